From an optimization exercise on the open Yosys and OpenROAD flow, aimed at small area; shortcuts taken in it are not production practice. At most, simulation tests tie the RTL to the original design; equivalence was not proved. The runs stand in the order in which they began. Some may have run side by side, so a run need not build on the results above it, and the first need not be the original design. The series may have gaps, and a smaller design here may also do less where the tests do not look. No functional check of the RTL was part of runs 1, 3 and 4.

$ cat flow/run.sh
#!/bin/bash
# synth_recipe.tcl (not shown) runs the flow's synth.tcl, then flattens the netlist and writes it again
# the make line also repeats each setting of config.mk as NAME=value (left out here)
make -C /OpenROAD-flow-scripts/flow DESIGN_CONFIG=/design/flow/config.mk WORK_HOME=/design/flow/orfs CLKGATE_MAP_FILE= SYNTH_SCRIPT=/design/flow/synth_recipe.tcl finish
$ cat flow/config.mk
export PLATFORM = sky130hd
export DESIGN_NAME = chip
export DESIGN_NICKNAME = chip
export VERILOG_FILES = /design/flow/design.v
export SDC_FILE = /design/flow/constraint.sdc
export NUM_CORES = 4
export LEC_CHECK = 0
export CAP_MARGIN = 20
export CORE_MARGIN = 2
export CORE_UTILIZATION = 40
export SLEW_MARGIN = 20
$ cat flow/constraint.sdc
create_clock -name core_clock -period 10.0 [get_ports {clk}]
set_input_delay 2.0000 -clock core_clock [delete_from_list [all_inputs] [get_ports {clk}]]
set_output_delay 2.0000 -clock core_clock [all_outputs]
set_load 0.01 [all_outputs]
$ cat flow/design.v
`timescale 1ns/1ps
package chip_pkg;
	typedef enum logic [3:0] {
		OP_NOP  = 4'd0,
		OP_LI   = 4'd1,
		OP_ADD  = 4'd2,
		OP_SUB  = 4'd3,
		OP_XOR  = 4'd4,
		OP_OUT  = 4'd5,
		OP_HALT = 4'd15
	} opcode_e;
	typedef struct packed {
		opcode_e opcode;
		logic [3:0] rd;
		logic [3:0] rs1;
		logic [3:0] rs2;
		logic [15:0] unused;
	} instr_reg_t;
	typedef struct packed {
		opcode_e opcode;
		logic [3:0] rd;
		logic [7:0] unused;
		logic [15:0] imm;
	} instr_imm_t;
	typedef union packed {
		instr_reg_t r;
		instr_imm_t i;
	} instr_u;
	typedef struct packed {
		logic [6-1:0] addr;
		logic [31:0] data;
		logic valid;
	} imem_wr_t;
	typedef struct packed {
		logic loading;
		logic loaded;
		logic halted;
		logic rx_lost;
	} chip_status_t;
endpackage
`timescale 1ns/1ps
module uart_link (
	input logic clk,
	input logic reset,
	input logic rx,
	output logic tx,
	output logic [7:0] rx_data,
	output logic rx_valid,
	output logic lost,
	input logic tx_push,
	input logic [7:0] tx_data,
	output logic tx_credit
);
	localparam int CYC_BITS = $clog2(8);
	localparam int PTR_BITS = $clog2(4);
	localparam int CNT_BITS = $clog2(4 + 1);
	localparam logic [CYC_BITS-1:0] BIT_LAST = CYC_BITS'(8 - 1);
	localparam logic [CYC_BITS-1:0] HALF_LAST = CYC_BITS'(8 / 2 - 1);
	localparam logic [PTR_BITS-1:0] PTR_LAST = PTR_BITS'(4 - 1);
	localparam logic [CNT_BITS-1:0] FIFO_FULL = CNT_BITS'(4);
	localparam logic [1:0] RX_IDLE = 2'd0;
	localparam logic [1:0] RX_START = 2'd1;
	localparam logic [1:0] RX_DATA = 2'd2;
	localparam logic [1:0] RX_STOP = 2'd3;
	logic rx_meta, rx_sync;
	logic [1:0] rx_state;
	logic [CYC_BITS-1:0] rx_cyc;
	logic [2:0] rx_bit;
	logic [7:0] rx_shift;
	logic [7:0] fifo_mem [4];
	logic [PTR_BITS-1:0] wr_ptr, rd_ptr;
	logic [CNT_BITS-1:0] fifo_count;
	logic [9:0] tx_shift;
	logic [3:0] tx_bits;  
	logic [CYC_BITS-1:0] tx_cyc;
	logic tx_ready, pop;
	always_ff @(posedge clk) begin
		if (reset) begin
			rx_meta <= 1'b1;
			rx_sync <= 1'b1;
			rx_state <= RX_IDLE;
			rx_cyc <= '0;
			rx_bit <= '0;
			rx_valid <= 1'b0;
			lost <= 1'b0;
		end else begin
			rx_meta <= rx;
			rx_sync <= rx_meta;
			rx_valid <= 1'b0;
			case (rx_state)
				RX_IDLE: begin
					if (!rx_sync) begin
						rx_state <= RX_START;
						rx_cyc <= HALF_LAST;
					end
				end
				RX_START: begin
					if (rx_cyc != 0)
						rx_cyc <= rx_cyc - 1'b1;
					else if (rx_sync)
						rx_state <= RX_IDLE;  
					else begin
						rx_state <= RX_DATA;
						rx_cyc <= BIT_LAST;
						rx_bit <= '0;
					end
				end
				RX_DATA: begin
					if (rx_cyc != 0)
						rx_cyc <= rx_cyc - 1'b1;
					else begin
						rx_cyc <= BIT_LAST;
						rx_bit <= rx_bit + 1'b1;
						if (rx_bit == 3'd7)
							rx_state <= RX_STOP;
					end
				end
				default: begin
					if (rx_cyc != 0)
						rx_cyc <= rx_cyc - 1'b1;
					else begin
						rx_state <= RX_IDLE;
						if (rx_sync)
							rx_valid <= 1'b1;
						else
							lost <= 1'b1;  
					end
				end
			endcase
		end
	end
	always_ff @(posedge clk) begin
		if (rx_state == RX_DATA && rx_cyc == 0)
			rx_shift <= {rx_sync, rx_shift[7:1]};  
	end
	assign rx_data = rx_shift;
	assign tx_ready = (tx_bits == 0) || (tx_bits == 4'd1 && tx_cyc == 0);
	assign pop = tx_ready && (fifo_count != 0);
	assign tx_credit = pop;
	always_ff @(posedge clk) begin
		if (reset) begin
			wr_ptr <= '0;
			rd_ptr <= '0;
			fifo_count <= '0;
		end else begin
			if (tx_push)
				wr_ptr <= (wr_ptr == PTR_LAST) ? '0 : wr_ptr + 1'b1;
			if (pop)
				rd_ptr <= (rd_ptr == PTR_LAST) ? '0 : rd_ptr + 1'b1;
			fifo_count <= fifo_count + CNT_BITS'(tx_push) - CNT_BITS'(pop);
		end
	end
	always_ff @(posedge clk) begin
		if (tx_push)
			fifo_mem[wr_ptr] <= tx_data;
	end
	always_ff @(posedge clk) begin
		if (reset) begin
			tx_shift <= '1;  
			tx_bits <= '0;
			tx_cyc <= '0;
		end else if (pop) begin
			tx_shift <= {1'b1, fifo_mem[rd_ptr], 1'b0};
			tx_bits <= 4'd10;
			tx_cyc <= BIT_LAST;
		end else if (tx_bits != 0) begin
			if (tx_cyc == 0) begin
				tx_shift <= {1'b1, tx_shift[9:1]};
				tx_bits <= tx_bits - 1'b1;
				tx_cyc <= BIT_LAST;
			end else
				tx_cyc <= tx_cyc - 1'b1;
		end
	end
	assign tx = tx_shift[0];
endmodule
`timescale 1ns/1ps
module program_loader (
	input logic clk,
	input logic reset,
	input logic [7:0] rx_data,
	input logic rx_valid,
	output chip_pkg::imem_wr_t imem_wr,
	output logic loaded
);
	localparam logic [1:0] LD_COUNT = 2'd0;
	localparam logic [1:0] LD_BYTES = 2'd1;
	localparam logic [1:0] LD_DONE = 2'd2;
	logic [1:0] state;
	logic [7:0] n_words;
	logic [7:0] word_cnt;
	logic [1:0] byte_idx;
	logic [23:0] word_sh;  
	logic [6-1:0] wr_addr;
	logic [31:0] wr_data;
	logic wr_valid;
	logic word_done;
	assign word_done = (state == LD_BYTES) && rx_valid && (byte_idx == 2'd3);
	always_ff @(posedge clk) begin
		if (reset) begin
			state <= LD_COUNT;
			word_cnt <= '0;
			byte_idx <= '0;
			wr_valid <= 1'b0;
		end else begin
			wr_valid <= word_done;
			case (state)
				LD_COUNT: begin
					if (rx_valid) begin
						word_cnt <= '0;
						byte_idx <= '0;
						state <= (rx_data == 8'd0) ? LD_DONE : LD_BYTES;
					end
				end
				LD_BYTES: begin
					if (rx_valid) begin
						byte_idx <= byte_idx + 1'b1;
						if (byte_idx == 2'd3) begin
							word_cnt <= word_cnt + 1'b1;
							if (word_cnt == n_words - 1'b1)
								state <= LD_DONE;
						end
					end
				end
				default: ;
			endcase
		end
	end
	always_ff @(posedge clk) begin
		if (state == LD_COUNT && rx_valid)
			n_words <= rx_data;
		if (state == LD_BYTES && rx_valid)
			word_sh <= {rx_data, word_sh[23:8]};
		if (word_done) begin
			wr_data <= {rx_data, word_sh};
			wr_addr <= word_cnt[6-1:0];
		end
	end
	assign imem_wr.addr = wr_addr;
	assign imem_wr.data = wr_data;
	assign imem_wr.valid = wr_valid;
	assign loaded = (state == LD_DONE) && !wr_valid;
endmodule
`timescale 1ns/1ps
module inst_mem (
	input logic clk,
	input chip_pkg::imem_wr_t wr,
	input logic [6-1:0] rd_addr,
	output logic [31:0] rd_data
);
	localparam int DEPTH = 2 ** 6;
	logic [31:0] mem [DEPTH];
	always_ff @(posedge clk) begin
		if (wr.valid)
			mem[wr.addr] <= wr.data;
	end
	always_ff @(posedge clk) begin
		rd_data <= mem[rd_addr];
	end
endmodule
`timescale 1ns/1ps
module core (
	input logic clk,
	input logic reset,
	output logic [6-1:0] rd_addr,
	input logic [31:0] rd_data,
	output logic tx_push,
	output logic [7:0] tx_data,
	input logic tx_credit,
	output logic halted
);
	localparam int CRED_BITS = $clog2(4 + 1);
	localparam logic [CRED_BITS-1:0] CRED_INIT = CRED_BITS'(4);
	localparam logic [1:0] S_FETCH = 2'd0;
	localparam logic [1:0] S_WAIT = 2'd1;
	localparam logic [1:0] S_EXEC = 2'd2;
	logic [1:0] state;
	logic [6-1:0] pc;
	logic [15:0] regs [16];
	chip_pkg::instr_u ir;
	logic [CRED_BITS-1:0] credits;
	logic exec, is_out, is_halt, out_stall;
	logic wr_en;
	logic [15:0] wr_val;
	assign rd_addr = pc;
	assign exec = (state == S_EXEC) && !halted;
	assign is_out = exec && (ir.r.opcode == chip_pkg::OP_OUT);
	assign is_halt = exec && (ir.r.opcode == chip_pkg::OP_HALT);
	assign out_stall = is_out && (credits == 0);  
	assign tx_push = is_out && (credits != 0);
	assign tx_data = regs[ir.r.rd][7:0];
	always_comb begin
		wr_en = 1'b0;
		wr_val = '0;
		if (exec) begin
			case (ir.r.opcode)
				chip_pkg::OP_LI: begin
					wr_en = 1'b1;
					wr_val = ir.i.imm;
				end
				chip_pkg::OP_ADD: begin
					wr_en = 1'b1;
					wr_val = regs[ir.r.rs1] + regs[ir.r.rs2];
				end
				chip_pkg::OP_SUB: begin
					wr_en = 1'b1;
					wr_val = regs[ir.r.rs1] - regs[ir.r.rs2];  
				end
				chip_pkg::OP_XOR: begin
					wr_en = 1'b1;
					wr_val = regs[ir.r.rs1] ^ regs[ir.r.rs2];
				end
				default: ;
			endcase
		end
	end
	always_ff @(posedge clk) begin
		if (wr_en)
			regs[ir.r.rd] <= wr_val;
	end
	always_ff @(posedge clk) begin
		if (state == S_WAIT)
			ir <= rd_data;
	end
	always_ff @(posedge clk) begin
		if (reset) begin
			state <= S_FETCH;
			pc <= '0;
			halted <= 1'b0;
			credits <= CRED_INIT;
		end else begin
			credits <= credits + CRED_BITS'(tx_credit) - CRED_BITS'(tx_push);
			case (state)
				S_FETCH: state <= S_WAIT;
				S_WAIT: state <= S_EXEC;
				default: begin
					if (is_halt)
						halted <= 1'b1;  
					else if (exec && !out_stall) begin
						pc <= pc + 1'b1;
						state <= S_FETCH;
					end
				end
			endcase
		end
	end
endmodule
`timescale 1ns/1ps
module chip (
	input logic clk,
	input logic chip_reset,
	input logic uart_rx,
	output logic uart_tx,
	output logic [3:0] status  
);
	localparam int HOLD_BITS = $clog2(15 + 1);
	logic [HOLD_BITS-1:0] reset_count;
	logic loader_reset, uart_reset, core_reset;
	logic [7:0] rx_data;
	logic rx_valid, rx_lost;
	logic tx_push, tx_credit;
	logic [7:0] tx_data;
	chip_pkg::imem_wr_t imem_wr;
	logic [6-1:0] rd_addr;
	logic [31:0] rd_data;
	logic loaded, halted;
	always_ff @(posedge clk) begin
		if (chip_reset)
			reset_count <= HOLD_BITS'(15);
		else if (reset_count != 0)
			reset_count <= reset_count - 1'b1;
	end
	assign loader_reset = (reset_count != 0);
	assign uart_reset = (reset_count != 0);
	assign core_reset = !loaded;  
	chip_pkg::chip_status_t status_s;
	assign status = status_s;
	assign status_s.loading = !loader_reset && !loaded;
	assign status_s.loaded = loaded;
	assign status_s.halted = halted;
	assign status_s.rx_lost = rx_lost;
	uart_link uart_i (
		.clk(clk),
		.reset(uart_reset),
		.rx(uart_rx),
		.tx(uart_tx),
		.rx_data(rx_data),
		.rx_valid(rx_valid),
		.lost(rx_lost),
		.tx_push(tx_push),
		.tx_data(tx_data),
		.tx_credit(tx_credit)
	);
	program_loader loader_i (
		.clk(clk),
		.reset(loader_reset),
		.rx_data(rx_data),
		.rx_valid(rx_valid),
		.imem_wr(imem_wr),
		.loaded(loaded)
	);
	inst_mem imem_i (
		.clk(clk),
		.wr(imem_wr),
		.rd_addr(rd_addr),
		.rd_data(rd_data)
	);
	core core_i (
		.clk(clk),
		.reset(core_reset),
		.rd_addr(rd_addr),
		.rd_data(rd_data),
		.tx_push(tx_push),
		.tx_data(tx_data),
		.tx_credit(tx_credit),
		.halted(halted)
	);
endmodule
==> impl_metrics.toml, run 1 <==
[cts]
cts.sinks = 1892
cts_inserted_buffers = 183
clk_pin_slew_ns = 0.06
cts_resized = 0
cts_tree = "built"
htreeDepth = 4
post_cts_buffers = 0
root_buffer = "clkbuf_16"
worstSkewPairLatency_ns = 0.82
hold_buffers = 0
cts.path.max_buffers = 3

[routing]
routed_wirelength_mm = 177.6
post_drt_wl_per_cell_um = 29.32
vias = 34290
drtIter0Drc = 3968
drc = 0
vias_per_cell = 5.660
ant_nets = 0
dr.pass1.iters = 7

[critical_path]
path_max_fanout = 10
cp-end-kind = "output pin"
crit_required_ns = 8.00
r2r_setup_slack_ns = 5.41
crit_type = "reg2out"
worstPathArrival_ns = 2.92
crit_path_start_kind = "flop"

[layout]
finalNonFillerCells = 6058
final_nets = 3454
area_growth_pct = 14.05
drive_gt1_share_pct = 30.70

[synthesis]
synth_top_area_share_pct = 72.35
synth_nets = 3308
syn_inst = 3266
yosys_register_bits = 1892
syn_avg_cell_area_um2 = 22.75
ys_top_cells_by_area = "edfxtp_1 72%, mux4_2 18%, dfxtp_1 2.7%"
ys_types = 62
synth_ff_type = "edfxtp_1"
synth_top_area_cell = "edfxtp_1"
synthTopCellsByCount = "1790 x edfxtp_1, 599 x mux4_2, 129 x nor2_1"
synth_area_um2 = 74290
yosys_warnings = 5
synth-async-reset-ratio_pct = 0
synth.most_common_cell = "edfxtp_1"
synth_edf_count = 1790
yosysSeqAreaShare_pct = 75.10

[placement]
dpl.hpwl_mm = 97.57
place.gp.congestion = 0.7911
io_buffer_count = 7
place_inst = 5690

[sta]
rsz0062_at_grt = "no"
skew_ns = 0.06198
hold_viol_final = 0
maxSlewViolCount = 0
setup_viol = 0
finalSetupTns_ns = 0
min_period_ns = 4.919
relSlewSlack_pct = 23.54
clock.fmax_mhz = 203.3
hold_ws_ns = 0.4197
final.period_utilization_pct = 49.19
worstMarginPinSlew_ns = 1.144

[global_routing]
grt_pass1_vias = 34360
grt_util_all_layers_pct = 18.70
antenna_found_initial = 24
grt_max_degree = 143
grt_pass1_wl_mm = 252.9
grt_remaining_overflow = 0

[floorplanning]
die_area_um2 = 189200
io_pins = 8
start_util_pct = 40.15
die_w_um = 435.0
die_y_um = 435.0
fp-row-count = 158
core_um2 = 185000

[worst_hold_path]
hold_class = "reg2reg"

[flow_run]
maxCapViolations = 0

[outcome]
status = "finished clean"
final timing paths:
| path | start | endpoint | depth (start not counted) |
|---|---|---|---|
| worst max-delay path | loader_i.wr_valid | status[3] | 5 |
| worst min register to register | loader_i.word_sh[4] | loader_i.wr_data[4] | 0 |
| worst max register to register | flop | core_i.regs[3][7] | 15 |
| worst min-delay path | loader_i.word_sh[4] | loader_i.wr_data[4] | 0 |
worst max-delay path: stages, from the launching register on:
cell	delay (ns)
dfxtp_1	0.65
nor2_1	0.11
nand2_1	0.32
inv_1	0.20
nor2_1	0.25
clkdlybuf4s50_1	0.60
cells by family (layout without fill, tap and decap cells):
kind of cell	count (synthesis)	count (layout)	share of synthesized area [%]
flip-flops	1892	1892	75.10
XOR/XNOR	49	49	0.5962
AND/OR/NAND/NOR	334	334	2.092
other	0	5	0
buffers and inverters	207	514	1.339
adder cells (fa/ha/maj)	39	39	0.6872
multiplexers	640	640	19.28
AO/OA/AOI/OAI	105	105	0.9027
flip-flops by register name (all words and copies together), names as in the netlist, 4 cells and up, named ones only:
name               cells
loader_i.word_sh      24
core_i.regs          128
core_i.ir             24
uart_i.rx_shift        8
imem_i.rd_data        24
reset_count            4
core_i.pc              6
loader_i.wr_addr       6
uart_i.fifo_mem       32
loader_i.word_cnt      8
loader_i.wr_data      24
uart_i.tx_shift        9
uart_i.tx_bits         4
imem_i.mem          1536
loader_i.n_words       8
placed cells by master (no fill, tap or decap), types with 10 or more instances in the layout:
cell type,count
nor2_4,55
nand3_1,24
nor3_1,17
buf_12,12
and2_1,11
nand2b_1,15
mux4_1,25
ha_1,36
mux2_2,12
buf_4,91
clkinvlp_4,11
bufinv_16,20
xnor2_1,20
nand2_1,75
or3_1,10
xor2_1,28
mux4_2,599
clkbuf_1,29
a21oi_1,27
clkinv_2,39
o21ai_0,27
clkbuf_16,189
dfxtp_1,94
inv_1,34
a22oi_1,17
edfxtp_1,1790
nor2_1,73
buf_16,18
nor2b_1,13
clkinv_1,42
metrics by stage:
stage | setup WS [ns] | util (%) | instance area (um2)
after floorplan | 5.963 | - | 74290
final | 5.081 | 45.79 | 84720
after CTS | 4.935 | 45.57 | 84320
after global routing | 4.856 | 45.78 | 84710
after detailed placement | 5.001 | 42.26 | 78200
after global placement | 5.116 | 42.06 | 77820
layer usage:
layer	up-vias	GRT usage (%)	wire, um
li1	14170	-	-
met1	18530	26.28	73520
met2	1287	29.14	83750
met3	283	4.311	15120
met4	20	5.808	5108
met5	-	0	133
layout make-up:
type	instances	area, um2
fillers	15310	100300
flip-flops and latches	1892	55810
multi-input cells	1167	17980
clock buffers	220	4866
well taps	2480	3103
repair buffers	134	1564
clock inverters	126	1259
inverters	34	127.6
diodes	5	12.51
Power of run 1 is not shown: the default activity estimate is doubtful for this run.
==> run 2, diff against run 1 <==
==> flow/design.v (replaced) <==
`timescale 1ns/1ps
package chip_pkg;
	typedef enum logic [3:0] {
		OP_NOP  = 4'd0,
		OP_LI   = 4'd1,
		OP_ADD  = 4'd2,
		OP_SUB  = 4'd3,
		OP_XOR  = 4'd4,
		OP_OUT  = 4'd5,
		OP_HALT = 4'd15
	} opcode_e;
endpackage
`timescale 1ns/1ps
module uart_link (
	input logic clk,
	input logic reset,
	input logic rx,
	output logic tx,
	output logic [7:0] rx_data,
	output logic rx_valid,
	output logic lost,
	input logic tx_push,
	input logic [7:0] tx_data,
	output logic tx_full
);
	localparam int CYC_BITS = $clog2(8);
	localparam int PTR_BITS = $clog2(4);
	localparam int CNT_BITS = $clog2(4 + 1);
	localparam logic [CYC_BITS-1:0] BIT_LAST = CYC_BITS'(8 - 1);
	localparam logic [CYC_BITS-1:0] HALF_LAST = CYC_BITS'(8 / 2 - 1);
	localparam logic [PTR_BITS-1:0] PTR_LAST = PTR_BITS'(4 - 1);
	localparam logic [CNT_BITS-1:0] FIFO_FULL = CNT_BITS'(4);
	localparam logic [1:0] RX_IDLE = 2'd0;
	localparam logic [1:0] RX_START = 2'd1;
	localparam logic [1:0] RX_DATA = 2'd2;
	localparam logic [1:0] RX_STOP = 2'd3;
	logic rx_meta, rx_sync;
	logic [1:0] rx_state;
	logic [CYC_BITS-1:0] rx_cyc;
	logic [2:0] rx_bit;
	logic [7:0] rx_shift;
	logic [7:0] fifo_mem [4];
	logic [PTR_BITS-1:0] wr_ptr, rd_ptr;
	logic [CNT_BITS-1:0] fifo_count;
	logic [9:0] tx_shift;
	logic [3:0] tx_bits;  
	logic [CYC_BITS-1:0] tx_cyc;
	logic tx_ready, pop;
	always_ff @(posedge clk) begin
		if (reset) begin
			rx_meta <= 1'b1;
			rx_sync <= 1'b1;
			rx_state <= RX_IDLE;
			rx_cyc <= '0;
			rx_bit <= '0;
			rx_valid <= 1'b0;
			lost <= 1'b0;
		end else begin
			rx_meta <= rx;
			rx_sync <= rx_meta;
			rx_valid <= 1'b0;
			case (rx_state)
				RX_IDLE: begin
					if (!rx_sync) begin
						rx_state <= RX_START;
						rx_cyc <= HALF_LAST;
					end
				end
				RX_START: begin
					if (rx_cyc != 0)
						rx_cyc <= rx_cyc - 1'b1;
					else if (rx_sync)
						rx_state <= RX_IDLE;  
					else begin
						rx_state <= RX_DATA;
						rx_cyc <= BIT_LAST;
						rx_bit <= '0;
					end
				end
				RX_DATA: begin
					if (rx_cyc != 0)
						rx_cyc <= rx_cyc - 1'b1;
					else begin
						rx_cyc <= BIT_LAST;
						rx_bit <= rx_bit + 1'b1;
						if (rx_bit == 3'd7)
							rx_state <= RX_STOP;
					end
				end
				default: begin
					if (rx_cyc != 0)
						rx_cyc <= rx_cyc - 1'b1;
					else begin
						rx_state <= RX_IDLE;
						if (rx_sync)
							rx_valid <= 1'b1;
						else
							lost <= 1'b1;  
					end
				end
			endcase
		end
	end
	always_ff @(posedge clk) begin
		if (rx_state == RX_DATA && rx_cyc == 0)
			rx_shift <= {rx_sync, rx_shift[7:1]};  
	end
	assign rx_data = rx_shift;
	assign tx_ready = (tx_bits == 0) || (tx_bits == 4'd1 && tx_cyc == 0);
	assign pop = tx_ready && (fifo_count != 0);
	assign tx_full = (fifo_count == FIFO_FULL);
	always_ff @(posedge clk) begin
		if (reset) begin
			wr_ptr <= '0;
			rd_ptr <= '0;
			fifo_count <= '0;
		end else begin
			if (tx_push)
				wr_ptr <= (wr_ptr == PTR_LAST) ? '0 : wr_ptr + 1'b1;
			if (pop)
				rd_ptr <= (rd_ptr == PTR_LAST) ? '0 : rd_ptr + 1'b1;
			fifo_count <= fifo_count + CNT_BITS'(tx_push) - CNT_BITS'(pop);
		end
	end
	always_ff @(posedge clk) begin
		if (tx_push)
			fifo_mem[wr_ptr] <= tx_data;
	end
	always_ff @(posedge clk) begin
		if (reset) begin
			tx_shift <= '1;  
			tx_bits <= '0;
			tx_cyc <= '0;
		end else if (pop) begin
			tx_shift <= {1'b1, fifo_mem[rd_ptr], 1'b0};
			tx_bits <= 4'd10;
			tx_cyc <= BIT_LAST;
		end else if (tx_bits != 0) begin
			if (tx_cyc == 0) begin
				tx_shift <= {1'b1, tx_shift[9:1]};
				tx_bits <= tx_bits - 1'b1;
				tx_cyc <= BIT_LAST;
			end else
				tx_cyc <= tx_cyc - 1'b1;
		end
	end
	assign tx = tx_shift[0];
endmodule
`timescale 1ns/1ps
module program_loader (
	input logic clk,
	input logic reset,
	input logic [7:0] rx_data,
	input logic rx_valid,
	input logic wr_done,  
	output logic [6-1:0] wr_addr,
	output logic [31:0] wr_word,
	output logic wr_pend,
	output logic loaded
);
	localparam logic [1:0] LD_COUNT = 2'd0;
	localparam logic [1:0] LD_BYTES = 2'd1;
	localparam logic [1:0] LD_LAST = 2'd2;  
	localparam logic [1:0] LD_DONE = 2'd3;
	logic [1:0] state;
	logic [7:0] words_left;
	logic [1:0] byte_idx;
	logic [31:0] word_sh;
	logic word_done, count_in, byte_in;
	assign count_in = !reset && (state == LD_COUNT) && rx_valid;
	assign byte_in = (state == LD_BYTES) && rx_valid;
	assign word_done = !reset && byte_in && (byte_idx == 2'd3);
	always_ff @(posedge clk) begin
		if (reset)
			state <= LD_COUNT;
		else case (state)
			LD_COUNT: if (rx_valid) state <= (rx_data == 8'd0) ? LD_DONE : LD_BYTES;
			LD_BYTES: if (word_done && words_left == 8'd1) state <= LD_LAST;
			LD_LAST: state <= LD_DONE;
			default: ;
		endcase
	end
	always_ff @(posedge clk) begin
		if (count_in) begin
			words_left <= rx_data;
			byte_idx <= 2'd0;
		end else if (!reset && byte_in) begin
			byte_idx <= byte_idx + 1'b1;
			if (byte_idx == 2'd3)
				words_left <= words_left - 1'b1;
		end
	end
	always_ff @(posedge clk) begin
		if (byte_in)
			word_sh <= {rx_data, word_sh[31:8]};
	end
	always_ff @(posedge clk) begin
		if (word_done)
			wr_pend <= 1'b1;
		else if (wr_done)
			wr_pend <= 1'b0;
	end
	always_ff @(posedge clk) begin
		if (count_in)
			wr_addr <= '0;
		else if (wr_done)
			wr_addr <= wr_addr + 1'b1;
	end
	assign wr_word = word_sh;
	assign loaded = (state == LD_DONE);
endmodule
`timescale 1ns/1ps
module inst_mem (
	input logic clk,
	input logic [6-1:0] wr_addr,
	input logic [31:0] wr_word,
	input logic wr_pend,
	output logic wr_done,
	input logic [6-1:0] rd_addr,
	output logic [20:0] rd_data
);
	localparam int DEPTH = 2 ** 6;
	logic [20:0] ring [DEPTH];
	logic [6-1:0] rot;
	logic [6-1:0] pos;
	logic [20:0] packed_w;
	function automatic logic [20:0] pack_instr(input logic [31:0] w);
		logic [3:0] op;
		logic is_li, is_out;
		op = w[31:28];
		is_li = (op == 4'd1);
		is_out = (op == 4'd5);
		pack_instr[20] = is_li;
		pack_instr[19:16] = w[27:24];
		if (is_li) begin
			pack_instr[15:0] = w[15:0];
		end else begin
			pack_instr[15:12] = w[23:20];
			pack_instr[11:8] = is_out ? w[27:24] : w[19:16];
			pack_instr[7] = (op == 4'd2) || (op == 4'd3) || (op == 4'd4);
			pack_instr[6] = (op == 4'd3);
			pack_instr[5] = (op == 4'd4);
			pack_instr[4] = is_out;
			pack_instr[3] = (op == 4'd15);
			pack_instr[2:0] = w[2:0];
		end
	endfunction
	assign packed_w = pack_instr(wr_word);
	assign wr_done = wr_pend && (rot == wr_addr);
	always_ff @(posedge clk) begin
		rot <= rot + 1'b1;
		for (int j = 0; j < DEPTH - 1; j++)
			ring[j] <= ring[j + 1];
		ring[DEPTH - 1] <= wr_done ? packed_w : ring[0];
	end
	assign pos = rd_addr - rot;
	assign rd_data = (wr_pend && rd_addr == wr_addr) ? packed_w : ring[pos];
endmodule
`timescale 1ns/1ps
module core (
	input logic clk,
	input logic reset,
	output logic [6-1:0] rd_addr,
	input logic [20:0] rd_data,
	output logic tx_push,
	output logic [7:0] tx_data,
	input logic tx_full,
	output logic halted
);
	localparam logic [1:0] S_FETCH = 2'd0;
	localparam logic [1:0] S_WAIT = 2'd1;
	localparam logic [1:0] S_EXEC = 2'd2;
	logic [1:0] state;
	logic [6-1:0] pc;
	logic [15:0] regs [16];
	logic [15:0] rs_val, op_a, wr_val;
	logic [3:0] rd, rs1, rs2, raddr;
	logic is_li, is_alu, is_sub, is_xor, is_out, is_halt;
	logic exec, wr_en;
	assign rd_addr = pc;
	assign is_li = rd_data[20];
	assign rd = rd_data[19:16];
	assign rs1 = rd_data[15:12];
	assign rs2 = rd_data[11:8];
	assign is_alu = !is_li && rd_data[7];
	assign is_sub = rd_data[6];
	assign is_xor = rd_data[5];
	assign is_out = !is_li && rd_data[4];
	assign is_halt = !is_li && rd_data[3];
	assign exec = (state == S_EXEC) && !halted;
	assign raddr = (state == S_EXEC) ? rs2 : rs1;
	assign rs_val = regs[raddr];
	always_ff @(posedge clk)
		op_a <= rs_val;
	assign tx_push = exec && is_out && !tx_full;
	assign tx_data = rs_val[7:0];
	always_comb begin
		if (is_li)
			wr_val = rd_data[15:0];
		else if (is_xor)
			wr_val = op_a ^ rs_val;
		else if (is_sub)
			wr_val = op_a - rs_val;
		else
			wr_val = op_a + rs_val;
	end
	assign wr_en = exec && (is_li || is_alu);
	always_ff @(posedge clk) begin
		if (wr_en)
			regs[rd] <= wr_val;
	end
	always_ff @(posedge clk) begin
		if (reset) begin
			state <= S_FETCH;
			pc <= '0;
			halted <= 1'b0;
		end else begin
			case (state)
				S_FETCH: state <= S_WAIT;
				S_WAIT: state <= S_EXEC;
				default: begin
					if (exec && is_halt)
						halted <= 1'b1;
					else if (exec && !(is_out && tx_full)) begin
						pc <= pc + 1'b1;
						state <= S_FETCH;
					end
				end
			endcase
		end
	end
endmodule
`timescale 1ns/1ps
module chip (
	input logic clk,
	input logic chip_reset,
	input logic uart_rx,
	output logic uart_tx,
	output logic [3:0] status  
);
	localparam int HOLD_BITS = $clog2(15 + 1);
	logic [HOLD_BITS-1:0] reset_count;
	logic hold;
	logic [7:0] rx_data;
	logic rx_valid, rx_lost;
	logic tx_push, tx_full;
	logic [7:0] tx_data;
	logic [6-1:0] wr_addr, rd_addr;
	logic [31:0] wr_word;
	logic wr_pend, wr_done;
	logic [20:0] rd_data;
	logic loaded, halted;
	always_ff @(posedge clk) begin
		if (chip_reset)
			reset_count <= HOLD_BITS'(15);
		else if (reset_count != 0)
			reset_count <= reset_count - 1'b1;
	end
	assign hold = (reset_count != 0);
	assign status = {!hold && !loaded, loaded, halted, rx_lost};
	uart_link uart_i (
		.clk(clk),
		.reset(hold),
		.rx(uart_rx),
		.tx(uart_tx),
		.rx_data(rx_data),
		.rx_valid(rx_valid),
		.lost(rx_lost),
		.tx_push(tx_push),
		.tx_data(tx_data),
		.tx_full(tx_full)
	);
	program_loader loader_i (
		.clk(clk),
		.reset(hold),
		.rx_data(rx_data),
		.rx_valid(rx_valid),
		.wr_done(wr_done),
		.wr_addr(wr_addr),
		.wr_word(wr_word),
		.wr_pend(wr_pend),
		.loaded(loaded)
	);
	inst_mem imem_i (
		.clk(clk),
		.wr_addr(wr_addr),
		.wr_word(wr_word),
		.wr_pend(wr_pend),
		.wr_done(wr_done),
		.rd_addr(rd_addr),
		.rd_data(rd_data)
	);
	core core_i (
		.clk(clk),
		.reset(!loaded),
		.rd_addr(rd_addr),
		.rd_data(rd_data),
		.tx_push(tx_push),
		.tx_data(tx_data),
		.tx_full(tx_full),
		.halted(halted)
	);
endmodule
==> impl_metrics.toml, run 2 <==
[outcome]
status = "finished clean"

[cts]
post_cts_buffers = 0
cts_inserted_buffers = 155
root_buffer = "clkbuf_16"
cts_resized = 0
worstSkewPairLatency_ns = 0.81
cts.sinks = 1627
htreeDepth = 4
hold_buffers = 0
cts_tree = "built"
cts.path.max_buffers = 3
clk_pin_slew_ns = 0.06

[routing]
drtIter0Drc = 5232
post_drt_wl_per_cell_um = 29.61
vias = 35820
dr.pass1.iters = 7
vias_per_cell = 6.064
ant_nets = 0
drc = 0
routed_wirelength_mm = 174.9

[floorplanning]
core_um2 = 125400
die_area_um2 = 129000
die_w_um = 359.2
io_pins = 8
die_y_um = 359.2
start_util_pct = 40.24
fp-row-count = 130

[placement]
dpl.hpwl_mm = 111.2
io_buffer_count = 7
place.gp.congestion = 0.9918

[synthesis]
syn_avg_cell_area_um2 = 12.60
synth_top_area_share_pct = 56.30
yosys_warnings = 6
syn_inst = 4005
synth_top_area_cell = "dfxtp_1"
synthTopCellsByCount = "1419 x dfxtp_1, 246 x nand2_1, 226 x a22oi_1"
synth_area_um2 = 50460
synth_edf_count = 208
synth.most_common_cell = "dfxtp_1"
synth-async-reset-ratio_pct = 0
synth_nets = 4055
yosys_register_bits = 1627
synth_ff_type = "dfxtp_1"
yosysSeqAreaShare_pct = 68.68
ys_types = 116
ys_top_cells_by_area = "dfxtp_1 56%, edfxtp_1 12%, a22oi_1 3.4%"

[critical_path]
crit_type = "reg2reg"
rr_endpoint = "core_i.regs[1][7]"
path_max_fanout = 24
crit_required_ns = 10.45
cp-end-kind = "flop"
worstPathArrival_ns = 9.84
cp_slowest_cell = "nor2_1"
max_stage_delay_ns = 0.90
r2r-start = "imem_i.rot[0]"
ff2ff_path_depth = 31
crit_family = "compound AO/OA/AOI/OAI gates"
r2r_setup_slack_ns = 0.62
cp_common_cell = "a21o_1"
crit_path_start_kind = "flop"
critical_path_buf_inv_count = 3

[layout]
reg_top3 = "imem_i.ring (1344), core_i.regs (128)"
layout.cells.most_common_list = "1419 x dfxtp_1, 246 x nand2_1, 226 x a22oi_1, 208 x edfxtp_1, 175 x buf_4"
layout_commonest_cell = "dfxtp_1"
drive_gt1_share_pct = 14.34
largest_register_ffs = 1344
ff_latch_area_um2 = 34650
area_growth_pct = 16.02
fill_cells = 11160
multi_input_area_um2 = 14890
regMostFlops = "imem_i.ring"
final_nets = 4176

[global_routing]
grt_pass1_vias = 34850
grt_remaining_overflow = 0
antenna_found_initial = 7
grt_pass1_wl_mm = 248.0
grt_max_degree = 58
grt_util_all_layers_pct = 26.39

[sta]
final.period_utilization_pct = 93.83
rsz0062_at_grt = "no"
relSlewSlack_pct = 15.66
maxSlewViolCount = 0
hold_viol_final = 0
worstMarginPinSlew_ns = 1.261
min_period_ns = 9.383
finalSetupTns_ns = 0
skew_ns = 0.04765
clock.fmax_mhz = 106.6
setup_viol = 0

[flow_run]
maxCapViolations = 0

[worst_hold_path]
hold_class = "reg2reg"
hold_depth = 0
hp-start = "imem_i.ring[52][13]"
min_to = "imem_i.ring[51][13]"
[run 2: stage by stage]
step                      setup WS (ns)  area [um2]  hold slack, ns  std cells  util (%)
final                            0.6165       58540          0.3188       5906     46.68
after global routing            0.01733       58540          0.3348       5905     46.68
after CTS                        0.7968       58530          0.3351       5905     46.68
after detailed placement         0.8429       53270          0.3295       5619     42.48
after global placement           0.8551       53240          0.3257       5618     42.45
after floorplan                   2.492       50460          0.3231       4005         -
[run 2: kinds of logic (layout without fill, tap and decap cells)]
kind of cell	count (synthesis)	after routing	synth area share (%)
other	0	1	0
adders and majority gates	47	47	1.210
AOI/OAI and AO/OA	938	938	14.23
buffers and inverters	280	530	2.539
muxes	137	137	3.052
DFF	1627	1627	68.68
xor gates and xnor gates	62	62	1.143
and+or+nand+nor	914	914	9.155
[run 2: layer usage]
| layer | GRT usage [%] | wire [um] |
|---|---|---|
| met1 | 35.81 | 70490 |
| met2 | 38.18 | 72730 |
| met3 | 7.119 | 21220 |
| met4 | 14.39 | 10340 |
| met5 | 0 | 84 |
[run 2: cell type report]
class                   instances  area share, %
well taps                    1650          3.527
clock inverters                63          1.257
diodes                          1       0.004275
repair buffers                185          2.466
multi-input cells            2098          25.44
inverters                      59         0.3783
flip-flops and latches       1627          59.19
clock buffers                 223          7.733
[run 2: worst max path at each step]
stage	start	endpoint	slack [ns]	cells after the start
3_3_place_gp	imem_i.rot[3]	core_i.regs[15][7]	0.86	32
5_1_grt	imem_i.rot[1]	core_i.regs[12][7]	0.02	31
3_5_place_dp	imem_i.rot[0]	core_i.regs[13][7]	0.84	30
6_report	imem_i.rot[0]	core_i.regs[1][7]	0.62	31
4_1_cts	imem_i.rot[0]	core_i.regs[1][7]	0.80	30
2_1_floorplan	imem_i.rot[0]	core_i.regs[0][7]	2.49	34
Power of run 2 is not shown: the default activity estimate is doubtful for this run.
==> run 3, diff against run 2 <==
--- a/flow/design.v
+++ b/flow/design.v
@@ -154,7 +154,7 @@
 	input logic rx_valid,
 	input logic wr_done,  
 	output logic [6-1:0] wr_addr,
-	output logic [31:0] wr_word,
+	output logic [23:0] wr_word,  
 	output logic wr_pend,
 	output logic loaded
 );
@@ -165,7 +165,7 @@
 	logic [1:0] state;
 	logic [7:0] words_left;
 	logic [1:0] byte_idx;
-	logic [31:0] word_sh;
+	logic [7:0] b0, b2, b3;
 	logic word_done, count_in, byte_in;
 	assign count_in = !reset && (state == LD_COUNT) && rx_valid;
 	assign byte_in = (state == LD_BYTES) && rx_valid;
@@ -191,8 +191,9 @@
 		end
 	end
 	always_ff @(posedge clk) begin
-		if (byte_in)
-			word_sh <= {rx_data, word_sh[31:8]};
+		if (byte_in && byte_idx == 2'd0) b0 <= rx_data;
+		if (byte_in && byte_idx == 2'd2) b2 <= rx_data;
+		if (byte_in && byte_idx == 2'd3) b3 <= rx_data;
 	end
 	always_ff @(posedge clk) begin
 		if (word_done)
@@ -206,44 +207,46 @@
 		else if (wr_done)
 			wr_addr <= wr_addr + 1'b1;
 	end
-	assign wr_word = word_sh;
+	assign wr_word = {b3, b2, b0};
 	assign loaded = (state == LD_DONE);
 endmodule
 `timescale 1ns/1ps
 module inst_mem (
 	input logic clk,
 	input logic [6-1:0] wr_addr,
-	input logic [31:0] wr_word,
+	input logic [23:0] wr_word,
 	input logic wr_pend,
 	output logic wr_done,
 	input logic [6-1:0] rd_addr,
-	output logic [20:0] rd_data
+	input logic [6-1:0] rd_addr_next,
+	output logic [13:0] rd_data,
+	output logic rd_ok  
 );
 	localparam int DEPTH = 2 ** 6;
-	logic [20:0] ring [DEPTH];
+	logic [13:0] ring [DEPTH];
 	logic [6-1:0] rot;
-	logic [6-1:0] pos;
-	logic [20:0] packed_w;
-	function automatic logic [20:0] pack_instr(input logic [31:0] w);
-		logic [3:0] op;
-		logic is_li, is_out;
-		op = w[31:28];
-		is_li = (op == 4'd1);
-		is_out = (op == 4'd5);
-		pack_instr[20] = is_li;
-		pack_instr[19:16] = w[27:24];
-		if (is_li) begin
-			pack_instr[15:0] = w[15:0];
-		end else begin
-			pack_instr[15:12] = w[23:20];
-			pack_instr[11:8] = is_out ? w[27:24] : w[19:16];
-			pack_instr[7] = (op == 4'd2) || (op == 4'd3) || (op == 4'd4);
-			pack_instr[6] = (op == 4'd3);
-			pack_instr[5] = (op == 4'd4);
-			pack_instr[4] = is_out;
-			pack_instr[3] = (op == 4'd15);
-			pack_instr[2:0] = w[2:0];
-		end
+	logic [6-1:0] pos_next;
+	logic [DEPTH/2-1:0] tap_sel;
+	logic tap_even;
+	logic [5:0] pos_q;
+	logic [13:0] packed_w;
+	logic bypass;
+	logic [13:0] tap;
+	function automatic logic [13:0] pack_instr(input logic [23:0] w);
+		logic [3:0] op, rd, rs1, rs2;
+		op = w[23:20];
+		rd = w[19:16];
+		rs1 = w[15:12];
+		rs2 = w[11:8];
+		case (op)
+			4'd1: pack_instr = {2'd0, rd, w[7:0]};
+			4'd2: pack_instr = {2'd1, rd, rs1, rs2};
+			4'd3: pack_instr = (rs1 == rs2) ? {2'd0, rd, 8'd0} : {2'd2, rd, rs1, rs2};
+			4'd4: pack_instr = {2'd3, rd, rs1, rs2};
+			4'd5: pack_instr = {2'd2, rd, 4'd1, 4'd1};
+			4'd15: pack_instr = {2'd2, rd, 4'd2, 4'd2};
+			default: pack_instr = {2'd2, rd, 4'd0, 4'd0};
+		endcase
 	endfunction
 	assign packed_w = pack_instr(wr_word);
 	assign wr_done = wr_pend && (rot == wr_addr);
@@ -253,15 +256,32 @@
 			ring[j] <= ring[j + 1];
 		ring[DEPTH - 1] <= wr_done ? packed_w : ring[0];
 	end
-	assign pos = rd_addr - rot;
-	assign rd_data = (wr_pend && rd_addr == wr_addr) ? packed_w : ring[pos];
+	assign pos_next = rd_addr_next - (rot + 1'b1);
+	always_ff @(posedge clk) begin
+		pos_q <= pos_next;
+	end
+	always_comb begin
+		for (int k = 0; k < DEPTH / 2; k++)
+			tap_sel[k] = (pos_q[5:1] == 5'(k));
+		tap_even = !pos_q[0];
+	end
+	assign bypass = wr_pend && (rd_addr == wr_addr);
+	assign rd_ok = bypass || tap_even;
+	always_comb begin
+		tap = '0;
+		for (int k = 0; k < DEPTH / 2; k++)
+			tap = tap | (ring[2 * k] & {14{tap_sel[k]}});
+	end
+	assign rd_data = bypass ? packed_w : tap;
 endmodule
 `timescale 1ns/1ps
 module core (
 	input logic clk,
 	input logic reset,
 	output logic [6-1:0] rd_addr,
-	input logic [20:0] rd_data,
+	output logic [6-1:0] rd_addr_next,
+	input logic [13:0] rd_data,
+	input logic rd_ok,
 	output logic tx_push,
 	output logic [7:0] tx_data,
 	input logic tx_full,
@@ -272,31 +292,36 @@
 	localparam logic [1:0] S_EXEC = 2'd2;
 	logic [1:0] state;
 	logic [6-1:0] pc;
-	logic [15:0] regs [16];
-	logic [15:0] rs_val, op_a, wr_val;
+	logic [7:0] regs [16];
+	logic [13:0] ir;
+	logic [7:0] rs_val, op_a, wr_val;
 	logic [3:0] rd, rs1, rs2, raddr;
-	logic is_li, is_alu, is_sub, is_xor, is_out, is_halt;
-	logic exec, wr_en;
+	logic is_misc, is_li, is_sub, is_xor, is_out, is_halt;
+	logic exec, wr_en, advance;
 	assign rd_addr = pc;
-	assign is_li = rd_data[20];
-	assign rd = rd_data[19:16];
-	assign rs1 = rd_data[15:12];
-	assign rs2 = rd_data[11:8];
-	assign is_alu = !is_li && rd_data[7];
-	assign is_sub = rd_data[6];
-	assign is_xor = rd_data[5];
-	assign is_out = !is_li && rd_data[4];
-	assign is_halt = !is_li && rd_data[3];
+	always_ff @(posedge clk) begin
+		if (state != S_EXEC && rd_ok)
+			ir <= rd_data;
+	end
+	assign rd = ir[11:8];
+	assign rs1 = rd_ok ? rd_data[7:4] : ir[7:4];
+	assign rs2 = ir[3:0];
+	assign is_misc = (ir[13:12] == 2'd2) && (ir[7:4] == ir[3:0]);
+	assign is_li = (ir[13:12] == 2'd0);
+	assign is_sub = (ir[13:12] == 2'd2);
+	assign is_xor = (ir[13:12] == 2'd3);
+	assign is_out = is_misc && (ir[3:0] == 4'd1);
+	assign is_halt = is_misc && (ir[3:0] == 4'd2);
 	assign exec = (state == S_EXEC) && !halted;
-	assign raddr = (state == S_EXEC) ? rs2 : rs1;
+	assign raddr = (state != S_EXEC) ? rs1 : is_misc ? rd : rs2;
 	assign rs_val = regs[raddr];
 	always_ff @(posedge clk)
 		op_a <= rs_val;
 	assign tx_push = exec && is_out && !tx_full;
-	assign tx_data = rs_val[7:0];
+	assign tx_data = rs_val;
 	always_comb begin
 		if (is_li)
-			wr_val = rd_data[15:0];
+			wr_val = ir[7:0];
 		else if (is_xor)
 			wr_val = op_a ^ rs_val;
 		else if (is_sub)
@@ -304,15 +329,18 @@
 		else
 			wr_val = op_a + rs_val;
 	end
-	assign wr_en = exec && (is_li || is_alu);
+	assign wr_en = exec && !is_misc;
 	always_ff @(posedge clk) begin
 		if (wr_en)
 			regs[rd] <= wr_val;
 	end
+	assign advance = exec && !is_halt && !(is_out && tx_full);
+	assign rd_addr_next = reset ? '0 : pc + {5'd0, advance};
+	always_ff @(posedge clk)
+		pc <= rd_addr_next;
 	always_ff @(posedge clk) begin
 		if (reset) begin
 			state <= S_FETCH;
-			pc <= '0;
 			halted <= 1'b0;
 		end else begin
 			case (state)
@@ -321,10 +349,8 @@
 				default: begin
 					if (exec && is_halt)
 						halted <= 1'b1;
-					else if (exec && !(is_out && tx_full)) begin
-						pc <= pc + 1'b1;
+					else if (advance)
 						state <= S_FETCH;
-					end
 				end
 			endcase
 		end
@@ -345,10 +371,11 @@
 	logic rx_valid, rx_lost;
 	logic tx_push, tx_full;
 	logic [7:0] tx_data;
-	logic [6-1:0] wr_addr, rd_addr;
-	logic [31:0] wr_word;
+	logic [6-1:0] wr_addr, rd_addr, rd_addr_next;
+	logic [23:0] wr_word;
 	logic wr_pend, wr_done;
-	logic [20:0] rd_data;
+	logic [13:0] rd_data;
+	logic rd_ok;
 	logic loaded, halted;
 	always_ff @(posedge clk) begin
 		if (chip_reset)
@@ -388,13 +415,17 @@
 		.wr_pend(wr_pend),
 		.wr_done(wr_done),
 		.rd_addr(rd_addr),
-		.rd_data(rd_data)
+		.rd_addr_next(rd_addr_next),
+		.rd_data(rd_data),
+		.rd_ok(rd_ok)
 	);
 	core core_i (
 		.clk(clk),
 		.reset(!loaded),
 		.rd_addr(rd_addr),
+		.rd_addr_next(rd_addr_next),
 		.rd_data(rd_data),
+		.rd_ok(rd_ok),
 		.tx_push(tx_push),
 		.tx_data(tx_data),
 		.tx_full(tx_full),
--- a/flow/config.mk
+++ b/flow/config.mk
@@ -8,4 +8,7 @@
 export CAP_MARGIN = 20
 export CORE_MARGIN = 2
 export CORE_UTILIZATION = 40
+export CTS_BUF_LIST = sky130_fd_sc_hd__clkbuf_16
+export CTS_CLUSTER_DIAMETER = 80
+export CTS_CLUSTER_SIZE = 30
 export SLEW_MARGIN = 20
==> impl_metrics.toml, run 3 <==
[synthesis]
ys_types = 81
synthTopCellsByCount = "977 x dfxtp_1, 214 x edfxtp_1, 121 x a22oi_1"
ys_top_cells_by_area = "dfxtp_1 57%, edfxtp_1 19%, a22oi_1 2.6%"
synth_top_area_cell = "dfxtp_1"
synth_edf_count = 214
synth_nets = 2485
synth_ff_type = "dfxtp_1"
syn_avg_cell_area_um2 = 14.18
yosys_warnings = 6
synth.most_common_cell = "dfxtp_1"
yosys_register_bits = 1191
synth_top_area_share_pct = 56.67
syn_inst = 2433
synth-async-reset-ratio_pct = 0
synth_area_um2 = 34510
yosysSeqAreaShare_pct = 75.29

[critical_path]
critical_path_buf_inv_count = 2
worstPathArrival_ns = 8.01
endpoint = "core_i.regs[13][7]"
max_stage_delay_ns = 1.02
cp_slowest_cell = "dfxtp_1"
cp-end-kind = "flop"
path_max_fanout = 32
r2r_setup_slack_ns = 2.32
crit_type = "reg2reg"
cp_common_cell = "a21o_1"
crit_path_start_kind = "flop"
startpoint = "imem_i.pos_q[2]"
r2r-start = "imem_i.pos_q[2]"
cp.depth = 23
rr_endpoint = "core_i.regs[13][7]"
crit_chain = "nand2b_1 > nor2_1 > a2111o_1 > or4_1 > o31a_1 > a221o_1 > buf_4 > mux4_2 > mux2i_1 > mux2i_1 > inv_1 > ha_1 > a21oi_1 > ha_1 > a21o_1 > a21o_1 > a21oi_1 > o21bai_1 > a21o_1 > a21o_1 > nor4bb_1 > or2_0 > a211o_1"
ff2ff_path_depth = 23
crit_required_ns = 10.32
crit_family = "compound AO/OA/AOI/OAI gates"

[routing]
vias_per_cell = 5.204
dr.pass1.iters = 5
ant_nets = 0
post_drt_wl_per_cell_um = 21.64
drtIter0Drc = 1532
routed_wirelength_mm = 78.35
drc = 0
vias = 18840

[floorplanning]
fp-row-count = 107
core_um2 = 85280
die_area_um2 = 88650
die_y_um = 297.7
start_util_pct = 40.47
die_w_um = 297.7
io_pins = 8

[cts]
cts.sinks = 1191
cts_tree = "built"
root_buffer = "clkbuf_16"
cts_resized = 0
clk_pin_slew_ns = 0.10
post_cts_buffers = 0
hold_buffers = 0
worstSkewPairLatency_ns = 0.67
cts.path.max_buffers = 3
cts_inserted_buffers = 51
htreeDepth = 2

[layout]
layout_commonest_cell = "dfxtp_1"
largest_register_ffs = 896
reg_top3 = "imem_i.ring (896), core_i.regs (128), uart_i.fifo_mem (32)"
diodes = 0
layout.cells.most_common_list = "977 x dfxtp_1, 214 x edfxtp_1, 121 x a22oi_1, 102 x nor2_1, 100 x nand2_1"
final_util_pct = 44.23
regMostFlops = "imem_i.ring"
drive_gt1_share_pct = 8.599
area_growth_pct = 9.288
final_nets = 2506

[global_routing]
grt_util_all_layers_pct = 17.43
grt_remaining_overflow = 0
grt_pass1_wl_mm = 117.6
grt_max_degree = 33
grt_pass1_vias = 18490
antenna_found_initial = 0

[sta]
finalSetupTns_ns = 0
rsz0062_at_grt = "no"
maxSlewViolCount = 0
clock.fmax_mhz = 130.2
worstMarginPinSlew_ns = 1.177
hold_viol_final = 0
skew_ns = 0.03877
final.period_utilization_pct = 76.83
setup_viol = 0
relSlewSlack_pct = 20.94
min_period_ns = 7.683

[placement]
io_buffer_count = 7
place.gp.congestion = 0.8753
dpl.hpwl_mm = 49.43

[worst_hold_path]
hold_class = "reg2reg"

[flow_run]
maxCapViolations = 0

[outcome]
status = "finished clean"
## run 3: cell types whose count changed in the layout (fill, tap and decap cells not counted), sizes merged, moves of 62 or more
cell and change:
nor2 -65, a22oi -105, dfxtp -442, clkbuf -172, a222oi -62, nand2 -147, nand4 -88, buf -123
nand3 -68
## run 3: kinds of logic after synthesis
logic type	synth area share (%)
AO/OA/AOI/OAI	8.386
XOR/XNOR	1.642
adder cells (fa/ha/maj)	1.842
buffers and inverters	1.921
flip-flops	75.29
multiplexers	3.731
AND/OR/NAND/NOR	7.186
## run 3: worst register-to-register path, cell delays in order (launching register included)
cell	delay [ns]
dfxtp_1	1.02
nand2b_1	0.49
nor2_1	0.15
a2111o_1	0.43
or4_1	0.40
o31a_1	0.42
a221o_1	0.36
buf_4	0.27
mux4_2	0.28
mux2i_1	0.07
mux2i_1	0.69
inv_1	0.16
ha_1	0.33
a21oi_1	0.22
ha_1	0.27
a21o_1	0.16
a21o_1	0.19
a21oi_1	0.16
o21bai_1	0.11
a21o_1	0.19
a21o_1	0.20
nor4bb_1	0.16
or2_0	0.21
a211o_1	0.43
## run 3: worst min path at each step
| stage | startpoint | endpoint | slack [ns] | cells past startpoint |
|---|---|---|---|---|
| final | imem_i.ring[11][9] | imem_i.ring[10][9] | 0.32 | 0 |
| after detailed placement | imem_i.ring[33][13] | imem_i.ring[32][13] | 0.31 | 0 |
| after floorplan | imem_i.ring[1][0] | imem_i.ring[0][0] | 0.31 | 0 |
| after global routing | imem_i.ring[21][13] | imem_i.ring[20][13] | 0.31 | 0 |
| after CTS | imem_i.ring[11][9] | imem_i.ring[10][9] | 0.31 | 0 |
| after global placement | imem_i.ring[7][8] | imem_i.ring[6][8] | 0.31 | 0 |
## run 3: through the flow
| stage | setup slack (ns) | area [um2] | hold slack (ns) | instances |
|---|---|---|---|---|
| floorplan | 3.989 | 34510 | 0.3096 | 2433 |
| global placement | 2.545 | 36030 | 0.3096 | 3543 |
| detailed placement | 2.463 | 36040 | 0.3121 | 3543 |
| CTS | 2.386 | 37680 | 0.3141 | 3619 |
| global route | 1.806 | 37720 | 0.3144 | 3621 |
| finish | 2.317 | 37720 | 0.3151 | 3621 |
## run 3: cell type report
type	instances	area (um2)
clock buffer	51	1276
timing repair buffer	62	486.7
inverter	55	206.4
tap	1144	1431
fill	7652	47560
multi-input combinational	1093	7965
sequential	1191	25980
clock inverter	25	366.6
## run 3: metal layers
metal	vias up	track usage, %	share of wire, %
met5	-	0	0
met4	0	5.375	2.9
met3	124	2.458	6.9
met2	624	26.51	44
met1	9381	25.73	46
li1	8714	-	-
Power of run 3 is not shown: the default activity estimate is doubtful for this run.
==> run 4, diff against run 3 <==
--- a/flow/config.mk
+++ b/flow/config.mk
@@ -8,7 +8,7 @@
 export CAP_MARGIN = 20
 export CORE_MARGIN = 2
 export CORE_UTILIZATION = 40
-export CTS_BUF_LIST = sky130_fd_sc_hd__clkbuf_16
-export CTS_CLUSTER_DIAMETER = 80
-export CTS_CLUSTER_SIZE = 30
+export CTS_BUF_LIST = sky130_fd_sc_hd__clkbuf_8
+export CTS_CLUSTER_DIAMETER = 60
+export CTS_CLUSTER_SIZE = 16
 export SLEW_MARGIN = 20
==> impl_metrics.toml, run 4 <==
[cts]
htreeDepth = 3
clk_pin_slew_ns = 0.10
hold_buffers = 0
cts_resized = 0
root_buffer = "clkbuf_8"
worstSkewPairLatency_ns = 0.74
cts.path.max_buffers = 3
cts.sinks = 1191
cts_tree = "built"
post_cts_buffers = 0
cts_inserted_buffers = 92

[routing]
highest_layer = "met5"
ant_nets = 0
vias = 19060
wl_met2_mm = 34.65
post_drt_wl_per_cell_um = 21.48
dr.pass1.iters = 6
routed_wirelength_mm = 79.08
drt-met1-wl_mm = 37.00
vias_per_cell = 5.178
drc = 0
wl_met3_mm = 5.289
drtIter0Drc = 1517

[synthesis]
synth_nets = 2485
syn_avg_cell_area_um2 = 14.18
syn_inst = 2433
synth_top_area_share_pct = 56.67
synth-async-reset-ratio_pct = 0
yosys_register_bits = 1191
synth.most_common_cell = "dfxtp_1"
ys_top_cells_by_area = "dfxtp_1 57%, edfxtp_1 19%, a22oi_1 2.6%"
synth_top_area_cell = "dfxtp_1"
synth_ff_type = "dfxtp_1"
synth_area_um2 = 34510
synthTopCellsByCount = "977 x dfxtp_1, 214 x edfxtp_1, 121 x a22oi_1"
synth_edf_count = 214
yosys_warnings = 6
ys_types = 81
yosysSeqAreaShare_pct = 75.29

[floorplanning]
die_w_um = 297.7
die_y_um = 297.7
core_um2 = 85280
start_util_pct = 40.47
fp-row-count = 107
io_pins = 8
die_area_um2 = 88650

[critical_path]
r2r-start = "imem_i.pos_q[4]"
cp-end-kind = "flop"
path_max_fanout = 30
worstPathArrival_ns = 8.03
crit_required_ns = 10.41
crit_type = "reg2reg"
crit_path_start_kind = "flop"
r2r_setup_slack_ns = 2.38
ff2ff_path_depth = 23
rr_endpoint = "core_i.regs[13][7]"

[layout]
finalNonFillerCells = 3681
final_nets = 2547
reg_top3 = "imem_i.ring (896), core_i.regs (128), uart_i.fifo_mem (32)"
regMostFlops = "imem_i.ring"
layout.cells.most_common_list = "977 x dfxtp_1, 214 x edfxtp_1, 121 x a22oi_1, 102 x nor2_1, 100 x nand2_1"
layout_commonest_cell = "dfxtp_1"
fill_cells = 7652
area_growth_pct = 9.278
largest_register_ffs = 896
drive_gt1_share_pct = 10.22

[placement]
place_inst = 3543
place.gp.congestion = 0.8753
dpl.hpwl_mm = 49.43
place_worst_setup_slack_ns = 2.463
io_buffer_count = 7

[sta]
rsz0062_at_grt = "no"
worstMarginPinSlew_ns = 1.166
maxSlewViolCount = 0
clock.fmax_mhz = 131.2
min_period_ns = 7.622
hold_ws_ns = 0.3057
skew_ns = 0.04854
finalSetupTns_ns = 0
setup_viol = 0
relSlewSlack_pct = 21.97
hold_viol_final = 0
layout_setup_ws_ns = 2.378
final.period_utilization_pct = 76.22

[global_routing]
grt_remaining_overflow = 0
grt_util_all_layers_pct = 17.71
grt_pass1_vias = 18990
antenna_found_initial = 3
grt_max_degree = 33
grt_pass1_wl_mm = 119.1

[worst_hold_path]
min_to = "imem_i.ring[0][0]"
hp-start = "imem_i.ring[1][0]"
hold_class = "reg2reg"
hold_depth = 0

[flow_run]
maxCapViolations = 0

[outcome]
status = "finished clean"
run 4: cell type report:
type / count / area [um2] / share of cell area, %
diodes: 2 / 5.005 / 0.01327
clock buffers: 94 / 1294 / 3.430
clock inverters: 40 / 346.6 / 0.9190
inverters: 55 / 206.4 / 0.5474
multi-input cells: 1093 / 7965 / 21.12
flip-flops and latches: 1191 / 25980 / 68.90
well taps: 1144 / 1431 / 3.795
repair buffers: 62 / 480.5 / 1.274
run 4: how the worst max path moves through the flow:
stage	start	end	slack [ns]
finish	imem_i.pos_q[4]	core_i.regs[13][7]	2.38
global route	imem_i.pos_q[4]	core_i.regs[12][7]	1.83
CTS	imem_i.pos_q[2]	core_i.regs[12][7]	2.40
detailed placement	imem_i.pos_q[4]	core_i.regs[5][7]	2.46
global placement	imem_i.pos_q[4]	core_i.regs[9][7]	2.54
floorplan	imem_i.pos_q[2]	core_i.regs[0][7]	3.99
run 4: critical path: stages (launching register included):
cell	delay [ns]
dfxtp_1	1.00
nor2b_1	0.22
a311o_1	0.42
a221o_1	0.32
or3_1	0.31
or4_1	0.68
o21a_1	0.24
buf_4	0.24
mux4_2	0.38
mux2i_1	0.07
mux2i_1	0.68
inv_1	0.15
ha_1	0.32
a21oi_1	0.22
ha_1	0.27
a21o_1	0.16
a21o_1	0.19
a21oi_1	0.15
o21bai_1	0.10
a21o_1	0.19
a21o_1	0.20
nor4bb_1	0.15
or2_0	0.21
a211o_1	0.42
run 4: kinds of logic after synthesis:
family,after synthesis,share of synthesized area [%]
DFF,1191,75.29
AOI/OAI and AO/OA,396,8.386
buffers and inverters,149,1.921
muxes,92,3.731
and+or+nand+nor,493,7.186
xor gates and xnor gates,63,1.642
adders and majority gates,49,1.842
run 4: metrics by stage:
step,cell area [um2],utilization [%]
final,37710,44.22
after detailed placement,36040,42.26
after global routing,37710,44.22
after floorplan,34510,-
after CTS,37680,44.18
after global placement,36030,42.25
run 4: layer usage:
layer	global-route usage (%)	vias to the layer above
li1	-	8805
met1	25.85	9480
met2	26.82	640
met3	3.128	132
met4	5.387	2
met5	0	-
Power of run 4 is not shown: the default activity estimate is doubtful for this run.
==> run 5, diff against run 4 <==
--- a/flow/design.v
+++ b/flow/design.v
@@ -43,9 +43,8 @@
 	logic [PTR_BITS-1:0] wr_ptr, rd_ptr;
 	logic [CNT_BITS-1:0] fifo_count;
 	logic [9:0] tx_shift;
-	logic [3:0] tx_bits;  
 	logic [CYC_BITS-1:0] tx_cyc;
-	logic tx_ready, pop;
+	logic tx_ready, tx_stop, pop;
 	always_ff @(posedge clk) begin
 		if (reset) begin
 			rx_meta <= 1'b1;
@@ -106,19 +105,18 @@
 			rx_shift <= {rx_sync, rx_shift[7:1]};  
 	end
 	assign rx_data = rx_shift;
-	assign tx_ready = (tx_bits == 0) || (tx_bits == 4'd1 && tx_cyc == 0);
+	assign tx_stop = (tx_shift[9:1] == 9'd0);
+	assign tx_ready = tx_stop && (tx_cyc == 0);
 	assign pop = tx_ready && (fifo_count != 0);
 	assign tx_full = (fifo_count == FIFO_FULL);
+	assign wr_ptr = rd_ptr + fifo_count[PTR_BITS-1:0];
 	always_ff @(posedge clk) begin
 		if (reset) begin
-			wr_ptr <= '0;
 			rd_ptr <= '0;
 			fifo_count <= '0;
 		end else begin
-			if (tx_push)
-				wr_ptr <= (wr_ptr == PTR_LAST) ? '0 : wr_ptr + 1'b1;
 			if (pop)
-				rd_ptr <= (rd_ptr == PTR_LAST) ? '0 : rd_ptr + 1'b1;
+				rd_ptr <= rd_ptr + 1'b1;
 			fifo_count <= fifo_count + CNT_BITS'(tx_push) - CNT_BITS'(pop);
 		end
 	end
@@ -128,17 +126,14 @@
 	end
 	always_ff @(posedge clk) begin
 		if (reset) begin
-			tx_shift <= '1;  
-			tx_bits <= '0;
+			tx_shift <= 10'd1;  
 			tx_cyc <= '0;
 		end else if (pop) begin
 			tx_shift <= {1'b1, fifo_mem[rd_ptr], 1'b0};
-			tx_bits <= 4'd10;
 			tx_cyc <= BIT_LAST;
-		end else if (tx_bits != 0) begin
+		end else if (!tx_ready) begin
 			if (tx_cyc == 0) begin
-				tx_shift <= {1'b1, tx_shift[9:1]};
-				tx_bits <= tx_bits - 1'b1;
+				tx_shift <= {1'b0, tx_shift[9:1]};
 				tx_cyc <= BIT_LAST;
 			end else
 				tx_cyc <= tx_cyc - 1'b1;
@@ -152,10 +147,9 @@
 	input logic reset,
 	input logic [7:0] rx_data,
 	input logic rx_valid,
-	input logic wr_done,  
-	output logic [6-1:0] wr_addr,
+	output logic load_start,
+	output logic word_done,
 	output logic [23:0] wr_word,  
-	output logic wr_pend,
 	output logic loaded
 );
 	localparam logic [1:0] LD_COUNT = 2'd0;
@@ -166,7 +160,7 @@
 	logic [7:0] words_left;
 	logic [1:0] byte_idx;
 	logic [7:0] b0, b2, b3;
-	logic word_done, count_in, byte_in;
+	logic count_in, byte_in;
 	assign count_in = !reset && (state == LD_COUNT) && rx_valid;
 	assign byte_in = (state == LD_BYTES) && rx_valid;
 	assign word_done = !reset && byte_in && (byte_idx == 2'd3);
@@ -195,43 +189,26 @@
 		if (byte_in && byte_idx == 2'd2) b2 <= rx_data;
 		if (byte_in && byte_idx == 2'd3) b3 <= rx_data;
 	end
-	always_ff @(posedge clk) begin
-		if (word_done)
-			wr_pend <= 1'b1;
-		else if (wr_done)
-			wr_pend <= 1'b0;
-	end
-	always_ff @(posedge clk) begin
-		if (count_in)
-			wr_addr <= '0;
-		else if (wr_done)
-			wr_addr <= wr_addr + 1'b1;
-	end
+	assign load_start = count_in;
 	assign wr_word = {b3, b2, b0};
 	assign loaded = (state == LD_DONE);
 endmodule
 `timescale 1ns/1ps
 module inst_mem (
 	input logic clk,
-	input logic [6-1:0] wr_addr,
+	input logic load_start,  
+	input logic word_done,   
 	input logic [23:0] wr_word,
-	input logic wr_pend,
-	output logic wr_done,
-	input logic [6-1:0] rd_addr,
-	input logic [6-1:0] rd_addr_next,
+	input logic core_reset,  
+	input logic advance,     
 	output logic [13:0] rd_data,
 	output logic rd_ok  
 );
 	localparam int DEPTH = 2 ** 6;
 	logic [13:0] ring [DEPTH];
-	logic [6-1:0] rot;
-	logic [6-1:0] pos_next;
-	logic [DEPTH/2-1:0] tap_sel;
-	logic tap_even;
-	logic [5:0] pos_q;
-	logic [13:0] packed_w;
-	logic bypass;
-	logic [13:0] tap;
+	logic [6-1:0] rot, rd_pos, wr_pos;
+	logic [13:0] packed_w, tap;
+	logic wr_pend, wr_done, bypass;
 	function automatic logic [13:0] pack_instr(input logic [23:0] w);
 		logic [3:0] op, rd, rs1, rs2;
 		op = w[23:20];
@@ -249,37 +226,41 @@
 		endcase
 	endfunction
 	assign packed_w = pack_instr(wr_word);
-	assign wr_done = wr_pend && (rot == wr_addr);
+	assign wr_done = wr_pend && (wr_pos == 0);
 	always_ff @(posedge clk) begin
 		rot <= rot + 1'b1;
 		for (int j = 0; j < DEPTH - 1; j++)
 			ring[j] <= ring[j + 1];
 		ring[DEPTH - 1] <= wr_done ? packed_w : ring[0];
 	end
-	assign pos_next = rd_addr_next - (rot + 1'b1);
 	always_ff @(posedge clk) begin
-		pos_q <= pos_next;
-	end
-	always_comb begin
-		for (int k = 0; k < DEPTH / 2; k++)
-			tap_sel[k] = (pos_q[5:1] == 5'(k));
-		tap_even = !pos_q[0];
+		if (load_start)
+			wr_pos <= ~rot;
+		else
+			wr_pos <= wr_pos - {5'd0, !wr_done};
+		if (word_done)
+			wr_pend <= 1'b1;
+		else if (wr_done)
+			wr_pend <= 1'b0;
+		if (core_reset)
+			rd_pos <= ~rot;
+		else
+			rd_pos <= rd_pos - {5'd0, !advance};
 	end
-	assign bypass = wr_pend && (rd_addr == wr_addr);
-	assign rd_ok = bypass || tap_even;
 	always_comb begin
 		tap = '0;
 		for (int k = 0; k < DEPTH / 2; k++)
-			tap = tap | (ring[2 * k] & {14{tap_sel[k]}});
+			tap = tap | (ring[2 * k] & {14{rd_pos[5:1] == 5'(k)}});
 	end
+	assign bypass = wr_pend && (rd_pos == wr_pos);
+	assign rd_ok = bypass || !rd_pos[0];
 	assign rd_data = bypass ? packed_w : tap;
 endmodule
 `timescale 1ns/1ps
 module core (
 	input logic clk,
 	input logic reset,
-	output logic [6-1:0] rd_addr,
-	output logic [6-1:0] rd_addr_next,
+	output logic advance,
 	input logic [13:0] rd_data,
 	input logic rd_ok,
 	output logic tx_push,
@@ -291,14 +272,12 @@
 	localparam logic [1:0] S_WAIT = 2'd1;
 	localparam logic [1:0] S_EXEC = 2'd2;
 	logic [1:0] state;
-	logic [6-1:0] pc;
 	logic [7:0] regs [16];
 	logic [13:0] ir;
 	logic [7:0] rs_val, op_a, wr_val;
 	logic [3:0] rd, rs1, rs2, raddr;
 	logic is_misc, is_li, is_sub, is_xor, is_out, is_halt;
-	logic exec, wr_en, advance;
-	assign rd_addr = pc;
+	logic exec, wr_en;
 	always_ff @(posedge clk) begin
 		if (state != S_EXEC && rd_ok)
 			ir <= rd_data;
@@ -335,9 +314,6 @@
 			regs[rd] <= wr_val;
 	end
 	assign advance = exec && !is_halt && !(is_out && tx_full);
-	assign rd_addr_next = reset ? '0 : pc + {5'd0, advance};
-	always_ff @(posedge clk)
-		pc <= rd_addr_next;
 	always_ff @(posedge clk) begin
 		if (reset) begin
 			state <= S_FETCH;
@@ -371,9 +347,8 @@
 	logic rx_valid, rx_lost;
 	logic tx_push, tx_full;
 	logic [7:0] tx_data;
-	logic [6-1:0] wr_addr, rd_addr, rd_addr_next;
 	logic [23:0] wr_word;
-	logic wr_pend, wr_done;
+	logic load_start, word_done, advance;
 	logic [13:0] rd_data;
 	logic rd_ok;
 	logic loaded, halted;
@@ -402,28 +377,25 @@
 		.reset(hold),
 		.rx_data(rx_data),
 		.rx_valid(rx_valid),
-		.wr_done(wr_done),
-		.wr_addr(wr_addr),
+		.load_start(load_start),
+		.word_done(word_done),
 		.wr_word(wr_word),
-		.wr_pend(wr_pend),
 		.loaded(loaded)
 	);
 	inst_mem imem_i (
 		.clk(clk),
-		.wr_addr(wr_addr),
+		.load_start(load_start),
+		.word_done(word_done),
 		.wr_word(wr_word),
-		.wr_pend(wr_pend),
-		.wr_done(wr_done),
-		.rd_addr(rd_addr),
-		.rd_addr_next(rd_addr_next),
+		.core_reset(!loaded),
+		.advance(advance),
 		.rd_data(rd_data),
 		.rd_ok(rd_ok)
 	);
 	core core_i (
 		.clk(clk),
 		.reset(!loaded),
-		.rd_addr(rd_addr),
-		.rd_addr_next(rd_addr_next),
+		.advance(advance),
 		.rd_data(rd_data),
 		.rd_ok(rd_ok),
 		.tx_push(tx_push),
==> impl_metrics.toml, run 5 <==
[outcome]
status = "finished clean"

[cts]
root_buffer = "clkbuf_8"
post_cts_buffers = 0
cts_inserted_buffers = 88
cts.sinks = 1180
worstSkewPairLatency_ns = 0.75
hold_buffers = 0
htreeDepth = 3
cts_resized = 0
cts.path.max_buffers = 3
cts_tree = "built"
clk_pin_slew_ns = 0.10

[critical_path]
ff2ff_path_depth = 24
crit_type = "reg2reg"
r2r_setup_slack_ns = 2.01
crit_required_ns = 10.58
worstPathArrival_ns = 8.57
r2r-start = "imem_i.rd_pos[1]"
rr_endpoint = "core_i.regs[0][7]"
crit_path_start_kind = "flop"
cp-end-kind = "flop"
path_max_fanout = 27

[placement]
place.gp.congestion = 0.8693
place_worst_setup_slack_ns = 2.061
place_area_um2 = 35550
io_buffer_count = 7
dpl.hpwl_mm = 51.33

[layout]
drive_gt1_share_pct = 9.106
largest_register_ffs = 896
final_cell_area_um2 = 37090
diodes = 0
multi_input_area_um2 = 7766
layout.cells.most_common_list = "965 x dfxtp_1, 214 x edfxtp_1, 103 x nor2_1, 93 x a22oi_1, 93 x clkbuf_8"
regMostFlops = "imem_i.ring"
fill_cells = 7675
final_nets = 2474
area_growth_pct = 8.619
layout_commonest_cell = "dfxtp_1"
reg_top3 = "imem_i.ring (896), core_i.regs (128), uart_i.fifo_mem (32)"
ff_latch_area_um2 = 25770

[global_routing]
grt_pass1_wl_mm = 118.8
grt_max_degree = 45
antenna_found_initial = 2
grt_pass1_vias = 18980
grt_remaining_overflow = 0
grt_util_all_layers_pct = 18.12

[synthesis]
synth-async-reset-ratio_pct = 0
syn_avg_cell_area_um2 = 14.33
synth_ff_type = "dfxtp_1"
ys_types = 86
synth_nets = 2424
syn_inst = 2383
synth_top_area_cell = "dfxtp_1"
yosysSeqAreaShare_pct = 75.46
synth.most_common_cell = "dfxtp_1"
synth_top_area_share_pct = 56.64
synthTopCellsByCount = "966 x dfxtp_1, 214 x edfxtp_1, 114 x nor2_1"
yosys_register_bits = 1180
synth_area_um2 = 34150
synth_edf_count = 214
yosys_warnings = 6
ys_top_cells_by_area = "dfxtp_1 57%, edfxtp_1 19%, mux2i_1 2.5%"

[sta]
skew_ns = 0.06361
setup_viol = 0
hold_viol_final = 0
finalSetupTns_ns = 0
maxSlewViolCount = 0
layout_setup_ws_ns = 2.011
clock.fmax_mhz = 125.2
min_period_ns = 7.989
rsz0062_at_grt = "no"
worstMarginPinSlew_ns = 1.167
final.period_utilization_pct = 79.89
relSlewSlack_pct = 21.92

[floorplanning]
die_area_um2 = 87720
start_util_pct = 40.23
die_w_um = 296.2
fp-row-count = 107
io_pins = 8
die_y_um = 296.2
core_um2 = 84880

[worst_hold_path]
min_to = "imem_i.ring[56][1]"
hold_class = "reg2reg"
hp-start = "imem_i.ring[57][1]"
hold_depth = 0

[routing]
dr.pass1.iters = 6
drc = 0
vias = 18730
drtIter0Drc = 1722
post_drt_wl_per_cell_um = 21.95
vias_per_cell = 5.182
routed_wirelength_mm = 79.34
ant_nets = 0

[flow_run]
maxCapViolations = 0
run 5: cell count changes in the layout (fill, tap and decap cells not counted), sizes merged, moves of 8 or more:
cell | previous run | this run
dfxtp | 977 | 966
inv | 84 | 72
a21oi | 57 | 72
nand2 | 100 | 70
nand2b | 26 | 18
mux4 | 25 | 9
nand3 | 72 | 37
mux2i | 42 | 86
ha | 46 | 36
a211oi | 9 | 22
a221oi | 33 | 50
a22o | 40 | 51
a22oi | 121 | 93
run 5: critical path, cell delays in order (launching register included):
cell      delay [ns]
dfxtp_1         1.05
xnor2_2         0.19
nand3_1         0.15
or3_1           0.79
and4_1          0.40
a32oi_4         0.81
inv_2           0.46
nor4_4          0.36
a222oi_1        0.17
nor4b_2         0.19
nor2_1          0.41
inv_1           0.12
ha_1            0.31
a21oi_1         0.21
ha_1            0.27
a21o_1          0.15
a21o_1          0.19
a21oi_1         0.14
o21bai_1        0.10
a21o_1          0.19
a21o_1          0.21
and3_1          0.19
o211a_1         0.21
nor3_1          0.29
buf_4           0.26
run 5: cell type report:
type                       count  area share, %
timing repair buffer          56          1.181
clock inverter                35         0.6410
inverter                      45         0.4554
multi-input combinational   1062          20.94
clock buffer                  93          3.451
tap                         1144          3.859
sequential                  1180          69.47
run 5: through the flow:
stage          hold WS [ns]  instances  utilization (%)
6_report             0.2859       3615            43.70
5_1_grt              0.3135       3615            43.70
4_1_cts              0.3017       3614            43.68
3_5_place_dp         0.3121       3486            41.89
3_3_place_gp         0.3097       3485            41.87
2_1_floorplan        0.3096       2383                -
run 5: cells by family (layout without fill, tap and decap cells):
family | after synthesis | in the layout | share of synthesized area (%)
AND/OR/NAND/NOR | 433 | 433 | 6.772
AO/OA/AOI/OAI | 419 | 419 | 9.088
flip-flops | 1180 | 1180 | 75.46
buffers and inverters | 141 | 229 | 1.997
multiplexers | 114 | 114 | 3.741
XOR/XNOR | 58 | 58 | 1.510
adder cells (fa/ha/maj) | 38 | 38 | 1.436
run 5: worst max-delay path by stage:
stage                     start                end  slack (ns)  cells past startpoint
2_1_floorplan  imem_i.rd_pos[2]  core_i.regs[0][7]        3.97                     25
3_3_place_gp   imem_i.rd_pos[2]  core_i.regs[4][7]        2.13                     24
3_5_place_dp   imem_i.rd_pos[2]  core_i.regs[7][7]        2.06                     24
4_1_cts        imem_i.rd_pos[2]  core_i.regs[0][7]        2.04                     24
5_1_grt        imem_i.rd_pos[1]  core_i.regs[0][7]        1.42                     24
6_report       imem_i.rd_pos[1]  core_i.regs[0][7]        2.01                     24
run 5: layer usage:
| metal | global-route usage (%) | part of all wire [%] |
|---|---|---|
| met1 | 24.99 | 45 |
| met3 | 3.980 | 7.3 |
| met4 | 6.504 | 3.5 |
| met2 | 28.06 | 45 |
| met5 | 0 | 0.034 |
Power of run 5 is not shown: the default activity estimate is doubtful for this run.
==> run 6, diff against run 5 <==
==> flow/config.mk (replaced) <==
export PLATFORM = sky130hd
export DESIGN_NAME = chip
export DESIGN_NICKNAME = chip
export VERILOG_FILES = /design/flow/design.v
export SDC_FILE = /design/flow/constraint.sdc
export NUM_CORES = 4
export LEC_CHECK = 0
export CAP_MARGIN = 10
export CORE_MARGIN = 2
export CORE_UTILIZATION = 55
export CTS_BUF_LIST = sky130_fd_sc_hd__clkbuf_16
export CTS_CLUSTER_DIAMETER = 80
export CTS_CLUSTER_SIZE = 30
export GPL_TIMING_DRIVEN = 0
export SLEW_MARGIN = 10
==> impl_metrics.toml, run 6 <==
[sta]
hold_viol_final = 0
layout_setup_ws_ns = 2.351
setup_viol = 0
final.period_utilization_pct = 76.49
skew_ns = 0.03670
worstMarginPinSlew_ns = 1.332
clock.fmax_mhz = 130.7
relSlewSlack_pct = 11.21
finalSetupTns_ns = 0
maxSlewViolCount = 0
rsz0062_at_grt = "no"
min_period_ns = 7.649

[synthesis]
synthTopCellsByCount = "966 x dfxtp_1, 214 x edfxtp_1, 114 x nor2_1"
syn_avg_cell_area_um2 = 14.33
yosys_warnings = 6
synth.most_common_cell = "dfxtp_1"
synth_top_area_cell = "dfxtp_1"
yosys_register_bits = 1180
synth_area_um2 = 34150
synth_edf_count = 214
synth-async-reset-ratio_pct = 0
synth_ff_type = "dfxtp_1"
synth_top_area_share_pct = 56.64
syn_inst = 2383
yosysSeqAreaShare_pct = 75.46
ys_top_cells_by_area = "dfxtp_1 57%, edfxtp_1 19%, mux2i_1 2.5%"
synth_nets = 2424
ys_types = 86

[cts]
post_cts_buffers = 0
cts.path.max_buffers = 3
htreeDepth = 2
cts.sinks = 1180
root_buffer = "clkbuf_16"
cts_inserted_buffers = 48
clk_pin_slew_ns = 0.10
hold_buffers = 0
cts_tree = "built"
worstSkewPairLatency_ns = 0.65
cts_resized = 0

[routing]
drtIter0Drc = 1735
routed_wirelength_mm = 80.92
drc = 0
ant_nets = 0
post_drt_wl_per_cell_um = 24.44
vias = 18770
dr.pass1.iters = 7
vias_per_cell = 5.669

[global_routing]
grt_pass1_wl_mm = 119.4
grt_pass1_vias = 18540
grt_remaining_overflow = 0
antenna_found_initial = 0
grt_util_all_layers_pct = 25.40
grt_max_degree = 32

[layout]
largest_register_ffs = 896
layout_commonest_cell = "dfxtp_1"
area_growth_pct = 8.223
reg_top3 = "imem_i.ring (896), core_i.regs (128), uart_i.fifo_mem (32)"
layout.cells.most_common_list = "966 x dfxtp_1, 214 x edfxtp_1, 108 x nor2_1, 93 x a22oi_1, 85 x mux2i_1"
drive_gt1_share_pct = 7.478
regMostFlops = "imem_i.ring"
final_nets = 2497
diodes = 0
final_util_pct = 59.99

[floorplanning]
die_w_um = 253.2
core_um2 = 61600
die_area_um2 = 64090
io_pins = 8
fp-row-count = 91
die_y_um = 253.2
start_util_pct = 55.43

[critical_path]
cp-end-kind = "flop"
worstPathArrival_ns = 7.98
path_max_fanout = 16
crit_path_start_kind = "flop"
crit_required_ns = 10.33
crit_type = "reg2reg"

[flow_run]
maxCapViolations = 0

[placement]
place.gp.congestion = 0.8998
io_buffer_count = 7
dpl.hpwl_mm = 54.20
place_worst_setup_slack_ns = 2.333

[outcome]
status = "finished clean"

[worst_hold_path]
hold_class = "reg2reg"
==> run 6: area by class of cell <==
type | count | area (um2)
flip-flops and latches | 1180 | 25760
repair buffers | 23 | 230.2
inverters | 45 | 168.9
fillers | 4817 | 24640
plain buffers | 96 | 519.2
well taps | 837 | 1047
clock buffers | 48 | 1201
multi-input cells | 1062 | 7751
clock inverters | 20 | 270.3
==> run 6: stage by stage <==
step	cells	cell area (um2)	hold WS (ns)
floorplan	2383	34150	0.3096
global placement	3227	35260	0.3096
detailed placement	3243	35460	0.3121
CTS	3311	36930	0.3118
global route	3311	36950	0.3216
finish	3311	36950	0.3118
==> run 6: cell families after synthesis <==
family / after synthesis / synth area share (%)
buf+inv: 141 / 1.997
mux: 114 / 3.741
compound gates: 419 / 9.088
flops: 1180 / 75.46
fa+ha+maj: 38 / 1.436
simple gates: 433 / 6.772
xor+xnor: 58 / 1.510
==> run 6: worst max-delay path, cell delays in order, from the launching register on <==
cell,delay [ns]
dfxtp_1,0.39
buf_6,0.19
buf_8,0.16
buf_2,0.31
mux2i_1,0.30
o32ai_1,0.12
a211oi_1,0.34
nand4_1,0.39
o32a_1,0.45
buf_6,0.16
buf_6,0.16
mux2_1,0.32
a222oi_1,0.39
nor4b_2,0.43
nor2_1,0.22
inv_1,0.12
ha_1,0.23
a21oi_1,0.21
ha_1,0.27
a21o_1,0.18
a21o_1,0.20
a21oi_1,0.15
o21bai_1,0.10
a21o_1,0.19
a21o_1,0.21
and3_1,0.19
o211a_1,0.22
nor3_2,0.71
==> run 6: worst paths after layout <==
| check | startpoint | to | slack [ns] | cells past startpoint |
|---|---|---|---|---|
| worst min-delay path | imem_i.ring[1][1] | imem_i.ring[0][1] | 0.31 | 0 |
| worst max register to register | imem_i.rd_pos[3] | core_i.regs[10][7] | 2.35 | 27 |
| worst min register to register | imem_i.ring[1][1] | imem_i.ring[0][1] | 0.31 | 0 |
| worst max-delay path | imem_i.rd_pos[3] | core_i.regs[10][7] | 2.35 | 27 |
==> run 6: layer usage <==
| layer | up-vias | routed length [um] | global-route usage (%) |
|---|---|---|---|
| li1 | 8702 | - | - |
| met1 | 9366 | 38650 | 38.10 |
| met2 | 570 | 35210 | 38.24 |
| met3 | 131 | 5129 | 4.441 |
| met4 | 0 | 1927 | 6.492 |
| met5 | - | 0 | 0 |
Power of run 6 is not shown: the default activity estimate is doubtful for this run.
==> run 7, diff against run 6 <==
==> flow/flow/run.sh (new file) <==
#!/bin/bash
# Standard layout, except that the combinational logic of the standard
# synthesis netlist is re-mapped by ABC for area before floorplanning.
# Registers (instances, names, cell types, Q nets) are left untouched.
set -euo pipefail
WORK=$PWD
R=$WORK/orfs/results/$FLOW_PLATFORM/chip/base
LIB=$FLOW_HOME/platforms/$FLOW_PLATFORM/lib/sky130_fd_sc_hd__tt_025C_1v80.lib
YOSYS=$FLOW_HOME/../tools/install/yosys/bin/yosys
command -v yosys >/dev/null 2>&1 && YOSYS=$(command -v yosys)

# 1. standard synthesis
bash standard.sh synth > 1_standard_synth.log 2>&1
cp $R/1_2_yosys.v $WORK/std_1_2_yosys.v

# 2. area re-mapping of the logic between registers
DU=$(sed -n '/DONT_USE_CELLS/,/^$/p' $FLOW_HOME/platforms/$FLOW_PLATFORM/config.mk \
	| grep -o 'sky130_fd_sc_hd__[a-z0-9_]*' | sed 's/^/-dont_use /' | tr '\n' ' ')
SEQ=$(grep -oE 'sky130_fd_sc_hd__[a-z0-9_]+' $WORK/std_1_2_yosys.v | sort -u | grep -E '__(e?df|sdf|dl|sdl)' | tr '\n' ' ')
cat > $WORK/reopt.ys <<YS
read_liberty -ignore_miss_func $LIB
delete $SEQ
read_liberty -lib -nooverwrite $LIB
read_verilog $WORK/std_1_2_yosys.v
hierarchy -top $FLOW_TOP
flatten
rename -hide w:_*_.*
opt_clean
abc -liberty $LIB $DU -script $WORK/flow/area.abc
opt_clean -purge
hilomap -singleton -hicell sky130_fd_sc_hd__conb_1 HI -locell sky130_fd_sc_hd__conb_1 LO
splitnets
insbuf -buf sky130_fd_sc_hd__buf_4 A X
opt_clean -purge
tee -o $WORK/reopt_stat.txt stat -liberty $LIB
write_verilog -noattr -noexpr -nohex -nodec $WORK/reopt_1_2_yosys.v
YS
$YOSYS -s $WORK/reopt.ys > 2_reopt_yosys.log 2>&1
cp $WORK/reopt_1_2_yosys.v $R/1_2_yosys.v
rm -f $R/1_synth.odb $R/1_synth.sdc

# 3. the rest of the standard layout
bash standard.sh > 3_standard_layout.log 2>&1
==> flow/flow/area.abc (new file) <==
strash
dch
map -a
topo
dnsize
==> flow/standard.sh (new file) <==
#!/bin/bash
# synth_recipe.tcl (not shown) runs the flow's synth.tcl, then flattens the netlist and writes it again
# the make line also repeats each setting of config.mk as NAME=value (left out here)
make -C /OpenROAD-flow-scripts/flow DESIGN_CONFIG=/design/flow/config.mk WORK_HOME=/design/flow/orfs CLKGATE_MAP_FILE= SYNTH_SCRIPT=/design/flow/synth_recipe.tcl "${@:-finish}"
==> flow/config.mk (replaced) <==
export PLATFORM = sky130hd
export DESIGN_NAME = chip
export DESIGN_NICKNAME = chip
export VERILOG_FILES = /design/flow/design.v
export SDC_FILE = /design/flow/constraint.sdc
export NUM_CORES = 4
export LEC_CHECK = 0
export CAP_MARGIN = 20
export CORE_MARGIN = 2
export CORE_UTILIZATION = 40
export CTS_BUF_LIST = sky130_fd_sc_hd__clkbuf_8
export CTS_CLUSTER_DIAMETER = 60
export CTS_CLUSTER_SIZE = 16
export SLEW_MARGIN = 20
removed: flow/run.sh
==> impl_metrics.toml, run 7 <==
[outcome]
status = "finished clean"

[floorplanning]
io_pins = 8
start_util_pct = 40.48
die_area_um2 = 83940
fp-row-count = 104
die_y_um = 289.7
die_w_um = 289.7
core_um2 = 80680

[layout]
reg_top3 = "imem_i.ring (896), core_i.regs (128), uart_i.fifo_mem (32)"
drive_gt1_share_pct = 7.328
layout.cells.most_common_list = "966 x dfxtp_1, 283 x nor2_1, 229 x nand2_1, 214 x edfxtp_1, 140 x a22oi_1"
area_growth_pct = 10.65
final_cell_area_um2 = 36130
layout_commonest_cell = "dfxtp_1"
final_nets = 2670
finalNonFillerCells = 3765
fill_cells = 7313
largest_register_ffs = 896
regMostFlops = "imem_i.ring"

[global_routing]
antenna_found_initial = 1
grt_pass1_vias = 19210
grt_util_all_layers_pct = 19.62
grt_max_degree = 50
grt_remaining_overflow = 0
grt_pass1_wl_mm = 122.4

[cts]
htreeDepth = 3
cts_inserted_buffers = 88
clk_pin_slew_ns = 0.10
hold_buffers = 0
cts_tree = "built"
root_buffer = "clkbuf_8"
cts_resized = 0
post_cts_buffers = 0
cts.sinks = 1180
worstSkewPairLatency_ns = 0.75
cts.path.max_buffers = 3

[sta]
min_period_ns = 8.669
hold_viol_final = 0
rsz0062_at_grt = "no"
skew_ns = 0.04700
layout_setup_ws_ns = 1.331
final.period_utilization_pct = 86.69
maxSlewViolCount = 0
setup_viol = 0
relSlewSlack_pct = 22.13
finalSetupTns_ns = 0
clock.fmax_mhz = 115.4
worstMarginPinSlew_ns = 1.157

[critical_path]
path_max_fanout = 15
cp-end-kind = "flop"
crit_path_start_kind = "flop"
crit_required_ns = 10.45
cp_slowest_cell = "nor2_1"
worstPathArrival_ns = 9.12
crit_type = "reg2reg"
max_stage_delay_ns = 0.82

[placement]
place_area_um2 = 34490
place_inst = 3635
dpl.hpwl_mm = 53.95
place_worst_setup_slack_ns = 1.419
place.gp.congestion = 0.9044
io_buffer_count = 7

[routing]
drtIter0Drc = 2034
ant_nets = 0
vias = 19430
dr.pass1.iters = 7
vias_per_cell = 5.161
drc = 0
routed_wirelength_mm = 81.90
post_drt_wl_per_cell_um = 21.75

[synthesis]
syn_inst = 2514
synth_area_um2 = 32660
syn_avg_cell_area_um2 = 12.99
yosys_warnings = 6
synth_nets = 2517

[flow_run]
maxCapViolations = 0

[worst_hold_path]
hold_class = "reg2reg"
run 7: worst paths after layout:
check                    start                end  slack [ns]  depth (start not counted)
max           imem_i.rd_pos[5]  core_i.regs[6][6]        1.33                         30
min          imem_i.ring[7][9]  imem_i.ring[6][9]        0.30                          0
max reg2reg   imem_i.rd_pos[5]  core_i.regs[6][6]        1.33                         30
min reg2reg  imem_i.ring[7][9]  imem_i.ring[6][9]        0.30                          0
run 7: layer usage:
metal | GRT usage [%] | vias up | part of all wire (%) | wire (um)
met5 | 0 | - | 0 | 0
met1 | 26.66 | 9444 | 44 | 36350
met3 | 3.917 | 196 | 6.9 | 5653
met2 | 31.09 | 678 | 45 | 37000
met4 | 7.333 | 0 | 3.5 | 2896
li1 | - | 9115 | - | -
run 7: stage by stage:
step	hold WS, ns	utilization [%]
after floorplan	0.3096	-
after global placement	0.3096	42.71
after detailed placement	0.3121	42.76
after CTS	0.2985	44.71
after global routing	0.3012	44.78
final	0.3044	44.79
run 7: critical path, delay by kind of cell (launching register included):
kind / cells / cell delay (ns)
compound gates: 8 / 1.62
xor+xnor: 3 / 0.53
fa+ha+maj: 1 / 0.38
buf+inv: 4 / 1.69
flops: 1 / 0.63
simple gates: 14 / 3.53
run 7: layout make-up:
class	count	area (um2)	share of cell area [%]
flip-flops and latches	1180	25760	71.30
multi-input cells	1198	6435	17.81
well taps	1060	1326	3.670
clock buffers	91	1252	3.466
repair buffers	66	528.0	1.461
inverters	133	499.2	1.382
clock inverters	34	320.3	0.8865
diodes	3	7.507	0.02078
Power of run 7 is not shown: the default activity estimate is doubtful for this run.
==> run 8, diff against run 7 <==
--- a/flow/flow/run.sh
+++ b/flow/flow/run.sh
@@ -40,4 +40,5 @@
 rm -f $R/1_synth.odb $R/1_synth.sdc
 
 # 3. the rest of the standard layout
+export CTS_ARGS="-sink_clustering_enable -repair_clock_nets -buf_list sky130_fd_sc_hd__clkbuf_8 -sink_clustering_size 16 -sink_clustering_max_diameter 60 -dont_use_dummy_load"
 bash standard.sh > 3_standard_layout.log 2>&1
==> impl_metrics.toml, run 8 <==
[global_routing]
grt_pass1_wl_mm = 122.1
grt_max_degree = 50
grt_pass1_vias = 19160
grt_util_all_layers_pct = 19.57
grt_remaining_overflow = 0
antenna_found_initial = 2

[floorplanning]
die_y_um = 289.7
die_w_um = 289.7
core_um2 = 80680
io_pins = 8
fp-row-count = 104
die_area_um2 = 83940
start_util_pct = 40.48

[routing]
dr.pass1.iters = 6
drc = 0
drtIter0Drc = 1835
ant_nets = 0
post_drt_wl_per_cell_um = 21.91
vias = 19480
routed_wirelength_mm = 81.68
vias_per_cell = 5.226

[layout]
drive_gt1_share_pct = 6.642
regMostFlops = "imem_i.ring"
fill_cells = 7333
layout.cells.most_common_list = "966 x dfxtp_1, 283 x nor2_1, 229 x nand2_1, 214 x edfxtp_1, 140 x a22oi_1"
multi_input_area_um2 = 6441
area_growth_pct = 9.552
ff_latch_area_um2 = 25760
final_nets = 2670
largest_register_ffs = 896
reg_top3 = "imem_i.ring (896), core_i.regs (128), uart_i.fifo_mem (32)"
layout_commonest_cell = "dfxtp_1"

[cts]
cts_tree = "built"
cts.sinks = 1180
htreeDepth = 3
cts_inserted_buffers = 88
cts.path.max_buffers = 3
root_buffer = "clkbuf_8"
cts_resized = 0
worstSkewPairLatency_ns = 0.74
clk_pin_slew_ns = 0.09
hold_buffers = 0
post_cts_buffers = 0

[critical_path]
r2r_setup_slack_ns = 1.46
path_max_fanout = 15
cp-end-kind = "flop"
crit_required_ns = 10.39
critical_path_buf_inv_count = 5
ff2ff_path_depth = 29
max_stage_delay_ns = 0.78
cp_slowest_cell = "nor2_1"
cp_common_cell = "nor2_1"
r2r-start = "imem_i.rd_pos[5]"
cp.depth = 29
crit_type = "reg2reg"
crit_family = "simple AND/OR/NAND/NOR gates"
crit_path_start_kind = "flop"
rr_endpoint = "core_i.regs[6][6]"
worstPathArrival_ns = 8.93

[synthesis]
syn_inst = 2514
synth_nets = 2517
syn_avg_cell_area_um2 = 12.99
yosys_warnings = 6
synth_area_um2 = 32660

[sta]
skew_ns = 0.09538
rsz0062_at_grt = "no"
finalSetupTns_ns = 0
final.period_utilization_pct = 85.39
worstMarginPinSlew_ns = 1.130
maxSlewViolCount = 0
setup_viol = 0
min_period_ns = 8.539
relSlewSlack_pct = 24.40
hold_viol_final = 0
clock.fmax_mhz = 117.1

[worst_hold_path]
hold_depth = 0
hp-start = "imem_i.ring[7][9]"
hold_class = "reg2reg"
min_to = "imem_i.ring[6][9]"

[outcome]
status = "finished clean"

[placement]
place.gp.congestion = 0.9044
io_buffer_count = 7
dpl.hpwl_mm = 53.95

[flow_run]
maxCapViolations = 0
run 8: worst max-delay path by stage:
stage | startpoint | endpoint | slack [ns]
2_1_floorplan | imem_i.rd_pos[3] | core_i.regs[0][7] | 1.91
3_3_place_gp | imem_i.rd_pos[5] | core_i.regs[3][6] | 1.46
3_5_place_dp | imem_i.rd_pos[5] | core_i.regs[6][6] | 1.42
4_1_cts | imem_i.rd_pos[5] | core_i.regs[6][6] | 1.37
5_1_grt | imem_i.rd_pos[5] | core_i.regs[5][7] | 0.68
6_report | imem_i.rd_pos[5] | core_i.regs[6][6] | 1.46
run 8: through the flow:
stage               utilization (%)  hold WS (ns)  area (um2)  cells  setup slack, ns
floorplan                         -        0.3096       32660   2514            1.908
global placement              42.71        0.3096       34460   3633            1.460
detailed placement            42.76        0.3121       34490   3635            1.419
CTS                           44.26        0.2530       35710   3723            1.373
global route                  44.34        0.2536       35780   3727           0.6777
finish                        44.34        0.2537       35780   3727            1.461
run 8: final cells by class:
type,instances,share of cell area [%]
multi-input combinational,1198,18.00
inverter,133,1.395
antenna,2,0.01399
clock buffer,88,3.385
timing repair buffer,66,1.476
tap,1060,3.707
sequential,1180,72.02
run 8: worst register-to-register path, delay by kind of cell, from the launching register on:
kind	cells	cell delay, ns
flip-flops	1	0.64
buffers and inverters	5	1.88
adder cells (fa/ha/maj)	1	0.38
AND/OR/NAND/NOR	13	3.40
XOR/XNOR	3	0.53
AO/OA/AOI/OAI	7	1.45
run 8: metal layers:
metal	part of all wire, %	global-route usage [%]	wire length (um)	up-vias
met2	45	31.00	36880	702
met4	3.5	7.128	2891	0
met3	6.8	3.917	5568	193
met1	44	26.67	36330	9510
met5	0	0	0	-
li1	-	-	-	9071
Power of run 8 is not shown: the default activity estimate is doubtful for this run.
==> run 9, diff against run 8 <==
==> flow/flow/area.abc (replaced) <==
strash
ifraig
dc2
dch -f
amap
topo
dnsize
--- a/flow/config.mk
+++ b/flow/config.mk
@@ -11,4 +11,5 @@
 export CTS_BUF_LIST = sky130_fd_sc_hd__clkbuf_8
 export CTS_CLUSTER_DIAMETER = 60
 export CTS_CLUSTER_SIZE = 16
+export GPL_TIMING_DRIVEN = 0
 export SLEW_MARGIN = 20
==> impl_metrics.toml, run 9 <==
[global_routing]
grt_pass1_wl_mm = 115.0
grt_util_all_layers_pct = 18.56
grt_max_degree = 47
antenna_found_initial = 1
grt_remaining_overflow = 0
grt_pass1_vias = 18390

[routing]
drt-met1-wl_mm = 33.58
routed_wirelength_mm = 76.98
vias_per_cell = 5.387
drc = 0
drtIter0Drc = 1802
ant_nets = 0
wl_met2_mm = 36.10
dr.pass1.iters = 6
post_drt_wl_per_cell_um = 22.40
vias = 18510
wl_met3_mm = 4.924
highest_layer = "met4"

[layout]
largest_register_ffs = 896
fill_cells = 7040
ff_latch_area_um2 = 25760
multi_input_area_um2 = 6175
layout_commonest_cell = "dfxtp_1"
layout.cells.most_common_list = "966 x dfxtp_1, 214 x edfxtp_1, 167 x nor2_1, 110 x clkinv_1, 94 x nand2_1"
reg_top3 = "imem_i.ring (896), core_i.regs (128), uart_i.fifo_mem (32)"
diodes = 0
final_nets = 2391
regMostFlops = "imem_i.ring"
drive_gt1_share_pct = 8.173
area_growth_pct = 11.35

[critical_path]
crit_required_ns = 10.43
cp_slowest_cell = "nor2_4"
max_stage_delay_ns = 0.74
startpoint = "imem_i.rd_pos[2]"
endpoint = "core_i.regs[5][7]"
r2r-start = "imem_i.rd_pos[2]"
crit_path_start_kind = "flop"
path_max_fanout = 23
worstPathArrival_ns = 9.89
crit_type = "reg2reg"
ff2ff_path_depth = 38
r2r_setup_slack_ns = 0.54
cp-end-kind = "flop"
rr_endpoint = "core_i.regs[5][7]"

[floorplanning]
die_area_um2 = 82270
fp-row-count = 103
die_y_um = 286.8
die_w_um = 286.8
io_pins = 8
core_um2 = 79130
start_util_pct = 40.44

[cts]
root_buffer = "clkbuf_8"
cts.path.max_buffers = 3
htreeDepth = 3
hold_buffers = 0
worstSkewPairLatency_ns = 0.74
cts_tree = "built"
cts_inserted_buffers = 86
cts.sinks = 1180
clk_pin_slew_ns = 0.10

[synthesis]
syn_inst = 2243
synth_area_um2 = 32000
synth_nets = 2246
syn_avg_cell_area_um2 = 14.27
yosys_warnings = 6

[worst_hold_path]
hold_class = "reg2reg"
hold_depth = 0

[sta]
min_period_ns = 9.460
clock.fmax_mhz = 105.7
rsz0062_at_grt = "no"
maxSlewViolCount = 0
relSlewSlack_pct = 30.56
layout_setup_ws_ns = 0.5399
setup_viol = 0
hold_viol_final = 0
skew_ns = 0.1205
final.period_utilization_pct = 94.60
worstMarginPinSlew_ns = 1.032

[placement]
place_worst_setup_slack_ns = -0.3041
place.gp.congestion = 0.8195
dpl.hpwl_mm = 49.51
io_buffer_count = 7

[outcome]
status = "finished clean"

[flow_run]
maxCapViolations = 0
==> run 9: cell count changes in the layout (fill, tap and decap cells not counted), moves of 17 or more <==
cell / delta
nand2_1: -135
nor2_1: -116
a22oi_1: -81
a222oi_1: +79
o21ai_0: -70
o22ai_1: +45
buf_4: -34
nor2_4: +26
a22o_1: +23
clkinv_1: -23
a21oi_1: -21
xor2_1: -21
o22a_1: +20
a32o_1: -17
==> run 9: timing repair <==
item                       CTS  global route
cloned                       0             0
setup endpoints to repair   16            16
pin swaps                    1             3
setup buffers                2             8
gates resized for setup      4            13
==> run 9: per-layer routing <==
| metal | vias up | track usage, % |
|---|---|---|
| met4 | 0 | 5.703 |
| met3 | 163 | 2.929 |
| met5 | - | 0 |
| met2 | 629 | 30.60 |
| li1 | 8529 | - |
| met1 | 9189 | 25.23 |
==> run 9: worst max-delay path, delay by kind of cell, from the launching register on <==
family	cells	cell delay, ns
AO/OA/AOI/OAI	15	3.68
AND/OR/NAND/NOR	16	3.11
buffers and inverters	7	1.94
flip-flops	1	0.44
==> run 9: cell type report <==
cell class	count	area share, %
buffer	3	0.05267
inverter	117	1.282
multi-input combinational	943	17.33
timing repair buffer	57	2.016
sequential	1180	72.31
tap	1050	3.687
clock buffer	86	3.322
==> run 9: how the worst min path moves through the flow <==
stage                   startpoint                   to  slack, ns
2_1_floorplan    imem_i.ring[1][0]    imem_i.ring[0][0]       0.31
3_3_place_gp     imem_i.ring[1][4]    imem_i.ring[0][4]       0.31
3_5_place_dp   imem_i.ring[25][10]  imem_i.ring[24][10]       0.31
4_1_cts          imem_i.ring[7][0]    imem_i.ring[6][0]       0.26
5_1_grt          imem_i.ring[5][5]    imem_i.ring[4][5]       0.26
6_report         imem_i.ring[5][5]    imem_i.ring[4][5]       0.28
==> run 9: metrics by stage <==
stage | util (%) | instance area, um2 | hold slack, ns | instances | setup TNS [ns]
after floorplan | - | 32010 | 0.3096 | 2243 | 0
after global placement | 42.20 | 33390 | 0.3097 | 3300 | -725.03
after detailed placement | 43.31 | 34270 | 0.3121 | 3339 | -3.376
after CTS | 44.83 | 35480 | 0.2632 | 3427 | 0
after global routing | 45.03 | 35630 | 0.2585 | 3436 | 0
final | 45.03 | 35630 | 0.2768 | 3436 | 0
Power of run 9 is not shown: the default activity estimate is doubtful for this run.
==> run 10, diff against run 9 <==
--- a/flow/config.mk
+++ b/flow/config.mk
@@ -11,5 +11,4 @@
 export CTS_BUF_LIST = sky130_fd_sc_hd__clkbuf_8
 export CTS_CLUSTER_DIAMETER = 60
 export CTS_CLUSTER_SIZE = 16
-export GPL_TIMING_DRIVEN = 0
 export SLEW_MARGIN = 20
==> impl_metrics.toml, run 10 <==
[layout]
layout.cells.most_common_list = "966 x dfxtp_1, 214 x edfxtp_1, 188 x nor2_1, 117 x clkinv_1, 96 x nand2_1"
largest_register_ffs = 896
drive_gt1_share_pct = 6.583
area_growth_pct = 9.549
reg_top3 = "imem_i.ring (896), core_i.regs (128), uart_i.fifo_mem (32)"
final_nets = 2390
multi_input_area_um2 = 5892
fill_cells = 7071
layout_commonest_cell = "dfxtp_1"
ff_latch_area_um2 = 25760
regMostFlops = "imem_i.ring"
diodes = 0

[critical_path]
ff2ff_path_depth = 37
r2r-start = "imem_i.rd_pos[2]"
max_stage_delay_ns = 0.92
r2r_setup_slack_ns = 0.72
worstPathArrival_ns = 9.69
crit_path_start_kind = "flop"
path_max_fanout = 26
cp-end-kind = "flop"
rr_endpoint = "core_i.regs[12][7]"
crit_required_ns = 10.41
cp_slowest_cell = "nor4b_1"
crit_type = "reg2reg"

[routing]
routed_wirelength_mm = 77.62
dr.pass1.iters = 9
drc = 0
ant_nets = 0
vias = 18590
drtIter0Drc = 2012
vias_per_cell = 5.411
post_drt_wl_per_cell_um = 22.60

[cts]
cts.sinks = 1180
worstSkewPairLatency_ns = 0.73
cts_tree = "built"
htreeDepth = 3
hold_buffers = 0
cts_inserted_buffers = 86
root_buffer = "clkbuf_8"
cts_resized = 0
cts.path.max_buffers = 3
post_cts_buffers = 0
clk_pin_slew_ns = 0.10

[synthesis]
yosys_warnings = 6
syn_avg_cell_area_um2 = 14.27
synth_nets = 2246
synth_area_um2 = 32000
syn_inst = 2243

[floorplanning]
fp-row-count = 103
start_util_pct = 40.44
io_pins = 8
die_w_um = 286.8
die_area_um2 = 82270
core_um2 = 79130
die_y_um = 286.8

[worst_hold_path]
hold_class = "reg2reg"
hold_depth = 0
min_to = "imem_i.ring[0][5]"
hp-start = "imem_i.ring[1][5]"

[global_routing]
grt_pass1_wl_mm = 115.1
grt_util_all_layers_pct = 18.70
antenna_found_initial = 0
grt_max_degree = 53
grt_pass1_vias = 18140
grt_remaining_overflow = 0

[placement]
place.gp.congestion = 0.8812
dpl.hpwl_mm = 50.59
io_buffer_count = 7

[sta]
final.period_utilization_pct = 92.81
skew_ns = 0.1254
rsz0062_at_grt = "no"
hold_viol_final = 0
finalSetupTns_ns = 0
relSlewSlack_pct = 20.04
setup_viol = 0
worstMarginPinSlew_ns = 1.195
min_period_ns = 9.281
maxSlewViolCount = 0
clock.fmax_mhz = 107.7

[outcome]
status = "finished clean"

[flow_run]
maxCapViolations = 0
## run 10: worst max-delay path by stage
stage | from | end | slack, ns | cells past startpoint
floorplan | imem_i.rd_pos[2] | core_i.regs[0][7] | 0.22 | 33
global placement | imem_i.rd_pos[3] | core_i.regs[5][7] | 1.25 | 35
detailed placement | imem_i.rd_pos[2] | core_i.regs[6][7] | 1.02 | 37
CTS | imem_i.rd_pos[2] | core_i.regs[13][7] | 0.95 | 37
global route | imem_i.rd_pos[2] | core_i.regs[12][7] | 0.05 | 37
finish | imem_i.rd_pos[2] | core_i.regs[12][7] | 0.72 | 37
## run 10: layout make-up
cell class / count / area share [%]
multi-input combinational: 943 / 16.81
clock buffer: 86 / 3.377
inverter: 117 / 1.253
sequential: 1180 / 73.50
timing repair buffer: 59 / 1.314
tap: 1050 / 3.748
## run 10: worst max-delay path: cells and delay by family (launching register included)
family,cells,cell delay [ns]
flip-flops,1,0.54
AND/OR/NAND/NOR,15,3.28
buffers and inverters,8,1.94
AO/OA/AOI/OAI,14,3.24
## run 10: per-layer routing
metal | global-route usage [%] | vias up | share of wire [%]
met2 | 28.95 | 726 | 44
met1 | 26.73 | 9173 | 46
met4 | 6.771 | 0 | 3.6
li1 | - | 8516 | -
met5 | 0 | - | 0
met3 | 2.802 | 171 | 6.7
## run 10: per-stage QoR
| step | hold WS [ns] | utilization, % | area [um2] | std cells | setup WS (ns) |
|---|---|---|---|---|---|
| floorplan | 0.3096 | - | 32010 | 2243 | 0.2211 |
| global placement | 0.3097 | 42.77 | 33840 | 3349 | 1.248 |
| detailed placement | 0.3121 | 42.78 | 33850 | 3349 | 1.018 |
| CTS | 0.2389 | 44.27 | 35030 | 3435 | 0.9453 |
| global route | 0.2577 | 44.30 | 35050 | 3435 | 0.04634 |
| finish | 0.2394 | 44.30 | 35050 | 3435 | 0.7188 |
Power of run 10 is not shown: the default activity estimate is doubtful for this run.
==> run 11, diff against run 10 <==
--- a/flow/design.v
+++ b/flow/design.v
@@ -147,6 +147,7 @@
 	input logic reset,
 	input logic [7:0] rx_data,
 	input logic rx_valid,
+	input logic [7:0] words_left,  
 	output logic load_start,
 	output logic word_done,
 	output logic [23:0] wr_word,  
@@ -157,7 +158,6 @@
 	localparam logic [1:0] LD_LAST = 2'd2;  
 	localparam logic [1:0] LD_DONE = 2'd3;
 	logic [1:0] state;
-	logic [7:0] words_left;
 	logic [1:0] byte_idx;
 	logic [7:0] b0, b2, b3;
 	logic count_in, byte_in;
@@ -175,14 +175,10 @@
 		endcase
 	end
 	always_ff @(posedge clk) begin
-		if (count_in) begin
-			words_left <= rx_data;
+		if (count_in)
 			byte_idx <= 2'd0;
-		end else if (!reset && byte_in) begin
+		else if (!reset && byte_in)
 			byte_idx <= byte_idx + 1'b1;
-			if (byte_idx == 2'd3)
-				words_left <= words_left - 1'b1;
-		end
 	end
 	always_ff @(posedge clk) begin
 		if (byte_in && byte_idx == 2'd0) b0 <= rx_data;
@@ -266,6 +262,8 @@
 	output logic tx_push,
 	output logic [7:0] tx_data,
 	input logic tx_full,
+	output logic [7:0] rs_val,
+	input logic [7:0] op_a,  
 	output logic halted
 );
 	localparam logic [1:0] S_FETCH = 2'd0;
@@ -274,7 +272,7 @@
 	logic [1:0] state;
 	logic [7:0] regs [16];
 	logic [13:0] ir;
-	logic [7:0] rs_val, op_a, wr_val;
+	logic [7:0] wr_val;
 	logic [3:0] rd, rs1, rs2, raddr;
 	logic is_misc, is_li, is_sub, is_xor, is_out, is_halt;
 	logic exec, wr_en;
@@ -294,8 +292,6 @@
 	assign exec = (state == S_EXEC) && !halted;
 	assign raddr = (state != S_EXEC) ? rs1 : is_misc ? rd : rs2;
 	assign rs_val = regs[raddr];
-	always_ff @(posedge clk)
-		op_a <= rs_val;
 	assign tx_push = exec && is_out && !tx_full;
 	assign tx_data = rs_val;
 	always_comb begin
@@ -352,6 +348,7 @@
 	logic [13:0] rd_data;
 	logic rd_ok;
 	logic loaded, halted;
+	logic [7:0] rs_val, shared;
 	always_ff @(posedge clk) begin
 		if (chip_reset)
 			reset_count <= HOLD_BITS'(15);
@@ -360,6 +357,14 @@
 	end
 	assign hold = (reset_count != 0);
 	assign status = {!hold && !loaded, loaded, halted, rx_lost};
+	always_ff @(posedge clk) begin
+		if (loaded)
+			shared <= rs_val;
+		else if (load_start)
+			shared <= rx_data;
+		else if (word_done)
+			shared <= shared - 1'b1;
+	end
 	uart_link uart_i (
 		.clk(clk),
 		.reset(hold),
@@ -377,6 +382,7 @@
 		.reset(hold),
 		.rx_data(rx_data),
 		.rx_valid(rx_valid),
+		.words_left(shared),
 		.load_start(load_start),
 		.word_done(word_done),
 		.wr_word(wr_word),
@@ -401,6 +407,8 @@
 		.tx_push(tx_push),
 		.tx_data(tx_data),
 		.tx_full(tx_full),
+		.rs_val(rs_val),
+		.op_a(shared),
 		.halted(halted)
 	);
 endmodule
==> flow/flow/area.abc (replaced) <==
strash
ifraig
dc2
dch -f
amap -F 10 -A 10
topo
dnsize
==> impl_metrics.toml, run 11 <==
[outcome]
status = "finished clean"

[cts]
cts_tree = "built"
hold_buffers = 0
cts.path.max_buffers = 3
post_cts_buffers = 0
htreeDepth = 3
clk_pin_slew_ns = 0.09
cts_resized = 0
cts_inserted_buffers = 87
root_buffer = "clkbuf_8"
worstSkewPairLatency_ns = 0.71
cts.sinks = 1172

[routing]
dr.pass1.iters = 7
drtIter0Drc = 2189
ant_nets = 0
drc = 0
highest_layer = "met4"
wl_met3_mm = 5.773
vias = 18500
drt-met1-wl_mm = 34.62
vias_per_cell = 5.442
wl_met2_mm = 35.59
routed_wirelength_mm = 78.50
post_drt_wl_per_cell_um = 23.10

[critical_path]
crit_family = "compound AO/OA/AOI/OAI gates"
max_stage_delay_ns = 0.61
crit_path_start_kind = "flop"
cp-end-kind = "flop"
crit_type = "reg2reg"
cp_common_cell = "clkinv_1"
crit_required_ns = 10.35
critical_path_buf_inv_count = 10
path_max_fanout = 25
cp_slowest_cell = "clkinv_1"
worstPathArrival_ns = 9.37

[synthesis]
syn_inst = 2206
synth_area_um2 = 31660
yosys_warnings = 6
syn_avg_cell_area_um2 = 14.35
synth_nets = 2209

[placement]
place.gp.congestion = 0.8930
dpl.hpwl_mm = 50.03
io_buffer_count = 7

[floorplanning]
die_y_um = 285.4
io_pins = 8
core_um2 = 78610
fp-row-count = 103
die_area_um2 = 81430
die_w_um = 285.4
start_util_pct = 40.28

[layout]
largest_register_ffs = 896
layout.cells.most_common_list = "958 x dfxtp_1, 214 x edfxtp_1, 169 x nor2_1, 108 x clkinv_1, 105 x nand2_1"
reg_top3 = "imem_i.ring (896), core_i.regs (128), uart_i.fifo_mem (32)"
area_growth_pct = 9.452
regMostFlops = "imem_i.ring"
drive_gt1_share_pct = 6.471
final_util_pct = 44.09
layout_commonest_cell = "dfxtp_1"
final_nets = 2354
diodes = 0

[sta]
maxSlewViolCount = 0
final.period_utilization_pct = 90.21
worstMarginPinSlew_ns = 1.193
relSlewSlack_pct = 20.18
hold_viol_final = 0
finalSetupTns_ns = 0
min_period_ns = 9.021
skew_ns = 0.1493
setup_viol = 0
rsz0062_at_grt = "no"
clock.fmax_mhz = 110.9

[global_routing]
grt_pass1_wl_mm = 116.4
grt_remaining_overflow = 0
grt_max_degree = 49
antenna_found_initial = 1
grt_util_all_layers_pct = 19.08
grt_pass1_vias = 18050

[flow_run]
maxCapViolations = 0

[worst_hold_path]
hold_class = "reg2reg"
[run 11: stage by stage]
stage | cells | cell area, um2 | hold WS, ns | setup slack (ns)
2_1_floorplan | 2206 | 31670 | 0.3096 | 1.059
3_3_place_gp | 3310 | 33440 | 0.3096 | 1.358
3_5_place_dp | 3311 | 33450 | 0.3121 | 1.025
4_1_cts | 3398 | 34640 | 0.2915 | 0.9094
5_1_grt | 3399 | 34660 | 0.2988 | 0.07321
6_report | 3399 | 34660 | 0.2967 | 0.9793
[run 11: metal layers]
metal | global-route usage [%] | vias up
met5 | 0 | -
met4 | 6.649 | 0
met3 | 2.984 | 164
met2 | 30.02 | 787
met1 | 26.85 | 9114
li1 | - | 8433
[run 11: worst reg2reg max path: cells and delay by family, from the launching register on]
| family | cells | cell delay [ns] |
|---|---|---|
| simple gates | 7 | 1.52 |
| compound gates | 14 | 3.48 |
| flops | 1 | 0.58 |
| buf+inv | 10 | 3.16 |
[run 11: area by class of cell]
type                       count  area [um2]
inverter                     108       405.4
multi-input combinational    923        5680
fill                        7082       43960
timing repair buffer          59       455.4
tap                         1050        1314
sequential                  1172       25600
clock buffer                  87        1197
[run 11: path summary, 6_finish.rpt]
path / endpoint / slack, ns / start / cells after the start
worst max-delay path: core_i.regs[15][7] / 0.98 / imem_i.rd_pos[1] / 31
worst min-delay path: imem_i.ring[14][11] / 0.30 / imem_i.ring[15][11] / 0
worst max register to register: core_i.regs[15][7] / 0.98 / imem_i.rd_pos[1] / 31
worst min register to register: imem_i.ring[14][11] / 0.30 / imem_i.ring[15][11] / 0
Power of run 11 is not shown: the default activity estimate is doubtful for this run.
==> run 12, diff against run 11 <==
--- a/flow/flow/run.sh
+++ b/flow/flow/run.sh
@@ -40,5 +40,5 @@
 rm -f $R/1_synth.odb $R/1_synth.sdc
 
 # 3. the rest of the standard layout
-export CTS_ARGS="-sink_clustering_enable -repair_clock_nets -buf_list sky130_fd_sc_hd__clkbuf_8 -sink_clustering_size 16 -sink_clustering_max_diameter 60 -dont_use_dummy_load"
+export CTS_ARGS="-sink_clustering_enable -repair_clock_nets -buf_list sky130_fd_sc_hd__clkbuf_4 -sink_clustering_size 8 -sink_clustering_max_diameter 40 -dont_use_dummy_load"
 bash standard.sh > 3_standard_layout.log 2>&1
==> impl_metrics.toml, run 12 <==
[placement]
dpl.hpwl_mm = 50.03
io_buffer_count = 7
place.gp.congestion = 0.8930

[layout]
layout.cells.most_common_list = "958 x dfxtp_1, 214 x edfxtp_1, 170 x clkbuf_4, 169 x nor2_1, 108 x clkinv_1"
drive_gt1_share_pct = 9.663
reg_top3 = "imem_i.ring (896), core_i.regs (128), uart_i.fifo_mem (32)"
final_nets = 2437
area_growth_pct = 9.764
largest_register_ffs = 896
layout_commonest_cell = "dfxtp_1"
fill_cells = 7116
regMostFlops = "imem_i.ring"

[sta]
finalSetupTns_ns = 0
hold_ws_ns = 0.2536
skew_ns = 0.1420
worstMarginPinSlew_ns = 1.208
min_period_ns = 9.000
clock.fmax_mhz = 111.1
hold_viol_final = 0
relSlewSlack_pct = 19.16
rsz0062_at_grt = "no"
maxSlewViolCount = 0
final.period_utilization_pct = 90.00
setup_viol = 0

[critical_path]
path_max_fanout = 25
cp-end-kind = "flop"
crit_path_start_kind = "flop"
r2r_setup_slack_ns = 1.0
crit_required_ns = 10.65
r2r-start = "imem_i.rd_pos[3]"
max_stage_delay_ns = 0.60
crit_type = "reg2reg"
ff2ff_path_depth = 29
worstPathArrival_ns = 9.65
cp_slowest_cell = "clkinv_1"
cp_common_cell = "clkinv_1"
rr_endpoint = "core_i.regs[15][7]"

[floorplanning]
die_y_um = 285.4
fp-row-count = 103
start_util_pct = 40.28
io_pins = 8
die_w_um = 285.4
die_area_um2 = 81430
core_um2 = 78610

[flow_run]
maxCapViolations = 0

[cts]
clk_pin_slew_ns = 0.08
cts.path.max_buffers = 3
hold_buffers = 0
worstSkewPairLatency_ns = 1.03
post_cts_buffers = 0
root_buffer = "clkbuf_4"
cts_tree = "built"
htreeDepth = 4
cts_inserted_buffers = 170
cts.sinks = 1172
cts_resized = 0

[global_routing]
grt_remaining_overflow = 0
grt_util_all_layers_pct = 19.55
grt_pass1_vias = 18740
grt_max_degree = 49
grt_pass1_wl_mm = 118.7
antenna_found_initial = 3

[routing]
drtIter0Drc = 2406
vias = 18970
vias_per_cell = 5.436
post_drt_wl_per_cell_um = 22.87
drc = 0
ant_nets = 0
dr.pass1.iters = 6
routed_wirelength_mm = 79.82

[synthesis]
synth_area_um2 = 31660
syn_inst = 2206
synth_nets = 2209
syn_avg_cell_area_um2 = 14.35
yosys_warnings = 6

[worst_hold_path]
hold_depth = 0
min_to = "imem_i.ring[6][9]"
hp-start = "imem_i.ring[7][9]"
hold_class = "reg2reg"

[outcome]
status = "finished clean"
==> run 12: cell types whose count changed in the layout (fill, tap and decap cells not counted) <==
cell      previous run  this run
diode_2              0         8
clkbuf_4             0       170
clkbuf_8            87         0
==> run 12: worst max path at each step <==
| stage | slack [ns] | to | from | depth (start not counted) |
|---|---|---|---|---|
| 4_1_cts | 0.90 | core_i.regs[13][7] | core_i.ir[1] | 27 |
| 5_1_grt | 0.04 | core_i.regs[4][7] | imem_i.rd_pos[3] | 32 |
| 3_3_place_gp | 1.36 | core_i.regs[5][7] | imem_i.rd_pos[3] | 31 |
| 6_report | 1.0 | core_i.regs[15][7] | imem_i.rd_pos[3] | 29 |
| 2_1_floorplan | 1.06 | core_i.regs[0][7] | imem_i.rd_pos[3] | 23 |
| 3_5_place_dp | 1.03 | core_i.regs[15][7] | core_i.ir[1] | 27 |
==> run 12: metal layers <==
layer / track usage (%) / part of all wire [%] / up-vias / routed length (um)
li1: - / - / 8679 / -
met1: 26.79 / 43 / 9235 / 34340
met2: 30.02 / 45 / 869 / 35670
met3: 4.144 / 8.9 / 190 / 7080
met4: 8.495 / 3.4 / 0 / 2727
met5: 0 / 0 / - / 0
==> run 12: stage by stage <==
step / utilization (%) / instances / setup slack [ns] / area [um2]
after detailed placement: 42.55 / 3311 / 1.025 / 33450
final: 44.21 / 3490 / 0.9998 / 34760
after CTS: 44.17 / 3481 / 0.9036 / 34720
after floorplan: - / 2206 / 1.059 / 31670
after global placement: 42.54 / 3310 / 1.358 / 33440
after global routing: 44.21 / 3490 / 0.04203 / 34760
==> run 12: area by class of cell <==
class / count / area (um2) / area share (%)
multi-input combinational: 923 / 5680 / 16.34
timing repair buffer: 59 / 455.4 / 1.310
tap: 1050 / 1314 / 3.780
antenna: 8 / 20.02 / 0.05760
clock buffer: 170 / 1276 / 3.672
sequential: 1172 / 25600 / 73.67
inverter: 108 / 405.4 / 1.166
==> run 12: worst max-delay path, delay by kind of cell, from the launching register on <==
family | cells | cell delay, ns
and+or+nand+nor | 6 | 1.43
DFF | 1 | 0.56
AOI/OAI and AO/OA | 13 | 3.45
buffers and inverters | 10 | 3.23
Power of run 12 is not shown: the default activity estimate is doubtful for this run.
==> run 13, diff against run 12 <==
--- a/flow/flow/run.sh
+++ b/flow/flow/run.sh
@@ -40,5 +40,5 @@
 rm -f $R/1_synth.odb $R/1_synth.sdc
 
 # 3. the rest of the standard layout
-export CTS_ARGS="-sink_clustering_enable -repair_clock_nets -buf_list sky130_fd_sc_hd__clkbuf_4 -sink_clustering_size 8 -sink_clustering_max_diameter 40 -dont_use_dummy_load"
+export CTS_ARGS="-sink_clustering_enable -repair_clock_nets -buf_list sky130_fd_sc_hd__clkbuf_16 -sink_clustering_size 28 -sink_clustering_max_diameter 60 -dont_use_dummy_load"
 bash standard.sh > 3_standard_layout.log 2>&1
==> impl_metrics.toml, run 13 <==
[outcome]
status = "finished clean"

[critical_path]
crit_type = "reg2reg"
cp-end-kind = "flop"
max_stage_delay_ns = 0.61
crit_family = "compound AO/OA/AOI/OAI gates"
cp_common_cell = "clkinv_1"
critical_path_buf_inv_count = 10
crit_required_ns = 10.30
worstPathArrival_ns = 9.37
crit_path_start_kind = "flop"
path_max_fanout = 25
cp_slowest_cell = "clkinv_1"

[layout]
final_util_pct = 44.41
diodes = 0
finalNonFillerCells = 3370
layout.cells.most_common_list = "958 x dfxtp_1, 214 x edfxtp_1, 169 x nor2_1, 108 x clkinv_1, 105 x nand2_1"
area_growth_pct = 10.25
reg_top3 = "imem_i.ring (896), core_i.regs (128), uart_i.fifo_mem (32)"
regMostFlops = "imem_i.ring"
layout_commonest_cell = "dfxtp_1"
drive_gt1_share_pct = 5.302
final_nets = 2325
largest_register_ffs = 896

[routing]
routed_wirelength_mm = 78.15
ant_nets = 0
dr.pass1.iters = 8
vias_per_cell = 5.427
vias = 18290
drtIter0Drc = 2326
post_drt_wl_per_cell_um = 23.19
drc = 0

[sta]
min_period_ns = 9.065
final.period_utilization_pct = 90.65
relSlewSlack_pct = 23.91
rsz0062_at_grt = "no"
hold_viol_final = 0
setup_viol = 0
skew_ns = 0.1474
maxSlewViolCount = 0
clock.fmax_mhz = 110.3
finalSetupTns_ns = 0
worstMarginPinSlew_ns = 1.137
hold_ws_ns = 0.2448

[cts]
cts_resized = 0
post_cts_buffers = 0
hold_buffers = 0
cts.sinks = 1172
cts_tree = "built"
clk_pin_slew_ns = 0.10
worstSkewPairLatency_ns = 0.69
cts.path.max_buffers = 3
root_buffer = "clkbuf_16"
cts_inserted_buffers = 58
htreeDepth = 2

[global_routing]
grt_util_all_layers_pct = 18.92
grt_max_degree = 49
grt_remaining_overflow = 0
grt_pass1_wl_mm = 115.9
antenna_found_initial = 0
grt_pass1_vias = 17810

[floorplanning]
die_area_um2 = 81430
die_w_um = 285.4
start_util_pct = 40.28
die_y_um = 285.4
fp-row-count = 103
io_pins = 8
core_um2 = 78610

[placement]
place.gp.congestion = 0.8930
dpl.hpwl_mm = 50.03
io_buffer_count = 7
place_inst = 3311

[synthesis]
synth_area_um2 = 31660
syn_inst = 2206
yosys_warnings = 6
syn_avg_cell_area_um2 = 14.35
synth_nets = 2209

[worst_hold_path]
hold_class = "reg2reg"

[flow_run]
maxCapViolations = 0
run 13: changes by cell type in the layout (fill, tap and decap cells not counted), sizes merged:
cell / before / now
clkbuf: 170 / 58
diode: 8 / 0
run 13: worst reg2reg max path, delay by kind of cell (launching register included):
family | cells | cell delay, ns
and+or+nand+nor | 7 | 1.53
buffers and inverters | 10 | 3.15
DFF | 1 | 0.56
AOI/OAI and AO/OA | 14 | 3.50
run 13: area by class of cell:
type | instances | area, um2
Fill cell | 7037 | 43700
Sequential cell | 1172 | 25600
Clock buffer | 58 | 1451
Multi-Input combinational cell | 923 | 5680
Tap cell | 1050 | 1314
Timing Repair Buffer | 59 | 455.4
Inverter | 108 | 405.4
run 13: worst paths after layout:
kind | from | to | slack [ns] | cells after the start
max | imem_i.rd_pos[1] | core_i.regs[14][7] | 0.94 | 31
min | imem_i.ring[34][7] | imem_i.ring[33][7] | 0.24 | 0
max reg2reg | imem_i.rd_pos[1] | core_i.regs[14][7] | 0.94 | 31
min reg2reg | imem_i.ring[34][7] | imem_i.ring[33][7] | 0.24 | 0
run 13: routing by layer:
layer | share of wire [%] | wire (um) | vias to the layer above | GRT usage (%)
met5 | 0 | 0 | - | 0
met4 | 3.2 | 2496 | 0 | 6.021
met3 | 7.1 | 5570 | 142 | 2.488
met2 | 45 | 35350 | 695 | 29.89
met1 | 44 | 34740 | 9063 | 27.06
li1 | - | - | 8390 | -
run 13: through the flow:
| stage | setup WS [ns] | area [um2] |
|---|---|---|
| global route | 0.05188 | 34910 |
| CTS | 0.9219 | 34900 |
| finish | 0.9353 | 34910 |
| detailed placement | 1.025 | 33450 |
| floorplan | 1.059 | 31670 |
| global placement | 1.358 | 33440 |
Power of run 13 is not shown: the default activity estimate is doubtful for this run.
==> run 14, diff against run 13 <==
--- a/flow/flow/run.sh
+++ b/flow/flow/run.sh
@@ -40,5 +40,5 @@
 rm -f $R/1_synth.odb $R/1_synth.sdc
 
 # 3. the rest of the standard layout
-export CTS_ARGS="-sink_clustering_enable -repair_clock_nets -buf_list sky130_fd_sc_hd__clkbuf_16 -sink_clustering_size 28 -sink_clustering_max_diameter 60 -dont_use_dummy_load"
+export CTS_ARGS="-sink_clustering_enable -repair_clock_nets -buf_list sky130_fd_sc_hd__clkbuf_8 -sink_clustering_size 20 -sink_clustering_max_diameter 50 -dont_use_dummy_load"
 bash standard.sh > 3_standard_layout.log 2>&1
==> impl_metrics.toml, run 14 <==
[outcome]
status = "finished clean"

[layout]
diodes = 0
final_nets = 2359
reg_top3 = "imem_i.ring (896), core_i.regs (128), uart_i.fifo_mem (32)"
final_cell_area_um2 = 34730
layout.cells.most_common_list = "958 x dfxtp_1, 214 x edfxtp_1, 169 x nor2_1, 108 x clkinv_1, 105 x nand2_1"
drive_gt1_share_pct = 6.669
fill_cells = 7080
area_growth_pct = 9.669
ff_latch_area_um2 = 25600
regMostFlops = "imem_i.ring"
largest_register_ffs = 896
layout_commonest_cell = "dfxtp_1"
multi_input_area_um2 = 5680

[routing]
drc = 0
ant_nets = 0
dr.pass1.iters = 8
post_drt_wl_per_cell_um = 23.06
vias_per_cell = 5.434
routed_wirelength_mm = 78.48
drtIter0Drc = 2315
vias = 18500

[critical_path]
cp_common_cell = "clkinv_1"
crit_type = "reg2reg"
max_stage_delay_ns = 0.59
r2r_setup_slack_ns = 1.01
crit_family = "compound AO/OA/AOI/OAI gates"
cp.depth = 29
worstPathArrival_ns = 9.36
path_max_fanout = 25
rr_endpoint = "core_i.regs[0][7]"
crit_required_ns = 10.37
cp_slowest_cell = "clkinv_1"
startpoint = "imem_i.rd_pos[3]"
critical_path_buf_inv_count = 10
r2r-start = "imem_i.rd_pos[3]"
crit_path_start_kind = "flop"
endpoint = "core_i.regs[0][7]"
ff2ff_path_depth = 29
cp-end-kind = "flop"

[sta]
layout_setup_ws_ns = 1.010
hold_viol_final = 0
rsz0062_at_grt = "no"
worstMarginPinSlew_ns = 1.141
relSlewSlack_pct = 23.64
min_period_ns = 8.990
final.period_utilization_pct = 89.90
finalSetupTns_ns = 0
clock.fmax_mhz = 111.2
maxSlewViolCount = 0
setup_viol = 0
skew_ns = 0.1360

[placement]
io_buffer_count = 7
place.gp.congestion = 0.8930
place_worst_setup_slack_ns = 1.025
place_area_um2 = 33450
dpl.hpwl_mm = 50.03

[cts]
cts_inserted_buffers = 92
root_buffer = "clkbuf_8"
cts.path.max_buffers = 3
worstSkewPairLatency_ns = 0.73
hold_buffers = 0
cts.sinks = 1172
cts_resized = 0
cts_tree = "built"
post_cts_buffers = 0
clk_pin_slew_ns = 0.11
htreeDepth = 3

[synthesis]
syn_avg_cell_area_um2 = 14.35
synth_nets = 2209
yosys_warnings = 6
synth_area_um2 = 31660
syn_inst = 2206

[worst_hold_path]
hold_class = "reg2reg"

[global_routing]
grt_util_all_layers_pct = 19.10
grt_max_degree = 49
grt_pass1_wl_mm = 116.4
antenna_found_initial = 1
grt_remaining_overflow = 0
grt_pass1_vias = 18070

[floorplanning]
die_area_um2 = 81430
core_um2 = 78610
die_w_um = 285.4
die_y_um = 285.4
io_pins = 8
fp-row-count = 103
start_util_pct = 40.28

[flow_run]
maxCapViolations = 0
[run 14: per-stage QoR]
step | instances | hold slack [ns] | util, %
floorplan | 2206 | 0.3096 | -
global placement | 3310 | 0.3096 | 42.54
detailed placement | 3311 | 0.3121 | 42.55
CTS | 3403 | 0.2493 | 44.16
global route | 3404 | 0.2530 | 44.17
finish | 3404 | 0.2497 | 44.17
[run 14: cell type report]
class,instances,area share [%]
sequential,1172,73.73
multi-input combinational,923,16.36
timing repair buffer,59,1.312
clock buffer,92,3.646
tap,1050,3.783
inverter,108,1.167
[run 14: how the worst min path moves through the flow]
stage / from / to / slack, ns / depth (start not counted)
global route: imem_i.ring[49][3] / imem_i.ring[48][3] / 0.25 / 0
global placement: imem_i.ring[57][12] / imem_i.ring[56][12] / 0.31 / 0
detailed placement: imem_i.ring[13][11] / imem_i.ring[12][11] / 0.31 / 0
floorplan: imem_i.ring[1][0] / imem_i.ring[0][0] / 0.31 / 0
finish: imem_i.ring[49][3] / imem_i.ring[48][3] / 0.25 / 0
CTS: imem_i.ring[49][3] / imem_i.ring[48][3] / 0.25 / 0
[run 14: metal layers]
metal / GRT usage (%) / up-vias / share of wire (%)
met4: 7.631 / 0 / 3.9
met1: 26.95 / 9077 / 43
met5: 0 / - / 0
met2: 29.50 / 796 / 45
met3: 3.008 / 165 / 8.0
li1: - / 8458 / -
[run 14: worst reg2reg max path: cells and delay by family, from the launching register on]
family / cells / cell delay (ns)
AO/OA/AOI/OAI: 13 / 3.43
buffers and inverters: 10 / 3.24
flip-flops: 1 / 0.57
AND/OR/NAND/NOR: 6 / 1.43
Power of run 14 is not shown: the default activity estimate is doubtful for this run.
==> run 15, diff against run 14 <==
--- a/flow/flow/run.sh
+++ b/flow/flow/run.sh
@@ -40,5 +40,5 @@
 rm -f $R/1_synth.odb $R/1_synth.sdc
 
 # 3. the rest of the standard layout
-export CTS_ARGS="-sink_clustering_enable -repair_clock_nets -buf_list sky130_fd_sc_hd__clkbuf_8 -sink_clustering_size 20 -sink_clustering_max_diameter 50 -dont_use_dummy_load"
+export CTS_ARGS="-sink_clustering_enable -repair_clock_nets -buf_list sky130_fd_sc_hd__clkbuf_8 -sink_clustering_size 16 -sink_clustering_max_diameter 60 -dont_use_dummy_load"
 bash standard.sh > 3_standard_layout.log 2>&1
==> flow/config.mk (replaced) <==
export PLATFORM = sky130hd
export DESIGN_NAME = chip
export DESIGN_NICKNAME = chip
export VERILOG_FILES = /design/flow/design.v
export SDC_FILE = /design/flow/constraint.sdc
export NUM_CORES = 4
export LEC_CHECK = 0
export CAP_MARGIN = 10
export CORE_MARGIN = 2
export CORE_UTILIZATION = 40
export SLEW_MARGIN = 10
==> impl_metrics.toml, run 15 <==
[placement]
place_area_um2 = 33440
dpl.hpwl_mm = 50.05
place.gp.congestion = 0.8930
io_buffer_count = 7
place_worst_setup_slack_ns = 0.9973

[cts]
cts_inserted_buffers = 87
cts_tree = "built"
post_cts_buffers = 0
cts.path.max_buffers = 3
worstSkewPairLatency_ns = 0.71
clk_pin_slew_ns = 0.10
cts.sinks = 1172
hold_buffers = 0
htreeDepth = 3
root_buffer = "clkbuf_8"

[critical_path]
cp-end-kind = "flop"
crit_type = "reg2reg"
r2r_setup_slack_ns = 1.02
startpoint = "imem_i.rd_pos[5]"
cp_common_cell = "nor2_1"
cp_slowest_cell = "nor2_1"
r2r-start = "imem_i.rd_pos[5]"
max_stage_delay_ns = 0.65
crit_required_ns = 10.16
crit_path_start_kind = "flop"
worstPathArrival_ns = 9.13
path_max_fanout = 22

[layout]
area_growth_pct = 9.424
final_cell_area_um2 = 34650
regMostFlops = "imem_i.ring"
final_nets = 2352
diodes = 0
reg_top3 = "imem_i.ring (896), core_i.regs (128), uart_i.fifo_mem (32)"
layout.cells.most_common_list = "958 x dfxtp_1, 214 x edfxtp_1, 170 x nor2_1, 107 x clkinv_1, 105 x nand2_1"
fill_cells = 7102
largest_register_ffs = 896
layout_commonest_cell = "dfxtp_1"
drive_gt1_share_pct = 6.391

[sta]
hold_viol_final = 0
final.period_utilization_pct = 89.76
relSlewSlack_pct = 21.63
finalSetupTns_ns = 0
setup_viol = 0
worstMarginPinSlew_ns = 1.167
skew_ns = 0.1708
clock.fmax_mhz = 111.4
layout_setup_ws_ns = 1.024
hold_ws_ns = 0.3042
maxSlewViolCount = 0
min_period_ns = 8.976
rsz0062_at_grt = "no"

[flow_run]
maxCapViolations = 0

[routing]
vias_per_cell = 5.432
post_drt_wl_per_cell_um = 23.02
ant_nets = 0
drtIter0Drc = 2208
vias = 18450
drc = 0
routed_wirelength_mm = 78.21
dr.pass1.iters = 6

[floorplanning]
core_um2 = 78610
io_pins = 8
start_util_pct = 40.28
die_y_um = 285.4
die_w_um = 285.4
die_area_um2 = 81430
fp-row-count = 103

[worst_hold_path]
hp-start = "imem_i.ring[31][2]"
hold_class = "reg2reg"

[synthesis]
synth_area_um2 = 31660
syn_avg_cell_area_um2 = 14.35
yosys_warnings = 6
syn_inst = 2206
synth_nets = 2209

[global_routing]
grt_pass1_wl_mm = 115.8
grt_remaining_overflow = 0
grt_util_all_layers_pct = 18.98
grt_max_degree = 49
grt_pass1_vias = 17930
antenna_found_initial = 1

[outcome]
status = "finished clean"
## run 15: cell type report
class	instances	area (um2)	area share, %
sequential	1172	25600	73.90
multi-input combinational	923	5678	16.39
tap	1050	1314	3.792
clock buffer	87	1197	3.456
timing repair buffer	57	445.4	1.286
inverter	108	409.1	1.181
## run 15: final timing paths
check,end,depth (start not counted)
max,core_i.regs[15][7],30
min,imem_i.ring[30][2],0
max reg2reg,core_i.regs[15][7],30
min reg2reg,imem_i.ring[30][2],0
## run 15: layer usage
layer | vias to the layer above | global-route usage (%) | wire length [um]
li1 | 8436 | - | -
met1 | 9090 | 26.78 | 34640
met2 | 759 | 29.71 | 35150
met3 | 167 | 3.208 | 5940
met4 | 0 | 6.427 | 2487
met5 | - | 0 | 0
## run 15: repair_timing
item | in CTS | in global routing
hold endpoints to repair | 0 | 0
endpoints found under the setup margin | 0 | 16
gates resized for setup | 0 | 1
## run 15: stage by stage
step | utilization [%] | instances
6_report | 44.07 | 3397
5_1_grt | 44.07 | 3397
4_1_cts | 44.06 | 3397
3_5_place_dp | 42.54 | 3310
3_3_place_gp | 42.54 | 3310
2_1_floorplan | - | 2206
## run 15: worst max-delay path: cells and delay by family (launching register included)
| family | cells | cell delay (ns) |
|---|---|---|
| simple gates | 10 | 2.39 |
| compound gates | 14 | 3.47 |
| buf+inv | 6 | 2.08 |
| flops | 1 | 0.55 |
Power of run 15 is not shown: the default activity estimate is doubtful for this run.
==> run 16, diff against run 15 <==
==> flow/config.mk (replaced) <==
export PLATFORM = sky130hd
export DESIGN_NAME = chip
export DESIGN_NICKNAME = chip
export VERILOG_FILES = /design/flow/design.v
export SDC_FILE = /design/flow/constraint.sdc
export NUM_CORES = 4
export LEC_CHECK = 0
export CAP_MARGIN = 20
export CORE_MARGIN = 2
export CORE_UTILIZATION = 55
export SLEW_MARGIN = 20
==> impl_metrics.toml, run 16 <==
[layout]
final_nets = 2351
regMostFlops = "imem_i.ring"
final_util_pct = 60.57
layout_commonest_cell = "dfxtp_1"
largest_register_ffs = 896
area_growth_pct = 8.286
reg_top3 = "imem_i.ring (896), core_i.regs (128), uart_i.fifo_mem (32)"
multi_input_area_um2 = 5707
fill_cells = 4389
ff_latch_area_um2 = 25600
drive_gt1_share_pct = 6.607
layout.cells.most_common_list = "958 x dfxtp_1, 214 x edfxtp_1, 165 x nor2_1, 108 x clkinv_1, 105 x nand2_1"

[routing]
post_drt_wl_per_cell_um = 25.45
drtIter0Drc = 1871
dr.pass1.iters = 8
vias_per_cell = 5.905
routed_wirelength_mm = 78.97
vias = 18320
ant_nets = 0
drc = 0

[sta]
relSlewSlack_pct = 29.49
hold_viol_final = 0
finalSetupTns_ns = 0
clock.fmax_mhz = 110.1
skew_ns = 0.07025
setup_viol = 0
layout_setup_ws_ns = 0.9157
rsz0062_at_grt = "no"
maxSlewViolCount = 0
final.period_utilization_pct = 90.84
min_period_ns = 9.084
worstMarginPinSlew_ns = 1.054

[critical_path]
path_max_fanout = 23
cp_common_cell = "nor2_1"
crit_type = "reg2reg"
crit_required_ns = 10.28
cp_slowest_cell = "nor2_1"
rr_endpoint = "core_i.regs[15][7]"
ff2ff_path_depth = 30
critical_path_buf_inv_count = 6
worstPathArrival_ns = 9.36
r2r_setup_slack_ns = 0.92
crit_path_start_kind = "flop"
max_stage_delay_ns = 0.81
cp-end-kind = "flop"
r2r-start = "imem_i.rd_pos[5]"
crit_family = "compound AO/OA/AOI/OAI gates"

[cts]
cts.sinks = 1172
post_cts_buffers = 0
htreeDepth = 3
worstSkewPairLatency_ns = 0.70
cts_tree = "built"
cts_inserted_buffers = 85
cts.path.max_buffers = 3
cts_resized = 0
clk_pin_slew_ns = 0.09
hold_buffers = 0
root_buffer = "clkbuf_8"

[flow_run]
maxCapViolations = 0

[outcome]
status = "finished clean"

[worst_hold_path]
hold_class = "reg2reg"
min_to = "imem_i.ring[42][4]"
hp-start = "imem_i.ring[43][4]"
hold_depth = 0

[floorplanning]
core_um2 = 56600
fp-row-count = 87
die_y_um = 243.9
start_util_pct = 55.94
io_pins = 8
die_w_um = 243.9
die_area_um2 = 59510

[synthesis]
syn_avg_cell_area_um2 = 14.35
syn_inst = 2206
synth_nets = 2209
synth_area_um2 = 31660
yosys_warnings = 6

[global_routing]
antenna_found_initial = 2
grt_pass1_vias = 18190
grt_remaining_overflow = 0
grt_max_degree = 48
grt_pass1_wl_mm = 116.9
grt_util_all_layers_pct = 26.67

[placement]
io_buffer_count = 7
place_worst_setup_slack_ns = 1.102
dpl.hpwl_mm = 51.93
place.gp.congestion = 0.8970
==> run 16: how the worst max path moves through the flow <==
stage	startpoint	end	slack (ns)	cells after the start
after detailed placement	core_i.ir[1]	core_i.regs[10][7]	1.10	26
after global placement	imem_i.rd_pos[3]	core_i.regs[10][7]	1.53	29
final	imem_i.rd_pos[5]	core_i.regs[15][7]	0.92	30
after CTS	core_i.ir[1]	core_i.regs[15][7]	1.0	26
after global routing	imem_i.rd_pos[5]	core_i.regs[15][7]	0.40	26
after floorplan	imem_i.rd_pos[3]	core_i.regs[0][7]	1.06	23
==> run 16: final cells by class <==
type | instances | area share (%)
Multi-Input combinational cell | 923 | 16.64
Clock buffer | 85 | 3.412
Inverter | 108 | 1.182
Sequential cell | 1172 | 74.68
Timing Repair Buffer | 58 | 1.321
Antenna cell | 1 | 0.007298
Tap cell | 756 | 2.759
==> run 16: per-layer routing <==
metal | global-route usage [%] | vias up | share of wire [%]
li1 | - | 8431 | -
met4 | 11.26 | 0 | 3.9
met3 | 3.325 | 171 | 6.1
met5 | 0 | - | 0
met1 | 37.85 | 9032 | 44
met2 | 41.77 | 689 | 46
==> run 16: metrics by stage <==
stage | cells | cell area, um2 | hold WS, ns
global route | 3103 | 34290 | 0.2695
detailed placement | 3017 | 33100 | 0.3121
finish | 3103 | 34290 | 0.2767
CTS | 3102 | 34270 | 0.2645
global placement | 3017 | 33090 | 0.3097
floorplan | 2206 | 31670 | 0.3096
==> run 16: worst register-to-register path, delay by kind of cell (launching register included) <==
family / cells / cell delay, ns
AND/OR/NAND/NOR: 9 / 2.74
flip-flops: 1 / 0.50
buffers and inverters: 6 / 2.08
AO/OA/AOI/OAI: 15 / 3.37
Power of run 16 is not shown: the default activity estimate is doubtful for this run.
==> run 17, diff against run 16 <==
--- a/flow/config.mk
+++ b/flow/config.mk
@@ -7,5 +7,5 @@
 export LEC_CHECK = 0
 export CAP_MARGIN = 20
 export CORE_MARGIN = 2
-export CORE_UTILIZATION = 55
+export CORE_UTILIZATION = 65
 export SLEW_MARGIN = 20
==> impl_metrics.toml, run 17 <==
[outcome]
status = "finished clean"

[synthesis]
syn_inst = 2206
yosys_warnings = 6
synth_nets = 2209
synth_area_um2 = 31660
syn_avg_cell_area_um2 = 14.35

[cts]
cts_resized = 0
root_buffer = "clkbuf_8"
post_cts_buffers = 0
htreeDepth = 3
cts_tree = "built"
hold_buffers = 0
cts_inserted_buffers = 85
cts.sinks = 1172
worstSkewPairLatency_ns = 0.69
clk_pin_slew_ns = 0.09
cts.path.max_buffers = 3

[sta]
hold_viol_final = 0
skew_ns = 0.06569
maxSlewViolCount = 0
finalSetupTns_ns = 0
clock.fmax_mhz = 113.1
relSlewSlack_pct = 21.23
min_period_ns = 8.845
worstMarginPinSlew_ns = 1.177
rsz0062_at_grt = "no"
final.period_utilization_pct = 88.45
setup_viol = 0

[layout]
reg_top3 = "imem_i.ring (896), core_i.regs (128), uart_i.fifo_mem (32)"
regMostFlops = "imem_i.ring"
largest_register_ffs = 896
fill_cells = 3245
area_growth_pct = 7.587
drive_gt1_share_pct = 6.103
final_nets = 2348
layout_commonest_cell = "dfxtp_1"
layout.cells.most_common_list = "958 x dfxtp_1, 214 x edfxtp_1, 174 x nor2_1, 108 x clkinv_1, 105 x nand2_1"

[routing]
ant_nets = 0
vias = 18730
post_drt_wl_per_cell_um = 26.28
dr.pass1.iters = 8
drc = 0
vias_per_cell = 6.328
drtIter0Drc = 2668
routed_wirelength_mm = 77.80

[floorplanning]
start_util_pct = 66.04
fp-row-count = 80
die_area_um2 = 50490
die_y_um = 224.7
io_pins = 8
die_w_um = 224.7
core_um2 = 47950

[critical_path]
crit_required_ns = 10.36
r2r-start = "imem_i.rd_pos[5]"
crit_path_start_kind = "flop"
path_max_fanout = 48
worstPathArrival_ns = 9.21
cp-end-kind = "flop"
crit_type = "reg2reg"
ff2ff_path_depth = 26
r2r_setup_slack_ns = 1.15
rr_endpoint = "core_i.regs[9][7]"

[flow_run]
maxCapViolations = 0

[global_routing]
grt_max_degree = 49
grt_remaining_overflow = 0
grt_pass1_wl_mm = 113.4
antenna_found_initial = 2
grt_pass1_vias = 17800
grt_util_all_layers_pct = 30.98

[worst_hold_path]
hp-start = "imem_i.ring[35][11]"
hold_class = "reg2reg"
hold_depth = 0
min_to = "imem_i.ring[34][11]"

[placement]
dpl.hpwl_mm = 51.14
io_buffer_count = 7
place.gp.congestion = 0.8860
run 17: worst max-delay path by stage:
stage / startpoint / endpoint / slack, ns
global route: imem_i.rd_pos[5] / core_i.regs[9][7] / 0.57
global placement: imem_i.rd_pos[3] / core_i.regs[13][7] / 1.75
detailed placement: imem_i.rd_pos[1] / core_i.regs[2][7] / 1.37
CTS: imem_i.rd_pos[5] / core_i.regs[9][7] / 1.30
floorplan: imem_i.rd_pos[3] / core_i.regs[0][7] / 1.06
finish: imem_i.rd_pos[5] / core_i.regs[9][7] / 1.15
run 17: worst max-delay path, cell delays in order (launching register included):
cell	delay, ns
dfxtp_1	0.54
clkinv_1	0.33
nor2_1	0.38
clkinv_1	0.33
nor2_1	0.97
buf_4	0.36
a22oi_1	0.09
a32oi_1	0.52
a21oi_4	0.11
buf_4	0.31
nor2_1	0.42
clkinv_1	0.43
o22ai_1	0.27
a21oi_1	0.06
o2111ai_1	0.52
clkinv_1	0.37
or3_1	0.46
or2_0	0.27
nand2_1	0.10
nor2_1	0.05
a21oi_1	0.22
o21ai_0	0.16
o22ai_1	0.23
clkinv_1	0.14
o311ai_0	0.30
o221ai_1	0.30
buf_2	0.26
run 17: final cells by class:
class | count | area (um2) | area share, %
Sequential cell | 1172 | 25600 | 75.16
Inverter | 108 | 405.4 | 1.190
Tap cell | 615 | 769.5 | 2.259
Multi-Input combinational cell | 923 | 5684 | 16.69
Timing Repair Buffer | 55 | 427.9 | 1.256
Antenna cell | 2 | 5.005 | 0.01469
Clock buffer | 85 | 1170 | 3.434
run 17: stage by stage:
| stage | utilization [%] | setup WS [ns] | hold WS [ns] | std cells | area (um2) |
|---|---|---|---|---|---|
| 2_1_floorplan | - | 1.059 | 0.3096 | 2206 | 31670 |
| 3_3_place_gp | 68.52 | 1.745 | 0.3096 | 2871 | 32850 |
| 3_5_place_dp | 68.54 | 1.372 | 0.3121 | 2871 | 32860 |
| 4_1_cts | 70.98 | 1.304 | 0.2568 | 2956 | 34030 |
| 5_1_grt | 71.04 | 0.5725 | 0.2728 | 2958 | 34060 |
| 6_report | 71.05 | 1.155 | 0.2545 | 2960 | 34070 |
run 17: per-layer routing:
layer,up-vias,wire [um],part of all wire (%),GRT usage [%]
li1,8426,-,-,-
met1,9140,34270,44,47.12
met2,1002,33020,42,44.65
met3,162,8091,10,6.166
met4,0,2418,3.1,10.75
met5,-,0,0,0
Power of run 17 is not shown: the default activity estimate is doubtful for this run.
==> run 18, diff against run 17 <==
==> flow/config.mk (replaced) <==
export PLATFORM = sky130hd
export DESIGN_NAME = chip
export DESIGN_NICKNAME = chip
export VERILOG_FILES = /design/flow/design.v
export SDC_FILE = /design/flow/constraint.sdc
export NUM_CORES = 4
export LEC_CHECK = 0
export CAP_MARGIN = 0
export CORE_MARGIN = 2
export CORE_UTILIZATION = 40
export SLEW_MARGIN = 0
==> impl_metrics.toml, run 18 <==
[critical_path]
endpoint = "core_i.regs[15][7]"
crit_family = "compound AO/OA/AOI/OAI gates"
startpoint = "imem_i.rd_pos[5]"
crit_path_start_kind = "flop"
worstPathArrival_ns = 9.24
critical_path_buf_inv_count = 7
crit_type = "reg2reg"
max_stage_delay_ns = 0.83
crit_required_ns = 10.25
cp-end-kind = "flop"
ff2ff_path_depth = 30
rr_endpoint = "core_i.regs[15][7]"
cp_slowest_cell = "o221ai_1"
cp_common_cell = "nor2_1"
path_max_fanout = 22
r2r_setup_slack_ns = 1.01
r2r-start = "imem_i.rd_pos[5]"
cp.depth = 30

[routing]
dr.pass1.iters = 6
vias_per_cell = 5.424
ant_nets = 0
drc = 0
vias = 18420
drtIter0Drc = 2127
post_drt_wl_per_cell_um = 23.01
routed_wirelength_mm = 78.16

[global_routing]
antenna_found_initial = 1
grtUsageMet2_pct = 29.71
grt_use_met3_pct = 3.208
grt_pass1_vias = 17930
use_met1_pct = 26.78
grt_pass1_wl_mm = 115.8
grt_remaining_overflow = 0
grt_util_all_layers_pct = 18.98
grt_max_degree = 49
top_usage_layer = "met2"

[floorplanning]
die_y_um = 285.4
core_um2 = 78610
fp-row-count = 103
start_util_pct = 40.28
die_w_um = 285.4
die_area_um2 = 81430
io_pins = 8

[cts]
cts_inserted_buffers = 87
root_buffer = "clkbuf_8"
cts.path.max_buffers = 3
cts_tree = "built"
post_cts_buffers = 0
worstSkewPairLatency_ns = 0.71
htreeDepth = 3
clk_pin_slew_ns = 0.10
cts.sinks = 1172

[layout]
fill_cells = 7102
reg_top3 = "imem_i.ring (896), core_i.regs (128), uart_i.fifo_mem (32)"
multi_input_area_um2 = 5673
layout_commonest_cell = "dfxtp_1"
ff_latch_area_um2 = 25600
diodes = 0
finalNonFillerCells = 3397
area_growth_pct = 9.408
largest_register_ffs = 896
drive_gt1_share_pct = 6.349
final_nets = 2352
regMostFlops = "imem_i.ring"
layout.cells.most_common_list = "958 x dfxtp_1, 214 x edfxtp_1, 170 x nor2_1, 107 x clkinv_1, 105 x nand2_1"

[sta]
rsz0062_at_grt = "no"
min_period_ns = 8.987
maxSlewViolCount = 0
relSlewSlack_pct = 21.33
worstMarginPinSlew_ns = 1.171
finalSetupTns_ns = 0
setup_viol = 0
clock.fmax_mhz = 111.3
hold_viol_final = 0
skew_ns = 0.1721
final.period_utilization_pct = 89.87

[synthesis]
syn_inst = 2206
synth_nets = 2209
syn_avg_cell_area_um2 = 14.35
synth_area_um2 = 31660
yosys_warnings = 6

[placement]
io_buffer_count = 7
dpl.hpwl_mm = 50.05
place.gp.congestion = 0.8930
place_inst = 3310

[flow_run]
maxCapViolations = 0

[worst_hold_path]
hold_depth = 0
hold_class = "reg2reg"

[outcome]
status = "finished clean"
## run 18: final cells by class
type / count / area share [%]
Inverter: 108 / 1.181
Tap cell: 1050 / 3.792
Timing Repair Buffer: 57 / 1.286
Multi-Input combinational cell: 923 / 16.38
Clock buffer: 87 / 3.456
Sequential cell: 1172 / 73.91
## run 18: repair_timing
action	4_1_cts	5_1_grt
hold buffers	0	0
setup endpoints to repair	0	16
resized for setup	0	2
## run 18: routing by layer
| layer | share of wire (%) | vias to the layer above |
|---|---|---|
| li1 | - | 8441 |
| met1 | 44 | 9098 |
| met3 | 7.4 | 154 |
| met4 | 3.0 | 0 |
| met2 | 45 | 731 |
| met5 | 0 | - |
## run 18: how the worst min path moves through the flow
stage / start / end / slack [ns]
CTS: imem_i.ring[31][2] / imem_i.ring[30][2] / 0.30
global route: imem_i.ring[31][2] / imem_i.ring[30][2] / 0.31
detailed placement: imem_i.ring[13][11] / imem_i.ring[12][11] / 0.31
floorplan: imem_i.ring[1][0] / imem_i.ring[0][0] / 0.31
global placement: imem_i.ring[57][12] / imem_i.ring[56][12] / 0.31
finish: imem_i.ring[63][0] / imem_i.ring[62][0] / 0.30
## run 18: through the flow
step                cell area, um2  utilization [%]  hold WS, ns  setup WS [ns]
floorplan                    31670                -       0.3096          1.059
global placement             33440            42.54       0.3096          1.358
detailed placement           33440            42.54       0.3121         0.9973
CTS                          34640            44.06       0.3025         0.9037
global route                 34640            44.07       0.3067         0.1290
finish                       34640            44.07       0.3038          1.013
Power of run 18 is not shown: the default activity estimate is doubtful for this run.
==> run 19, diff against run 18 <==
--- a/flow/config.mk
+++ b/flow/config.mk
@@ -7,5 +7,5 @@
 export LEC_CHECK = 0
 export CAP_MARGIN = 0
 export CORE_MARGIN = 2
-export CORE_UTILIZATION = 40
+export CORE_UTILIZATION = 65
 export SLEW_MARGIN = 0
==> impl_metrics.toml, run 19 <==
[sta]
worstMarginPinSlew_ns = 1.371
clock.fmax_mhz = 111.5
relSlewSlack_pct = 8.512
skew_ns = 0.07047
hold_viol_final = 0
rsz0062_at_grt = "no"
final.period_utilization_pct = 89.72
maxSlewViolCount = 0
setup_viol = 0
min_period_ns = 8.972
finalSetupTns_ns = 0

[layout]
drive_gt1_share_pct = 5.769
area_growth_pct = 7.401
layout_commonest_cell = "dfxtp_1"
fill_cells = 3231
regMostFlops = "imem_i.ring"
diodes = 0
layout.cells.most_common_list = "958 x dfxtp_1, 214 x edfxtp_1, 176 x nor2_1, 108 x clkinv_1, 105 x nand2_1"
largest_register_ffs = 896
reg_top3 = "imem_i.ring (896), core_i.regs (128), uart_i.fifo_mem (32)"
final_nets = 2345

[worst_hold_path]
hold_class = "reg2reg"

[cts]
clk_pin_slew_ns = 0.09
root_buffer = "clkbuf_8"
hold_buffers = 0
cts.sinks = 1172
post_cts_buffers = 0
htreeDepth = 3
cts_resized = 0
worstSkewPairLatency_ns = 0.71
cts_tree = "built"
cts.path.max_buffers = 3
cts_inserted_buffers = 84

[routing]
routed_wirelength_mm = 77.14
drc = 0
post_drt_wl_per_cell_um = 26.10
drtIter0Drc = 2657
vias_per_cell = 6.285
dr.pass1.iters = 8
ant_nets = 0
vias = 18570

[floorplanning]
io_pins = 8
core_um2 = 47950
die_area_um2 = 50490
die_y_um = 224.7
die_w_um = 224.7
start_util_pct = 66.04
fp-row-count = 80

[critical_path]
cp_common_cell = "clkinv_1"
cp_slowest_cell = "nor2_1"
worstPathArrival_ns = 9.16
max_stage_delay_ns = 0.94
crit_path_start_kind = "flop"
crit_required_ns = 10.19
path_max_fanout = 48
cp-end-kind = "flop"
crit_type = "reg2reg"

[placement]
io_buffer_count = 7
place.gp.congestion = 0.8860
dpl.hpwl_mm = 51.04

[global_routing]
grt_remaining_overflow = 0
antenna_found_initial = 1
grt_max_degree = 49
grt_util_all_layers_pct = 30.89
grt_pass1_wl_mm = 113.0
grt_pass1_vias = 17790

[synthesis]
syn_avg_cell_area_um2 = 14.35
syn_inst = 2206
synth_area_um2 = 31660
synth_nets = 2209
yosys_warnings = 6

[outcome]
status = "finished clean"

[flow_run]
maxCapViolations = 0
==> run 19: final timing paths <==
check	startpoint	to	slack [ns]	cells after the start
setup / recovery	imem_i.rd_pos[5]	core_i.regs[9][7]	1.03	25
hold / removal	imem_i.ring[31][13]	imem_i.ring[30][13]	0.30	0
setup reg to reg	imem_i.rd_pos[5]	core_i.regs[9][7]	1.03	25
hold reg to reg	imem_i.ring[31][13]	imem_i.ring[30][13]	0.30	0
==> run 19: worst max-delay path: cells and delay by family, from the launching register on <==
family	cells	cell delay [ns]
AO/OA/AOI/OAI	11	3.06
buffers and inverters	7	2.27
flip-flops	1	0.53
AND/OR/NAND/NOR	7	2.65
==> run 19: layout make-up <==
type	count	area [um2]	area share, %
sequential	1172	25600	75.29
multi-input combinational	923	5657	16.63
inverter	108	405.4	1.192
timing repair buffer	53	415.4	1.221
tap	615	769.5	2.263
clock buffer	84	1156	3.400
==> run 19: layer usage <==
metal  wire length (um)  vias up  track usage [%]
met2              32420      917            44.31
li1                   -     8415                -
met4               2710        0            10.81
met3               7617      174            6.715
met1              34390     9067            46.74
met5                  0        -                0
==> run 19: metrics by stage <==
stage	util (%)	hold slack (ns)	worst slack, ns	instances	instance area (um2)
CTS	70.93	0.3032	1.237	2955	34010
finish	70.93	0.3033	1.028	2955	34010
global placement	68.52	0.3096	1.745	2871	32850
global route	70.93	0.3137	0.2543	2955	34010
floorplan	-	0.3096	1.059	2206	31670
detailed placement	68.52	0.3121	1.298	2871	32850
Power of run 19 is not shown: the default activity estimate is doubtful for this run.
==> run 20, diff against run 19 <==
==> flow/flow/area.abc (replaced) <==
strash
ifraig
dc2
dch -f
amap -F 10 -A 10
topo
dnsize
strash
ifraig
dch -f
amap -F 10 -A 10
topo
dnsize
--- a/flow/config.mk
+++ b/flow/config.mk
@@ -7,5 +7,5 @@
 export LEC_CHECK = 0
 export CAP_MARGIN = 0
 export CORE_MARGIN = 2
-export CORE_UTILIZATION = 65
+export CORE_UTILIZATION = 70
 export SLEW_MARGIN = 0
==> impl_metrics.toml, run 20 <==
[cts]
cts_resized = 0
cts_tree = "built"
cts.sinks = 1172
clk_pin_slew_ns = 0.10
hold_buffers = 0
cts_inserted_buffers = 83
cts.path.max_buffers = 3
worstSkewPairLatency_ns = 0.72
root_buffer = "clkbuf_8"
htreeDepth = 3
post_cts_buffers = 0

[floorplanning]
fp-row-count = 77
die_y_um = 216.5
die_area_um2 = 46870
io_pins = 8
start_util_pct = 71.16
die_w_um = 216.5
core_um2 = 44410

[placement]
dpl.hpwl_mm = 50.47
io_buffer_count = 7
place.gp.congestion = 0.9513

[layout]
drive_gt1_share_pct = 5.774
area_growth_pct = 7.268
layout_commonest_cell = "dfxtp_1"
final_nets = 2343
reg_top3 = "imem_i.ring (896), core_i.regs (128), uart_i.fifo_mem (32)"
layout.cells.most_common_list = "958 x dfxtp_1, 214 x edfxtp_1, 184 x nor2_1, 121 x clkinv_1, 112 x o22ai_1"
largest_register_ffs = 896
regMostFlops = "imem_i.ring"
diodes = 0

[routing]
dr.pass1.iters = 6
post_drt_wl_per_cell_um = 26.15
vias = 18650
drtIter0Drc = 2399
ant_nets = 0
drc = 0
routed_wirelength_mm = 76.63
vias_per_cell = 6.365

[global_routing]
grt_util_all_layers_pct = 33.03
top_usage_layer = "met2"
grt_pass1_vias = 18230
grt_remaining_overflow = 0
grt_use_met3_pct = 6.007
grt_pass1_wl_mm = 113.0
use_met1_pct = 45.49
grt_max_degree = 37
antenna_found_initial = 1
grtUsageMet2_pct = 51.67

[critical_path]
crit_path_start_kind = "flop"
r2r_setup_slack_ns = 1.29
cp_slowest_cell = "nor2_1"
crit_required_ns = 10.26
cp_common_cell = "nor2_1"
crit_type = "reg2reg"
max_stage_delay_ns = 0.89
worstPathArrival_ns = 8.97
cp-end-kind = "flop"
path_max_fanout = 36

[synthesis]
syn_avg_cell_area_um2 = 14.33
synth_nets = 2208
synth_area_um2 = 31610
yosys_warnings = 6
syn_inst = 2205

[sta]
relSlewSlack_pct = 18.23
rsz0062_at_grt = "no"
clock.fmax_mhz = 114.8
hold_viol_final = 0
maxSlewViolCount = 0
final.period_utilization_pct = 87.10
finalSetupTns_ns = 0
worstMarginPinSlew_ns = 1.217
min_period_ns = 8.710
skew_ns = 0.09156
setup_viol = 0

[flow_run]
maxCapViolations = 0

[worst_hold_path]
hold_class = "reg2reg"

[outcome]
status = "finished clean"
==> run 20: metal layers <==
metal	share of wire, %	vias up
met5	0	-
met4	4.8	0
met3	8.5	244
met2	45	981
met1	41	9045
li1	-	8379
==> run 20: cell type report <==
class,count,area (um2)
Tap cell,592,740.7
Fill cell,2734,10510
Timing Repair Buffer,53,415.4
Clock buffer,83,1142
Inverter,123,464.2
Multi-Input combinational cell,907,5535
Sequential cell,1172,25600
==> run 20: worst paths after layout <==
check / end / cells past startpoint / start
worst min register to register: imem_i.ring[2][3] / 0 / imem_i.ring[3][3]
worst max-delay path: core_i.regs[4][5] / 28 / imem_i.rd_pos[3]
worst min-delay path: imem_i.ring[2][3] / 0 / imem_i.ring[3][3]
worst max register to register: core_i.regs[4][5] / 28 / imem_i.rd_pos[3]
==> run 20: per-stage QoR <==
step	instance area [um2]	hold WS (ns)	cells	worst slack (ns)	util, %
after floorplan	31620	0.3096	2205	0.03492	-
after global placement	32760	0.3096	2847	1.938	73.76
after detailed placement	32760	0.3121	2847	1.531	73.76
after CTS	33900	0.3105	2930	1.490	76.33
after global routing	33900	0.3158	2930	0.6256	76.33
final	33900	0.3080	2930	1.290	76.33
==> run 20: critical path, delay by kind of cell, from the launching register on <==
family          cells  cell delay [ns]
buf+inv             5             2.02
compound gates     15             3.36
flops               1             0.65
simple gates        8             2.21
Power of run 20 is not shown: the default activity estimate is doubtful for this run.
==> run 21, diff against run 20 <==
--- a/flow/config.mk
+++ b/flow/config.mk
@@ -7,5 +7,5 @@
 export LEC_CHECK = 0
 export CAP_MARGIN = 0
 export CORE_MARGIN = 2
-export CORE_UTILIZATION = 70
+export CORE_UTILIZATION = 80
 export SLEW_MARGIN = 0
==> impl_metrics.toml, run 21 <==
[floorplanning]
die_y_um = 202.8
start_util_pct = 81.40
fp-row-count = 72
core_um2 = 38830
die_w_um = 202.8
die_area_um2 = 41110
io_pins = 8

[routing]
vias = 20170
post_drt_wl_per_cell_um = 31.58
wl_met2_mm = 41.01
drtIter0Drc = 3296
drt-met1-wl_mm = 29.59
routed_wirelength_mm = 90.37
highest_layer = "met5"
drc = 0
vias_per_cell = 7.049
ant_nets = 0
dr.pass1.iters = 9
wl_met3_mm = 11.61

[layout]
layout_commonest_cell = "dfxtp_1"
area_growth_pct = 7.055
largest_register_ffs = 896
drive_gt1_share_pct = 5.852
regMostFlops = "imem_i.ring"
reg_top3 = "imem_i.ring (896), core_i.regs (128), uart_i.fifo_mem (32)"
final_nets = 2346
layout.cells.most_common_list = "958 x dfxtp_1, 214 x edfxtp_1, 185 x nor2_1, 121 x clkinv_1, 112 x o22ai_1"

[critical_path]
max_stage_delay_ns = 0.98
cp-end-kind = "flop"
crit_path_start_kind = "flop"
startpoint = "imem_i.rd_pos[5]"
cp_slowest_cell = "a221oi_1"
ff2ff_path_depth = 32
r2r_setup_slack_ns = 0.97
crit_type = "reg2reg"
r2r-start = "imem_i.rd_pos[5]"
worstPathArrival_ns = 9.45
cp_common_cell = "nor2_1"
path_max_fanout = 36
crit_required_ns = 10.42
rr_endpoint = "core_i.regs[3][7]"

[synthesis]
syn_inst = 2205
syn_avg_cell_area_um2 = 14.33
yosys_warnings = 6
synth_area_um2 = 31610
synth_nets = 2208

[cts]
cts_resized = 0
cts_tree = "built"
hold_buffers = 0
cts.path.max_buffers = 3
post_cts_buffers = 0
worstSkewPairLatency_ns = 0.70
clk_pin_slew_ns = 0.10
root_buffer = "clkbuf_8"
cts.sinks = 1172
cts_inserted_buffers = 83
htreeDepth = 3

[sta]
rsz0062_at_grt = "no"
relSlewSlack_pct = 9.136
skew_ns = 0.05131
min_period_ns = 9.031
worstMarginPinSlew_ns = 1.349
finalSetupTns_ns = 0
final.period_utilization_pct = 90.31
clock.fmax_mhz = 110.7
setup_viol = 0
hold_viol_final = 0
maxSlewViolCount = 0

[global_routing]
antenna_found_initial = 2
grt_util_all_layers_pct = 44.51
grt_pass1_vias = 20290
grt_pass1_wl_mm = 131.0
grt_remaining_overflow = 0
grt_max_degree = 37

[placement]
place.gp.congestion = 0.9831
io_buffer_count = 7
dpl.hpwl_mm = 55.42

[worst_hold_path]
min_to = "imem_i.ring[22][8]"
hp-start = "imem_i.ring[23][8]"
hold_depth = 0
hold_class = "reg2reg"

[outcome]
status = "finished clean"

[flow_run]
maxCapViolations = 0
run 21: layer usage:
| layer | global-route usage [%] | up-vias |
|---|---|---|
| met2 | 69.28 | 1696 |
| met3 | 12.01 | 547 |
| li1 | - | 8394 |
| met5 | 0.1190 | - |
| met1 | 53.28 | 9535 |
| met4 | 34.38 | 2 |
run 21: stage by stage:
| step | utilization (%) | cell area [um2] | hold WS, ns | instances | setup slack [ns] |
|---|---|---|---|---|---|
| 2_1_floorplan | - | 31620 | 0.3096 | 2205 | 0.03492 |
| 3_3_place_gp | 84.17 | 32680 | 0.3096 | 2775 | 1.872 |
| 3_5_place_dp | 84.17 | 32680 | 0.3121 | 2775 | 1.303 |
| 4_1_cts | 87.11 | 33820 | 0.3153 | 2858 | 1.234 |
| 5_1_grt | 87.12 | 33830 | 0.3075 | 2859 | 0.4496 |
| 6_report | 87.14 | 33840 | 0.3153 | 2862 | 0.9690 |
run 21: final cells by class:
class                      instances  area (um2)
sequential                      1172       25600
multi-input combinational        907        5533
fill                            1541        4992
clock buffer                      83        1142
tap                              518       648.1
inverter                         123       464.2
timing repair buffer              56       435.4
antenna                            3       7.507
run 21: critical path, delay by kind of cell, from the launching register on:
| kind | cells | cell delay, ns |
|---|---|---|
| AND/OR/NAND/NOR | 10 | 2.04 |
| flip-flops | 1 | 0.55 |
| AO/OA/AOI/OAI | 14 | 3.71 |
| buffers and inverters | 8 | 2.44 |
run 21: worst max path at each step:
stage                         endpoint  slack [ns]  cells past startpoint
floorplan            core_i.regs[0][7]        0.03                     31
global placement     core_i.regs[2][7]        1.87                     34
detailed placement   core_i.regs[2][7]        1.30                     35
CTS                 core_i.regs[11][7]        1.23                     35
global route        core_i.regs[11][7]        0.45                     36
finish               core_i.regs[3][7]        0.97                     32
Power of run 21 is not shown: the default activity estimate is doubtful for this run.

## separate check: timing with driven ports
The flow's constraints put no driver on any port. The routed layouts listed below were extracted and timed again, unchanged, in two steps.
Step 1 sets driving cells, clkbuf_16 on the clock port and buf_2 on the other inputs (assumed; they add their load-dependent delay and slew).
Step 2 also shifts input and output timing later by t, the mid clock arrival at the registers, as if the neighbouring blocks saw the same clock.
a / b / c = no drivers / after step 1 / after step 2; a / b = the first two.
run | t (ns) | setup WS [ns] | hold slack, ns | latest minus earliest clock arrival (ns) | pins driven straight from the clock port
run 1 | 0.871 | 5.081 / 5.002 / 5.412 | 0.420 / 0.420 / 0.420 | 0.063 / 0.063 | 1
run 2 | 0.855 | 0.617 / 0.617 / 0.617 | 0.319 / 0.319 / 0.319 | 0.053 / 0.052 | 1
run 3 | 0.717 | 2.317 / 2.317 / 2.317 | 0.315 / 0.315 / 0.315 | 0.044 / 0.044 | 1
run 4 | 0.774 | 2.378 / 2.378 / 2.378 | 0.306 / 0.306 / 0.306 | 0.049 / 0.048 | 1
run 5 | 0.780 | 2.011 / 2.011 / 2.011 | 0.286 / 0.286 / 0.286 | 0.064 / 0.063 | 1
run 6 | 0.702 | 2.351 / 2.351 / 2.351 | 0.312 / 0.312 / 0.312 | 0.041 / 0.041 | 1
run 7 | 0.786 | 1.331 / 1.331 / 1.331 | 0.304 / 0.304 / 0.304 | 0.056 / 0.056 | 1
run 8 | 0.749 | 1.461 / 1.461 / 1.461 | 0.254 / 0.254 / 0.254 | 0.114 / 0.114 | 1
run 9 | 0.733 | 0.540 / 0.540 / 0.540 | 0.277 / 0.277 / 0.277 | 0.138 / 0.138 | 1
run 10 | 0.732 | 0.719 / 0.719 / 0.719 | 0.239 / 0.239 / 0.239 | 0.126 / 0.126 | 1
run 11 | 0.701 | 0.979 / 0.979 / 0.979 | 0.297 / 0.297 / 0.297 | 0.179 / 0.180 | 1
run 12 | 1.014 | 1.000 / 1.000 / 1.000 | 0.254 / 0.254 / 0.254 | 0.155 / 0.155 | 1
run 13 | 0.679 | 0.935 / 0.935 / 0.935 | 0.245 / 0.245 / 0.245 | 0.152 / 0.153 | 1
run 14 | 0.719 | 1.010 / 1.010 / 1.010 | 0.250 / 0.250 / 0.250 | 0.136 / 0.136 | 1
run 15 | 0.686 | 1.024 / 1.024 / 1.024 | 0.304 / 0.304 / 0.304 | 0.195 / 0.195 | 1
run 16 | 0.728 | 0.916 / 0.916 / 0.916 | 0.277 / 0.277 / 0.277 | 0.072 / 0.071 | 1
run 17 | 0.720 | 1.155 / 1.155 / 1.155 | 0.254 / 0.254 / 0.254 | 0.083 / 0.084 | 1
run 18 | 0.686 | 1.013 / 1.013 / 1.013 | 0.304 / 0.304 / 0.304 | 0.193 / 0.192 | 1
run 19 | 0.730 | 1.028 / 1.028 / 1.028 | 0.303 / 0.303 / 0.303 | 0.081 / 0.081 | 1
run 20 | 0.729 | 1.290 / 1.290 / 1.290 | 0.308 / 0.308 / 0.308 | 0.092 / 0.092 | 1
run 21 | 0.730 | 0.969 / 0.969 / 0.969 | 0.315 / 0.315 / 0.315 | 0.053 / 0.053 | 1
After both steps setup and hold are still met in every run listed.
